This is an optimization exercise on Yosys and OpenROAD, whose aim is small area, a short achievable clock period and few clock cycles, not a production implementation.
At most, simulation tests tie the RTL to the original design; equivalence was not proved.
The runs stand in the order in which they began. Some may have run side by side, so a run need not build on the results above it, and the first need not be the original design.
The series may have gaps, and a smaller design here may also do less where the tests do not look.
The RTL of runs 2, 3, 6 and 7 was laid out without a check of its function.
Power is estimated from default activity; no workload was simulated.

--- design/flow/design.v ---
package cfu_mac_pkg;
  typedef enum logic [2:0] {
    OP_NOP  = 3'd0,
    OP_MAC  = 3'd1,
    OP_MACU = 3'd2,
    OP_RDL  = 3'd3,
    OP_RDH  = 3'd4,
    OP_CLR  = 3'd5,
    OP_WR   = 3'd6,
    OP_RSVD = 3'd7
  } op_e;
  typedef enum logic [1:0] {
    StIdle,
    StBusy,
    StDone
  } state_e;
  localparam int unsigned CtrlOpLsb  = 0;
  localparam int unsigned CtrlOpW    = 3;
  localparam int unsigned CtrlIdxLsb = 3;
  localparam int unsigned CtrlIdxW   = 5;
endpackage
module cfu_mac_mul_iter #(
  parameter int unsigned XLEN    = 32,
  parameter int unsigned MUL_BPC = 4
) (
  input  logic              clk_i,
  input  logic              rst_ni,
  input  logic              start_i,
  input  logic [XLEN-1:0]   multiplicand_i,
  input  logic [XLEN-1:0]   multiplier_i,
  output logic              done_o,
  output logic [2*XLEN-1:0] product_o
);
  localparam int unsigned K     = XLEN / MUL_BPC;
  localparam int unsigned CntW  = (K > 1) ? $clog2(K) : 1;
  localparam int unsigned ProdW = 2 * XLEN;
  logic             busy_q;
  logic [CntW-1:0]  cnt_q;
  logic [ProdW-1:0] mcand_q;
  logic [XLEN-1:0]  mplier_q;
  logic [ProdW-1:0] prod_q;
  logic [ProdW-1:0] partial;
  assign partial   = mcand_q * ProdW'(mplier_q[MUL_BPC-1:0]);
  assign done_o    = busy_q && (cnt_q == CntW'(K - 1));
  assign product_o = prod_q;
  always_ff @(posedge clk_i or negedge rst_ni) begin
    if (!rst_ni) begin
      busy_q   <= 1'b0;
      cnt_q    <= '0;
      mcand_q  <= '0;
      mplier_q <= '0;
      prod_q   <= '0;
    end else if (start_i) begin
      busy_q   <= 1'b1;
      cnt_q    <= '0;
      mcand_q  <= ProdW'(multiplicand_i);
      mplier_q <= multiplier_i;
      prod_q   <= '0;
    end else if (busy_q) begin
      prod_q   <= prod_q + partial;
      mcand_q  <= mcand_q << MUL_BPC;
      mplier_q <= mplier_q >> MUL_BPC;
      cnt_q    <= cnt_q + CntW'(1);
      if (done_o) begin
        busy_q <= 1'b0;
      end
    end
  end
endmodule
module cfu_mac #(
  parameter int unsigned XLEN    = 32,
  parameter int unsigned NUM_ACC = 4,
  parameter int unsigned MUL_BPC = 4,
  parameter int unsigned CTRL_W  = 8
) (
  input  logic              clk_i,
  input  logic              rst_ni,
  input  logic              stall_i,
  input  logic              valid_i,
  input  logic [CTRL_W-1:0] cfu_ctrl_i,
  input  logic [XLEN-1:0]   src1_i,
  input  logic [XLEN-1:0]   src2_i,
  output logic              stall_o,
  output logic [XLEN-1:0]   rslt_o
);
  localparam int unsigned AccW = 2 * XLEN;
  localparam int unsigned IdxW = (NUM_ACC > 1) ? $clog2(NUM_ACC) : 1;
  cfu_mac_pkg::state_e              state_q, state_d;
  logic [AccW-1:0]     acc_q [NUM_ACC];
  cfu_mac_pkg::op_e                 op;
  logic [IdxW-1:0]     idx;
  logic                fire, is_mac, mac_fire;
  logic                sign_in;
  logic [XLEN-1:0]     mag1, mag2;
  logic                sign_q;
  logic [IdxW-1:0]     idx_q;
  logic                mul_done;
  logic [AccW-1:0]     product, prod_fix;
  logic [AccW-1:0]     acc_rd, acc_rd_in;
  logic [AccW:0]       usum;
  logic [AccW-1:0]     sum_wrap, sum_final;
  logic                acc_we;
  logic [IdxW-1:0]     acc_widx;
  logic [AccW-1:0]     acc_wdata;
  logic                unused_ctrl;
  assign op          = cfu_mac_pkg::op_e'(cfu_ctrl_i[cfu_mac_pkg::CtrlOpLsb +: cfu_mac_pkg::CtrlOpW]);
  assign unused_ctrl = ^cfu_ctrl_i;
  if (NUM_ACC > 1) begin : g_idx
    assign idx = cfu_ctrl_i[cfu_mac_pkg::CtrlIdxLsb +: IdxW];
  end else begin : g_idx_single
    assign idx = '0;
  end
  assign fire     = valid_i && !stall_i && (state_q == cfu_mac_pkg::StIdle);
  assign is_mac   = (op == cfu_mac_pkg::OP_MAC) || (op == cfu_mac_pkg::OP_MACU);
  assign mac_fire = fire && is_mac;
  assign sign_in = (op == cfu_mac_pkg::OP_MAC) && (src1_i[XLEN-1] ^ src2_i[XLEN-1]);
  assign mag1    = ((op == cfu_mac_pkg::OP_MAC) && src1_i[XLEN-1]) ? -src1_i : src1_i;
  assign mag2    = ((op == cfu_mac_pkg::OP_MAC) && src2_i[XLEN-1]) ? -src2_i : src2_i;
  cfu_mac_mul_iter #(
    .XLEN    (XLEN),
    .MUL_BPC (MUL_BPC)
  ) u_mul (
    .clk_i          (clk_i),
    .rst_ni         (rst_ni),
    .start_i        (mac_fire),
    .multiplicand_i (mag1),
    .multiplier_i   (mag2),
    .done_o         (mul_done),
    .product_o      (product)
  );
  always_ff @(posedge clk_i or negedge rst_ni) begin
    if (!rst_ni) begin
      sign_q <= 1'b0;
      idx_q  <= '0;
    end else if (mac_fire) begin
      sign_q <= sign_in;
      idx_q  <= idx;
    end
  end
  assign acc_rd_in = acc_q[idx];
  assign acc_rd    = acc_q[idx_q];
  assign prod_fix  = sign_q ? -product : product;
  assign usum      = {1'b0, acc_rd} + {1'b0, prod_fix};
  assign sum_wrap  = usum[AccW-1:0];
  logic unused_carry;
  assign unused_carry = usum[AccW];
  assign sum_final    = sum_wrap;
  always_ff @(posedge clk_i or negedge rst_ni) begin
    if (!rst_ni) begin
      state_q <= cfu_mac_pkg::StIdle;
    end else begin
      state_q <= state_d;
    end
  end
  always_comb begin
    state_d = state_q;
    unique case (state_q)
      cfu_mac_pkg::StIdle:  if (mac_fire) state_d = cfu_mac_pkg::StBusy;
      cfu_mac_pkg::StBusy:  if (mul_done) state_d = cfu_mac_pkg::StDone;
      cfu_mac_pkg::StDone:  if (!stall_i) state_d = cfu_mac_pkg::StIdle;
      default: state_d = cfu_mac_pkg::StIdle;
    endcase
  end
  always_comb begin
    stall_o   = (state_q == cfu_mac_pkg::StBusy) || mac_fire;
    rslt_o    = '0;
    acc_we    = 1'b0;
    acc_widx  = idx;
    acc_wdata = '0;
    if (state_q == cfu_mac_pkg::StDone) begin
      rslt_o = sum_final[XLEN-1:0];
      if (!stall_i) begin
        acc_we    = 1'b1;
        acc_widx  = idx_q;
        acc_wdata = sum_final;
      end
    end else if (fire) begin
      case (op)
        cfu_mac_pkg::OP_RDL: rslt_o = acc_rd_in[XLEN-1:0];
        cfu_mac_pkg::OP_RDH: rslt_o = acc_rd_in[AccW-1:XLEN];
        cfu_mac_pkg::OP_CLR: begin
          rslt_o = acc_rd_in[XLEN-1:0];
          acc_we = 1'b1;
        end
        cfu_mac_pkg::OP_WR: begin
          acc_we    = 1'b1;
          acc_wdata = {src2_i, src1_i};
        end
        default: ;
      endcase
    end
  end
  always_ff @(posedge clk_i or negedge rst_ni) begin
    if (!rst_ni) begin
      for (int i = 0; i < NUM_ACC; i++) begin
        acc_q[i] <= '0;
      end
    end else if (acc_we) begin
      acc_q[acc_widx] <= acc_wdata;
    end
  end
endmodule
--- design/flow/run.sh ---
#!/bin/bash
# synth_recipe.tcl (not shown) runs the flow's synth.tcl, then flattens the netlist and writes it again
# the make line also repeats each setting of config.mk as NAME=value (left out here)
make -C /OpenROAD-flow-scripts/flow DESIGN_CONFIG=/design/flow/config.mk WORK_HOME=/design/flow/orfs CLKGATE_MAP_FILE= SYNTH_SCRIPT=/design/flow/synth_recipe.tcl finish
--- design/flow/config.mk ---
export PLATFORM = sky130hd
export DESIGN_NAME = cfu_mac
export DESIGN_NICKNAME = cfu_mac
export VERILOG_FILES = /design/flow/design.v
export SDC_FILE = /design/flow/constraint.sdc
export NUM_CORES = 4
export LEC_CHECK = 0
export CAP_MARGIN = 20
export CORE_MARGIN = 2
export CORE_UTILIZATION = 40
export SLEW_MARGIN = 20
--- design/flow/constraint.sdc ---
create_clock -name core_clock -period 10.0 [get_ports {clk_i}]
set_input_delay 2.0000 -clock core_clock [delete_from_list [all_inputs] [get_ports {clk_i}]]
set_output_delay 2.0000 -clock core_clock [all_outputs]
set_load 0.01 [all_outputs]
==> out/results.ini, run 1 <==
[worst_hold_path]
worstHoldPathType=reg -> reg
hold_path_depth=2

[pwr]
p_per_area_mw_per_mm2=297
peakVddDrop_uv=172
leakage_nw=18.0

[cts]
cts_setup_buffers=0
clockBufferDepth=3
holdBufCountCts=0
cts_resized=0
clk_latency_ns=0.65
cts-root-buf=clkbuf_16
clkTransAtPathRegs_ns=0.06
clock-sinks=425
h-tree-depth=2
numCtsBuffers=51
tritoncts=built

[synth]
syn_area_mm2=0.0368
syn_inst=4136
synth_cell_type_count=77
synth_area_leaders=dfrtp_1 (29%), fa_1 (10%), mux4_2 (7.8%), nand2_1 (5.5%), o21ai_0 (4.8%)
synth_seq_cells=425
synth_top_cell_by_area=dfrtp_1
syn_area_per_cell_um2=8.89
yosysWarnings=3
yosysMostFrequentCell=nand2_1
synth_seq_area_share_pct=28.9
synthFlopType=dfrtp_1
synthTopCellsByCount=nand2_1 (536), dfrtp_1 (425), o21ai_0 (355), inv_1 (351), and2_1 (240)
synthDominantCellAreaShare_pct=28.9
synthArstFlopShare_pct=100
synth-edff-count=0

[worst_setup_path]
cp_max_fo=5
reg2regPathDepth=19
start_kind=register
crit_chain=nor4_1 > nand4_1 > or3_1 > or4_1 > nand2b_1 > o21ai_0 > xnor2_1 > ha_1 > nand2_1 > or3_1 > or2_1 > or3_1 > nand3_1 > nand2b_1 > o22ai_1 > clkdlybuf4s50_1
cp.arrival_ns=6.46
slowest_delay_ns=0.66
crit_slowest_cell=nor4_1
ff2ff_setup_slack_ns=3.26
end_kind=primary output
required_ns=8.00
crit_type=reg -> out
crit_top_cell=or3_1

[detailed_routing]
via_count=30600
dr.pass1.iters=7
totalWireLength_um=120000
vias_per_cell=5.77
ant_nets=0
wl_per_cell_um=22.6
drt_iter0_markers=2870
drc_errors=0

[cells_and_area]
fill_cells=8983
area_growth_pct=10.4
layout-drive-gt1-share_pct=7.57
final_area_mm2=0.0406
nNetsFinal=4466
post-route-util_pct=44.4
layoutNonFillerInstCount=5302

[sta]
fin_crit_ns=8.46
max_freq_mhz=118
maxSlewViolCount=0
fin_skew_ns=0.0311
hold_viol=0
worst_pin_slew_ns=0.995
rsz0062_at_grt=false
timing.final.crit_share_pct=84.6
slew_headroom_pct=33.7
setup_tns_ns=0
finalSetupViolCount=0
postLayoutSetupSlackWorst_ns=1.54

[place]
placed_area_mm2=0.0387
globalplace.congestion=0.971
place_ws_ns=2.29
hpwl_um=88600
port_buffers=105
placed_cells=5204

[global_route]
grt_overflow=0
antenna_found_initial=12
grt_use_total_pct=25.5
grt_pass1_wl_um=185000
grt_pass1_vias=29900
grt_max_degree=197

[floorplanning]
pin_count=109
dieArea_mm2=0.0943
initial_core_util_pct=40.2
die-width_um=307
die_height_um=307
rows=111
core-area_mm2=0.0914

[job]
maxCapViolations=0

[status]
status=timing/DRC/antenna clean

layout by cell type (no fill, tap or decap), drive strengths merged, types with 9 or more instances in the layout:
cell             n
fa             183
clkinv           9
o41ai           11
inv            355
and2           240
a211oi          13
clkdlybuf4s50  102
nand2          536
mux2i          131
clkbuf          67
a21o            65
or4             13
nor4            16
ha             135
o31ai           33
o21ai          403
a31oi           21
nor2b           13
or3             25
nor2           232
a22oi           51
nand3           41
nor3            36
o21a            19
xor2            74
buf             40
a21oi          230
xnor2          169
nand2b          22
nand4           61
and3            11
mux4           128
dfrtp          425
o21bai          35
o22ai           34
mux2            21
final timing paths:
check                                       from           end
worst min-delay path                acc_q[1][42]  acc_q[1][42]
max in group asynchronous                 rst_ni        sign_q
worst min register to register      acc_q[1][42]  acc_q[1][42]
min in group asynchronous                 rst_ni  acc_q[3][32]
worst max-delay path            u_mul.prod_q[11]    rslt_o[30]
worst max register to register  u_mul.prod_q[11]  acc_q[2][54]
critical path, delay by kind of cell (launching register included):
kind	cells	cell delay [ns]
compound gates	2	0.63
xor+xnor	1	0.10
fa+ha+maj	1	0.38
buf+inv	1	0.64
flops	1	0.45
simple gates	11	3.62
area by class of cell:
class / count / area, um2 / area share, %
multi-input cells: 3100 / 23900 / 59.0
clock buffers: 67 / 1420 / 3.49
inverters: 352 / 1320 / 3.26
well taps: 1186 / 1480 / 3.66
repair buffers: 142 / 1370 / 3.39
clock inverters: 25 / 383 / 0.944
diodes: 5 / 12.5 / 0.0309
flip-flops and latches: 425 / 10600 / 26.3
sequential cells by signal (all words and copies together), names as in the netlist:
name / cells
u_mul.mplier_q: 32
u_mul.prod_q: 64
state_q: 2
u_mul.busy_q: 1
idx_q: 2
u_mul.mcand_q: 64
sign_q: 1
u_mul.cnt_q: 3
acc_q: 256
per-stage QoR:
stage	hold WS, ns	total power [mW]
finish	0.493	12.0
global route	0.518	13.0
CTS	0.498	12.0
detailed placement	0.484	9.88
global placement	0.473	9.85
floorplan	0.457	7.89
metal layers:
layer,global-route usage [%],share of wire (%),routed length [um]
met2,39.1,44,53200
met5,0,0.065,78
met1,35.9,44,52900
met3,5.73,8.5,10200
met4,7.60,3.0,3540
report_power, final:
| part | switching (mW) | total, mW | internal, mW |
|---|---|---|---|
| Clock | 0.828 | 2.04 | 1.21 |
| Combinational | 4.53 | 7.30 | 2.77 |
| Sequential | 0.575 | 2.70 | 2.12 |
cells by family after synthesis:
kind of cell | after synthesis | synth area share, %
buffers and inverters | 611 | 6.27
xor gates and xnor gates | 243 | 5.79
adders and majority gates | 318 | 14.6
muxes | 280 | 12.1
DFF | 425 | 28.9
AOI/OAI and AO/OA | 986 | 16.0
and+or+nand+nor | 1273 | 16.4
Testbench counts, summed over its fixed seeds: cycles 38,825.
==> inputs of run 2 (changes only) <==
==> design/flow/design.v (replaced) <==
package cfu_mac_pkg;
  typedef enum logic [2:0] {
    OP_NOP  = 3'd0,
    OP_MAC  = 3'd1,
    OP_MACU = 3'd2,
    OP_RDL  = 3'd3,
    OP_RDH  = 3'd4,
    OP_CLR  = 3'd5,
    OP_WR   = 3'd6,
    OP_RSVD = 3'd7
  } op_e;
  typedef enum logic [1:0] {
    StIdle,
    StBusy,
    StDone
  } state_e;
  localparam int unsigned CtrlOpLsb  = 0;
  localparam int unsigned CtrlOpW    = 3;
  localparam int unsigned CtrlIdxLsb = 3;
  localparam int unsigned CtrlIdxW   = 5;
endpackage
module cfu_mac_mul_iter (
  input  logic [63:0] ws_i,      
  input  logic [3:0]  one_i,     
  input  logic [3:0]  two_i,     
  input  logic [3:0]  neg_i,     
  input  logic        e4_i,      
  input  logic [1:0]  k_i,       
  output logic [4:0][63:0] row_o
);
  for (genvar j = 0; j < 4; j++) begin : g_row
    logic [63:0] m, lo_ok, hi_ok, top, cst, nin;
    always_comb begin
      for (int i = 0; i < 64; i++) begin
        m[i]     = (one_i[j] && (i >= 2 * j) && ws_i[(i >= 2 * j) ? i - 2 * j : 0]) ||
                   (two_i[j] && (i >= 2 * j + 1) && ws_i[(i >= 2 * j + 1) ? i - 2 * j - 1 : 0]);
        lo_ok[i] = (i >= 2 * j + 8 * k_i);
        hi_ok[i] = (i <= 2 * j + 8 * k_i + ((j == 0) ? 35 : 33));
        top[i]   = (i == 2 * j + 8 * k_i + ((j == 0) ? 35 : 33));
        cst[i]   = 1'b0;
        if (j == 0) begin
          cst[i] = (i == 8 * k_i + 36) || (i == 8 * k_i + 38) || (i >= 8 * k_i + 41);
        end
        nin[i]   = 1'b0;
        if (j != 0) nin[i] = (i == 2 * j - 2 + 8 * k_i) && neg_i[j-1];
      end
    end
    assign row_o[j] = (lo_ok & hi_ok & ({64{neg_i[j]}} ^ m ^ top)) | cst | nin;
  end
  logic [63:0] m4, lo4, hi4, top4, nin4;
  always_comb begin
    for (int i = 0; i < 64; i++) begin
      m4[i]   = e4_i && (i >= 8) && ws_i[(i >= 8) ? i - 8 : 0];
      lo4[i]  = (i >= 8 + 8 * k_i);
      hi4[i]  = (i <= 40 + 8 * k_i);
      top4[i] = (i == 40 + 8 * k_i);
      nin4[i] = (i == 6 + 8 * k_i) && neg_i[3];
    end
  end
  assign row_o[4] = (lo4 & hi4 & (m4 ^ top4)) | nin4;
endmodule
module cfu_mac #(
  parameter int unsigned XLEN    = 32,
  parameter int unsigned NUM_ACC = 4,
  parameter int unsigned MUL_BPC = 4,
  parameter int unsigned CTRL_W  = 8
) (
  input  logic              clk_i,
  input  logic              rst_ni,
  input  logic              stall_i,
  input  logic              valid_i,
  input  logic [CTRL_W-1:0] cfu_ctrl_i,
  input  logic [XLEN-1:0]   src1_i,
  input  logic [XLEN-1:0]   src2_i,
  output logic              stall_o,
  output logic [XLEN-1:0]   rslt_o
);
  logic [2:0]  op;
  logic [1:0]  idx;
  logic        is_mac, sgn, is_wr, is_clr, is_rdh, rd_any;
  logic [31:0] a, b;
  assign op     = cfu_ctrl_i[2:0];
  assign idx    = cfu_ctrl_i[4:3];
  assign a      = src1_i;
  assign b      = src2_i;
  assign is_mac = (op == cfu_mac_pkg::OP_MAC) || (op == cfu_mac_pkg::OP_MACU);
  assign sgn    = (op == cfu_mac_pkg::OP_MAC);
  assign is_wr  = (op == cfu_mac_pkg::OP_WR);
  assign is_clr = (op == cfu_mac_pkg::OP_CLR);
  assign is_rdh = (op == cfu_mac_pkg::OP_RDH);
  assign rd_any = is_mac || (op == cfu_mac_pkg::OP_RDL) || is_clr || is_rdh;
  logic [3:0] fits_a, fits_b, need;
  assign fits_a[0] = 1'b0;
  assign fits_b[0] = 1'b0;
  for (genvar c = 1; c < 4; c++) begin : g_fit
    assign fits_a[c] = sgn ? ((&a[31:c*8-1]) || !(|a[31:c*8-1])) : !(|a[31:c*8]);
    assign fits_b[c] = sgn ? ((&b[31:c*8-1]) || !(|b[31:c*8-1])) : !(|b[31:c*8]);
  end
  assign need = ~(fits_a | fits_b);
  logic       use_a;   
  logic [1:0] k_q;     
  logic       more;    
  assign use_a = |(fits_a & ~fits_b);
  always_comb begin
    case (k_q)
      2'd0:    more = need[1];
      2'd1:    more = need[2];
      2'd2:    more = need[3];
      default: more = 1'b0;
    endcase
  end
  logic [7:0] ach, bch;
  logic [3:0] one_a, two_a, neg_a, one_b, two_b, neg_b;
  logic [3:0] one, two, neg;
  logic       e4;
  assign ach = a[k_q*8 +: 8];
  assign bch = b[k_q*8 +: 8];
  function automatic logic [11:0] booth(input logic [7:0] c);
    logic [8:0]  x;
    logic [2:0]  t;
    logic [11:0] r;
    x = {c, 1'b0};
    for (int j = 0; j < 4; j++) begin
      t = x[2*j +: 3];
      r[j]     = t[1] ^ t[0];
      r[4 + j] = (t == 3'b100) || (t == 3'b011);
      r[8 + j] = t[2];
    end
    booth = r;
  endfunction
  assign {neg_a, two_a, one_a} = booth(ach);
  assign {neg_b, two_b, one_b} = booth(bch);
  assign one = is_mac ? (use_a ? one_a : one_b) : 4'b0;
  assign two = is_mac ? (use_a ? two_a : two_b) : 4'b0;
  assign neg = is_mac ? (use_a ? neg_a : neg_b) : 4'b0;
  assign e4  = is_mac && (use_a ? ach[7] : bch[7]) && !(sgn && !more);
  logic [63:0] ws_a, ws_b, ws;
  assign ws_a = {{32{sgn && a[31]}}, a} << (8 * k_q);
  assign ws_b = {{32{sgn && b[31]}}, b} << (8 * k_q);
  assign ws   = use_a ? ws_b : ws_a;
  logic [4:0][63:0] row;
  cfu_mac_mul_iter u_mul (
    .ws_i  (ws),
    .one_i (one),
    .two_i (two),
    .neg_i (neg),
    .e4_i  (e4),
    .k_i   (k_q),
    .row_o (row)
  );
  logic [63:0]        acc_q [NUM_ACC];
  logic [NUM_ACC-1:0] z_q;
  logic [63:0]        acc_rd, acc_in;
  always_comb begin
    acc_rd = '0;
    for (int i = 0; i < NUM_ACC; i++) begin
      if (idx == 2'(i) && !z_q[i]) acc_rd = acc_rd | acc_q[i];
    end
  end
  assign acc_in = is_wr  ? {b, a} :
                  is_rdh ? {acc_rd[63:32], acc_rd[63:32]} : acc_rd;
  function automatic logic [127:0] csa(input logic [63:0] x, input logic [63:0] y,
                                       input logic [63:0] z);
    logic [63:0]  s, c;
    logic [127:0] r;
    s = x ^ y ^ z;
    c = ((x & y) | (x & z) | (y & z)) << 1;
    r = {c, s};
    csa = r;
  endfunction
  logic [63:0] s1, c1, s2, c2, s3, c3, s4, c4, sum;
  assign {c1, s1} = csa(row[0], row[1], row[2]);
  assign {c2, s2} = csa(row[3], row[4], acc_in);
  assign {c3, s3} = csa(s1, c1, s2);
  assign {c4, s4} = csa(s3, c3, c2);
  assign sum      = s4 + c4;
  assign stall_o = is_mac && more;
  assign rslt_o  = rd_any ? sum[31:0] : '0;
  logic wr_any, clr_any;
  assign wr_any  = valid_i && ((is_mac && (more || !stall_i)) || (is_wr && !stall_i));
  assign clr_any = valid_i && is_clr && !stall_i;
  for (genvar i = 0; i < NUM_ACC; i++) begin : g_acc
    always_ff @(posedge clk_i) begin
      if (wr_any && idx == 2'(i)) acc_q[i] <= sum;
    end
    always_ff @(posedge clk_i or negedge rst_ni) begin
      if (!rst_ni) begin
        z_q[i] <= 1'b1;
      end else if (wr_any && idx == 2'(i)) begin
        z_q[i] <= 1'b0;
      end else if (clr_any && idx == 2'(i)) begin
        z_q[i] <= 1'b1;
      end
    end
  end
  always_ff @(posedge clk_i or negedge rst_ni) begin
    if (!rst_ni) begin
      k_q <= '0;
    end else if (valid_i && is_mac && more) begin
      k_q <= k_q + 2'd1;
    end else if (!stall_i) begin
      k_q <= '0;
    end
  end
endmodule
==> out/results.ini, run 2 <==
[sta]
fin_skew_ns=0.0213  ; -0.00976 ns
finalSetupViolCount=65  ; +65
setup_tns_ns=-23.32  ; -23.32 ns
hold_viol=0  ; unchanged
rsz0062_at_grt=true
timing.final.crit_share_pct=110  ; +26 points
worst_pin_slew_ns=1.27  ; +0.280 ns
postLayoutSetupSlackWorst_ns=-1.02  ; -2.55 ns
whs_ns=0.524  ; +0.0320 ns
max_freq_mhz=90.8  ; -23%
maxSlewViolCount=0  ; unchanged
slew_headroom_pct=15.0  ; -19 points
fin_crit_ns=11.02  ; +2.55 ns

[place]
globalplace.congestion=1.03  ; +6.5%
hpwl_um=105000  ; +19%
port_buffers=105  ; unchanged

[floorplanning]
die-width_um=267  ; -13%
die_height_um=267  ; -13%
core-area_mm2=0.0687  ; -25%
initial_core_util_pct=40.4  ; +0.18 points
pin_count=109  ; unchanged
dieArea_mm2=0.0715  ; -24%
rows=96  ; -14%

[global_route]
grt_max_degree=65  ; -67%
grt_pass1_vias=27700  ; -7.3%
antenna_found_initial=5  ; -7
grt_pass1_wl_um=189000  ; +2.0%
grt_use_total_pct=36.7  ; +11 points
grt_overflow=0  ; unchanged

[cells_and_area]
largest_reg_flops=256  ; unchanged
area_growth_pct=41.0
layout_commonest_cell=buf_4
layout-drive-gt1-share_pct=37.1  ; +30 points
largest-register=acc_q
fill_cells=6051  ; -33%
most-common-layout-cells=buf_4 (769), edfxtp_1 (256), fa_1 (217)
top_regs=acc_q: 256 flops, z_q: 4 flops, k_q: 2 flops
nNetsFinal=3975  ; -11%
post-route-util_pct=57.0  ; +13 points

[pwr]
peakVddDrop_uv=531  ; +210%
leakage_nw=16.2  ; -9.6%
p_per_area_mw_per_mm2=298  ; +0.46%

[synth]
syn_area_mm2=0.0278  ; -24%
synth_top_cell_by_area=edfxtp_1
synth_seq_cells=262  ; -38%
syn_area_per_cell_um2=10.0  ; +13%
synth_cell_type_count=94  ; +22%
synthArstFlopShare_pct=2.29  ; -98 points
yosysMostFrequentCell=edfxtp_1
synthDominantCellAreaShare_pct=27.7  ; -1.2 points
synth_area_leaders=edfxtp_1 (28%), fa_1 (17%), xnor2_1 (4.3%), ha_1 (4.1%), o22ai_1 (3.5%)
synth_seq_area_share_pct=28.3  ; -0.68 points
synthFlopType=edfxtp_1
synthTopCellsByCount=edfxtp_1 (256), fa_1 (231), inv_1 (215), nand2_1 (214), a21oi_1 (160)
synth-edff-count=256  ; +256
syn_inst=2772  ; -33%
yosysWarnings=3  ; unchanged

[detailed_routing]
via_count=27200  ; -11%
totalWireLength_um=133000  ; +11%
drc_errors=0  ; unchanged
dr.pass1.iters=6  ; -1
vias_per_cell=5.99  ; +3.8%
wl_per_cell_um=29.3  ; +29%
drt_iter0_markers=2708  ; -5.6%
ant_nets=0  ; unchanged

[worst_setup_path]
crit_slowest_cell=or4_4
end_kind=primary output
slowest_delay_ns=0.62  ; -0.04 ns
crit_top_cell=buf_6
ff2ff_setup_slack_ns=1.63  ; -1.63 ns
required_ns=8.00  ; about the same
cp.arrival_ns=9.02  ; +2.56 ns
crit_type=in -> out
cp_max_fo=6  ; +1
start_kind=input pin
reg2regPathDepth=38  ; +19

[cts]
h-tree-depth=1  ; -1
clk_latency_ns=0.56  ; -0.09 ns
holdBufCountCts=0  ; unchanged
clock-sinks=262  ; -38%
numCtsBuffers=28  ; -45%
tritoncts=built
clkTransAtPathRegs_ns=0.05  ; about the same
cts-root-buf=clkbuf_16
clockBufferDepth=3  ; unchanged

[status]
so_faults=setup timing
status=failed layout checks

[worst_hold_path]
worstHoldPathType=reg -> reg
hold_path_depth=1  ; -1

[job]
maxCapViolations=0  ; unchanged

run 2: cells by family after synthesis:
group,share of synthesized area [%]
AOI/OAI and AO/OA,18.9
xor gates and xnor gates,7.60
adders and majority gates,20.8
other,0.0135
DFF,28.3
and+or+nand+nor,10.6
muxes,7.82
buffers and inverters,6.05
run 2: layout make-up:
type	instances	area (um2)	share of cell area (%)
multi-input cells	2100	20300	51.9
inverters	218	818	2.09
well taps	931	1160	2.98
diodes	6	15.0	0.0384
flip-flops and latches	262	7850	20.0
clock inverters	16	153	0.390
clock buffers	35	727	1.86
repair buffers	966	8100	20.7
run 2: final timing paths:
path / startpoint / endpoint
max: src2_i[25] / rslt_o[31]
min: z_q[0] / z_q[0]
max reg2reg: k_q[0] / acc_q[0][57]
min reg2reg: z_q[0] / z_q[0]
max in group asynchronous: rst_ni / k_q[1]
min in group asynchronous: rst_ni / k_q[1]
run 2: routing by layer:
metal | track usage (%) | share of wire (%) | up-vias
li1 | - | - | 11700
met1 | 47.4 | 40 | 13800
met2 | 58.2 | 45 | 1317
met3 | 8.26 | 8.7 | 303
met4 | 17.8 | 5.8 | 2
met5 | 0 | 0.012 | -
run 2: through the flow:
| stage | power (mW) | worst slack (ns) | area, um2 | std cells |
|---|---|---|---|---|
| 2_1_floorplan | 5.38 | -0.103 | 28300 | 2772 |
| 3_3_place_gp | 9.13 | -2.07 | 35800 | 4388 |
| 3_5_place_dp | 9.24 | -2.19 | 35800 | 4388 |
| 4_1_cts | 10.7 | -0.874 | 37700 | 4481 |
| 5_1_grt | 12.2 | -1.20 | 39100 | 4528 |
| 6_report | 11.7 | -1.02 | 39100 | 4534 |
run 2: repair_timing:
action | in CTS | in global routing
endpoints found under the setup margin | 125 | 68
cloned | 0 | 1
pin swaps | 101 | 132
resized for setup | 318 | 241
setup buffers | 45 | 53
run 2: critical path, delay by kind of cell:
family / cells / cell delay, ns
XOR/XNOR: 2 / 0.43
AO/OA/AOI/OAI: 7 / 1.15
buffers and inverters: 9 / 1.09
adder cells (fa/ha/maj): 4 / 1.92
AND/OR/NAND/NOR: 9 / 2.07
multiplexers: 1 / 0.33
run 2: power by group:
part           total (mW)  leakage (nW)  internal [mW]  switching [mW]
Combinational        8.73          13.4           4.09            4.64
Clock               0.987         0.426          0.569           0.418
Sequential           1.95          2.38           1.92          0.0320
==> inputs of run 3 (changes only) <==
--- a/design/flow/design.v
+++ b/design/flow/design.v
@@ -96,11 +96,16 @@
     assign fits_a[c] = sgn ? ((&a[31:c*8-1]) || !(|a[31:c*8-1])) : !(|a[31:c*8]);
     assign fits_b[c] = sgn ? ((&b[31:c*8-1]) || !(|b[31:c*8-1])) : !(|b[31:c*8]);
   end
-  assign need = ~(fits_a | fits_b);
   logic       use_a;   
   logic [1:0] k_q;     
   logic       more;    
-  assign use_a = |(fits_a & ~fits_b);
+  logic a8, b8, a16, b16;
+  assign a8    = ((&a[15:8]) || !(|a[15:8])) && (sgn ? (a[8] == a[7]) : !a[8]);
+  assign b8    = ((&b[15:8]) || !(|b[15:8])) && (sgn ? (b[8] == b[7]) : !b[8]);
+  assign a16   = ((&a[23:16]) || !(|a[23:16])) && (sgn ? (a[16] == a[15]) : !a[16]);
+  assign b16   = ((&b[23:16]) || !(|b[23:16])) && (sgn ? (b[16] == b[15]) : !b[16]);
+  assign use_a = (a8 && !b8) || (!b8 && a16 && !b16);
+  assign need = use_a ? ~fits_a : ~fits_b;
   always_comb begin
     case (k_q)
       2'd0:    more = need[1];
==> out/results.ini, run 3 <==
[cells_and_area]
top_regs=acc_q: 256 flops, z_q: 4 flops, k_q: 2 flops
largest_reg_flops=256  ; unchanged
largest-register=acc_q
fill_cells=6079  ; +0.46%
multiInputGateArea_mm2=0.0206  ; +1.5%
final_area_mm2=0.0395  ; +0.92%
most-common-layout-cells=buf_4 (737), edfxtp_1 (256), fa_1 (226)
layout_commonest_cell=buf_4
num_antenna_cells=0  ; -6
area_growth_pct=40.4
regArea_mm2=0.00785  ; about the same
layout-drive-gt1-share_pct=36.8  ; -0.28 points
nNetsFinal=4038  ; +1.6%

[cts]
clkTransAtPathRegs_ns=0.07  ; +0.02 ns
holdBufCountCts=0  ; unchanged
numCtsBuffers=28  ; unchanged
clock-sinks=262  ; unchanged
h-tree-depth=1  ; unchanged
clockBufferDepth=3  ; unchanged
tritoncts=built
clk_latency_ns=0.59  ; +0.03 ns
cts-root-buf=clkbuf_16

[floorplanning]
die-width_um=269  ; +0.66%
pin_count=109  ; unchanged
core-area_mm2=0.0698  ; +1.6%
rows=97  ; +1.0%
initial_core_util_pct=40.3  ; -0.087 points
dieArea_mm2=0.0725  ; +1.3%
die_height_um=269  ; +0.66%

[sta]
maxSlewViolCount=0  ; unchanged
rsz0062_at_grt=true
timing.final.crit_share_pct=109  ; -0.69 points
hold_viol=0  ; unchanged
slew_headroom_pct=32.0  ; +17 points
max_freq_mhz=91.4  ; +0.63%
fin_crit_ns=10.95  ; -0.0690 ns
finalSetupViolCount=20  ; -69%
postLayoutSetupSlackWorst_ns=-0.946  ; +0.0690 ns
fin_skew_ns=0.0148  ; -0.00659 ns
worst_pin_slew_ns=1.01  ; -0.265 ns

[synth]
synth_area_leaders=edfxtp_1 (27%), fa_1 (16%), xnor2_1 (5.9%), ha_1 (4.4%), o22ai_1 (3.1%)
synth_seq_area_share_pct=27.9  ; -0.38 points
syn_area_per_cell_um2=9.95  ; -0.58%
synth_cell_type_count=103  ; +9.6%
synthDominantCellAreaShare_pct=27.3  ; -0.37 points
synthFlopType=edfxtp_1
synthTopCellsByCount=edfxtp_1 (256), fa_1 (231), inv_1 (221), nand2_1 (217), xnor2_1 (190)
synth-edff-count=256  ; unchanged
synth_seq_cells=262  ; unchanged
synth_top_cell_by_area=edfxtp_1
yosysMostFrequentCell=edfxtp_1
syn_area_mm2=0.0281  ; +1.4%
yosysWarnings=3  ; unchanged
syn_inst=2826  ; +1.9%
synthArstFlopShare_pct=2.29  ; unchanged

[worst_setup_path]
worst-path-buf-inv=9  ; unchanged
startpoint=src2_i[13]
cp.arrival_ns=8.95  ; -0.07 ns
cp_top_family=adder cells
crit_path_end=rslt_o[25]
ff2ff_setup_slack_ns=1.32  ; -0.31 ns
cp_max_fo=6  ; unchanged
start_kind=input pin
slowest_delay_ns=0.60  ; -0.02 ns
rr_startpoint=k_q[0]
reg2regPathDepth=31  ; -18%
crit_type=in -> out
end_kind=primary output
required_ns=8.00  ; about the same
crit_top_cell=buf_4
cp.depth=31  ; -3.1%
crit_slowest_cell=or4b_4
r2r_end=acc_q[1][61]

[pwr]
p_seq_share_pct=15.8  ; -0.9 points
fin_total_pwr_mw=14.2  ; +21%
internal_power_mw=7.84  ; +19%
p_sw_mw=6.34  ; +25%
clockPowerShare_pct=7.1  ; -1.4 points
switching_share_pct=44.7  ; +1.1 points
leakage_nw=15.9  ; -2.2%
p_per_area_mw_per_mm2=359  ; +20%
peakVddDrop_uv=481  ; -9.4%
p_comb_share_pct=77.1  ; +2.3 points

[detailed_routing]
via_count=26900  ; -1.2%
ant_nets=0  ; unchanged
drt_iter0_markers=2779  ; +2.6%
vias_per_cell=5.85  ; -2.4%
drc_errors=0  ; unchanged
wl_per_cell_um=27.5  ; -6.3%
totalWireLength_um=126000  ; -5.1%
dr.pass1.iters=6  ; unchanged

[status]
status=failed layout checks
so_faults=setup timing

[place]
port_buffers=105  ; unchanged
hpwl_um=100000  ; -4.7%
globalplace.congestion=1.04  ; +0.30%
placed_area_mm2=0.0359  ; +0.25%

[global_route]
busiest_layer=met2
grt_overflow=0  ; unchanged
gr-usage-met3_pct=5.63  ; -2.6 points
grt_max_degree=65  ; unchanged
grt_pass1_vias=27300  ; -1.5%
grt_use_total_pct=34.1  ; -2.6 points
grt_use_met1_pct=47.8  ; +0.40 points
antenna_found_initial=6  ; +1
grt_pass1_wl_um=184000  ; -2.6%
use_met2_pct=52.8  ; -5.4 points

[worst_hold_path]
min_from=z_q[0]
worstHoldPathType=reg -> reg

[job]
maxCapViolations=0  ; unchanged

## run 3: cell types whose count changed in the layout (fill, tap and decap cells not counted), sizes merged, moves of 21 or more
| cell | previous run | this run |
|---|---|---|
| mux2i | 89 | 113 |
| nor2 | 93 | 164 |
| or2 | 3 | 24 |
| or3 | 34 | 3 |
| xnor2 | 136 | 190 |
| xor2 | 105 | 63 |
## run 3: repair_timing
action,CTS,global route
gates resized for setup,465,138
endpoints found under the setup margin,68,91
setup buffers,88,33
pin swaps,135,107
## run 3: final cells by class
cell class | count | area share (%)
Multi-Input combinational cell | 2165 | 52.2
Sequential cell | 262 | 19.9
Inverter | 224 | 2.14
Clock buffer | 31 | 1.80
Timing Repair Buffer | 950 | 20.6
Clock inverter | 19 | 0.443
Tap cell | 940 | 2.98
## run 3: worst min-delay path: stages (launching register included)
cell     delay, ns
dfstp_2       0.37
a21oi_1       0.11
a21oi_1       0.05
## run 3: power groups by stage
stage | logic [mW] | clock network, mW | registers [mW]
final | 10.9 | 1.01 | 2.24
after global placement | 9.13 | 0 | 2.25
after detailed placement | 9.26 | 0 | 2.26
after CTS | 10.3 | 1.03 | 2.24
after floorplan | 4.47 | 0 | 2.24
after global routing | 11.6 | 1.07 | 2.25
## run 3: per-layer routing
| metal | vias up | part of all wire (%) |
|---|---|---|
| met1 | 13500 | 42 |
| met3 | 243 | 8.6 |
| met4 | 6 | 4.7 |
| met2 | 1285 | 45 |
| li1 | 11800 | - |
| met5 | - | 0.036 |
## run 3: logic make-up (layout without fill, tap and decap cells)
| family | Yosys count | in the layout | share of synthesized area (%) |
|---|---|---|---|
| adders and majority gates | 331 | 331 | 20.9 |
| and+or+nand+nor | 648 | 648 | 11.0 |
| AOI/OAI and AO/OA | 763 | 763 | 18.5 |
| muxes | 169 | 169 | 8.07 |
| xor gates and xnor gates | 253 | 253 | 7.88 |
| other | 1 | 1 | 0.0133 |
| DFF | 262 | 262 | 27.9 |
| buffers and inverters | 399 | 1224 | 5.76 |
## run 3: per-stage QoR
stage                     TNS, ns  setup slack [ns]  std cells  hold WS, ns  util, %
after global placement     -86.43             -2.09       4433        0.516     51.4
after CTS                  -10.53            -0.859       4569        0.531     55.6
after global routing       -16.79             -1.14       4591        0.558     56.6
after floorplan             -1.57            -0.379       2826        0.497        -
final                      -11.76            -0.946       4591        0.529     56.6
after detailed placement   -93.11             -2.13       4433        0.521     51.4
## run 3: worst min-delay path by stage
stage / cells after the start / endpoint / slack, ns
final: 2 / z_q[0] / 0.53
after floorplan: 2 / z_q[0] / 0.50
after global placement: 2 / z_q[0] / 0.52
after global routing: 2 / z_q[1] / 0.56
after CTS: 2 / z_q[0] / 0.53
after detailed placement: 2 / z_q[0] / 0.52
==> inputs of run 4 (changes only) <==
--- a/design/flow/design.v
+++ b/design/flow/design.v
@@ -77,7 +77,7 @@
 );
   logic [2:0]  op;
   logic [1:0]  idx;
-  logic        is_mac, sgn, is_wr, is_clr, is_rdh, rd_any;
+  logic        is_mac, sgn, is_wr, is_clr, is_rdh;
   logic [31:0] a, b;
   assign op     = cfu_ctrl_i[2:0];
   assign idx    = cfu_ctrl_i[4:3];
@@ -88,7 +88,6 @@
   assign is_wr  = (op == cfu_mac_pkg::OP_WR);
   assign is_clr = (op == cfu_mac_pkg::OP_CLR);
   assign is_rdh = (op == cfu_mac_pkg::OP_RDH);
-  assign rd_any = is_mac || (op == cfu_mac_pkg::OP_RDL) || is_clr || is_rdh;
   logic [3:0] fits_a, fits_b, need;
   assign fits_a[0] = 1'b0;
   assign fits_b[0] = 1'b0;
@@ -99,6 +98,8 @@
   logic       use_a;   
   logic [1:0] k_q;     
   logic       more;    
+  logic       ph_q;    
+  logic       pl_q;    
   logic a8, b8, a16, b16;
   assign a8    = ((&a[15:8]) || !(|a[15:8])) && (sgn ? (a[8] == a[7]) : !a[8]);
   assign b8    = ((&b[15:8]) || !(|b[15:8])) && (sgn ? (b[8] == b[7]) : !b[8]);
@@ -135,10 +136,12 @@
   endfunction
   assign {neg_a, two_a, one_a} = booth(ach);
   assign {neg_b, two_b, one_b} = booth(bch);
-  assign one = is_mac ? (use_a ? one_a : one_b) : 4'b0;
-  assign two = is_mac ? (use_a ? two_a : two_b) : 4'b0;
-  assign neg = is_mac ? (use_a ? neg_a : neg_b) : 4'b0;
-  assign e4  = is_mac && (use_a ? ach[7] : bch[7]) && !(sgn && !more);
+  logic dig_en;
+  assign dig_en = is_mac && !(ph_q && pl_q);
+  assign one = dig_en ? (use_a ? one_a : one_b) : 4'b0;
+  assign two = dig_en ? (use_a ? two_a : two_b) : 4'b0;
+  assign neg = dig_en ? (use_a ? neg_a : neg_b) : 4'b0;
+  assign e4  = dig_en && (use_a ? ach[7] : bch[7]) && !(sgn && !more);
   logic [63:0] ws_a, ws_b, ws;
   assign ws_a = {{32{sgn && a[31]}}, a} << (8 * k_q);
   assign ws_b = {{32{sgn && b[31]}}, b} << (8 * k_q);
@@ -155,15 +158,16 @@
   );
   logic [63:0]        acc_q [NUM_ACC];
   logic [NUM_ACC-1:0] z_q;
-  logic [63:0]        acc_rd, acc_in;
+  logic [63:0]        acc_rd, xrow, sum;
+  logic [63:0]        ps_q, pc_q;
   always_comb begin
     acc_rd = '0;
     for (int i = 0; i < NUM_ACC; i++) begin
       if (idx == 2'(i) && !z_q[i]) acc_rd = acc_rd | acc_q[i];
     end
   end
-  assign acc_in = is_wr  ? {b, a} :
-                  is_rdh ? {acc_rd[63:32], acc_rd[63:32]} : acc_rd;
+  assign sum  = ps_q + pc_q;
+  assign xrow = ph_q ? sum : acc_rd;
   function automatic logic [127:0] csa(input logic [63:0] x, input logic [63:0] y,
                                        input logic [63:0] z);
     logic [63:0]  s, c;
@@ -173,20 +177,37 @@
     r = {c, s};
     csa = r;
   endfunction
-  logic [63:0] s1, c1, s2, c2, s3, c3, s4, c4, sum;
+  logic [63:0] s1, c1, s2, c2, s3, c3, s4, c4;
   assign {c1, s1} = csa(row[0], row[1], row[2]);
-  assign {c2, s2} = csa(row[3], row[4], acc_in);
+  assign {c2, s2} = csa(row[3], row[4], xrow);
   assign {c3, s3} = csa(s1, c1, s2);
   assign {c4, s4} = csa(s3, c3, c2);
-  assign sum      = s4 + c4;
-  assign stall_o = is_mac && more;
-  assign rslt_o  = rd_any ? sum[31:0] : '0;
-  logic wr_any, clr_any;
-  assign wr_any  = valid_i && ((is_mac && (more || !stall_i)) || (is_wr && !stall_i));
-  assign clr_any = valid_i && is_clr && !stall_i;
+  always_ff @(posedge clk_i) begin
+    ps_q <= s4;
+    pc_q <= c4;
+  end
+  logic done;
+  assign done    = ph_q && pl_q;
+  assign stall_o = is_mac && !done;
+  always_comb begin
+    if (ph_q) begin
+      rslt_o = sum[31:0];
+    end else if (op == cfu_mac_pkg::OP_RDL || is_clr) begin
+      rslt_o = acc_rd[31:0];
+    end else if (is_rdh) begin
+      rslt_o = acc_rd[63:32];
+    end else begin
+      rslt_o = '0;
+    end
+  end
+  logic        wr_any, clr_any;
+  logic [63:0] wdata;
+  assign wr_any  = valid_i && !stall_i && ((is_mac && done) || is_wr);
+  assign clr_any = valid_i && !stall_i && is_clr;
+  assign wdata   = ph_q ? sum : {b, a};
   for (genvar i = 0; i < NUM_ACC; i++) begin : g_acc
     always_ff @(posedge clk_i) begin
-      if (wr_any && idx == 2'(i)) acc_q[i] <= sum;
+      if (wr_any && idx == 2'(i)) acc_q[i] <= wdata;
     end
     always_ff @(posedge clk_i or negedge rst_ni) begin
       if (!rst_ni) begin
@@ -200,11 +221,17 @@
   end
   always_ff @(posedge clk_i or negedge rst_ni) begin
     if (!rst_ni) begin
-      k_q <= '0;
-    end else if (valid_i && is_mac && more) begin
-      k_q <= k_q + 2'd1;
+      ph_q <= 1'b0;
+      pl_q <= 1'b0;
+      k_q  <= '0;
+    end else if (valid_i && is_mac && !done) begin
+      ph_q <= 1'b1;
+      pl_q <= !more;
+      if (more) k_q <= k_q + 2'd1;
     end else if (!stall_i) begin
-      k_q <= '0;
+      ph_q <= 1'b0;
+      pl_q <= 1'b0;
+      k_q  <= '0;
     end
   end
 endmodule
==> out/results.ini, run 4 <==
[job]
maxCapViolations=0  ; unchanged

[floorplanning]
pin_count=109  ; unchanged
rows=103  ; +6.2%
core-area_mm2=0.0786  ; +13%
dieArea_mm2=0.0812  ; +12%
die_height_um=285  ; +5.9%
initial_core_util_pct=40.2  ; -0.13 points
die-width_um=285  ; +5.9%

[sta]
worst_pin_slew_ns=1.22  ; +0.212 ns
finalSetupViolCount=0  ; -100%
fin_skew_ns=0.0233  ; +0.00852 ns
hold_viol=0  ; unchanged
slew_headroom_pct=18.5  ; -13 points
timing.final.crit_share_pct=81.9  ; -28 points
setup_tns_ns=0  ; +11.76 ns
max_freq_mhz=122  ; +34%
maxSlewViolCount=0  ; unchanged
fin_crit_ns=8.19  ; -2.75 ns
rsz0062_at_grt=false

[cts]
holdBufCountCts=0  ; unchanged
h-tree-depth=2  ; +1
cts_setup_buffers=0  ; -100%
clkTransAtPathRegs_ns=0.06  ; about the same
clock-sinks=390  ; +49%
cts-root-buf=clkbuf_16
cts_resized=0  ; -100%
tritoncts=built
numCtsBuffers=44  ; +57%
clk_latency_ns=0.60  ; about the same
clockBufferDepth=3  ; unchanged

[cells_and_area]
largest-register=acc_q
most-common-layout-cells=nand2_1 (256), edfxtp_1 (256), inv_1 (249)
multiInputGateArea_mm2=0.0192  ; -6.7%
regArea_mm2=0.0104  ; +33%
area_growth_pct=11.0
nNetsFinal=3533  ; -13%
post-route-util_pct=44.6  ; -12 points
layout-drive-gt1-share_pct=9.49  ; -27 points
top_regs=acc_q: 256 flops, ps_q: 64 flops, pc_q: 62 flops
fill_cells=7545  ; +24%
largest_reg_flops=256  ; unchanged

[synth]
syn_area_mm2=0.0316  ; +12%
synth_top_cell_by_area=edfxtp_1
synth_area_leaders=edfxtp_1 (24%), fa_1 (15%), dfxtp_1 (8.0%), o22ai_1 (4.0%), ha_1 (3.9%)
yosysWarnings=3  ; unchanged
syn_area_per_cell_um2=10.1  ; +1.5%
synthTopCellsByCount=nand2_1 (258), edfxtp_1 (256), inv_1 (249), fa_1 (231), a21oi_1 (206)
synth_seq_cells=390  ; +49%
syn_inst=3126  ; +11%
synthFlopType=edfxtp_1
yosysMostFrequentCell=nand2_1
synth_cell_type_count=103  ; unchanged
synthDominantCellAreaShare_pct=24.3  ; -3.0 points
synth-edff-count=256  ; unchanged
synthArstFlopShare_pct=2.05  ; -0.24 points
synth_seq_area_share_pct=33.0  ; +5.1 points

[detailed_routing]
dr_wl_met2_um=50800  ; -9.5%
ant_nets=0  ; unchanged
drt_iter0_markers=3351  ; +21%
totalWireLength_um=118000  ; -6.2%
drc_errors=0  ; unchanged
dr.pass1.iters=6  ; unchanged
routed.top_layer=met4
met3WireLength_um=13000  ; +19%
vias_per_cell=6.20  ; +6.0%
wl_per_cell_um=28.1  ; +2.2%
drt-met1-wl_um=46700  ; -12%
via_count=26100  ; -2.7%

[global_route]
grt_pass1_wl_um=173000  ; -6.2%
grt_pass1_vias=25100  ; -8.0%
grt_max_degree=69  ; +6.2%
grt_use_total_pct=28.7  ; -5.4 points
antenna_found_initial=7  ; +1
grt_overflow=0  ; unchanged

[worst_setup_path]
crit_chain=clkdlybuf4s50_1 > or3b_1 > or4_1 > a2111o_1 > and3_4 > nor2_8 > mux4_4 > mux2i_1 > o22ai_1 > o22a_1 > fa_1 > fa_1 > inv_1 > fa_1
cp_top_family=simple AND/OR/NAND/NOR gates
slowest_delay_ns=0.79  ; +0.19 ns
crit_type=in -> reg
worst-path-buf-inv=2  ; -7
cp.arrival_ns=8.65  ; -0.30 ns
ff2ff_setup_slack_ns=3.77  ; +2.45 ns
cp_max_fo=34  ; +28
startpoint=cfu_ctrl_i[0]
start_kind=input pin
crit_top_cell=fa_1
crit_slowest_cell=mux4_4
rr_startpoint=ps_q[2]
required_ns=10.46  ; +2.46 ns
end_kind=register

[pwr]
p_per_area_mw_per_mm2=235  ; -34%
leakage_nw=13.5  ; -15%
peakVddDrop_uv=180  ; -63%

[worst_hold_path]
worstHoldPathType=reg -> reg
min_from=z_q[0]

[place]
globalplace.congestion=0.977  ; -5.8%
hpwl_um=88600  ; -12%
port_buffers=105  ; unchanged

[status]
status=timing/DRC/antenna clean

[run 4: cell types whose count changed after synthesis, moves of 38 or more]
cell,delta
and2_1,-38
xnor2_1,-61
o22ai_1,+64
clkbuf_1,+39
nand2_1,+41
dfxtp_1,+126
nand3_1,-38
nor2_1,-39
a21oi_1,+50
[run 4: cell families (layout without fill, tap and decap cells)]
kind of cell,Yosys count,count (layout),share of synthesized area (%)
other cells,1,3,0.0119
xor+xnor,203,203,5.63
buf+inv,487,522,6.55
mux,152,152,7.11
simple gates,635,635,9.71
flops,390,390,33.0
fa+ha+maj,330,330,18.6
compound gates,928,928,19.5
[run 4: metrics by stage]
| stage | setup slack (ns) | area (um2) | hold WS (ns) | total power, mW | cells |
|---|---|---|---|---|---|
| global placement | 1.27 | 33600 | 0.536 | 6.60 | 4130 |
| CTS | 1.88 | 35000 | 0.563 | 8.22 | 4210 |
| floorplan | 1.84 | 31600 | 0.497 | 4.95 | 3126 |
| finish | 1.81 | 35000 | 0.553 | 8.25 | 4213 |
| detailed placement | 1.25 | 33600 | 0.554 | 6.62 | 4130 |
| global route | 1.47 | 35000 | 0.583 | 8.75 | 4212 |
[run 4: layer usage]
| layer | global-route usage, % | vias up |
|---|---|---|
| met5 | 0 | - |
| met4 | 16.0 | 0 |
| met3 | 7.00 | 305 |
| met2 | 42.5 | 1510 |
| met1 | 38.6 | 12900 |
| li1 | - | 11400 |
[run 4: path summary, 6_finish.rpt]
kind / endpoint / depth (start not counted)
setup / recovery: ps_q[26] / 14
hold / removal: z_q[0] / 2
setup reg to reg: ps_q[24] / 16
hold reg to reg: z_q[0] / 2
max in group asynchronous: ph_q / 1
min in group asynchronous: ph_q / 1
[run 4: report_power, final]
part	switching, mW	total (mW)	internal [mW]	leakage (nW)
Sequential	0.0882	2.17	2.08	3.45
Clock	0.700	1.59	0.890	0.690
Combinational	2.97	4.50	1.53	9.32
[run 4: area by class of cell]
cell class,instances,share of cell area [%]
flip-flops and latches,390,29.7
multi-input cells,2249,54.9
well taps,1050,3.75
repair buffers,190,4.96
inverters,252,2.70
clock inverters,28,0.668
diodes,2,0.0143
clock buffers,52,3.32
[run 4: worst register-to-register path, delay by kind of cell, from the launching register on]
| family | cells | cell delay, ns |
|---|---|---|
| buffers and inverters | 1 | 0.07 |
| flip-flops | 1 | 0.30 |
| AO/OA/AOI/OAI | 7 | 1.87 |
| adder cells (fa/ha/maj) | 5 | 2.22 |
| AND/OR/NAND/NOR | 2 | 0.88 |
| XOR/XNOR | 1 | 0.76 |
Testbench counts for the RTL of run 4, summed over its fixed seeds: cycles 9,624.
==> inputs of run 5 (changes only) <==
--- a/design/flow/config.mk
+++ b/design/flow/config.mk
@@ -8,4 +8,5 @@
 export CAP_MARGIN = 20
 export CORE_MARGIN = 2
 export CORE_UTILIZATION = 40
+export SETUP_SLACK_MARGIN = 4.5
 export SLEW_MARGIN = 20
==> out/results.ini, run 5 <==
[cells_and_area]
largest_reg_flops=256  ; unchanged
top_regs=acc_q: 256 flops, ps_q: 64 flops, pc_q: 62 flops
layout_commonest_cell=edfxtp_1
layoutNonFillerInstCount=4622  ; +9.7%
layout-drive-gt1-share_pct=38.3  ; +29 points
largest-register=acc_q
area_growth_pct=38.8
nNetsFinal=3941  ; +12%
most-common-layout-cells=edfxtp_1 (256), buf_4 (244), nand2_1 (222)

[place]
globalplace.congestion=0.978  ; about the same
port_buffers=105  ; unchanged
hpwl_um=90800  ; +2.4%
placed_cells=4119  ; -0.27%

[pwr]
peakVddDrop_uv=183  ; +1.8%
p_sw_mw=4.35  ; +16%
p_seq_share_pct=23.2  ; -3.1 points
leakage_nw=16.7  ; +24%
p_per_area_mw_per_mm2=214  ; -9.1%
clockPowerShare_pct=16.7  ; -2.6 points
p_comb_share_pct=60.2  ; +5.7 points
switching_share_pct=46.3  ; +0.77 points
internal_power_mw=5.04  ; +12%

[worst_setup_path]
end_kind=register
cp.arrival_ns=7.33  ; -1.32 ns
crit_type=in -> reg
cp_max_fo=5  ; -85%
required_ns=10.56  ; +0.10 ns
ff2ff_setup_slack_ns=3.57  ; -0.20 ns
start_kind=input pin

[sta]
fin_crit_ns=6.78  ; -1.41 ns
max_freq_mhz=148  ; +21%
maxSlewViolCount=0  ; unchanged
finalSetupViolCount=0  ; unchanged
setup_tns_ns=0  ; unchanged
fin_skew_ns=0.0291  ; +0.00588 ns
timing.final.crit_share_pct=67.8  ; -14 points
slew_headroom_pct=23.9  ; +5.4 points
hold_viol=0  ; unchanged
rsz0062_at_grt=true
worst_pin_slew_ns=1.13  ; -0.0884 ns

[synth]
synth_seq_cells=390  ; unchanged
yosysMostFrequentCell=nand2_1
synth_top_cell_by_area=edfxtp_1
syn_area_per_cell_um2=10.1  ; unchanged
syn_area_mm2=0.0316  ; unchanged
yosysWarnings=3  ; unchanged
synth_area_leaders=edfxtp_1 (24%), fa_1 (15%), dfxtp_1 (8.0%), o22ai_1 (4.0%), ha_1 (3.9%)
synth_cell_type_count=103  ; unchanged
synthTopCellsByCount=nand2_1 (258), edfxtp_1 (256), inv_1 (249), fa_1 (231), a21oi_1 (206)
syn_inst=3126  ; unchanged
synthDominantCellAreaShare_pct=24.3  ; unchanged
synthArstFlopShare_pct=2.05  ; unchanged
synth_seq_area_share_pct=33.0  ; unchanged
synth-edff-count=256  ; unchanged
synthFlopType=edfxtp_1

[floorplanning]
dieArea_mm2=0.0812  ; unchanged
rows=103  ; unchanged
pin_count=109  ; unchanged
die_height_um=285  ; unchanged
core-area_mm2=0.0786  ; unchanged
initial_core_util_pct=40.2  ; unchanged
die-width_um=285  ; unchanged

[detailed_routing]
totalWireLength_um=143000  ; +21%
vias_per_cell=6.46  ; +4.2%
dr.pass1.iters=10  ; +4
wl_per_cell_um=30.8  ; +10%
via_count=29900  ; +14%
ant_nets=0  ; unchanged
drt_iter0_markers=4225  ; +26%
drc_errors=0  ; unchanged

[cts]
tritoncts=built
clk_latency_ns=0.61  ; about the same
numCtsBuffers=43  ; -2.3%
cts-root-buf=clkbuf_16
h-tree-depth=2  ; unchanged
clock-sinks=390  ; unchanged
clkTransAtPathRegs_ns=0.06  ; about the same
holdBufCountCts=0  ; unchanged
clockBufferDepth=3  ; unchanged

[worst_hold_path]
worstHoldPathType=reg -> reg

[global_route]
grt_use_total_pct=33.0  ; +4.3 points
busiest_layer=met2
gr-usage-met3_pct=12.1  ; +5.1 points
antenna_found_initial=7  ; unchanged
use_met2_pct=48.4  ; +5.9 points
grt_pass1_vias=28300  ; +13%
grt_use_met1_pct=40.8  ; +2.3 points
grt_overflow=0  ; unchanged
grt_max_degree=76  ; +10%
grt_pass1_wl_um=196000  ; +13%

[status]
status=timing/DRC/antenna clean

[job]
maxCapViolations=0  ; unchanged

==> run 5: cell counts after synthesis <==
Identical to the previous run, type by type.
==> run 5: timing repair <==
| action | CTS | global route |
|---|---|---|
| setup buffers | 255 | 121 |
| gates resized for setup | 789 | 374 |
| setup endpoints to repair | 162 | 158 |
| gates cloned | 36 | 9 |
| pin swaps | 298 | 286 |
==> run 5: metrics by stage <==
| stage | utilization [%] | power, mW | instance area, um2 | setup WS [ns] | hold slack, ns |
|---|---|---|---|---|---|
| final | 55.8 | 9.38 | 43800 | 3.22 | 0.571 |
| after global routing | 55.8 | 9.80 | 43800 | 3.20 | 0.607 |
| after CTS | 52.1 | 8.87 | 40900 | 3.42 | 0.564 |
| after detailed placement | 43.6 | 6.74 | 34300 | 1.40 | 0.549 |
| after global placement | 43.6 | 6.73 | 34300 | 1.45 | 0.553 |
| after floorplan | - | 5.01 | 32400 | 2.96 | 0.497 |
==> run 5: cells by family (layout without fill, tap and decap cells) <==
group,after synthesis,after routing,synth area share (%)
buf+inv,487,914,6.55
other cells,1,3,0.0119
fa+ha+maj,330,330,18.6
simple gates,635,643,9.71
flops,390,390,33.0
compound gates,928,932,19.5
mux,152,157,7.11
xor+xnor,203,203,5.63
==> run 5: power groups by stage <==
stage	clock [mW]	sequential (mW)	combinational, mW
after global placement	0	2.19	4.54
final	1.56	2.17	5.65
after detailed placement	0	2.20	4.55
after global routing	1.64	2.19	5.98
after CTS	1.58	2.17	5.12
after floorplan	0	2.17	2.85
==> run 5: layout make-up <==
| type | count | area (um2) |
|---|---|---|
| fill | 6470 | 34800 |
| multi-input combinational | 2266 | 23200 |
| sequential | 390 | 10400 |
| timing repair buffer | 582 | 6580 |
| tap | 1050 | 1310 |
| clock buffer | 56 | 1130 |
| inverter | 252 | 958 |
| clock inverter | 24 | 213 |
| antenna | 2 | 5.00 |
==> run 5: worst max-delay path, cell delays in order <==
cell      delay [ns]
buf_12          0.10
or4_4           0.53
or4_4           0.50
a2111o_1        0.41
and3_4          0.22
nor2_4          0.19
buf_6           0.12
mux4_2          0.57
mux2i_4         0.23
buf_12          0.19
o221a_1         0.22
o21ai_0         0.14
and3_1          0.31
fa_1            0.54
fa_1            0.50
inv_1           0.05
fa_2            0.50
==> run 5: worst paths after layout <==
path | start | endpoint | cells after the start
setup / recovery | src1_i[17] | ps_q[35] | 17
hold / removal | z_q[3] | z_q[3] | 2
setup reg to reg | pc_q[7] | ps_q[40] | 19
hold reg to reg | z_q[3] | z_q[3] | 2
max in group asynchronous | rst_ni | k_q[1] | 1
min in group asynchronous | rst_ni | ph_q | 1
==> run 5: layer usage <==
metal	wire, um	up-vias
met5	90	-
met4	11800	8
met3	20100	685
met2	60100	2285
met1	50500	14700
li1	-	12200
==> inputs of run 6 (changes only) <==
--- a/design/flow/design.v
+++ b/design/flow/design.v
@@ -101,10 +101,10 @@
   logic       ph_q;    
   logic       pl_q;    
   logic a8, b8, a16, b16;
-  assign a8    = ((&a[15:8]) || !(|a[15:8])) && (sgn ? (a[8] == a[7]) : !a[8]);
-  assign b8    = ((&b[15:8]) || !(|b[15:8])) && (sgn ? (b[8] == b[7]) : !b[8]);
-  assign a16   = ((&a[23:16]) || !(|a[23:16])) && (sgn ? (a[16] == a[15]) : !a[16]);
-  assign b16   = ((&b[23:16]) || !(|b[23:16])) && (sgn ? (b[16] == b[15]) : !b[16]);
+  assign a8    = (&a[15:8]) || !(|a[15:8]);
+  assign b8    = (&b[15:8]) || !(|b[15:8]);
+  assign a16   = (&a[23:16]) || !(|a[23:16]);
+  assign b16   = (&b[23:16]) || !(|b[23:16]);
   assign use_a = (a8 && !b8) || (!b8 && a16 && !b16);
   assign need = use_a ? ~fits_a : ~fits_b;
   always_comb begin
@@ -142,10 +142,10 @@
   assign two = dig_en ? (use_a ? two_a : two_b) : 4'b0;
   assign neg = dig_en ? (use_a ? neg_a : neg_b) : 4'b0;
   assign e4  = dig_en && (use_a ? ach[7] : bch[7]) && !(sgn && !more);
-  logic [63:0] ws_a, ws_b, ws;
-  assign ws_a = {{32{sgn && a[31]}}, a} << (8 * k_q);
-  assign ws_b = {{32{sgn && b[31]}}, b} << (8 * k_q);
-  assign ws   = use_a ? ws_b : ws_a;
+  logic [31:0] wid;
+  logic [63:0] ws;
+  assign wid = use_a ? b : a;
+  assign ws  = {{32{sgn && wid[31]}}, wid} << (8 * k_q);
   logic [4:0][63:0] row;
   cfu_mac_mul_iter u_mul (
     .ws_i  (ws),
@@ -167,7 +167,7 @@
     end
   end
   assign sum  = ps_q + pc_q;
-  assign xrow = ph_q ? sum : acc_rd;
+  assign xrow = ph_q ? sum : (is_wr ? {b, a} : acc_rd);
   function automatic logic [127:0] csa(input logic [63:0] x, input logic [63:0] y,
                                        input logic [63:0] z);
     logic [63:0]  s, c;
@@ -186,11 +186,12 @@
     ps_q <= s4;
     pc_q <= c4;
   end
-  logic done;
+  logic done, slow;
+  assign slow    = is_mac || is_wr;
   assign done    = ph_q && pl_q;
-  assign stall_o = is_mac && !done;
-  always_comb begin
-    if (ph_q) begin
+  assign stall_o = slow && !done;
+  always_comb begin
+    if (ph_q && is_mac) begin
       rslt_o = sum[31:0];
     end else if (op == cfu_mac_pkg::OP_RDL || is_clr) begin
       rslt_o = acc_rd[31:0];
@@ -202,9 +203,9 @@
   end
   logic        wr_any, clr_any;
   logic [63:0] wdata;
-  assign wr_any  = valid_i && !stall_i && ((is_mac && done) || is_wr);
+  assign wr_any  = valid_i && !stall_i && slow && done;
   assign clr_any = valid_i && !stall_i && is_clr;
-  assign wdata   = ph_q ? sum : {b, a};
+  assign wdata   = sum;
   for (genvar i = 0; i < NUM_ACC; i++) begin : g_acc
     always_ff @(posedge clk_i) begin
       if (wr_any && idx == 2'(i)) acc_q[i] <= wdata;
@@ -224,10 +225,10 @@
       ph_q <= 1'b0;
       pl_q <= 1'b0;
       k_q  <= '0;
-    end else if (valid_i && is_mac && !done) begin
+    end else if (valid_i && slow && !done) begin
       ph_q <= 1'b1;
-      pl_q <= !more;
-      if (more) k_q <= k_q + 2'd1;
+      pl_q <= !(more && is_mac);
+      if (more && is_mac) k_q <= k_q + 2'd1;
     end else if (!stall_i) begin
       ph_q <= 1'b0;
       pl_q <= 1'b0;
--- a/design/flow/config.mk
+++ b/design/flow/config.mk
@@ -8,5 +8,5 @@
 export CAP_MARGIN = 20
 export CORE_MARGIN = 2
 export CORE_UTILIZATION = 40
-export SETUP_SLACK_MARGIN = 4.5
+export SETUP_SLACK_MARGIN = 4
 export SLEW_MARGIN = 20
==> out/results.ini, run 6 <==
[synth]
synthFlopType=edfxtp_1
yosysMostFrequentCell=edfxtp_1
yosysWarnings=3  ; unchanged
synth_mux_area_share_pct=6.92  ; -0.19 points
synthDominantCellAreaShare_pct=24.4  ; +0.074 points
synthArstFlopShare_pct=2.05  ; unchanged
synth_area_leaders=edfxtp_1 (24%), fa_1 (15%), dfxtp_1 (8.0%), xnor2_1 (4.4%), ha_1 (3.6%)
synth-edff-count=256  ; unchanged
post_synth_xor_area_fraction_pct=5.90  ; +0.27 points
syn_inst=3084  ; -1.3%
syn_area_mm2=0.0315  ; -0.30%
synth_compound_area_share_pct=20.3  ; +0.87 points
synth_top_cell_by_area=edfxtp_1
synth_comb_area_leader=compound AO/OA/AOI/OAI gates
synthSimpleGateAreaFrac_pct=9.61  ; -0.10 points
synthTopCellsByCount=edfxtp_1 (256), nand2_1 (249), fa_1 (231), inv_1 (221), nor2_1 (184)
synth_seq_area_share_pct=33.1  ; +0.10 points
synth_seq_cells=390  ; unchanged
synth_cell_type_count=93  ; -9.7%
syn_area_per_cell_um2=10.2  ; +1.1%
synth-adder-area-share_pct=18.3  ; -0.26 points

[floorplanning]
die_height_um=285  ; -0.15%
core-area_mm2=0.0777  ; -1.1%
die-width_um=285  ; -0.15%
rows=102  ; -0.97%
dieArea_mm2=0.0810  ; -0.30%
initial_core_util_pct=40.5  ; +0.34 points
pin_count=109  ; unchanged

[place]
globalplace.congestion=1.00  ; +2.3%
placed_area_mm2=0.0335  ; -2.2%
hpwl_um=91000  ; +0.29%
place_ws_ns=1.70  ; +0.296 ns
port_buffers=105  ; unchanged

[cells_and_area]
largest-register=acc_q
most-common-layout-cells=edfxtp_1 (256), nand2_1 (239), fa_1 (226)
largest_reg_flops=256  ; unchanged
area_growth_pct=26.7
top_regs=acc_q: 256 flops, ps_q: 64 flops, pc_q: 62 flops
layout_commonest_cell=edfxtp_1
final_area_mm2=0.0399  ; -9.0%
nNetsFinal=3724  ; -5.5%
layout-drive-gt1-share_pct=23.7  ; -15 points

[cts]
clk_latency_ns=0.63  ; +0.02 ns
tritoncts=built
clock-sinks=390  ; unchanged
cts-root-buf=clkbuf_16
numCtsBuffers=45  ; +4.7%
clockBufferDepth=3  ; unchanged
clkTransAtPathRegs_ns=0.06  ; about the same
h-tree-depth=2  ; unchanged

[sta]
max_freq_mhz=164  ; +11%
hold_viol=0  ; unchanged
timing.final.crit_share_pct=61.0  ; -6.8 points
rsz0062_at_grt=true
setup_tns_ns=0  ; unchanged
fin_skew_ns=0.0268  ; -0.00237 ns
worst_pin_slew_ns=1.34  ; +0.206 ns
postLayoutSetupSlackWorst_ns=3.90  ; +0.679 ns
slew_headroom_pct=10.5  ; -13 points
maxSlewViolCount=0  ; unchanged
fin_crit_ns=6.10  ; -0.679 ns
whs_ns=0.531  ; -0.0398 ns
finalSetupViolCount=0  ; unchanged

[worst_setup_path]
end_kind=register
start_kind=input pin
required_ns=10.49  ; -0.07 ns
cp.arrival_ns=6.59  ; -0.74 ns
crit_type=in -> reg
cp_max_fo=7  ; +2
ff2ff_setup_slack_ns=4.19  ; +0.62 ns

[detailed_routing]
wl_per_cell_um=31.1  ; +0.89%
dr_wl_met2_um=56300  ; -6.3%
routed.top_layer=met5
ant_nets=0  ; unchanged
drc_errors=0  ; unchanged
dr.pass1.iters=12  ; +2
totalWireLength_um=137000  ; -3.8%
via_count=28800  ; -3.6%
drt-met1-wl_um=52300  ; +3.5%
vias_per_cell=6.54  ; +1.1%
met3WireLength_um=18900  ; -6.3%
drt_iter0_markers=4469  ; +5.8%

[job]
maxCapViolations=0  ; unchanged

[global_route]
grt_use_total_pct=32.3  ; -0.79 points
grt_pass1_wl_um=191000  ; -2.2%
grt_overflow=0  ; unchanged
grt_pass1_vias=27200  ; -3.7%
grt_max_degree=129  ; +70%
antenna_found_initial=4  ; -3

[status]
status=timing/DRC/antenna clean

[pwr]
peakVddDrop_uv=146  ; -20%
leakage_nw=15.1  ; -9.4%
p_per_area_mw_per_mm2=247  ; +15%

[worst_hold_path]
worstHoldPathType=reg -> reg

-- run 6: routing by layer --
| metal | vias to the layer above | GRT usage [%] |
|---|---|---|
| met5 | - | 0 |
| met3 | 621 | 11.2 |
| met4 | 4 | 15.9 |
| met1 | 14100 | 42.9 |
| li1 | 11800 | - |
| met2 | 2207 | 46.6 |
-- run 6: kinds of logic after synthesis --
kind of cell / after synthesis
other cells: 1
flops: 390
fa+ha+maj: 322
simple gates: 661
buf+inv: 449
xor+xnor: 212
mux: 149
compound gates: 900
-- run 6: power breakdown --
part / internal (mW) / switching, mW
Combinational: 1.96 / 3.71
Sequential: 2.44 / 0.103
Clock: 0.914 / 0.719
-- run 6: critical path, cell delays in order --
cell,delay (ns)
buf_2,0.28
nand4_1,0.27
o221a_4,0.34
o21ai_4,0.24
buf_6,0.14
buf_12,0.12
buf_12,0.13
mux4_2,0.52
buf_4,0.17
mux2i_4,0.20
buf_12,0.16
buf_16,0.11
o22ai_2,0.07
xnor2_1,0.27
fa_2,0.50
fa_1,0.54
inv_1,0.05
fa_1,0.45
-- run 6: path summary, 6_finish.rpt --
| kind | start | end | depth (start not counted) |
|---|---|---|---|
| min in group asynchronous | rst_ni | k_q[0] | 1 |
| min reg2reg | ps_q[0] | acc_q[3][0] | 0 |
| max in group asynchronous | rst_ni | z_q[3] | 1 |
| max | src2_i[21] | ps_q[28] | 18 |
| min | ps_q[0] | acc_q[3][0] | 0 |
| max reg2reg | ps_q[32] | ps_q[61] | 14 |
-- run 6: metrics by stage --
stage               std cells  power, mW  utilization [%]
finish                   4405       9.84             51.3
global route             4403       10.4             51.3
CTS                      4312       9.53             49.4
detailed placement       4075       7.59             43.1
global placement         4075       7.54             43.1
floorplan                3084       5.85                -
-- run 6: area by class of cell --
type | count | area (um2)
Fill cell | 6832 | 37800
Clock inverter | 32 | 279
Sequential cell | 390 | 10400
Tap cell | 1040 | 1300
Inverter | 222 | 833
Clock buffer | 52 | 1150
Timing Repair Buffer | 412 | 4340
Antenna cell | 2 | 5.00
Multi-Input combinational cell | 2255 | 21600
-- run 6: timing repair --
item	in CTS	in global routing
setup buffers	136	81
hold buffers	0	0
setup endpoints to repair	159	140
gates cloned	17	9
pin swaps	55	102
resized for setup	522	240
==> inputs of run 7 (changes only) <==
--- a/design/flow/config.mk
+++ b/design/flow/config.mk
@@ -8,5 +8,5 @@
 export CAP_MARGIN = 20
 export CORE_MARGIN = 2
 export CORE_UTILIZATION = 40
-export SETUP_SLACK_MARGIN = 4
+export SETUP_SLACK_MARGIN = 3
 export SLEW_MARGIN = 20
==> out/results.ini, run 7 <==
[detailed_routing]
ant_nets=0  ; unchanged
wl_per_cell_um=29.7  ; -4.4%
drt_iter0_markers=3607  ; -19%
drc_errors=0  ; unchanged
dr.pass1.iters=9  ; -3
via_count=26700  ; -7.2%
vias_per_cell=6.39  ; -2.3%
totalWireLength_um=124000  ; -9.2%

[cts]
clockBufferDepth=3  ; unchanged
clkTransAtPathRegs_ns=0.06  ; about the same
h-tree-depth=2  ; unchanged
numCtsBuffers=45  ; unchanged
clock-sinks=390  ; unchanged
cts-root-buf=clkbuf_16
clk_latency_ns=0.60  ; -0.03 ns
tritoncts=built

[synth]
synth_top_cell_by_area=edfxtp_1
synth_area_leaders=edfxtp_1 (24%), fa_1 (15%), dfxtp_1 (8.0%), xnor2_1 (4.4%), ha_1 (3.6%)
synthFlopType=edfxtp_1
synth_cell_type_count=93  ; unchanged
syn_area_mm2=0.0315  ; unchanged
syn_area_per_cell_um2=10.2  ; unchanged
yosysWarnings=3  ; unchanged
synth-edff-count=256  ; unchanged
synthDominantCellAreaShare_pct=24.4  ; unchanged
synthArstFlopShare_pct=2.05  ; unchanged
syn_inst=3084  ; unchanged
yosysMostFrequentCell=edfxtp_1
synth_seq_area_share_pct=33.1  ; unchanged
synth_seq_cells=390  ; unchanged
synthTopCellsByCount=edfxtp_1 (256), nand2_1 (249), fa_1 (231), inv_1 (221), nor2_1 (184)

[floorplanning]
rows=102  ; unchanged
die_height_um=285  ; unchanged
initial_core_util_pct=40.5  ; unchanged
pin_count=109  ; unchanged
core-area_mm2=0.0777  ; unchanged
dieArea_mm2=0.0810  ; unchanged
die-width_um=285  ; unchanged

[global_route]
grt_overflow=0  ; unchanged
grt_pass1_vias=25700  ; -5.7%
grt_max_degree=129  ; unchanged
grt_use_total_pct=30.0  ; -2.2 points
antenna_found_initial=5  ; +1
grt_pass1_wl_um=179000  ; -6.4%

[worst_setup_path]
cp.arrival_ns=7.45  ; +0.86 ns
required_ns=10.47  ; -0.02 ns
end_kind=register
cp_max_fo=10  ; +3
crit_type=in -> reg
start_kind=input pin
reg2regPathDepth=15  ; +1

[cells_and_area]
fill_cells=7279  ; +6.5%
largest-register=acc_q
largest_reg_flops=256  ; unchanged
post-route-util_pct=45.9  ; -5.4 points
multiInputGateArea_mm2=0.0198  ; -8.1%
area_growth_pct=13.3
num_antenna_cells=0  ; -2
top_regs=acc_q: 256 flops, ps_q: 64 flops, pc_q: 62 flops
final_area_mm2=0.0357  ; -11%
nNetsFinal=3505  ; -5.9%
most-common-layout-cells=edfxtp_1 (256), nand2_1 (249), fa_1 (231)
regArea_mm2=0.0104  ; unchanged
layout_commonest_cell=edfxtp_1
layout-drive-gt1-share_pct=11.6  ; -12 points

[place]
place_ws_ns=1.70  ; unchanged
port_buffers=105  ; unchanged
hpwl_um=91000  ; unchanged
globalplace.congestion=1.00  ; unchanged
placed_area_mm2=0.0335  ; unchanged

[sta]
hold_viol=0  ; unchanged
slew_headroom_pct=20.6  ; +10 points
setup_tns_ns=0  ; unchanged
fin_crit_ns=6.99  ; +0.888 ns
fin_skew_ns=0.0196  ; -0.00720 ns
worst_pin_slew_ns=1.19  ; -0.148 ns
max_freq_mhz=143  ; -13%
finalSetupViolCount=0  ; unchanged
maxSlewViolCount=0  ; unchanged
timing.final.crit_share_pct=69.9  ; +8.9 points
rsz0062_at_grt=true
postLayoutSetupSlackWorst_ns=3.01  ; -0.888 ns

[status]
status=timing/DRC/antenna clean

[worst_hold_path]
hold_path_depth=0  ; unchanged
worstHoldPathType=reg -> reg

[pwr]
leakage_nw=13.3  ; -12%
peakVddDrop_uv=147  ; +0.57%
p_per_area_mw_per_mm2=262  ; +6.4%

[job]
maxCapViolations=0  ; unchanged

run 7: cell counts after synthesis:
No cell type changed its count.
run 7: routing by layer:
metal	vias up	wire length (um)	global-route usage (%)	part of all wire (%)
li1	11400	-	-	-
met3	381	14600	8.88	12
met1	13200	50700	41.1	41
met4	0	6340	12.6	5.1
met5	-	0	0	0
met2	1738	52800	44.3	42
run 7: what timing repair did:
action,in CTS,in global routing
gates cloned,2,1
resized for setup,48,39
hold buffers,0,0
pin swaps,4,1
setup buffers,11,10
setup endpoints to repair,143,136
run 7: per-stage QoR:
| stage | hold WS [ns] | std cells | power, mW |
|---|---|---|---|
| 3_3_place_gp | 0.516 | 4075 | 7.54 |
| 4_1_cts | 0.528 | 4172 | 9.27 |
| 5_1_grt | 0.553 | 4184 | 9.95 |
| 2_1_floorplan | 0.482 | 3084 | 5.85 |
| 6_report | 0.533 | 4184 | 9.36 |
| 3_5_place_dp | 0.519 | 4075 | 7.59 |
run 7: final cells by class:
cell class	count	share of cell area, %
flip-flops and latches	390	29.2
well taps	1040	3.65
inverters	222	2.34
repair buffers	200	5.28
clock buffers	52	3.23
clock inverters	32	0.782
multi-input cells	2248	55.5
run 7: critical path, stage by stage:
cell and delay (ns):
clkdlybuf4s50_1 0.89, nand4_1 0.23, nor3_2 0.28, o221a_2 0.40
o21ai_4 0.12, buf_12 0.19, buf_4 0.18, mux2i_1 0.22
mux4_2 0.71, o22ai_1 0.24, xor2_1 0.18, nand2_1 0.09
fa_1 0.55, fa_1 0.58, inv_1 0.07, fa_1 0.47
run 7: where the power goes:
group	leakage [nW]	total, mW	internal, mW	switching (mW)
logic	9.15	5.20	1.71	3.48
clock network	0.693	1.63	0.914	0.711
registers	3.44	2.54	2.44	0.101
run 7: final timing paths:
| kind | from | end | slack (ns) |
|---|---|---|---|
| worst min register to register | ps_q[0] | acc_q[3][0] | 0.53 |
| max in group asynchronous | rst_ni | k_q[1] | 7.97 |
| worst min-delay path | ps_q[0] | acc_q[3][0] | 0.53 |
| min in group asynchronous | rst_ni | k_q[0] | 1.70 |
| worst max register to register | ps_q[2] | ps_q[54] | 4.01 |
| worst max-delay path | src1_i[22] | ps_q[39] | 3.01 |
run 7: logic make-up after synthesis:
logic type      synth area share [%]
compound gates                  20.3
xor+xnor                        5.90
fa+ha+maj                       18.3
buf+inv                         5.87
flops                           33.1
mux                             6.92
other cells                   0.0119
simple gates                    9.61
==> inputs of run 8 (changes only) <==
==> design/flow/design.v: back to that of run 4 <==
==> out/results.ini, run 8 <==
[synth]
synth-adder-area-share_pct=18.6  ; +0.26 points
yosysMostFrequentCell=nand2_1
syn_area_mm2=0.0316  ; +0.31%
yosysWarnings=3  ; unchanged
synth_cell_type_count=103  ; +11%
synthFlopType=edfxtp_1
synth_seq_cells=390  ; unchanged
synth_top_cell_by_area=edfxtp_1
syn_area_per_cell_um2=10.1  ; -1.0%
synthSimpleGateAreaFrac_pct=9.71  ; +0.10 points
synth_area_leaders=edfxtp_1 (24%), fa_1 (15%), dfxtp_1 (8.0%), o22ai_1 (4.0%), ha_1 (3.9%)
synth_mux_area_share_pct=7.11  ; +0.19 points
synthTopCellsByCount=nand2_1 (258), edfxtp_1 (256), inv_1 (249), fa_1 (231), a21oi_1 (206)
post_synth_xor_area_fraction_pct=5.63  ; -0.27 points
synthArstFlopShare_pct=2.05  ; unchanged
syn_inst=3126  ; +1.4%
synthDominantCellAreaShare_pct=24.3  ; -0.074 points
synth-edff-count=256  ; unchanged
synth_comb_area_leader=compound AO/OA/AOI/OAI gates
synth_compound_area_share_pct=19.5  ; -0.87 points
synth_seq_area_share_pct=33.0  ; -0.10 points

[sta]
maxSlewViolCount=0  ; unchanged
timing.final.crit_share_pct=69.7  ; -0.20 points
slew_headroom_pct=23.2  ; +2.7 points
hold_viol=0  ; unchanged
worst_pin_slew_ns=1.14  ; -0.0481 ns
rsz0062_at_grt=true
whs_ns=0.569  ; +0.0362 ns
max_freq_mhz=144  ; +0.29%
fin_skew_ns=0.0298  ; +0.0103 ns
fin_crit_ns=6.97  ; -0.0201 ns
setup_tns_ns=0  ; unchanged
finalSetupViolCount=0  ; unchanged

[worst_setup_path]
end_kind=register
reg2regPathDepth=15  ; unchanged
start_kind=input pin
cp.arrival_ns=7.42  ; -0.03 ns
ff2ff_setup_slack_ns=3.84  ; -0.17 ns
startpoint=src1_i[23]
rr_startpoint=ps_q[35]
crit_type=in -> reg
cp_max_fo=7  ; -3
required_ns=10.45  ; -0.02 ns

[pwr]
leakage_nw=13.8  ; +4.2%
p_seq_share_pct=26.1  ; -1.0 points
p_per_area_mw_per_mm2=230  ; -12%
clockPowerShare_pct=19.7  ; +2.3 points
p_sw_mw=3.74  ; -13%
fin_total_pwr_mw=8.31  ; -11%
p_comb_share_pct=54.1  ; -1.4 points
switching_share_pct=45.0  ; -0.91 points
peakVddDrop_uv=156  ; +6.1%
internal_power_mw=4.57  ; -9.7%

[floorplanning]
die_height_um=285  ; +0.15%
initial_core_util_pct=40.2  ; -0.34 points
rows=103  ; +0.98%
pin_count=109  ; unchanged
core-area_mm2=0.0786  ; +1.1%
die-width_um=285  ; +0.15%
dieArea_mm2=0.0812  ; +0.30%

[place]
port_buffers=105  ; unchanged
globalplace.congestion=1.00  ; +0.21%
hpwl_um=88000  ; -3.3%

[worst_hold_path]
hold_path_depth=2  ; +2
worstHoldPathType=reg -> reg
min_from=z_q[1]

[global_route]
grt_max_degree=98  ; -24%
grt_overflow=0  ; unchanged
grt_pass1_vias=25200  ; -1.8%
grt_use_total_pct=29.0  ; -1.1 points
grt_pass1_wl_um=174000  ; -3.1%
antenna_found_initial=6  ; +1

[detailed_routing]
via_count=26500  ; -0.97%
totalWireLength_um=121000  ; -3.1%
drc_errors=0  ; unchanged
dr.pass1.iters=6  ; -3
ant_nets=0  ; unchanged
drt_iter0_markers=3579  ; -0.78%
wl_per_cell_um=28.3  ; -4.8%
vias_per_cell=6.21  ; -2.7%

[cells_and_area]
layout_commonest_cell=edfxtp_1
largest_reg_flops=256  ; unchanged
top_regs=acc_q: 256 flops, ps_q: 64 flops, pc_q: 62 flops
layout-drive-gt1-share_pct=13.5  ; +1.9 points
nNetsFinal=3579  ; +2.1%
fill_cells=7477  ; +2.7%
largest-register=acc_q
most-common-layout-cells=edfxtp_1 (256), nand2_1 (254), inv_1 (246)
area_growth_pct=14.4

[cts]
cts-root-buf=clkbuf_16
clk_latency_ns=0.61  ; about the same
clock-sinks=390  ; unchanged
numCtsBuffers=45  ; unchanged
h-tree-depth=2  ; unchanged
tritoncts=built
clkTransAtPathRegs_ns=0.06  ; about the same
clockBufferDepth=3  ; unchanged
holdBufCountCts=0  ; unchanged

[job]
maxCapViolations=0  ; unchanged

[status]
status=timing/DRC/antenna clean

run 8: area by class of cell:
type | instances | area, um2 | area share (%)
multi-input combinational | 2255 | 19900 | 54.9
sequential | 390 | 10400 | 28.8
timing repair buffer | 229 | 2120 | 5.86
tap | 1050 | 1310 | 3.63
clock buffer | 56 | 1220 | 3.38
inverter | 252 | 947 | 2.62
clock inverter | 25 | 258 | 0.713
antenna | 1 | 2.50 | 0.00692
run 8: kinds of logic (layout without fill, tap and decap cells):
group / after synthesis / in the layout
AOI/OAI and AO/OA: 928 / 928
xor gates and xnor gates: 203 / 203
adders and majority gates: 330 / 330
buffers and inverters: 487 / 562
DFF: 390 / 390
muxes: 152 / 152
other: 1 / 2
and+or+nand+nor: 635 / 641
run 8: timing repair:
| item | 4_1_cts | 5_1_grt |
|---|---|---|
| setup buffers | 26 | 21 |
| gates resized for setup | 96 | 72 |
| pin swaps | 8 | 19 |
| gates cloned | 5 | 4 |
| hold endpoints to repair | 0 | 0 |
| endpoints found under the setup margin | 155 | 141 |
run 8: worst paths after layout:
check,endpoint
worst max-delay path,pc_q[47]
worst min-delay path,z_q[1]
worst max register to register,ps_q[56]
worst min register to register,z_q[1]
max in group asynchronous,ph_q
min in group asynchronous,ph_q
run 8: critical path, stage by stage:
cell and delay [ns]:
buf_4 0.15, or4_4 0.54, or4_4 0.49, a2111o_1 0.46, and3_4 0.27, nor2_8 0.14, buf_12 0.13, mux4_4 0.69
mux2i_4 0.30, buf_6 0.20, o22ai_2 0.08, xor2_1 0.14, nand2_1 0.10, fa_1 0.59, fa_1 0.59, inv_2 0.05
fa_1 0.48
run 8: metal layers:
layer | vias up | GRT usage [%] | share of wire [%]
met5 | - | 0 | 0.044
met4 | 8 | 17.3 | 7.1
met3 | 333 | 7.06 | 11
met2 | 1529 | 43.0 | 43
met1 | 13100 | 38.3 | 39
li1 | 11400 | - | -
run 8: power groups by stage:
| stage | registers (mW) | logic [mW] | clock network (mW) |
|---|---|---|---|
| 2_1_floorplan | 2.17 | 2.79 | 0 |
| 3_3_place_gp | 2.20 | 4.34 | 0 |
| 6_report | 2.17 | 4.50 | 1.64 |
| 3_5_place_dp | 2.20 | 4.35 | 0 |
| 4_1_cts | 2.17 | 4.41 | 1.66 |
| 5_1_grt | 2.19 | 4.88 | 1.72 |
run 8: stage by stage:
stage               cell area, um2  setup WS [ns]  cells  util [%]
finish                       36100           3.03   4258      46.0
global route                 36100           2.94   4257      46.0
CTS                          35700           2.88   4232      45.5
detailed placement           33600           1.10   4120      42.8
global placement             33600           1.14   4118      42.8
floorplan                    31700           2.84   3126         -
Testbench counts for the RTL of run 8, summed over its fixed seeds: cycles 9,624.
==> inputs of run 9 (changes only) <==
--- a/design/flow/design.v
+++ b/design/flow/design.v
@@ -101,10 +101,10 @@
   logic       ph_q;    
   logic       pl_q;    
   logic a8, b8, a16, b16;
-  assign a8    = ((&a[15:8]) || !(|a[15:8])) && (sgn ? (a[8] == a[7]) : !a[8]);
-  assign b8    = ((&b[15:8]) || !(|b[15:8])) && (sgn ? (b[8] == b[7]) : !b[8]);
-  assign a16   = ((&a[23:16]) || !(|a[23:16])) && (sgn ? (a[16] == a[15]) : !a[16]);
-  assign b16   = ((&b[23:16]) || !(|b[23:16])) && (sgn ? (b[16] == b[15]) : !b[16]);
+  assign a8    = (&a[15:8]) || !(|a[15:8]);
+  assign b8    = (&b[15:8]) || !(|b[15:8]);
+  assign a16   = (&a[23:16]) || !(|a[23:16]);
+  assign b16   = (&b[23:16]) || !(|b[23:16]);
   assign use_a = (a8 && !b8) || (!b8 && a16 && !b16);
   assign need = use_a ? ~fits_a : ~fits_b;
   always_comb begin
@@ -142,10 +142,10 @@
   assign two = dig_en ? (use_a ? two_a : two_b) : 4'b0;
   assign neg = dig_en ? (use_a ? neg_a : neg_b) : 4'b0;
   assign e4  = dig_en && (use_a ? ach[7] : bch[7]) && !(sgn && !more);
-  logic [63:0] ws_a, ws_b, ws;
-  assign ws_a = {{32{sgn && a[31]}}, a} << (8 * k_q);
-  assign ws_b = {{32{sgn && b[31]}}, b} << (8 * k_q);
-  assign ws   = use_a ? ws_b : ws_a;
+  logic [31:0] wid;
+  logic [63:0] ws;
+  assign wid = use_a ? b : a;
+  assign ws  = {{32{sgn && wid[31]}}, wid} << (8 * k_q);
   logic [4:0][63:0] row;
   cfu_mac_mul_iter u_mul (
     .ws_i  (ws),
@@ -159,15 +159,13 @@
   logic [63:0]        acc_q [NUM_ACC];
   logic [NUM_ACC-1:0] z_q;
   logic [63:0]        acc_rd, xrow, sum;
-  logic [63:0]        ps_q, pc_q;
+  logic [63:0]        pa_q, pb_q, pc_q;
   always_comb begin
     acc_rd = '0;
     for (int i = 0; i < NUM_ACC; i++) begin
       if (idx == 2'(i) && !z_q[i]) acc_rd = acc_rd | acc_q[i];
     end
   end
-  assign sum  = ps_q + pc_q;
-  assign xrow = ph_q ? sum : acc_rd;
   function automatic logic [127:0] csa(input logic [63:0] x, input logic [63:0] y,
                                        input logic [63:0] z);
     logic [63:0]  s, c;
@@ -177,20 +175,25 @@
     r = {c, s};
     csa = r;
   endfunction
-  logic [63:0] s1, c1, s2, c2, s3, c3, s4, c4;
+  logic [63:0] s4, c4;
+  assign {c4, s4} = csa(pa_q, pb_q, pc_q);
+  assign sum  = s4 + c4;
+  assign xrow = ph_q ? sum : (is_wr ? {b, a} : acc_rd);
+  logic [63:0] s1, c1, s2, c2, s3, c3;
   assign {c1, s1} = csa(row[0], row[1], row[2]);
   assign {c2, s2} = csa(row[3], row[4], xrow);
   assign {c3, s3} = csa(s1, c1, s2);
-  assign {c4, s4} = csa(s3, c3, c2);
   always_ff @(posedge clk_i) begin
-    ps_q <= s4;
-    pc_q <= c4;
-  end
-  logic done;
+    pa_q <= s3;
+    pb_q <= c3;
+    pc_q <= c2;
+  end
+  logic done, slow;
+  assign slow    = is_mac || is_wr;
   assign done    = ph_q && pl_q;
-  assign stall_o = is_mac && !done;
-  always_comb begin
-    if (ph_q) begin
+  assign stall_o = slow && !done;
+  always_comb begin
+    if (ph_q && is_mac) begin
       rslt_o = sum[31:0];
     end else if (op == cfu_mac_pkg::OP_RDL || is_clr) begin
       rslt_o = acc_rd[31:0];
@@ -202,9 +205,9 @@
   end
   logic        wr_any, clr_any;
   logic [63:0] wdata;
-  assign wr_any  = valid_i && !stall_i && ((is_mac && done) || is_wr);
+  assign wr_any  = valid_i && !stall_i && slow && done;
   assign clr_any = valid_i && !stall_i && is_clr;
-  assign wdata   = ph_q ? sum : {b, a};
+  assign wdata   = sum;
   for (genvar i = 0; i < NUM_ACC; i++) begin : g_acc
     always_ff @(posedge clk_i) begin
       if (wr_any && idx == 2'(i)) acc_q[i] <= wdata;
@@ -224,10 +227,10 @@
       ph_q <= 1'b0;
       pl_q <= 1'b0;
       k_q  <= '0;
-    end else if (valid_i && is_mac && !done) begin
+    end else if (valid_i && slow && !done) begin
       ph_q <= 1'b1;
-      pl_q <= !more;
-      if (more) k_q <= k_q + 2'd1;
+      pl_q <= !(more && is_mac);
+      if (more && is_mac) k_q <= k_q + 2'd1;
     end else if (!stall_i) begin
       ph_q <= 1'b0;
       pl_q <= 1'b0;
==> out/results.ini, run 9 <==
[status]
status=timing/DRC/antenna clean

[place]
globalplace.congestion=1.00  ; about the same
placed_area_mm2=0.0341  ; +1.4%
hpwl_um=88700  ; +0.84%
port_buffers=105  ; unchanged

[cells_and_area]
largest_reg_flops=256  ; unchanged
regArea_mm2=0.0116  ; +11%
largest-register=acc_q
num_antenna_cells=0  ; -1
area_growth_pct=12.5
top_regs=acc_q: 256 flops, pa_q: 64 flops, pb_q: 63 flops
most-common-layout-cells=nor2_1 (272), edfxtp_1 (256), nand2_1 (236)
fill_cells=7596  ; +1.6%
nNetsFinal=3517  ; -1.7%
final_area_mm2=0.0362  ; +0.18%
layout-drive-gt1-share_pct=10.1  ; -3.3 points
multiInputGateArea_mm2=0.0194  ; -2.5%
layout_commonest_cell=nor2_1

[sta]
finalSetupViolCount=0  ; unchanged
maxSlewViolCount=0  ; unchanged
fin_skew_ns=0.0594  ; +0.0296 ns
setup_tns_ns=0  ; unchanged
slew_headroom_pct=8.22  ; -15 points
fin_crit_ns=7.09  ; +0.129 ns
rsz0062_at_grt=true
timing.final.crit_share_pct=70.9  ; +1.3 points
max_freq_mhz=141  ; -1.8%
whs_ns=0.533  ; -0.0358 ns
hold_viol=0  ; unchanged
worst_pin_slew_ns=1.36  ; +0.219 ns

[global_route]
grt_max_degree=63  ; -36%
grt_pass1_wl_um=174000  ; about the same
grt_overflow=0  ; unchanged
grt_pass1_vias=25100  ; -0.52%
antenna_found_initial=2  ; -4
grt_use_total_pct=28.6  ; -0.32 points

[synth]
synthFlopType=edfxtp_1
syn_area_per_cell_um2=10.3  ; +2.1%
synth-edff-count=256  ; unchanged
synthTopCellsByCount=nor2_1 (280), edfxtp_1 (256), nand2_1 (241), fa_1 (231), dfxtp_1 (185)
syn_area_mm2=0.0322  ; +1.9%
syn_inst=3120  ; -0.19%
synth_cell_type_count=102  ; -0.97%
synth_area_leaders=edfxtp_1 (24%), fa_1 (14%), dfxtp_1 (12%), xnor2_1 (3.6%), ha_1 (3.5%)
synth_seq_cells=449  ; +15%
synth_top_cell_by_area=edfxtp_1
yosysMostFrequentCell=nor2_1
synth_seq_area_share_pct=36.0  ; +3.1 points
synthArstFlopShare_pct=1.78  ; -0.27 points
yosysWarnings=3  ; unchanged
synthDominantCellAreaShare_pct=23.9  ; -0.45 points

[worst_setup_path]
required_ns=10.51  ; +0.06 ns
startpoint=src2_i[19]
crit_type=in -> reg
start_kind=input pin
crit_slowest_cell=clkdlybuf4s50_1
end_kind=register
cp_max_fo=15  ; +8
rr_startpoint=pa_q[2]
cp_top_family=compound AO/OA/AOI/OAI gates
cp.arrival_ns=7.61  ; +0.19 ns
slowest_delay_ns=0.77  ; +0.08 ns
crit_chain=clkdlybuf4s50_1 > or4_1 > nor2_1 > a221oi_2 > o21ai_4 > buf_4 > mux2i_1 > mux2i_1 > a22oi_2 > o22ai_1 > xnor2_1 > nor2_1 > fa_1 > fa_1
worst-path-buf-inv=2  ; -2

[worst_hold_path]
min_from=pl_q
worstHoldPathType=reg -> reg

[pwr]
peakVddDrop_uv=183  ; +18%
p_per_area_mw_per_mm2=331  ; +44%
leakage_nw=14.0  ; +1.2%

[cts]
numCtsBuffers=51  ; +13%
clkTransAtPathRegs_ns=0.06  ; about the same
clockBufferDepth=3  ; unchanged
h-tree-depth=2  ; unchanged
clk_latency_ns=0.64  ; +0.03 ns
cts-root-buf=clkbuf_16
tritoncts=built
clock-sinks=449  ; +15%

[detailed_routing]
ant_nets=0  ; unchanged
drc_errors=0  ; unchanged
dr.pass1.iters=8  ; +2
vias_per_cell=6.25  ; +0.63%
wl_per_cell_um=28.6  ; +1.1%
totalWireLength_um=121000  ; +0.21%
via_count=26400  ; -0.27%
drt_iter0_markers=3695  ; +3.2%

[floorplanning]
core-area_mm2=0.0800  ; +1.8%
die_height_um=288  ; +0.92%
rows=104  ; +0.97%
initial_core_util_pct=40.2  ; about the same
die-width_um=288  ; +0.92%
pin_count=109  ; unchanged
dieArea_mm2=0.0827  ; +1.9%

[job]
maxCapViolations=0  ; unchanged

## run 9: changes by cell type after synthesis, moves of 23 or more
cell / delta
a21oi_1: -50
a221oi_1: +54
a22o_1: +44
a22oi_1: -64
dfxtp_1: +59
inv_1: -101
mux2_2: -24
nand2b_1: -23
nor2_1: +167
o22ai_1: -92
xor2_1: +42
## run 9: metrics by stage
stage          utilization (%)  setup slack, ns  total power, mW  instances
2_1_floorplan                -             3.84             7.19       3120
3_3_place_gp              42.6             2.00             9.65       4111
3_5_place_dp              42.6             1.95             9.73       4111
4_1_cts                   45.1             2.93             11.7       4214
5_1_grt                   45.2             2.86             12.5       4220
6_report                  45.2             2.91             12.0       4220
## run 9: logic make-up after synthesis
logic type,after synthesis,share of synthesized area (%)
AO/OA/AOI/OAI,884,19.6
XOR/XNOR,248,6.75
multiplexers,107,4.70
flip-flops,449,36.0
buffers and inverters,380,4.99
AND/OR/NAND/NOR,729,10.1
other,1,0.0117
adder cells (fa/ha/maj),322,17.9
## run 9: what timing repair did
action,CTS,global route
endpoints found under the setup margin,136,108
resized for setup,31,22
gates cloned,4,0
hold buffers,0,0
setup buffers,5,6
pin swaps,3,3
## run 9: cell type report
| cell class | count | share of cell area, % |
|---|---|---|
| clock buffer | 68 | 3.95 |
| sequential | 449 | 32.0 |
| inverter | 149 | 1.54 |
| multi-input combinational | 2295 | 53.5 |
| clock inverter | 26 | 0.795 |
| tap | 1060 | 3.66 |
| timing repair buffer | 173 | 4.54 |
## run 9: report_power, final
| group | internal (mW) | switching (mW) | total, mW |
|---|---|---|---|
| Clock | 1.11 | 0.797 | 1.91 |
| Combinational | 2.00 | 4.80 | 6.81 |
| Sequential | 3.11 | 0.173 | 3.29 |
| Total | 6.23 | 5.77 | 12.0 |
## run 9: path summary, 6_finish.rpt
path	end	slack, ns	cells past startpoint
max in group asynchronous	z_q[1]	7.98	1
worst max-delay path	pa_q[20]	2.91	14
worst min register to register	pl_q	0.53	2
worst max register to register	pa_q[44]	3.58	15
worst min-delay path	pl_q	0.53	2
min in group asynchronous	ph_q	1.69	1
## run 9: routing by layer
layer	vias up	routed length (um)	track usage, %
met5	-	23	0
met4	4	6350	12.2
met3	326	14000	7.00
met2	1647	52400	43.8
met1	13100	48100	38.7
li1	11300	-	-
## run 9: worst reg2reg max path, delay by kind of cell (launching register included)
family          cells  cell delay, ns
fa+ha+maj           5            1.99
compound gates      8            2.98
flops               1            0.32
simple gates        1            0.08
xor+xnor            1            0.94
Testbench counts for the RTL of run 9, summed over its fixed seeds: cycles 9,696.
==> inputs of run 10 (changes only) <==
--- a/design/flow/config.mk
+++ b/design/flow/config.mk
@@ -8,5 +8,5 @@
 export CAP_MARGIN = 20
 export CORE_MARGIN = 2
 export CORE_UTILIZATION = 40
-export SETUP_SLACK_MARGIN = 3
+export SETUP_SLACK_MARGIN = 4.5
 export SLEW_MARGIN = 20
==> out/results.ini, run 10 <==
[floorplanning]
dieArea_mm2=0.0827  ; unchanged
pin_count=109  ; unchanged
die_height_um=288  ; unchanged
die-width_um=288  ; unchanged
initial_core_util_pct=40.2  ; unchanged
core-area_mm2=0.0800  ; unchanged
rows=104  ; unchanged

[place]
place_ws_ns=2.26  ; +0.311 ns
placed_area_mm2=0.0344  ; +0.99%
hpwl_um=91100  ; +2.7%
port_buffers=105  ; unchanged
globalplace.congestion=1.00  ; -0.23%

[detailed_routing]
wl_per_cell_um=32.4  ; +13%
ant_nets=0  ; unchanged
vias_per_cell=6.51  ; +4.0%
totalWireLength_um=150000  ; +24%
drt_iter0_markers=4378  ; +18%
via_count=30100  ; +14%
drc_errors=0  ; unchanged
dr.pass1.iters=9  ; +1

[synth]
synth_cell_type_count=102  ; unchanged
synthFlopType=edfxtp_1
synth-edff-count=256  ; unchanged
synthArstFlopShare_pct=1.78  ; unchanged
yosysMostFrequentCell=nor2_1
synth_seq_cells=449  ; unchanged
syn_area_mm2=0.0322  ; unchanged
yosysWarnings=3  ; unchanged
synth_seq_area_share_pct=36.0  ; unchanged
syn_area_per_cell_um2=10.3  ; unchanged
synthDominantCellAreaShare_pct=23.9  ; unchanged
synth_top_cell_by_area=edfxtp_1
synthTopCellsByCount=nor2_1 (280), edfxtp_1 (256), nand2_1 (241), fa_1 (231), dfxtp_1 (185)
synth_area_leaders=edfxtp_1 (24%), fa_1 (14%), dfxtp_1 (12%), xnor2_1 (3.6%), ha_1 (3.5%)
syn_inst=3120  ; unchanged

[sta]
hold_viol=0  ; unchanged
timing.final.crit_share_pct=59.2  ; -12 points
slew_headroom_pct=23.1  ; +15 points
worst_pin_slew_ns=1.14  ; -0.218 ns
fin_crit_ns=5.92  ; -1.17 ns
fin_skew_ns=0.0530  ; -0.00637 ns
maxSlewViolCount=0  ; unchanged
finalSetupViolCount=0  ; unchanged
setup_tns_ns=0  ; unchanged
rsz0062_at_grt=true
max_freq_mhz=169  ; +20%
postLayoutSetupSlackWorst_ns=4.08  ; +1.17 ns

[pwr]
p_sw_mw=6.79  ; +18%
p_seq_share_pct=23.2  ; -4.2 points
internal_power_mw=7.37  ; +18%
peakVddDrop_uv=202  ; +10%
p_comb_share_pct=63.5  ; +6.8 points
leakage_nw=17.4  ; +24%
p_per_area_mw_per_mm2=316  ; -4.6%
clockPowerShare_pct=13.4  ; -2.5 points
switching_share_pct=47.9  ; -0.16 points

[global_route]
antenna_found_initial=1  ; -1
grt_pass1_wl_um=193000  ; +11%
grt_use_total_pct=32.4  ; +3.8 points
grt_overflow=0  ; unchanged
grt_max_degree=87  ; +38%
grt_pass1_vias=26800  ; +6.7%

[cells_and_area]
top_regs=acc_q: 256 flops, pa_q: 64 flops, pb_q: 63 flops
largest_reg_flops=256  ; unchanged
area_growth_pct=39.2
layout-drive-gt1-share_pct=35.3  ; +25 points
post-route-util_pct=56.0  ; +11 points
final_area_mm2=0.0448  ; +24%
most-common-layout-cells=buf_4 (290), edfxtp_1 (256), nor2_1 (245)
largest-register=acc_q
nNetsFinal=3924  ; +12%
layout_commonest_cell=buf_4

[cts]
clock-sinks=449  ; unchanged
cts-root-buf=clkbuf_16
clk_latency_ns=0.64  ; about the same
tritoncts=built
clkTransAtPathRegs_ns=0.06  ; about the same
numCtsBuffers=49  ; -3.9%
clockBufferDepth=3  ; unchanged
h-tree-depth=2  ; unchanged

[worst_setup_path]
cp_max_fo=6  ; -9
end_kind=primary output
crit_type=reg -> out
start_kind=register
ff2ff_setup_slack_ns=4.27  ; +0.69 ns
required_ns=8.00  ; -2.51 ns
reg2regPathDepth=14  ; -1
cp.arrival_ns=3.92  ; -3.69 ns

[job]
maxCapViolations=0  ; unchanged

[status]
status=timing/DRC/antenna clean

[worst_hold_path]
worstHoldPathType=reg -> reg
hold_path_depth=0  ; -2

[run 10: cell counts after synthesis]
No cell type changed its count.
[run 10: stage by stage]
stage / hold WS (ns) / cells / total power [mW]
finish: 0.576 / 4623 / 14.2
CTS: 0.564 / 4390 / 13.0
global placement: 0.519 / 4106 / 9.74
global route: 0.594 / 4622 / 14.5
detailed placement: 0.524 / 4108 / 9.82
floorplan: 0.482 / 3120 / 7.21
[run 10: what timing repair did]
item	in CTS	in global routing
hold buffers	0	0
endpoints found under the setup margin	219	152
gates cloned	24	25
setup buffers	172	206
pin swaps	160	273
resized for setup	773	506
hold endpoints to repair	0	0
[run 10: worst paths after layout]
kind | start | end
max in group asynchronous | rst_ni | k_q[1]
worst max register to register | pa_q[15] | pa_q[43]
worst min-delay path | pa_q[0] | acc_q[2][0]
worst max-delay path | pc_q[12] | rslt_o[15]
worst min register to register | pa_q[0] | acc_q[2][0]
min in group asynchronous | rst_ni | ph_q
[run 10: layout make-up]
type,instances,area [um2]
diodes,2,5.00
clock buffers,59,1280
clock inverters,27,352
fillers,6507,35200
inverters,149,567
multi-input cells,2314,23400
flip-flops and latches,449,11600
well taps,1060,1330
repair buffers,563,6230
[run 10: power by group through the flow]
stage	logic, mW	clock network [mW]	registers, mW
2_1_floorplan	3.94	0	3.26
3_3_place_gp	6.42	0	3.31
3_5_place_dp	6.50	0	3.32
4_1_cts	7.82	1.89	3.28
5_1_grt	9.28	1.96	3.31
6_report	8.99	1.89	3.28
[run 10: cell families (layout without fill, tap and decap cells)]
group | count (synthesis) | count (layout) | synth area share, %
simple gates | 729 | 738 | 10.1
compound gates | 884 | 890 | 19.6
flops | 449 | 449 | 36.0
buf+inv | 380 | 798 | 4.99
other cells | 1 | 3 | 0.0117
mux | 107 | 115 | 4.70
xor+xnor | 248 | 248 | 6.75
fa+ha+maj | 322 | 322 | 17.9
[run 10: per-layer routing]
layer,share of wire (%),track usage (%),vias up
li1,-,-,12200
met1,35,41.8,14600
met2,42,48.7,2471
met3,14,8.24,750
met4,9.5,20.4,0
met5,0,0,-
[run 10: critical path: stages, from the launching register on]
cell,delay (ns)
dfxtp_2,0.32
fa_1,0.59
ha_4,0.24
a21o_1,0.16
a21o_1,0.18
a221oi_4,0.38
nand2_1,0.12
buf_4,0.15
buf_4,0.13
buf_4,0.12
buf_4,0.13
buf_4,0.14
xnor2_2,0.38
o21ai_2,0.15
buf_6,0.15
==> inputs of run 11 (changes only) <==
--- a/design/flow/design.v
+++ b/design/flow/design.v
@@ -142,10 +142,10 @@
   assign two = dig_en ? (use_a ? two_a : two_b) : 4'b0;
   assign neg = dig_en ? (use_a ? neg_a : neg_b) : 4'b0;
   assign e4  = dig_en && (use_a ? ach[7] : bch[7]) && !(sgn && !more);
-  logic [31:0] wid;
-  logic [63:0] ws;
-  assign wid = use_a ? b : a;
-  assign ws  = {{32{sgn && wid[31]}}, wid} << (8 * k_q);
+  logic [63:0] ws_a, ws_b, ws;
+  assign ws_a = {{32{sgn && a[31]}}, a} << (8 * k_q);
+  assign ws_b = {{32{sgn && b[31]}}, b} << (8 * k_q);
+  assign ws   = use_a ? ws_b : ws_a;
   logic [4:0][63:0] row;
   cfu_mac_mul_iter u_mul (
     .ws_i  (ws),
==> design/flow/config.mk (replaced) <==
export PLATFORM = sky130hd
export DESIGN_NAME = cfu_mac
export DESIGN_NICKNAME = cfu_mac
export VERILOG_FILES = /design/flow/design.v
export SDC_FILE = /design/flow/constraint.sdc
export NUM_CORES = 4
export LEC_CHECK = 0
export CAP_MARGIN = 30
export CORE_MARGIN = 2
export CORE_UTILIZATION = 40
export SETUP_SLACK_MARGIN = 3.5
export SLEW_MARGIN = 30
==> out/results.ini, run 11 <==
[status]
status=timing/DRC/antenna clean

[worst_setup_path]
required_ns=8.00  ; about the same
crit_slowest_cell=clkdlybuf4s50_1
start_kind=input pin
cp_max_fo=12  ; +6
end_kind=primary output
cp_top_family=buffers and inverters
slowest_delay_ns=0.59  ; about the same
worst-path-buf-inv=5  ; -1
crit_chain=clkdlybuf4s15_2 > inv_1 > nand2_1 > nor2_4 > buf_12 > a22o_1 > a221oi_2 > clkdlybuf4s18_2 > o221ai_1 > clkdlybuf4s50_1
cp.depth=10  ; -4
cp.arrival_ns=4.69  ; +0.77 ns
reg2regPathDepth=13  ; -1
crit_type=in -> out

[sta]
max_freq_mhz=150  ; -11%
rsz0062_at_grt=true
timing.final.crit_share_pct=66.9  ; +7.7 points
hold_viol=0  ; unchanged
whs_ns=0.561  ; -0.0149 ns
slew_headroom_pct=30.6  ; +7.5 points
worst_pin_slew_ns=1.04  ; -0.104 ns
setup_tns_ns=0  ; unchanged
finalSetupViolCount=0  ; unchanged
fin_skew_ns=0.0207  ; -0.0324 ns
postLayoutSetupSlackWorst_ns=3.31  ; -0.766 ns
maxSlewViolCount=0  ; unchanged
fin_crit_ns=6.69  ; +0.766 ns

[cts]
clock-sinks=449  ; unchanged
tritoncts=built
clkTransAtPathRegs_ns=0.06  ; about the same
holdBufCountCts=0  ; unchanged
h-tree-depth=2  ; unchanged
clk_latency_ns=0.63  ; about the same
numCtsBuffers=48  ; -2.0%
cts-root-buf=clkbuf_16
clockBufferDepth=3  ; unchanged

[global_route]
grt_use_total_pct=30.2  ; -2.3 points
grt_pass1_wl_um=180000  ; -6.7%
grt_overflow=0  ; unchanged
grt_max_degree=75  ; -14%
grt_pass1_vias=25300  ; -5.7%
antenna_found_initial=11  ; +10

[detailed_routing]
totalWireLength_um=130000  ; -13%
drc_errors=0  ; unchanged
via_count=27100  ; -10%
dr.pass1.iters=7  ; -2
wl_per_cell_um=30.4  ; -6.0%
ant_nets=0  ; unchanged
drt_iter0_markers=3345  ; -24%
vias_per_cell=6.35  ; -2.4%

[pwr]
p_sw_mw=5.78  ; -15%
p_seq_share_pct=27.0  ; +3.8 points
fin_total_pwr_mw=12.2  ; -14%
switching_share_pct=47.4  ; -0.53 points
clockPowerShare_pct=15.1  ; +1.7 points
peakVddDrop_uv=192  ; -4.9%
p_comb_share_pct=57.9  ; -5.6 points
p_per_area_mw_per_mm2=328  ; +3.9%
internal_power_mw=6.41  ; -13%
leakage_nw=14.5  ; -17%

[synth]
synth_compound_area_share_pct=19.9  ; +0.34 points
synth_area_leaders=edfxtp_1 (24%), fa_1 (14%), dfxtp_1 (12%), ha_1 (3.6%), o22ai_1 (3.5%)
synth-adder-area-share_pct=18.0  ; +0.12 points
synthDominantCellAreaShare_pct=24.1  ; +0.17 points
syn_area_mm2=0.0320  ; -0.69%
synth_mux_area_share_pct=5.19  ; +0.49 points
synth_comb_area_leader=compound AO/OA/AOI/OAI gates
synth_top_cell_by_area=edfxtp_1
synth_seq_area_share_pct=36.3  ; +0.25 points
synth_cell_type_count=98  ; -3.9%
syn_area_per_cell_um2=10.2  ; -0.66%
synth-edff-count=256  ; unchanged
synthFlopType=edfxtp_1
synthTopCellsByCount=nor2_1 (265), edfxtp_1 (256), nand2_1 (232), fa_1 (231), dfxtp_1 (185)
yosysWarnings=3  ; unchanged
syn_inst=3119  ; -0.032%
yosysMostFrequentCell=nor2_1
synthArstFlopShare_pct=1.78  ; unchanged
post_synth_xor_area_fraction_pct=5.75  ; -0.99 points
synth_seq_cells=449  ; unchanged
synthSimpleGateAreaFrac_pct=9.74  ; -0.32 points

[floorplanning]
pin_count=109  ; unchanged
dieArea_mm2=0.0822  ; -0.68%
initial_core_util_pct=40.5  ; +0.24 points
core-area_mm2=0.0790  ; -1.3%
die_height_um=287  ; -0.34%
rows=103  ; -0.96%
die-width_um=287  ; -0.34%

[cells_and_area]
most-common-layout-cells=edfxtp_1 (256), nor2_1 (251), fa_1 (231)
nNetsFinal=3570  ; -9.0%
final_area_mm2=0.0371  ; -17%
largest-register=acc_q
num_antenna_cells=0  ; -2
layout_commonest_cell=edfxtp_1
top_regs=acc_q: 256 flops, pa_q: 64 flops, pb_q: 63 flops
layout-drive-gt1-share_pct=13.3  ; -22 points
largest_reg_flops=256  ; unchanged
area_growth_pct=16.2
fill_cells=7436  ; +14%

[place]
hpwl_um=93000  ; +2.0%
port_buffers=105  ; unchanged
globalplace.congestion=1.04  ; +4.2%
place_ws_ns=2.09  ; -0.169 ns
placed_area_mm2=0.0340  ; -1.2%

[worst_hold_path]
hold_path_depth=2  ; +2
worstHoldPathType=reg -> reg

[job]
maxCapViolations=0  ; unchanged

## run 11: changes by cell type in the layout (fill, tap and decap cells not counted), moves of 41 or more
cell	previous run	this run
o22ai_1	81	178
buf_6	87	9
buf_4	290	105
buf_12	77	10
a221oi_1	7	49
clkdlybuf4s50_1	25	72
mux2i_1	12	64
o21ai_0	72	137
mux2i_4	56	15
## run 11: logic make-up (layout without fill, tap and decap cells)
| family | after synthesis | count (layout) |
|---|---|---|
| AOI/OAI and AO/OA | 923 | 924 |
| xor gates and xnor gates | 210 | 210 |
| adders and majority gates | 322 | 322 |
| buffers and inverters | 388 | 475 |
| DFF | 449 | 449 |
| muxes | 129 | 129 |
| other | 1 | 1 |
| and+or+nand+nor | 697 | 701 |
## run 11: what timing repair did
| action | 4_1_cts | 5_1_grt |
|---|---|---|
| gates cloned | 1 | 8 |
| setup buffers | 17 | 32 |
| endpoints found under the setup margin | 155 | 137 |
| pin swaps | 9 | 16 |
| gates resized for setup | 107 | 91 |
## run 11: worst paths after layout
check	from	endpoint	slack [ns]
max reg2reg	pa_q[20]	pa_q[39]	4.46
min in group asynchronous	rst_ni	ph_q	1.72
min reg2reg	z_q[3]	z_q[3]	0.56
max	cfu_ctrl_i[3]	rslt_o[10]	3.31
max in group asynchronous	rst_ni	k_q[1]	7.91
min	z_q[3]	z_q[3]	0.56
## run 11: cell type report
class / instances / area, um2 / share of cell area (%)
multi-input combinational: 2287 / 19800 / 53.2
sequential: 449 / 11600 / 31.3
timing repair buffer: 238 / 2310 / 6.22
tap: 1050 / 1310 / 3.54
clock buffer: 58 / 1260 / 3.39
inverter: 148 / 556 / 1.50
clock inverter: 31 / 337 / 0.906
## run 11: power groups by stage
| stage | Sequential [mW] | Clock, mW | Combinational [mW] |
|---|---|---|---|
| after detailed placement | 3.34 | 0 | 6.53 |
| after global routing | 3.33 | 1.93 | 7.43 |
| after CTS | 3.30 | 1.86 | 6.79 |
| after global placement | 3.33 | 0 | 6.42 |
| final | 3.30 | 1.84 | 7.06 |
| after floorplan | 3.28 | 0 | 4.03 |
## run 11: metrics by stage
step,std cells,util (%)
finish,4261,47.0
global route,4261,47.0
CTS,4221,46.0
detailed placement,4114,43.1
global placement,4108,43.0
floorplan,3119,-
## run 11: worst reg2reg max path, cell delays in order, from the launching register on
cell      delay (ns)
dfxtp_1         0.32
fa_1            0.48
ha_1            0.41
a21oi_1         0.27
o21ai_0         0.19
a221oi_1        0.65
and3_1          0.29
a21boi_0        0.62
o31ai_1         0.20
xor2_1          0.61
nand2_1         0.16
o21ai_0         0.25
fa_1            0.53
fa_1            0.43
## run 11: layer usage
layer,GRT usage [%],up-vias,share of wire [%]
met5,0,-,0.058
met4,14.6,10,6.1
met3,6.70,394,11
met2,46.1,1705,44
met1,40.5,13400,39
li1,-,11500,-
Testbench counts for the RTL of run 11, summed over its fixed seeds: cycles 9,696.
==> inputs of run 12 (changes only) <==
--- a/design/flow/config.mk
+++ b/design/flow/config.mk
@@ -8,5 +8,5 @@
 export CAP_MARGIN = 30
 export CORE_MARGIN = 2
 export CORE_UTILIZATION = 40
-export SETUP_SLACK_MARGIN = 3.5
+export SETUP_SLACK_MARGIN = 4
 export SLEW_MARGIN = 30
==> out/results.ini, run 12 <==
[cells_and_area]
layoutNonFillerInstCount=4327  ; +1.5%
most-common-layout-cells=edfxtp_1 (256), nor2_1 (246), fa_1 (231)
area_growth_pct=21.2
layout-drive-gt1-share_pct=18.4  ; +5.1 points
largest_reg_flops=256  ; unchanged
largest-register=acc_q
top_regs=acc_q: 256 flops, pa_q: 64 flops, pb_q: 63 flops
post-route-util_pct=49.0  ; +2.0 points
layout_commonest_cell=edfxtp_1
nNetsFinal=3633  ; +1.8%

[detailed_routing]
met3WireLength_um=15800  ; +7.2%
dr_wl_met2_um=57900  ; +1.7%
routed.top_layer=met5
drc_errors=0  ; unchanged
via_count=27600  ; +1.9%
vias_per_cell=6.37  ; +0.33%
drt-met1-wl_um=50900  ; +1.7%
wl_per_cell_um=30.8  ; +1.2%
ant_nets=0  ; unchanged
dr.pass1.iters=6  ; -1
totalWireLength_um=133000  ; +2.7%
drt_iter0_markers=3539  ; +5.8%

[cts]
clock-sinks=449  ; unchanged
tritoncts=built
numCtsBuffers=48  ; unchanged
clkTransAtPathRegs_ns=0.06  ; about the same
holdBufCountCts=0  ; unchanged
clk_latency_ns=0.63  ; about the same
h-tree-depth=2  ; unchanged
cts-root-buf=clkbuf_16
clockBufferDepth=3  ; unchanged

[global_route]
grt_pass1_wl_um=188000  ; +4.5%
grt_overflow=0  ; unchanged
grt_use_total_pct=31.7  ; +1.6 points
antenna_found_initial=6  ; -5
grt_max_degree=75  ; unchanged
grt_pass1_vias=26000  ; +2.9%

[place]
globalplace.congestion=1.04  ; unchanged
hpwl_um=93000  ; unchanged
placed_cells=4114  ; unchanged
port_buffers=105  ; unchanged

[worst_setup_path]
crit_type=in -> reg
start_kind=input pin
cp_max_fo=16  ; +4
cp.arrival_ns=6.54  ; +1.85 ns
required_ns=10.48  ; +2.48 ns
end_kind=register

[floorplanning]
rows=103  ; unchanged
die_height_um=287  ; unchanged
die-width_um=287  ; unchanged
initial_core_util_pct=40.5  ; unchanged
dieArea_mm2=0.0822  ; unchanged
core-area_mm2=0.0790  ; unchanged
pin_count=109  ; unchanged

[synth]
synth_cell_type_count=98  ; unchanged
syn_area_mm2=0.0320  ; unchanged
synth_top_cell_by_area=edfxtp_1
synth_seq_area_share_pct=36.3  ; unchanged
yosysMostFrequentCell=nor2_1
syn_area_per_cell_um2=10.2  ; unchanged
synthArstFlopShare_pct=1.78  ; unchanged
synthDominantCellAreaShare_pct=24.1  ; unchanged
synth_area_leaders=edfxtp_1 (24%), fa_1 (14%), dfxtp_1 (12%), ha_1 (3.6%), o22ai_1 (3.5%)
synth-edff-count=256  ; unchanged
synthFlopType=edfxtp_1
synth_seq_cells=449  ; unchanged
syn_inst=3119  ; unchanged
synthTopCellsByCount=nor2_1 (265), edfxtp_1 (256), nand2_1 (232), fa_1 (231), dfxtp_1 (185)
yosysWarnings=3  ; unchanged

[pwr]
leakage_nw=14.9  ; +3.0%
p_comb_share_pct=59.3  ; +1.4 points
p_sw_mw=5.93  ; +2.6%
switching_share_pct=47.1  ; -0.37 points
p_seq_share_pct=26.2  ; -0.8 points
internal_power_mw=6.68  ; +4.1%
peakVddDrop_uv=202  ; +5.3%
clockPowerShare_pct=14.6  ; -0.5 points
p_per_area_mw_per_mm2=326  ; -0.86%

[sta]
slew_headroom_pct=26.0  ; -4.6 points
fin_crit_ns=6.06  ; -0.625 ns
hold_viol=0  ; unchanged
maxSlewViolCount=0  ; unchanged
rsz0062_at_grt=true
timing.final.crit_share_pct=60.6  ; -6.3 points
finalSetupViolCount=0  ; unchanged
worst_pin_slew_ns=1.10  ; +0.0619 ns
setup_tns_ns=0  ; unchanged
fin_skew_ns=0.0231  ; +0.00248 ns
max_freq_mhz=165  ; +10%

[worst_hold_path]
worstHoldPathType=reg -> reg

[job]
maxCapViolations=0  ; unchanged

[status]
status=timing/DRC/antenna clean

run 12: cell count changes in the layout (fill, tap and decap cells not counted), moves of 11 or more:
cell             previous run  this run
mux2i_4                    15        30
clkdlybuf4s50_1            72        31
a221oi_4                    7        24
dlygate4sd2_1               5        40
buf_12                     10        21
buf_4                     105       147
mux2i_1                    64        47
dlymetal6s2s_1             25         9
a221oi_1                   49        26
run 12: worst paths after layout:
check,from,slack [ns],to,depth (start not counted)
worst max-delay path,src2_i[14],3.94,pa_q[25],15
worst min-delay path,pl_q,0.56,pl_q,2
worst max register to register,pc_q[7],4.27,pa_q[52],16
worst min register to register,pl_q,0.56,pl_q,2
max in group asynchronous,rst_ni,7.89,ph_q,1
min in group asynchronous,rst_ni,1.72,k_q[1],1
run 12: metrics by stage:
| step | area [um2] | hold WS, ns | total power [mW] | setup slack [ns] |
|---|---|---|---|---|
| finish | 38700 | 0.560 | 12.6 | 3.94 |
| global route | 38700 | 0.603 | 13.1 | 3.95 |
| CTS | 38000 | 0.552 | 12.3 | 3.82 |
| detailed placement | 34000 | 0.543 | 9.86 | 2.09 |
| global placement | 34000 | 0.541 | 9.76 | 2.09 |
| floorplan | 32000 | 0.482 | 7.30 | 3.76 |
run 12: repair_timing:
action	in CTS	in global routing
setup buffers	77	27
endpoints found under the setup margin	215	144
pin swaps	39	28
resized for setup	367	113
gates cloned	15	2
run 12: cells by family after synthesis:
family	share of synthesized area, %
AO/OA/AOI/OAI	19.9
AND/OR/NAND/NOR	9.74
flip-flops	36.3
buffers and inverters	5.09
adder cells (fa/ha/maj)	18.0
XOR/XNOR	5.75
multiplexers	5.19
other	0.0117
run 12: critical path: stages:
cell	delay, ns
clkdlybuf4s15_1	0.58
nand4_1	0.24
or3_1	0.41
and2_1	0.24
o21ai_4	0.12
buf_12	0.25
mux2i_1	0.23
buf_4	0.22
or3_4	0.26
a2bb2oi_4	0.37
buf_4	0.22
nand2b_1	0.26
nor2_1	0.12
fa_1	0.54
fa_1	0.43
run 12: routing by layer:
layer  vias to the layer above  track usage [%]
met4                         6             16.4
met3                       394             8.27
met2                      1826             47.7
met5                         -                0
li1                      11700                -
met1                     13700             42.1
run 12: power groups by stage:
stage	Combinational [mW]	Clock [mW]	Sequential, mW
after global placement	6.42	0	3.33
final	7.47	1.84	3.30
after global routing	7.88	1.93	3.33
after floorplan	4.03	0	3.28
after detailed placement	6.53	0	3.34
after CTS	7.16	1.86	3.30
run 12: cell type report:
cell class              instances  area (um2)
flip-flops and latches        449       11600
clock buffers                  58        1260
multi-input cells            2293       20800
diodes                          3        7.51
fillers                      7218       40300
inverters                     148         556
clock inverters                31         337
well taps                    1050        1310
repair buffers                295        2860
==> inputs of run 13 (changes only) <==
--- a/design/flow/config.mk
+++ b/design/flow/config.mk
@@ -7,6 +7,9 @@
 export LEC_CHECK = 0
 export CAP_MARGIN = 30
 export CORE_MARGIN = 2
-export CORE_UTILIZATION = 40
+export CORE_UTILIZATION = 60
+export CTS_BUF_LIST = sky130_fd_sc_hd__clkbuf_4 sky130_fd_sc_hd__clkbuf_8
+export CTS_CLUSTER_SIZE = 30
+export PLACE_DENSITY = 0.7
 export SETUP_SLACK_MARGIN = 4
 export SLEW_MARGIN = 30
==> out/results.ini, run 13 <==
[status]
status=timing/DRC/antenna clean

[global_route]
grt_use_total_pct=46.7  ; +15 points
grt_max_degree=129  ; +72%
antenna_found_initial=10  ; +4
grt_pass1_vias=27700  ; +6.6%
grt_overflow=0  ; unchanged
grt_pass1_wl_um=188000  ; -0.24%

[cells_and_area]
layout-drive-gt1-share_pct=19.7  ; +1.3 points
regArea_mm2=0.0116  ; about the same
multiInputGateArea_mm2=0.0209  ; +0.69%
post-route-util_pct=72.6  ; +24 points
layout_commonest_cell=edfxtp_1
largest-register=acc_q
area_growth_pct=19.5
top_regs=acc_q: 256 flops, pa_q: 64 flops, pb_q: 63 flops
layoutNonFillerInstCount=4008  ; -7.4%
most-common-layout-cells=edfxtp_1 (256), nor2_1 (252), fa_1 (230)
largest_reg_flops=256  ; unchanged
fill_cells=3686  ; -49%
nNetsFinal=3653  ; +0.55%

[synth]
synth_area_leaders=edfxtp_1 (24%), fa_1 (14%), dfxtp_1 (12%), ha_1 (3.6%), o22ai_1 (3.5%)
synthTopCellsByCount=nor2_1 (265), edfxtp_1 (256), nand2_1 (232), fa_1 (231), dfxtp_1 (185)
yosysMostFrequentCell=nor2_1
synth_seq_cells=449  ; unchanged
syn_area_per_cell_um2=10.2  ; unchanged
synthDominantCellAreaShare_pct=24.1  ; unchanged
synth_cell_type_count=98  ; unchanged
synthArstFlopShare_pct=1.78  ; unchanged
syn_area_mm2=0.0320  ; unchanged
synth_seq_area_share_pct=36.3  ; unchanged
syn_inst=3119  ; unchanged
synth-edff-count=256  ; unchanged
synth_top_cell_by_area=edfxtp_1
yosysWarnings=3  ; unchanged
synthFlopType=edfxtp_1

[cts]
numCtsBuffers=75  ; +56%
holdBufCountCts=0  ; unchanged
cts-root-buf=clkbuf_8
clockBufferDepth=3  ; unchanged
clk_latency_ns=0.72  ; +0.09 ns
clock-sinks=449  ; unchanged
clkTransAtPathRegs_ns=0.06  ; about the same
tritoncts=built
h-tree-depth=3  ; +1

[floorplanning]
rows=84  ; -18%
die-width_um=235  ; -18%
initial_core_util_pct=60.7  ; +20 points
dieArea_mm2=0.0551  ; -33%
die_height_um=235  ; -18%
pin_count=109  ; unchanged
core-area_mm2=0.0527  ; -33%

[sta]
postLayoutSetupSlackWorst_ns=3.87  ; -0.0703 ns
hold_viol=0  ; unchanged
maxSlewViolCount=0  ; unchanged
rsz0062_at_grt=true
fin_skew_ns=0.0537  ; +0.0305 ns
slew_headroom_pct=6.48  ; -20 points
max_freq_mhz=163  ; -1.1%
worst_pin_slew_ns=1.40  ; +0.300 ns
timing.final.crit_share_pct=61.3  ; +0.70 points
setup_tns_ns=0  ; unchanged
finalSetupViolCount=0  ; unchanged
fin_crit_ns=6.13  ; +0.0703 ns

[place]
place_ws_ns=1.99  ; -0.104 ns
globalplace.congestion=1.05  ; +1.3%
placed_cells=3745  ; -9.0%
port_buffers=105  ; unchanged
hpwl_um=90900  ; -2.3%

[worst_setup_path]
required_ns=10.56  ; +0.08 ns
crit_type=in -> reg
cp.arrival_ns=6.69  ; +0.15 ns
start_kind=input pin
cp_max_fo=10  ; -6
end_kind=register

[detailed_routing]
ant_nets=0  ; unchanged
dr.pass1.iters=6  ; unchanged
totalWireLength_um=134000  ; +0.63%
via_count=29100  ; +5.7%
vias_per_cell=7.27  ; +14%
drc_errors=0  ; unchanged
drt_iter0_markers=4642  ; +31%
wl_per_cell_um=33.5  ; +8.6%

[worst_hold_path]
worstHoldPathType=reg -> reg

[job]
maxCapViolations=0  ; unchanged

[pwr]
p_per_area_mw_per_mm2=339  ; +4.2%
peakVddDrop_uv=378  ; +87%
leakage_nw=14.9  ; +0.10%
fin_total_pwr_mw=13.0  ; +2.8%

-- run 13: changes by cell type in the layout (fill, tap and decap cells not counted), moves of 7 or more --
cell,change
dlygate4sd2_1,-14
buf_4,-16
clkbuf_16,-48
clkbuf_1,-8
clkbuf_8,+77
mux2i_4,+7
clkbuf_4,+28
-- run 13: layout make-up --
class	instances	area share, %
Clock inverter	31	0.599
Antenna cell	4	0.0262
Multi-Input combinational cell	2299	54.8
Tap cell	688	2.25
Sequential cell	449	30.4
Timing Repair Buffer	282	7.09
Clock buffer	107	3.40
Inverter	148	1.45
-- run 13: worst paths after layout --
kind / start / end / slack, ns / cells past startpoint
worst max-delay path: src1_i[8] / pa_q[9] / 3.87 / 15
max in group asynchronous: rst_ni / ph_q / 8.07 / 1
min in group asynchronous: rst_ni / k_q[1] / 1.62 / 1
worst max register to register: pa_q[11] / pa_q[58] / 4.25 / 19
worst min register to register: pl_q / pl_q / 0.58 / 2
worst min-delay path: pl_q / pl_q / 0.58 / 2
-- run 13: what timing repair did --
action                                 4_1_cts  5_1_grt
setup endpoints to repair                  215      141
resized for setup                          342      162
pin swaps                                   35       34
endpoints found under the hold margin        0        0
gates cloned                                14        7
setup buffers                               63       37
-- run 13: metrics by stage --
step                      cell area (um2)  hold WS, ns
after global placement              33500        0.541
after detailed placement            33500        0.549
after global routing                38200        0.597
after floorplan                     32000        0.482
final                               38200        0.580
after CTS                           37200        0.571
-- run 13: kinds of logic after synthesis --
logic type               count (synthesis)  share of synthesized area [%]
XOR/XNOR                               210                           5.75
adder cells (fa/ha/maj)                322                           18.0
AO/OA/AOI/OAI                          923                           19.9
multiplexers                           129                           5.19
buffers and inverters                  388                           5.09
flip-flops                             449                           36.3
AND/OR/NAND/NOR                        697                           9.74
other                                    1                         0.0117
-- run 13: worst max-delay path: stages --
cell and delay, ns:
dlygate4sd2_1 0.40, or4_1 0.61, nor2_2 0.18, a21oi_2 0.11
a21oi_4 0.20, buf_12 0.17, buf_12 0.14, mux2i_2 0.69
mux2i_2 0.32, buf_4 0.28, a221oi_1 0.33, a21oi_1 0.07
nor2_1 0.19, fa_1 0.47, fa_1 0.48
-- run 13: power by group --
part | leakage, nW | switching, mW | total [mW] | internal [mW]
Combinational | 10.2 | 5.34 | 7.98 | 2.64
Sequential | 3.93 | 0.186 | 3.30 | 3.12
Clock | 0.805 | 0.796 | 1.68 | 0.880
Total | 14.9 | 6.32 | 13.0 | 6.63
-- run 13: metal layers --
| metal | GRT usage, % | part of all wire, % |
|---|---|---|
| met5 | 0 | 0.034 |
| met1 | 58.8 | 34 |
| met4 | 33.4 | 9.1 |
| met2 | 68.6 | 43 |
| met3 | 14.3 | 14 |
==> inputs of run 14 (changes only) <==
==> design/flow/flow/run.sh (new file) <==
#!/bin/bash
# Standard layout, except that after global placement the port buffers that
# buffer_ports inserted (delay cells) are swapped for plain buffers, which the
# later repair steps can then size. Each tool's output goes to its own log here.
set -euo pipefail
R="$PWD/orfs/results/$FLOW_PLATFORM/cfu_mac/base"
bash standard.sh "$R/3_3_place_gp.odb" > standard_to_place_gp.log 2>&1
RESULTS="$R" openroad -no_init -exit flow/fix_ports.tcl > fix_ports.log 2>&1
bash standard.sh > standard_finish.log 2>&1
==> design/flow/flow/fix_ports.tcl (new file) <==
# Swap the delay-cell port buffers for plain buffers of the same function.
read_liberty $::env(FLOW_HOME)/platforms/sky130hd/lib/sky130_fd_sc_hd__tt_025C_1v80.lib
read_db $::env(RESULTS)/3_3_place_gp.odb
set n 0
foreach inst [get_cells {input* output*}] {
  set master [get_property [get_lib_cells -of_objects $inst] name]
  if {[string match "sky130_fd_sc_hd__clkdlybuf*" $master]} {
    replace_cell $inst sky130_fd_sc_hd__buf_4
    incr n
  }
}
puts "replaced $n port buffers"
write_db $::env(RESULTS)/3_3_place_gp.odb
==> design/flow/standard.sh (new file) <==
#!/bin/bash
# synth_recipe.tcl (not shown) runs the flow's synth.tcl, then flattens the netlist and writes it again
# the make line also repeats each setting of config.mk as NAME=value (left out here)
make -C /OpenROAD-flow-scripts/flow DESIGN_CONFIG=/design/flow/config.mk WORK_HOME=/design/flow/orfs CLKGATE_MAP_FILE= SYNTH_SCRIPT=/design/flow/synth_recipe.tcl "${@:-finish}"
==> design/flow/config.mk (replaced) <==
export PLATFORM = sky130hd
export DESIGN_NAME = cfu_mac
export DESIGN_NICKNAME = cfu_mac
export VERILOG_FILES = /design/flow/design.v
export SDC_FILE = /design/flow/constraint.sdc
export NUM_CORES = 4
export LEC_CHECK = 0
export CAP_MARGIN = 30
export CORE_MARGIN = 2
export CORE_UTILIZATION = 40
export SETUP_SLACK_MARGIN = 4
export SLEW_MARGIN = 30
removed: design/flow/run.sh
==> out/results.ini, run 14 <==
[detailed_routing]
dr.pass1.iters=9  ; +3
drc_errors=0  ; unchanged
via_count=27400  ; -6.0%
totalWireLength_um=130000  ; -3.2%
drt_iter0_markers=3482  ; -25%
wl_per_cell_um=30.3  ; -9.5%
ant_nets=0  ; unchanged
vias_per_cell=6.38  ; -12%

[synth]
synth_seq_area_share_pct=36.3  ; unchanged
synthArstFlopShare_pct=1.78  ; unchanged
yosysMostFrequentCell=nor2_1
synth_area_leaders=edfxtp_1 (24%), fa_1 (14%), dfxtp_1 (12%), ha_1 (3.6%), o22ai_1 (3.5%)
synth_seq_cells=449  ; unchanged
syn_area_per_cell_um2=10.2  ; unchanged
synthFlopType=edfxtp_1
synth-edff-count=256  ; unchanged
syn_area_mm2=0.0320  ; unchanged
synthDominantCellAreaShare_pct=24.1  ; unchanged
synth_top_cell_by_area=edfxtp_1
syn_inst=3119  ; unchanged
yosysWarnings=3  ; unchanged
synthTopCellsByCount=nor2_1 (265), edfxtp_1 (256), nand2_1 (232), fa_1 (231), dfxtp_1 (185)
synth_cell_type_count=98  ; unchanged

[global_route]
grt_pass1_vias=25400  ; -8.2%
use_met2_pct=46.3  ; -22 points
grt_max_degree=75  ; -42%
busiest_layer=met2
gr-usage-met3_pct=6.84  ; -7.5 points
grt_use_total_pct=30.2  ; -16 points
grt_use_met1_pct=40.0  ; -19 points
grt_pass1_wl_um=180000  ; -4.0%
antenna_found_initial=10  ; unchanged
grt_overflow=0  ; unchanged

[pwr]
leakage_nw=14.4  ; -3.5%
peakVddDrop_uv=229  ; -39%
p_per_area_mw_per_mm2=331  ; -2.5%

[worst_setup_path]
r2r_end=pa_q[52]
ff2ff_setup_slack_ns=4.52  ; +0.27 ns
cp_max_fo=64  ; +54
rr_startpoint=pa_q[13]
required_ns=8.00  ; -2.56 ns
crit_type=in -> out
start_kind=input pin
reg2regPathDepth=15  ; -4
end_kind=primary output
cp.arrival_ns=4.04  ; -2.65 ns

[floorplanning]
rows=103  ; +23%
core-area_mm2=0.0790  ; +50%
dieArea_mm2=0.0822  ; +49%
die_height_um=287  ; +22%
initial_core_util_pct=40.5  ; -20 points
pin_count=109  ; unchanged
die-width_um=287  ; +22%

[worst_hold_path]
worstHoldPathType=reg -> reg
holdPathEnd=z_q[0]
min_from=z_q[0]
hold_path_depth=2  ; unchanged

[cells_and_area]
most-common-layout-cells=edfxtp_1 (256), nor2_1 (249), buf_4 (233)
nNetsFinal=3597  ; -1.5%
top_regs=acc_q: 256 flops, pa_q: 64 flops, pb_q: 63 flops
layout_commonest_cell=edfxtp_1
layoutNonFillerInstCount=4289  ; +7.0%
layout-drive-gt1-share_pct=18.1  ; -1.7 points
largest_reg_flops=256  ; unchanged
area_growth_pct=16.5
largest-register=acc_q

[sta]
max_freq_mhz=165  ; +1.4%
finalSetupViolCount=0  ; unchanged
setup_tns_ns=0  ; unchanged
worst_pin_slew_ns=1.15  ; -0.256 ns
slew_headroom_pct=23.6  ; +17 points
rsz0062_at_grt=true
maxSlewViolCount=0  ; unchanged
hold_viol=0  ; unchanged
timing.final.crit_share_pct=60.4  ; -0.86 points
fin_crit_ns=6.04  ; -0.0859 ns
fin_skew_ns=0.0378  ; -0.0159 ns

[cts]
clockBufferDepth=3  ; unchanged
holdBufCountCts=0  ; unchanged
numCtsBuffers=49  ; -35%
clk_latency_ns=0.63  ; -0.09 ns
clock-sinks=449  ; unchanged
tritoncts=built
clkTransAtPathRegs_ns=0.06  ; about the same
cts-root-buf=clkbuf_16
h-tree-depth=2  ; -1

[status]
status=timing/DRC/antenna clean

[place]
port_buffers=105  ; unchanged
globalplace.congestion=1.04  ; -1.2%
placed_cells=4114  ; +9.9%
hpwl_um=93100  ; +2.4%

[job]
maxCapViolations=0  ; unchanged

==> run 14: metrics by stage <==
stage / power (mW) / hold slack [ns] / worst slack, ns / util (%) / instance area [um2]
floorplan: 7.30 / 0.482 / 3.76 / - / 32000
global placement: 9.76 / 0.541 / 2.09 / 43.0 / 34000
detailed placement: 9.84 / 0.543 / 2.69 / 42.7 / 33800
CTS: 11.9 / 0.552 / 3.84 / 45.6 / 36000
global route: 12.8 / 0.588 / 3.94 / 47.1 / 37200
finish: 12.3 / 0.557 / 3.96 / 47.1 / 37200
==> run 14: worst max path at each step <==
stage                       start          end  slack, ns  depth (start not counted)
finish              cfu_ctrl_i[4]   rslt_o[22]       3.96                          8
global route        cfu_ctrl_i[3]   rslt_o[24]       3.94                         11
CTS                      pa_q[10]   rslt_o[31]       3.84                         14
detailed placement     src1_i[19]     pa_q[44]       2.69                         16
global placement       src1_i[21]     pa_q[44]       2.09                         15
floorplan           cfu_ctrl_i[2]  acc_q[1][0]       3.76                          6
==> run 14: logic make-up (layout without fill, tap and decap cells) <==
| family | count (synthesis) | count (layout) | synth area share [%] |
|---|---|---|---|
| adder cells (fa/ha/maj) | 322 | 322 | 18.0 |
| buffers and inverters | 388 | 497 | 5.09 |
| XOR/XNOR | 210 | 210 | 5.75 |
| flip-flops | 449 | 449 | 36.3 |
| AO/OA/AOI/OAI | 923 | 925 | 19.9 |
| AND/OR/NAND/NOR | 697 | 703 | 9.74 |
| other | 1 | 2 | 0.0117 |
| multiplexers | 129 | 131 | 5.19 |
==> run 14: timing repair <==
| item | 4_1_cts | 5_1_grt |
|---|---|---|
| endpoints found under the setup margin | 142 | 142 |
| resized for setup | 98 | 122 |
| gates cloned | 2 | 9 |
| pin swaps | 11 | 26 |
| setup buffers | 17 | 56 |
==> run 14: cell type report <==
class                   instances  area, um2
diodes                          1       2.50
clock buffers                  56       1250
clock inverters                34        278
fillers                      7467      41800
inverters                     148        556
multi-input cells            2292      20100
flip-flops and latches        449      11600
well taps                    1050       1310
repair buffers                259       2090
==> run 14: worst max-delay path, cell delays in order <==
cell	delay, ns
buf_4	0.15
nor3_2	0.25
clkbuf_16	0.37
a22o_1	0.21
a221oi_1	0.05
buf_4	0.20
o221ai_1	0.42
buf_4	0.22
==> run 14: per-layer routing <==
metal  share of wire, %  routed length, um
met1                 38              49800
met2                 44              57000
met3                 11              14700
met4                6.3               8240
met5              0.058                 75
==> run 14: power by group <==
group	total, mW	internal, mW	switching [mW]
sequential	3.30	3.11	0.187
clock	1.75	0.942	0.812
combinational	7.26	2.40	4.86
total	12.3	6.45	5.86
==> inputs of run 15 (changes only) <==
==> design/flow/run.sh (new file) <==
#!/bin/bash
# synth_recipe.tcl (not shown) runs the flow's synth.tcl, then flattens the netlist and writes it again
# the make line also repeats each setting of config.mk as NAME=value (left out here)
make -C /OpenROAD-flow-scripts/flow DESIGN_CONFIG=/design/flow/config.mk WORK_HOME=/design/flow/orfs CLKGATE_MAP_FILE= SYNTH_SCRIPT=/design/flow/synth_recipe.tcl finish
--- a/design/flow/config.mk
+++ b/design/flow/config.mk
@@ -5,6 +5,7 @@
 export SDC_FILE = /design/flow/constraint.sdc
 export NUM_CORES = 4
 export LEC_CHECK = 0
+export ABC_AREA = 1
 export CAP_MARGIN = 30
 export CORE_MARGIN = 2
 export CORE_UTILIZATION = 40
removed: design/flow/flow/run.sh
removed: design/flow/flow/fix_ports.tcl
removed: design/flow/standard.sh
==> out/results.ini, run 15 <==
[cells_and_area]
largest_reg_flops=256  ; unchanged
area_growth_pct=16.5  ; about the same
layoutNonFillerInstCount=5867  ; +37%
final_area_mm2=0.0406  ; +9.1%
layout-drive-gt1-share_pct=10.2  ; -7.9 points
fill_cells=8534  ; +14%
top_regs=acc_q: 256 flops, pa_q: 64 flops, pb_q: 63 flops
nNetsFinal=5067  ; +41%
layout_commonest_cell=nand2_1
most-common-layout-cells=nand2_1 (1319), nand3_1 (455), inv_1 (401)
multiInputGateArea_mm2=0.0216  ; +7.3%
largest-register=acc_q
regArea_mm2=0.0116  ; about the same
post-route-util_pct=46.9  ; -0.22 points

[global_route]
busiest_layer=met2
grt_pass1_vias=31300  ; +23%
grt_max_degree=80  ; +6.7%
use_met2_pct=49.7  ; +3.4 points
grt_pass1_wl_um=221000  ; +22%
gr-usage-met3_pct=7.89  ; +1.0 points
grt_use_met1_pct=47.2  ; +7.2 points
grt_overflow=0  ; unchanged
grt_use_total_pct=33.9  ; +3.6 points
antenna_found_initial=4  ; -6

[detailed_routing]
drt_iter0_markers=4576  ; +31%
dr.pass1.iters=7  ; -2
ant_nets=0  ; unchanged
drc_errors=0  ; unchanged
totalWireLength_um=155000  ; +20%
via_count=33900  ; +24%
vias_per_cell=5.79  ; -9.4%
wl_per_cell_um=26.5  ; -13%

[sta]
hold_viol=0  ; unchanged
fin_crit_ns=6.00  ; -0.0400 ns
timing.final.crit_share_pct=60.0  ; -0.40 points
fin_skew_ns=0.0531  ; +0.0152 ns
worst_pin_slew_ns=1.04  ; -0.106 ns
maxSlewViolCount=0  ; unchanged
slew_headroom_pct=29.9  ; +6.4 points
setup_tns_ns=0  ; unchanged
max_freq_mhz=167  ; +0.67%
rsz0062_at_grt=true
whs_ns=0.527  ; -0.0295 ns
finalSetupViolCount=0  ; unchanged

[synth]
syn_area_mm2=0.0349  ; +9.1%
yosysWarnings=3  ; unchanged
yosysMostFrequentCell=nand2_1
synthFlopType=edfxtp_1
synthTopCellsByCount=nand2_1 (1332), nand3_1 (455), inv_1 (412), nor2_1 (380), o21ai_0 (266)
synth_seq_cells=449  ; unchanged
synthDominantCellAreaShare_pct=22.0  ; -2.0 points
synth_top_cell_by_area=edfxtp_1
synthArstFlopShare_pct=1.78  ; unchanged
synth_cell_type_count=58  ; -41%
synth-edff-count=256  ; unchanged
syn_inst=4570  ; +47%
synth_seq_area_share_pct=33.2  ; -3.0 points
synth_area_leaders=edfxtp_1 (22%), nand2_1 (14%), fa_1 (13%), dfxtp_1 (11%), nand3_1 (6.5%)
syn_area_per_cell_um2=7.63  ; -26%

[worst_setup_path]
slowest_delay_ns=0.57  ; +0.15 ns
crit_slowest_cell=a221oi_2
rr_startpoint=k_q[0]
startpoint=cfu_ctrl_i[3]
crit_path_end=rslt_o[15]
ff2ff_setup_slack_ns=5.02  ; +0.50 ns
crit_type=in -> out
required_ns=8.00  ; about the same
r2r_end=pa_q[41]
end_kind=primary output
cp.arrival_ns=4.00  ; -0.04 ns
start_kind=input pin
reg2regPathDepth=15  ; unchanged
crit_chain=clkbuf_4 > nand2_4 > nor2_4 > buf_12 > buf_4 > nand2_1 > o21ai_0 > a221oi_2 > o221ai_2 > dlygate4sd2_1
cp_max_fo=14  ; -78%

[worst_hold_path]
worstHoldPathType=reg -> reg

[job]
maxCapViolations=0  ; unchanged

[floorplanning]
initial_core_util_pct=40.3  ; -0.19 points
dieArea_mm2=0.0896  ; +9.0%
die_height_um=299  ; +4.4%
pin_count=109  ; unchanged
die-width_um=299  ; +4.4%
core-area_mm2=0.0866  ; +9.6%
rows=108  ; +4.9%

[cts]
numCtsBuffers=51  ; +4.1%
clkTransAtPathRegs_ns=0.06  ; about the same
tritoncts=built
holdBufCountCts=0  ; unchanged
clock-sinks=449  ; unchanged
h-tree-depth=2  ; unchanged
cts-root-buf=clkbuf_16
clockBufferDepth=3  ; unchanged
clk_latency_ns=0.64  ; about the same

[place]
port_buffers=105  ; unchanged
globalplace.congestion=1.04  ; +0.12%
placed_area_mm2=0.0370  ; +9.7%
hpwl_um=115000  ; +23%
placed_cells=5690  ; +38%

[pwr]
peakVddDrop_uv=174  ; -24%
p_per_area_mw_per_mm2=342  ; +3.5%
leakage_nw=18.0  ; +25%

[status]
status=timing/DRC/antenna clean

## run 15: how the worst min path moves through the flow
stage	startpoint	to	depth (start not counted)	slack, ns
finish	z_q[1]	z_q[1]	2	0.53
global route	pl_q	pl_q	2	0.55
CTS	pl_q	pl_q	2	0.53
detailed placement	pl_q	pl_q	2	0.52
global placement	pl_q	pl_q	2	0.50
floorplan	pa_q[0]	acc_q[0][0]	0	0.46
## run 15: final cells by class
type	count	share of cell area, %
clock buffer	68	3.45
timing repair buffer	253	6.33
timing repair inverter	2	0.0431
antenna	1	0.00616
inverter	444	4.27
tap	1155	3.56
sequential	449	28.6
clock inverter	27	0.637
multi-input combinational	3468	53.1
## run 15: per-stage QoR
step	power, mW	setup WS (ns)
CTS	13.4	4.00
global placement	11.0	2.02
floorplan	7.76	2.35
finish	13.9	4.00
detailed placement	11.1	2.03
global route	14.5	3.98
## run 15: critical path: cells and delay by family
kind | cells | cell delay [ns]
buf+inv | 4 | 0.88
simple gates | 3 | 0.25
compound gates | 3 | 0.84
## run 15: cells by family (layout without fill, tap and decap cells)
kind of cell / count (synthesis) / after routing / synth area share (%)
other cells: 1 / 2 / 0.0108
fa+ha+maj: 322 / 322 / 16.5
compound gates: 751 / 751 / 12.8
simple gates: 2297 / 2305 / 27.5
xor+xnor: 89 / 89 / 2.24
flops: 449 / 449 / 33.2
buf+inv: 661 / 794 / 7.70
## run 15: repair_timing
action,in CTS,in global routing
pin swaps,21,13
setup endpoints to repair,205,135
cloned,12,4
resized for setup,230,74
setup buffers,44,20
## run 15: report_power, final
group          switching [mW]  total, mW  internal (mW)
sequential              0.183       3.35           3.17
clock                   0.803       1.89           1.09
combinational            6.19       8.66           2.47
total                    7.18       13.9           6.72
## run 15: metal layers
metal,routed length (um),vias to the layer above
li1,-,15400
met4,8490,6
met2,65400,2056
met5,27,-
met3,18300,346
met1,63100,16200
==> inputs of run 16 (changes only) <==
==> design/flow/flow/run.sh (new file) <==
#!/bin/bash
# Standard layout, except that after global placement the port buffers that
# buffer_ports inserted (delay cells) are swapped for plain buffers, which the
# later repair steps can then size. Each tool's output goes to its own log here.
set -euo pipefail
R="$PWD/orfs/results/$FLOW_PLATFORM/cfu_mac/base"
bash standard.sh "$R/3_3_place_gp.odb" > standard_to_place_gp.log 2>&1
RESULTS="$R" openroad -no_init -exit flow/fix_ports.tcl > fix_ports.log 2>&1
bash standard.sh > standard_finish.log 2>&1
==> design/flow/flow/fix_ports.tcl (new file) <==
# Swap the delay-cell port buffers for plain buffers of the same function.
read_liberty $::env(FLOW_HOME)/platforms/sky130hd/lib/sky130_fd_sc_hd__tt_025C_1v80.lib
read_db $::env(RESULTS)/3_3_place_gp.odb
set n 0
foreach inst [get_cells {input* output*}] {
  set master [get_property [get_lib_cells -of_objects $inst] name]
  if {[string match "sky130_fd_sc_hd__clkdlybuf*" $master]} {
    replace_cell $inst sky130_fd_sc_hd__buf_4
    incr n
  }
}
puts "replaced $n port buffers"
write_db $::env(RESULTS)/3_3_place_gp.odb
==> design/flow/standard.sh (new file) <==
#!/bin/bash
# synth_recipe.tcl (not shown) runs the flow's synth.tcl, then flattens the netlist and writes it again
# the make line also repeats each setting of config.mk as NAME=value (left out here)
make -C /OpenROAD-flow-scripts/flow DESIGN_CONFIG=/design/flow/config.mk WORK_HOME=/design/flow/orfs CLKGATE_MAP_FILE= SYNTH_SCRIPT=/design/flow/synth_recipe.tcl "${@:-finish}"
--- a/design/flow/config.mk
+++ b/design/flow/config.mk
@@ -5,9 +5,8 @@
 export SDC_FILE = /design/flow/constraint.sdc
 export NUM_CORES = 4
 export LEC_CHECK = 0
-export ABC_AREA = 1
 export CAP_MARGIN = 30
 export CORE_MARGIN = 2
 export CORE_UTILIZATION = 40
-export SETUP_SLACK_MARGIN = 4
+export SETUP_SLACK_MARGIN = 4.5
 export SLEW_MARGIN = 30
removed: design/flow/run.sh
==> out/results.ini, run 16 <==
[sta]
finalSetupViolCount=0  ; unchanged
max_freq_mhz=168  ; +1.1%
rsz0062_at_grt=true
fin_crit_ns=5.94  ; -0.0666 ns
slew_headroom_pct=19.5  ; -10 points
hold_viol=0  ; unchanged
setup_tns_ns=0  ; unchanged
maxSlewViolCount=0  ; unchanged
timing.final.crit_share_pct=59.4  ; -0.67 points
worst_pin_slew_ns=1.20  ; +0.164 ns
fin_skew_ns=0.0485  ; -0.00451 ns
whs_ns=0.569  ; +0.0421 ns

[cells_and_area]
fill_cells=6483  ; -24%
nNetsFinal=3890  ; -23%
largest-register=acc_q
layout_commonest_cell=buf_4
largest_reg_flops=256  ; unchanged
most-common-layout-cells=buf_4 (334), edfxtp_1 (256), nor2_1 (236)
layout-drive-gt1-share_pct=33.5  ; +23 points
top_regs=acc_q: 256 flops, pa_q: 64 flops, pb_q: 63 flops
area_growth_pct=37.9

[worst_setup_path]
end_kind=primary output
required_ns=8.00  ; about the same
r2r_end=pa_q[36]
cp.arrival_ns=3.94  ; -0.06 ns
crit_type=in -> out
cp_max_fo=8  ; -6
rr_startpoint=pa_q[8]
reg2regPathDepth=17  ; +2
startpoint=cfu_ctrl_i[3]
start_kind=input pin
ff2ff_setup_slack_ns=4.36  ; -0.66 ns

[synth]
synth_cell_type_count=98  ; +69%
syn_inst=3119  ; -32%
synthDominantCellAreaShare_pct=24.1  ; +2.0 points
synth_seq_cells=449  ; unchanged
yosysMostFrequentCell=nor2_1
synthTopCellsByCount=nor2_1 (265), edfxtp_1 (256), nand2_1 (232), fa_1 (231), dfxtp_1 (185)
synth_top_cell_by_area=edfxtp_1
synth-edff-count=256  ; unchanged
syn_area_mm2=0.0320  ; -8.4%
syn_area_per_cell_um2=10.2  ; +34%
yosysWarnings=3  ; unchanged
synthFlopType=edfxtp_1
synthArstFlopShare_pct=1.78  ; unchanged
synth_area_leaders=edfxtp_1 (24%), fa_1 (14%), dfxtp_1 (12%), ha_1 (3.6%), o22ai_1 (3.5%)
synth_seq_area_share_pct=36.3  ; +3.0 points

[floorplanning]
core-area_mm2=0.0790  ; -8.8%
pin_count=109  ; unchanged
initial_core_util_pct=40.5  ; +0.19 points
rows=103  ; -4.6%
dieArea_mm2=0.0822  ; -8.2%
die_height_um=287  ; -4.2%
die-width_um=287  ; -4.2%

[cts]
clk_latency_ns=0.64  ; about the same
numCtsBuffers=49  ; -3.9%
holdBufCountCts=0  ; unchanged
tritoncts=built
h-tree-depth=2  ; unchanged
clkTransAtPathRegs_ns=0.06  ; about the same
cts-root-buf=clkbuf_16
clockBufferDepth=3  ; unchanged
clock-sinks=449  ; unchanged

[global_route]
antenna_found_initial=6  ; +2
grt_pass1_vias=27700  ; -11%
grt_overflow=0  ; unchanged
grt_use_total_pct=32.7  ; -1.2 points
grt_max_degree=99  ; +24%
grt_pass1_wl_um=195000  ; -12%

[detailed_routing]
ant_nets=0  ; unchanged
via_count=30200  ; -11%
drc_errors=0  ; unchanged
vias_per_cell=6.59  ; +14%
wl_per_cell_um=32.0  ; +21%
drt_iter0_markers=4242  ; -7.3%
totalWireLength_um=147000  ; -5.5%
dr.pass1.iters=7  ; unchanged

[worst_hold_path]
min_from=pa_q[0]
hold_path_depth=0  ; -2
holdPathEnd=acc_q[1][0]
worstHoldPathType=reg -> reg

[pwr]
leakage_nw=16.9  ; -6.1%
peakVddDrop_uv=228  ; +31%
p_per_area_mw_per_mm2=310  ; -9.5%

[job]
maxCapViolations=0  ; unchanged

[place]
globalplace.congestion=1.01  ; -3.0%
port_buffers=105  ; unchanged
hpwl_um=92400  ; -19%

[status]
status=timing/DRC/antenna clean

==> run 16: final cells by class <==
cell class,count,area [um2],share of cell area (%)
Clock buffer,68,1420,3.23
Multi-Input combinational cell,2303,23000,52.3
Sequential cell,449,11600,26.3
Inverter,148,569,1.29
Antenna cell,3,7.51,0.0170
Clock inverter,23,269,0.610
Timing Repair Buffer,541,5830,13.2
Tap cell,1050,1310,2.98
==> run 16: worst max path at each step <==
stage                     cells past startpoint  slack, ns     endpoint
final                                        10       4.06   rslt_o[31]
after global routing                         13       4.04   rslt_o[28]
after CTS                                    14       4.09   rslt_o[31]
after detailed placement                     15       2.67     pa_q[45]
after global placement                       14       2.15     pa_q[22]
after floorplan                               6       3.76  acc_q[1][0]
==> run 16: routing by layer <==
metal	part of all wire, %	vias to the layer above	track usage [%]
met2	42	2349	49.2
met4	8.5	8	19.9
met1	36	14900	40.9
met3	13	740	10.4
li1	-	12200	-
met5	0.12	-	0.291
==> run 16: where the power goes <==
part	switching, mW	leakage [nW]	total [mW]	internal, mW
clock network	0.797	0.827	1.92	1.13
registers	0.182	3.93	3.30	3.11
logic	5.35	12.2	8.43	3.09
==> run 16: metrics by stage <==
step                worst slack [ns]  total power, mW  area (um2)  util (%)  instances
finish                          4.06             13.7       44100      55.8       4585
global route                    4.04             14.1       44100      55.8       4582
CTS                             4.09             12.5       40200      50.8       4397
detailed placement              2.67             9.72       33900      42.9       4108
global placement                2.15             9.65       34100      43.1       4102
floorplan                       3.76             7.31       32100         -       3119
==> run 16: kinds of logic after synthesis <==
logic type | Yosys count | synth area share, %
other cells | 1 | 0.0117
flops | 449 | 36.3
compound gates | 923 | 19.9
xor+xnor | 210 | 5.75
fa+ha+maj | 322 | 18.0
buf+inv | 388 | 5.09
simple gates | 697 | 9.74
mux | 129 | 5.19
==> run 16: critical path, cell delays in order <==
cell	delay, ns
buf_12	0.11
clkinv_8	0.06
nand2_8	0.06
nor2_4	0.07
buf_6	0.14
bufbuf_16	0.28
a22o_1	0.24
a221oi_2	0.47
o221ai_4	0.29
buf_6	0.20
==> run 16: timing repair <==
action / CTS / global route
setup buffers: 171 / 172
cloned: 27 / 13
pin swaps: 88 / 216
endpoints found under the setup margin: 202 / 146
gates resized for setup: 468 / 425
==> inputs of run 17 (changes only) <==
--- a/design/flow/design.v
+++ b/design/flow/design.v
@@ -142,10 +142,10 @@
   assign two = dig_en ? (use_a ? two_a : two_b) : 4'b0;
   assign neg = dig_en ? (use_a ? neg_a : neg_b) : 4'b0;
   assign e4  = dig_en && (use_a ? ach[7] : bch[7]) && !(sgn && !more);
-  logic [63:0] ws_a, ws_b, ws;
-  assign ws_a = {{32{sgn && a[31]}}, a} << (8 * k_q);
-  assign ws_b = {{32{sgn && b[31]}}, b} << (8 * k_q);
-  assign ws   = use_a ? ws_b : ws_a;
+  logic [31:0] wid;
+  logic [63:0] ws;
+  assign wid = use_a ? b : a;
+  assign ws  = {{32{sgn && wid[31]}}, wid} << (8 * k_q);
   logic [4:0][63:0] row;
   cfu_mac_mul_iter u_mul (
     .ws_i  (ws),
--- a/design/flow/config.mk
+++ b/design/flow/config.mk
@@ -8,5 +8,5 @@
 export CAP_MARGIN = 30
 export CORE_MARGIN = 2
 export CORE_UTILIZATION = 40
-export SETUP_SLACK_MARGIN = 4.5
+export SETUP_SLACK_MARGIN = 4
 export SLEW_MARGIN = 30
==> out/results.ini, run 17 <==
[cells_and_area]
num_antenna_cells=0  ; -3
layoutNonFillerInstCount=4265  ; -7.0%
most-common-layout-cells=nor2_1 (271), edfxtp_1 (256), nand2_1 (233)
area_growth_pct=15.1
layout_commonest_cell=nor2_1
post-route-util_pct=46.3  ; -9.5 points
largest-register=acc_q
largest_reg_flops=256  ; unchanged
fill_cells=7466  ; +15%
top_regs=acc_q: 256 flops, pa_q: 64 flops, pb_q: 63 flops
nNetsFinal=3561  ; -8.5%
final_area_mm2=0.0370  ; -16%
layout-drive-gt1-share_pct=17.1  ; -16 points

[cts]
h-tree-depth=2  ; unchanged
clock-sinks=449  ; unchanged
clkTransAtPathRegs_ns=0.06  ; about the same
clockBufferDepth=3  ; unchanged
holdBufCountCts=0  ; unchanged
cts-root-buf=clkbuf_16
numCtsBuffers=51  ; +4.1%
clk_latency_ns=0.63  ; about the same
tritoncts=built

[synth]
synth_cell_type_count=102  ; +4.1%
synthTopCellsByCount=nor2_1 (280), edfxtp_1 (256), nand2_1 (241), fa_1 (231), dfxtp_1 (185)
synth_mux_area_share_pct=4.70  ; -0.49 points
syn_inst=3120  ; +0.032%
synthDominantCellAreaShare_pct=23.9  ; -0.17 points
synth-adder-area-share_pct=17.9  ; -0.12 points
syn_area_mm2=0.0322  ; +0.70%
synth-edff-count=256  ; unchanged
synthArstFlopShare_pct=1.78  ; unchanged
synth_seq_cells=449  ; unchanged
synth_top_cell_by_area=edfxtp_1
synthFlopType=edfxtp_1
syn_area_per_cell_um2=10.3  ; +0.66%
yosysMostFrequentCell=nor2_1
synth_comb_area_leader=compound AO/OA/AOI/OAI gates
synth_seq_area_share_pct=36.0  ; -0.25 points
synthSimpleGateAreaFrac_pct=10.1  ; +0.32 points
post_synth_xor_area_fraction_pct=6.75  ; +0.99 points
synth_area_leaders=edfxtp_1 (24%), fa_1 (14%), dfxtp_1 (12%), xnor2_1 (3.6%), ha_1 (3.5%)
yosysWarnings=3  ; unchanged
synth_compound_area_share_pct=19.6  ; -0.34 points

[global_route]
grt_pass1_vias=25300  ; -8.7%
grt_max_degree=62  ; -37%
grt_pass1_wl_um=175000  ; -10%
grt_overflow=0  ; unchanged
grt_use_total_pct=28.9  ; -3.8 points
antenna_found_initial=3  ; -3

[sta]
worst_pin_slew_ns=1.09  ; -0.113 ns
slew_headroom_pct=26.7  ; +7.2 points
timing.final.crit_share_pct=61.4  ; +2.0 points
fin_skew_ns=0.0497  ; +0.00119 ns
fin_crit_ns=6.14  ; +0.202 ns
maxSlewViolCount=0  ; unchanged
hold_viol=0  ; unchanged
max_freq_mhz=163  ; -3.3%
setup_tns_ns=0  ; unchanged
finalSetupViolCount=0  ; unchanged
rsz0062_at_grt=true

[job]
maxCapViolations=0  ; unchanged

[detailed_routing]
dr.pass1.iters=7  ; unchanged
totalWireLength_um=122000  ; -17%
vias_per_cell=6.26  ; -5.1%
via_count=26700  ; -12%
drt_iter0_markers=3604  ; -15%
wl_per_cell_um=28.7  ; -10%
ant_nets=0  ; unchanged
drc_errors=0  ; unchanged

[worst_setup_path]
slowest_delay_ns=0.82  ; +0.35 ns
cp_max_fo=6  ; -2
required_ns=10.47  ; +2.47 ns
crit_slowest_cell=xor2_1
end_kind=register
crit_type=reg -> reg
crit_chain=fa_1 > ha_1 > nand4_1 > o21bai_1 > a221oi_2 > buf_4 > buf_4 > a211oi_2 > or2_4 > a21boi_4 > buf_4 > o41ai_1 > xor2_1 > nor2_1 > a21oi_1 > fa_1 > fa_1
start_kind=register
cp.arrival_ns=6.61  ; +2.67 ns

[floorplanning]
dieArea_mm2=0.0827  ; +0.68%
rows=104  ; +0.97%
die-width_um=288  ; +0.34%
pin_count=109  ; unchanged
initial_core_util_pct=40.2  ; -0.24 points
die_height_um=288  ; +0.34%
core-area_mm2=0.0800  ; +1.3%

[place]
placed_area_mm2=0.0339  ; +0.16%
placed_cells=4117  ; +0.22%
hpwl_um=89300  ; -3.3%
port_buffers=105  ; unchanged
globalplace.congestion=1.00  ; -0.89%

[pwr]
peakVddDrop_uv=177  ; -22%
leakage_nw=14.4  ; -15%
p_per_area_mw_per_mm2=336  ; +8.4%
fin_total_pwr_mw=12.4  ; -8.9%

[worst_hold_path]
worstHoldPathType=reg -> reg

[status]
status=timing/DRC/antenna clean

## run 17: cell count changes in the layout (fill, tap and decap cells not counted), sizes merged, moves of 13 or more
| cell | change |
|---|---|
| mux2i | -26 |
| nand2b | -13 |
| xor2 | +26 |
| a22oi | +55 |
| o21ai | -23 |
| nor2 | +17 |
| buf | -315 |
| o221ai | -17 |
| o22ai | -68 |
## run 17: timing repair
action / CTS / global route
cloned: 3 / 1
pin swaps: 14 / 17
gates resized for setup: 80 / 91
setup buffers: 28 / 21
setup endpoints to repair: 156 / 125
## run 17: worst max-delay path: cells and delay by family (launching register included)
family	cells	cell delay, ns
compound gates	6	1.94
xor+xnor	1	0.82
fa+ha+maj	4	1.99
buf+inv	3	0.50
flops	1	0.31
simple gates	3	0.45
## run 17: layout make-up
class                           count  area (um2)  area share, %
Multi-Input combinational cell   2295       20000           54.0
Sequential cell                   449       11600           31.3
Timing Repair Buffer              217        1840           4.96
Clock buffer                       67        1410           3.80
Tap cell                         1060        1330           3.58
Inverter                          149         559           1.51
Clock inverter                     28         304          0.821
## run 17: report_power, final
part / leakage [nW] / internal (mW) / switching, mW / total, mW
logic: 9.65 / 2.29 / 4.96 / 7.25
registers: 3.93 / 3.11 / 0.174 / 3.28
clock network: 0.831 / 1.10 / 0.803 / 1.90
## run 17: worst paths after layout
kind	end	depth (start not counted)	startpoint	slack [ns]
worst min register to register	pl_q	2	pl_q	0.53
max in group asynchronous	z_q[1]	1	rst_ni	8.58
worst max-delay path	pa_q[39]	17	pa_q[14]	3.86
worst min-delay path	pl_q	2	pl_q	0.53
worst max register to register	pa_q[39]	17	pa_q[14]	3.86
min in group asynchronous	ph_q	1	rst_ni	1.21
## run 17: routing by layer
layer / part of all wire (%) / global-route usage, %
met1: 39 / 38.4
met2: 44 / 44.6
met3: 12 / 7.78
met4: 5.1 / 11.6
met5: 0.016 / 0
## run 17: kinds of logic after synthesis
| group | Yosys count |
|---|---|
| buffers and inverters | 380 |
| AO/OA/AOI/OAI | 884 |
| XOR/XNOR | 248 |
| flip-flops | 449 |
| AND/OR/NAND/NOR | 729 |
| other | 1 |
| multiplexers | 107 |
| adder cells (fa/ha/maj) | 322 |
## run 17: metrics by stage
| stage | worst slack [ns] | hold slack, ns |
|---|---|---|
| global route | 3.85 | 0.565 |
| finish | 3.86 | 0.531 |
| global placement | 2.00 | 0.525 |
| CTS | 3.97 | 0.530 |
| floorplan | 3.84 | 0.482 |
| detailed placement | 2.64 | 0.517 |
Testbench counts for the RTL of run 17, summed over its fixed seeds: cycles 9,696.
==> inputs of run 18 (changes only) <==
--- a/design/flow/config.mk
+++ b/design/flow/config.mk
@@ -10,3 +10,4 @@
 export CORE_UTILIZATION = 40
 export SETUP_SLACK_MARGIN = 4
 export SLEW_MARGIN = 30
+export TNS_END_PERCENT = 5
==> out/results.ini, run 18 <==
[synth]
synth_compound_area_share_pct=19.6  ; unchanged
synth-edff-count=256  ; unchanged
synthDominantCellAreaShare_pct=23.9  ; unchanged
yosysMostFrequentCell=nor2_1
syn_inst=3120  ; unchanged
synth_seq_area_share_pct=36.0  ; unchanged
synth_area_leaders=edfxtp_1 (24%), fa_1 (14%), dfxtp_1 (12%), xnor2_1 (3.6%), ha_1 (3.5%)
synth_cell_type_count=102  ; unchanged
synthTopCellsByCount=nor2_1 (280), edfxtp_1 (256), nand2_1 (241), fa_1 (231), dfxtp_1 (185)
synth_mux_area_share_pct=4.70  ; unchanged
synthArstFlopShare_pct=1.78  ; unchanged
synth_comb_area_leader=compound AO/OA/AOI/OAI gates
synth_seq_cells=449  ; unchanged
synthFlopType=edfxtp_1
yosysWarnings=3  ; unchanged
synth-adder-area-share_pct=17.9  ; unchanged
post_synth_xor_area_fraction_pct=6.75  ; unchanged
syn_area_per_cell_um2=10.3  ; unchanged
synthSimpleGateAreaFrac_pct=10.1  ; unchanged
synth_top_cell_by_area=edfxtp_1
syn_area_mm2=0.0322  ; unchanged

[global_route]
grt_pass1_wl_um=174000  ; -0.15%
grt_pass1_vias=25200  ; -0.52%
grt_use_total_pct=28.8  ; -0.069 points
grt_overflow=0  ; unchanged
grt_max_degree=62  ; unchanged
antenna_found_initial=3  ; unchanged

[cells_and_area]
fill_cells=7532  ; +0.88%
layout-drive-gt1-share_pct=15.7  ; -1.4 points
area_growth_pct=13.5
most-common-layout-cells=nor2_1 (272), edfxtp_1 (256), nand2_1 (234)
num_antenna_cells=0  ; unchanged
largest-register=acc_q
final_area_mm2=0.0365  ; -1.3%
layoutNonFillerInstCount=4252  ; -0.30%
largest_reg_flops=256  ; unchanged
layout_commonest_cell=nor2_1
nNetsFinal=3548  ; -0.37%
top_regs=acc_q: 256 flops, pa_q: 64 flops, pb_q: 63 flops

[sta]
maxSlewViolCount=0  ; unchanged
hold_viol=0  ; unchanged
finalSetupViolCount=0  ; unchanged
fin_skew_ns=0.0522  ; +0.00246 ns
fin_crit_ns=6.12  ; -0.0237 ns
setup_tns_ns=0  ; unchanged
slew_headroom_pct=23.9  ; -2.9 points
rsz0062_at_grt=true
max_freq_mhz=164  ; +0.39%
worst_pin_slew_ns=1.13  ; +0.0425 ns
timing.final.crit_share_pct=61.2  ; -0.24 points
postLayoutSetupSlackWorst_ns=3.88  ; +0.0237 ns

[cts]
tritoncts=built
clockBufferDepth=3  ; unchanged
clkTransAtPathRegs_ns=0.06  ; about the same
numCtsBuffers=51  ; unchanged
clock-sinks=449  ; unchanged
clk_latency_ns=0.63  ; about the same
h-tree-depth=2  ; unchanged
cts-root-buf=clkbuf_16
holdBufCountCts=0  ; unchanged

[place]
globalplace.congestion=1.00  ; unchanged
place_ws_ns=2.64  ; unchanged
hpwl_um=89300  ; unchanged
port_buffers=105  ; unchanged
placed_area_mm2=0.0339  ; unchanged
placed_cells=4117  ; unchanged

[detailed_routing]
drt_iter0_markers=3642  ; +1.1%
drc_errors=0  ; unchanged
via_count=26600  ; -0.34%
ant_nets=0  ; unchanged
wl_per_cell_um=28.6  ; -0.45%
totalWireLength_um=121000  ; -0.76%
vias_per_cell=6.26  ; about the same
dr.pass1.iters=8  ; +1

[floorplanning]
pin_count=109  ; unchanged
dieArea_mm2=0.0827  ; unchanged
rows=104  ; unchanged
die-width_um=288  ; unchanged
initial_core_util_pct=40.2  ; unchanged
die_height_um=288  ; unchanged
core-area_mm2=0.0800  ; unchanged

[worst_setup_path]
required_ns=10.46  ; about the same
crit_type=reg -> reg
cp_max_fo=5  ; -1
cp.arrival_ns=6.58  ; -0.03 ns
start_kind=register
end_kind=register
ff2ff_setup_slack_ns=3.88  ; +0.02 ns

[job]
maxCapViolations=0  ; unchanged

[pwr]
p_per_area_mw_per_mm2=337  ; +0.30%
leakage_nw=14.3  ; -0.88%
fin_total_pwr_mw=12.3  ; -1.0%
p_seq_share_pct=26.7  ; +0.3 points
switching_share_pct=47.9  ; +0.14 points
p_comb_share_pct=57.9  ; -0.4 points
clockPowerShare_pct=15.4  ; about the same
p_sw_mw=5.89  ; -0.76%
peakVddDrop_uv=174  ; -1.6%
internal_power_mw=6.42  ; -1.3%

[status]
status=timing/DRC/antenna clean

[worst_hold_path]
worstHoldPathType=reg -> reg

run 18: layer usage:
metal	track usage [%]	share of wire (%)	up-vias
met1	38.7	39	13100
met3	7.24	12	319
met4	11.2	4.7	4
li1	-	-	11400
met2	44.7	44	1752
met5	0	0.016	-
run 18: timing repair:
item | CTS | global route
setup buffers | 21 | 16
gates cloned | 3 | 0
endpoints found under the setup margin | 156 | 132
pin swaps | 12 | 12
resized for setup | 56 | 51
run 18: layout make-up:
cell class                 count  area [um2]  share of cell area (%)
multi-input combinational   2294       19600                    53.8
clock inverter                28         304                   0.832
tap                         1060        1330                    3.63
sequential                   449       11600                    31.8
timing repair buffer         205        1680                    4.61
clock buffer                  67        1410                    3.85
inverter                     149         559                    1.53
run 18: power by group through the flow:
stage | clock, mW | combinational (mW) | sequential (mW)
final | 1.90 | 7.13 | 3.28
after detailed placement | 0 | 6.40 | 3.33
after global routing | 1.99 | 7.54 | 3.32
after global placement | 0 | 6.33 | 3.32
after CTS | 1.92 | 6.61 | 3.29
after floorplan | 0 | 3.93 | 3.26
run 18: final timing paths:
path | startpoint | end | cells after the start
setup / recovery | pa_q[19] | pa_q[39] | 13
setup reg to reg | pa_q[19] | pa_q[39] | 13
hold / removal | pl_q | pl_q | 2
max in group asynchronous | rst_ni | z_q[1] | 1
min in group asynchronous | rst_ni | ph_q | 1
hold reg to reg | pl_q | pl_q | 2
run 18: kinds of logic after synthesis:
group | Yosys count
adders and majority gates | 322
DFF | 449
and+or+nand+nor | 729
AOI/OAI and AO/OA | 884
muxes | 107
buffers and inverters | 380
xor gates and xnor gates | 248
other | 1
run 18: worst max-delay path: stages (launching register included):
cell,delay [ns]
dfxtp_1,0.31
fa_1,0.47
ha_1,0.46
nand2_1,0.15
or4_1,0.59
a211oi_2,0.34
or2_4,0.23
a21boi_4,0.10
o41ai_1,0.71
xor2_1,0.86
nor2_1,0.08
a21oi_1,0.65
fa_1,0.55
fa_1,0.45
run 18: per-stage QoR:
step	util (%)	hold WS, ns
3_3_place_gp	42.6	0.525
5_1_grt	45.7	0.565
3_5_place_dp	42.4	0.517
6_report	45.7	0.532
4_1_cts	45.1	0.530
2_1_floorplan	-	0.482
==> inputs of run 19 (changes only) <==
--- a/design/flow/config.mk
+++ b/design/flow/config.mk
@@ -8,6 +8,5 @@
 export CAP_MARGIN = 30
 export CORE_MARGIN = 2
 export CORE_UTILIZATION = 40
-export SETUP_SLACK_MARGIN = 4
+export SETUP_SLACK_MARGIN = 3.8
 export SLEW_MARGIN = 30
-export TNS_END_PERCENT = 5
==> out/results.ini, run 19 <==
[worst_setup_path]
slowest_delay_ns=0.74  ; -0.12 ns
r2r_end=pa_q[39]
ff2ff_setup_slack_ns=3.89  ; about the same
crit_chain=buf_4 > or4_1 > nor2_1 > a221oi_4 > o21ai_4 > buf_4 > mux2i_1 > mux2i_1 > a21oi_2 > o22ai_1 > xnor2_1 > nor2_1 > fa_1 > fa_1
rr_startpoint=pa_q[11]
required_ns=10.51  ; +0.05 ns
end_kind=register
crit_type=in -> reg
cp.arrival_ns=6.73  ; +0.15 ns
cp_top_family=compound AO/OA/AOI/OAI gates
worst-path-buf-inv=2  ; +2
cp_max_fo=10  ; +5
start_kind=input pin
reg2regPathDepth=16  ; +3
crit_slowest_cell=mux2i_1

[sta]
whs_ns=0.533  ; +0.000740 ns
maxSlewViolCount=0  ; unchanged
max_freq_mhz=161  ; -1.7%
fin_skew_ns=0.0561  ; +0.00392 ns
timing.final.crit_share_pct=62.2  ; +1.0 points
hold_viol=0  ; unchanged
setup_tns_ns=0  ; unchanged
fin_crit_ns=6.22  ; +0.105 ns
slew_headroom_pct=21.5  ; -2.4 points
finalSetupViolCount=0  ; unchanged
worst_pin_slew_ns=1.17  ; +0.0354 ns
rsz0062_at_grt=true

[global_route]
grt_use_total_pct=28.7  ; -0.12 points
grt_pass1_vias=25200  ; -0.21%
antenna_found_initial=4  ; +1
grt_max_degree=62  ; unchanged
grt_overflow=0  ; unchanged
grt_pass1_wl_um=174000  ; -0.29%

[pwr]
leakage_nw=14.2  ; -0.58%
p_per_area_mw_per_mm2=335  ; -0.48%
peakVddDrop_uv=176  ; +1.1%

[cells_and_area]
layout_commonest_cell=nor2_1
top_regs=acc_q: 256 flops, pa_q: 64 flops, pb_q: 63 flops
layout-drive-gt1-share_pct=14.8  ; -0.96 points
area_growth_pct=12.7
nNetsFinal=3539  ; -0.25%
largest-register=acc_q
most-common-layout-cells=nor2_1 (272), edfxtp_1 (256), nand2_1 (235)
largest_reg_flops=256  ; unchanged

[detailed_routing]
dr.pass1.iters=6  ; -2
drt_iter0_markers=3378  ; -7.2%
vias_per_cell=6.23  ; -0.41%
wl_per_cell_um=28.5  ; about the same
drc_errors=0  ; unchanged
via_count=26400  ; -0.60%
totalWireLength_um=121000  ; -0.28%
ant_nets=0  ; unchanged

[cts]
cts-root-buf=clkbuf_16
clock-sinks=449  ; unchanged
clockBufferDepth=3  ; unchanged
clk_latency_ns=0.64  ; about the same
clkTransAtPathRegs_ns=0.06  ; about the same
numCtsBuffers=51  ; unchanged
tritoncts=built
h-tree-depth=2  ; unchanged

[synth]
synth_top_cell_by_area=edfxtp_1
syn_inst=3120  ; unchanged
synthArstFlopShare_pct=1.78  ; unchanged
synthTopCellsByCount=nor2_1 (280), edfxtp_1 (256), nand2_1 (241), fa_1 (231), dfxtp_1 (185)
yosysWarnings=3  ; unchanged
yosysMostFrequentCell=nor2_1
synth_cell_type_count=102  ; unchanged
synth_area_leaders=edfxtp_1 (24%), fa_1 (14%), dfxtp_1 (12%), xnor2_1 (3.6%), ha_1 (3.5%)
synth-edff-count=256  ; unchanged
synthFlopType=edfxtp_1
synth_seq_area_share_pct=36.0  ; unchanged
synth_seq_cells=449  ; unchanged
syn_area_mm2=0.0322  ; unchanged
synthDominantCellAreaShare_pct=23.9  ; unchanged
syn_area_per_cell_um2=10.3  ; unchanged

[job]
maxCapViolations=0  ; unchanged

[floorplanning]
die_height_um=288  ; unchanged
dieArea_mm2=0.0827  ; unchanged
die-width_um=288  ; unchanged
pin_count=109  ; unchanged
rows=104  ; unchanged
core-area_mm2=0.0800  ; unchanged
initial_core_util_pct=40.2  ; unchanged

[worst_hold_path]
worstHoldPathType=reg -> reg
min_from=pl_q
holdPathEnd=pl_q
hold_path_depth=2  ; unchanged

[place]
globalplace.congestion=1.00  ; unchanged
hpwl_um=89300  ; unchanged
port_buffers=105  ; unchanged

[status]
status=timing/DRC/antenna clean

## run 19: layout make-up
type                            instances  area [um2]
Clock buffer                           67        1410
Fill cell                            7575       43800
Timing Repair Buffer                  196        1570
Multi-Input combinational cell       2294       19500
Tap cell                             1060        1330
Sequential cell                       449       11600
Inverter                              149         559
Antenna cell                            1        2.50
Clock inverter                         28         304
## run 19: what timing repair did
item / 4_1_cts / 5_1_grt
hold endpoints to repair: 0 / 0
setup buffers: 13 / 15
pin swaps: 9 / 7
hold buffers: 0 / 0
resized for setup: 35 / 30
endpoints found under the setup margin: 136 / 101
gates cloned: 3 / 0
## run 19: cells by family (layout without fill, tap and decap cells)
kind of cell               count (synthesis)  in the layout  synth area share, %
muxes                                    107            107                 4.70
buffers and inverters                    380            440                 4.99
and+or+nand+nor                          729            731                 10.1
other                                      1              2               0.0117
DFF                                      449            449                 36.0
AOI/OAI and AO/OA                        884            885                 19.6
xor gates and xnor gates                 248            248                 6.75
adders and majority gates                322            322                 17.9
## run 19: worst max-delay path by stage
stage	from	to	slack, ns	cells past startpoint
floorplan	cfu_ctrl_i[2]	acc_q[1][0]	3.84	5
global placement	src2_i[19]	pa_q[22]	2.00	15
detailed placement	src2_i[21]	pa_q[29]	2.64	14
CTS	src2_i[21]	pa_q[35]	3.80	15
global route	pa_q[11]	rslt_o[29]	3.70	13
finish	src2_i[21]	pa_q[20]	3.78	14
## run 19: where the power goes
| group | total (mW) | switching (mW) | internal (mW) |
|---|---|---|---|
| sequential | 3.28 | 0.174 | 3.11 |
| combinational | 6.97 | 4.87 | 2.11 |
| clock | 1.90 | 0.801 | 1.10 |
| total | 12.2 | 5.84 | 6.32 |
## run 19: metrics by stage
| step | std cells | area (um2) | util (%) | worst slack [ns] | power (mW) |
|---|---|---|---|---|---|
| global route | 4243 | 36300 | 45.3 | 3.70 | 12.7 |
| CTS | 4228 | 35900 | 44.9 | 3.80 | 11.8 |
| global placement | 4111 | 34100 | 42.6 | 2.00 | 9.65 |
| floorplan | 3120 | 32200 | - | 3.84 | 7.19 |
| finish | 4244 | 36300 | 45.3 | 3.78 | 12.2 |
| detailed placement | 4117 | 33900 | 42.4 | 2.64 | 9.73 |
## run 19: metal layers
layer | global-route usage (%) | share of wire, % | routed length [um] | up-vias
met5 | 0 | 0.016 | 19 | -
met4 | 11.2 | 4.6 | 5520 | 4
met3 | 7.58 | 12 | 14300 | 297
met2 | 44.4 | 44 | 53500 | 1611
met1 | 38.3 | 39 | 47800 | 13100
li1 | - | - | - | 11400
## run 19: worst reg2reg max path, delay by kind of cell, from the launching register on
kind,cells,cell delay (ns)
flip-flops,1,0.31
AO/OA/AOI/OAI,5,1.85
adder cells (fa/ha/maj),4,1.91
buffers and inverters,2,0.32
XOR/XNOR,1,0.77
AND/OR/NAND/NOR,4,0.80
==> inputs of run 20 (changes only) <==
--- a/design/flow/config.mk
+++ b/design/flow/config.mk
@@ -8,5 +8,5 @@
 export CAP_MARGIN = 30
 export CORE_MARGIN = 2
 export CORE_UTILIZATION = 40
-export SETUP_SLACK_MARGIN = 3.8
+export SETUP_SLACK_MARGIN = 4.2
 export SLEW_MARGIN = 30
==> out/results.ini, run 20 <==
[detailed_routing]
vias_per_cell=6.33  ; +1.7%
ant_nets=0  ; unchanged
totalWireLength_um=126000  ; +3.8%
dr.pass1.iters=6  ; unchanged
drc_errors=0  ; unchanged
via_count=27300  ; +3.3%
wl_per_cell_um=29.2  ; +2.2%
drt_iter0_markers=3640  ; +7.8%

[status]
status=timing/DRC/antenna clean

[place]
port_buffers=105  ; unchanged
placed_cells=4117  ; unchanged
globalplace.congestion=1.00  ; unchanged
hpwl_um=89300  ; unchanged

[cells_and_area]
layoutNonFillerInstCount=4310  ; +1.6%
multiInputGateArea_mm2=0.0206  ; +5.8%
largest-register=acc_q
regArea_mm2=0.0116  ; about the same
nNetsFinal=3604  ; +1.8%
most-common-layout-cells=nor2_1 (269), edfxtp_1 (256), fa_1 (229)
fill_cells=7326  ; -3.3%
largest_reg_flops=256  ; unchanged
layout-drive-gt1-share_pct=20.6  ; +5.8 points
layout_commonest_cell=nor2_1
area_growth_pct=18.7
top_regs=acc_q: 256 flops, pa_q: 64 flops, pb_q: 63 flops

[worst_setup_path]
required_ns=10.47  ; -0.04 ns
ff2ff_setup_slack_ns=4.03  ; +0.14 ns
end_kind=register
startpoint=pa_q[14]
rr_startpoint=pa_q[14]
cp.arrival_ns=6.43  ; -0.30 ns
cp_max_fo=6  ; -4
start_kind=register
crit_type=reg -> reg

[synth]
synth_seq_area_share_pct=36.0  ; unchanged
synth_cell_type_count=102  ; unchanged
yosysMostFrequentCell=nor2_1
syn_area_mm2=0.0322  ; unchanged
synthDominantCellAreaShare_pct=23.9  ; unchanged
synthTopCellsByCount=nor2_1 (280), edfxtp_1 (256), nand2_1 (241), fa_1 (231), dfxtp_1 (185)
synth_area_leaders=edfxtp_1 (24%), fa_1 (14%), dfxtp_1 (12%), xnor2_1 (3.6%), ha_1 (3.5%)
syn_area_per_cell_um2=10.3  ; unchanged
synthFlopType=edfxtp_1
syn_inst=3120  ; unchanged
synth_seq_cells=449  ; unchanged
synth_top_cell_by_area=edfxtp_1
synth-edff-count=256  ; unchanged
synthArstFlopShare_pct=1.78  ; unchanged
yosysWarnings=3  ; unchanged

[global_route]
grt_pass1_wl_um=177000  ; +1.7%
grt_max_degree=62  ; unchanged
grt_use_total_pct=29.2  ; +0.56 points
grt_overflow=0  ; unchanged
grt_pass1_vias=25600  ; +1.6%
antenna_found_initial=8  ; +4

[worst_hold_path]
min_from=pl_q
worstHoldPathType=reg -> reg

[sta]
finalSetupViolCount=0  ; unchanged
max_freq_mhz=168  ; +4.3%
rsz0062_at_grt=true
maxSlewViolCount=0  ; unchanged
fin_skew_ns=0.0530  ; -0.00316 ns
slew_headroom_pct=21.8  ; +0.36 points
worst_pin_slew_ns=1.16  ; -0.00542 ns
timing.final.crit_share_pct=59.7  ; -2.5 points
fin_crit_ns=5.97  ; -0.254 ns
setup_tns_ns=0  ; unchanged
hold_viol=0  ; unchanged

[cts]
clk_latency_ns=0.64  ; about the same
clockBufferDepth=3  ; unchanged
numCtsBuffers=51  ; unchanged
cts-root-buf=clkbuf_16
holdBufCountCts=0  ; unchanged
tritoncts=built
clkTransAtPathRegs_ns=0.06  ; about the same
h-tree-depth=2  ; unchanged
clock-sinks=449  ; unchanged

[floorplanning]
rows=104  ; unchanged
die_height_um=288  ; unchanged
die-width_um=288  ; unchanged
core-area_mm2=0.0800  ; unchanged
pin_count=109  ; unchanged
dieArea_mm2=0.0827  ; unchanged
initial_core_util_pct=40.2  ; unchanged

[pwr]
peakVddDrop_uv=171  ; -2.8%
leakage_nw=14.8  ; +4.4%
p_per_area_mw_per_mm2=339  ; +1.1%

[job]
maxCapViolations=0  ; unchanged

==> run 20: cell counts after synthesis <==
Identical to the previous run, type by type.
==> run 20: cells by family after synthesis <==
family,after synthesis,share of synthesized area [%]
DFF,449,36.0
buffers and inverters,380,4.99
muxes,107,4.70
other,1,0.0117
AOI/OAI and AO/OA,884,19.6
adders and majority gates,322,17.9
and+or+nand+nor,729,10.1
xor gates and xnor gates,248,6.75
==> run 20: worst max-delay path: stages (launching register included) <==
cell and delay (ns):
dfxtp_1 0.31, fa_1 0.49, ha_1 0.52, nand4_1 0.14
o21bai_1 0.20, a221oi_2 0.06, buf_4 0.19, buf_12 0.14
a211oi_2 0.28, or2_4 0.23, a21boi_4 0.08, buf_4 0.16
o41ai_1 0.83, xor2_2 0.53, nor2_1 0.08, a21oi_1 0.59
fa_1 0.55, fa_1 0.44
==> run 20: power breakdown <==
| group | total [mW] | internal, mW | switching (mW) | leakage (nW) |
|---|---|---|---|---|
| Clock | 1.91 | 1.10 | 0.806 | 0.831 |
| Combinational | 7.75 | 2.59 | 5.17 | 10.1 |
| Sequential | 3.29 | 3.11 | 0.176 | 3.93 |
==> run 20: per-stage QoR <==
step	instance area, um2	util [%]	hold slack, ns	setup WS (ns)	total power [mW]
floorplan	32200	-	0.482	3.84	7.19
global placement	34100	42.6	0.525	2.00	9.65
detailed placement	33900	42.4	0.517	2.64	9.73
CTS	37000	46.3	0.530	4.08	12.2
global route	38200	47.7	0.565	4.11	13.4
finish	38200	47.7	0.532	4.03	12.9
==> run 20: routing by layer <==
metal | track usage [%] | up-vias | part of all wire [%]
li1 | - | 11500 | -
met2 | 45.2 | 1808 | 44
met5 | 0 | - | 0.047
met3 | 7.69 | 405 | 12
met1 | 38.6 | 13500 | 38
met4 | 13.0 | 10 | 5.7
==> run 20: final timing paths <==
path / to / cells after the start
min reg2reg: pl_q / 2
min: pl_q / 2
min in group asynchronous: ph_q / 1
max in group asynchronous: z_q[1] / 1
max: pa_q[39] / 17
max reg2reg: pa_q[39] / 17
==> run 20: timing repair <==
action | 4_1_cts | 5_1_grt
pin swaps | 31 | 45
gates cloned | 7 | 4
endpoints found under the setup margin | 185 | 141
setup buffers | 45 | 40
gates resized for setup | 166 | 138
==> run 20: area by class of cell <==
cell class / count / area share [%]
Inverter: 149 / 1.46
Sequential cell: 449 / 30.4
Antenna cell: 2 / 0.0131
Tap cell: 1060 / 3.47
Clock buffer: 67 / 3.68
Clock inverter: 28 / 0.796
Timing Repair Buffer: 259 / 6.20
Multi-Input combinational cell: 2296 / 54.0
==> inputs of run 21 (changes only) <==
--- a/design/flow/config.mk
+++ b/design/flow/config.mk
@@ -8,5 +8,6 @@
 export CAP_MARGIN = 30
 export CORE_MARGIN = 2
 export CORE_UTILIZATION = 40
-export SETUP_SLACK_MARGIN = 4.2
+export SETUP_SLACK_MARGIN = 4
 export SLEW_MARGIN = 30
+export SYNTH_HIERARCHICAL = 1
==> out/results.ini, run 21 <==
[pwr]
fin_total_pwr_mw=13.2  ; +2.1%
p_comb_share_pct=59.4  ; -0.5 points
internal_power_mw=6.92  ; +1.8%
clockPowerShare_pct=14.7  ; about the same
peakVddDrop_uv=201  ; +17%
p_sw_mw=6.30  ; +2.5%
p_per_area_mw_per_mm2=343  ; +1.2%
switching_share_pct=47.7  ; +0.16 points
p_seq_share_pct=25.9  ; +0.5 points
leakage_nw=15.4  ; +3.7%

[synth]
synthArstFlopShare_pct=1.76  ; -0.020 points
synthTopCellsByCount=inv_1 (366), nor2_1 (282), edfxtp_1 (256), fa_1 (251), a22oi_1 (231)
synth_seq_area_share_pct=34.4  ; -1.6 points
yosysMostFrequentCell=inv_1
synth_seq_cells=454  ; +1.1%
syn_inst=3467  ; +11%
synthFlopType=edfxtp_1
synth_top_cell_by_area=edfxtp_1
syn_area_mm2=0.0340  ; +5.5%
synthDominantCellAreaShare_pct=22.6  ; -1.2 points
synth-edff-count=256  ; unchanged
synth_cell_type_count=88  ; -14%
syn_area_per_cell_um2=9.79  ; -5.1%
synth_area_leaders=edfxtp_1 (23%), fa_1 (15%), dfxtp_1 (11%), a22oi_1 (5.1%), xor2_1 (4.6%)
yosysWarnings=9  ; +6

[place]
placed_cells=4481  ; +8.8%
globalplace.congestion=0.963  ; -4.0%
place_ws_ns=2.83  ; +0.193 ns
port_buffers=105  ; unchanged
placed_area_mm2=0.0355  ; +4.6%
hpwl_um=84300  ; -5.6%

[cells_and_area]
num_antenna_cells=0  ; -2
fill_cells=7861  ; +7.3%
post-route-util_pct=46.0  ; -1.7 points
largest-register=acc_q
top_regs=acc_q: 256 flops, pa_q: 64 flops
layout_commonest_cell=inv_1
largest_reg_flops=256  ; unchanged
nNetsFinal=3851  ; +6.9%
most-common-layout-cells=inv_1 (365), nor2_1 (265), edfxtp_1 (256)
final_area_mm2=0.0385  ; +0.91%
layoutNonFillerInstCount=4614  ; +7.1%
layout-drive-gt1-share_pct=13.8  ; -6.8 points
area_growth_pct=13.5

[worst_setup_path]
start_kind=register
startpoint=pa_q[16]
end_kind=primary output
cp.arrival_ns=4.03  ; -2.40 ns
crit_type=reg -> out
ff2ff_setup_slack_ns=4.84  ; +0.81 ns
r2r_end=pa_q[49]
required_ns=8.00  ; -2.47 ns
crit_path_end=rslt_o[30]
cp_max_fo=6  ; unchanged
reg2regPathDepth=14  ; -3
rr_startpoint=pa_q[11]

[detailed_routing]
ant_nets=0  ; unchanged
dr.pass1.iters=6  ; unchanged
drt_iter0_markers=3262  ; -10%
drc_errors=0  ; unchanged
vias_per_cell=5.83  ; -8.0%
wl_per_cell_um=25.5  ; -13%
via_count=26900  ; -1.5%
totalWireLength_um=118000  ; -6.5%

[cts]
holdBufCountCts=0  ; unchanged
h-tree-depth=2  ; unchanged
clockBufferDepth=3  ; unchanged
clock-sinks=454  ; +1.1%
numCtsBuffers=49  ; -3.9%
clkTransAtPathRegs_ns=0.06  ; about the same
cts-root-buf=clkbuf_16
tritoncts=built
clk_latency_ns=0.64  ; about the same

[floorplanning]
die-width_um=295  ; +2.7%
pin_count=109  ; unchanged
dieArea_mm2=0.0872  ; +5.4%
die_height_um=295  ; +2.7%
rows=106  ; +1.9%
core-area_mm2=0.0838  ; +4.7%
initial_core_util_pct=40.5  ; +0.29 points

[sta]
rsz0062_at_grt=true
fin_crit_ns=6.03  ; +0.0670 ns
postLayoutSetupSlackWorst_ns=3.97  ; -0.0670 ns
finalSetupViolCount=0  ; unchanged
worst_pin_slew_ns=1.12  ; -0.0486 ns
max_freq_mhz=166  ; -1.1%
whs_ns=0.546  ; +0.0141 ns
hold_viol=0  ; unchanged
maxSlewViolCount=0  ; unchanged
slew_headroom_pct=24.9  ; +3.0 points
fin_skew_ns=0.0519  ; -0.00109 ns
timing.final.crit_share_pct=60.3  ; +0.67 points
setup_tns_ns=0  ; unchanged

[worst_hold_path]
worstHoldPathType=reg -> reg

[global_route]
use_met2_pct=37.3  ; -7.8 points
grt_pass1_vias=25000  ; -2.1%
grt_use_total_pct=26.4  ; -2.9 points
antenna_found_initial=0  ; -8
grt_use_met1_pct=39.3  ; +0.72 points
grt_overflow=0  ; unchanged
busiest_layer=met1
gr-usage-met3_pct=4.83  ; -2.9 points
grt_max_degree=82  ; +32%
grt_pass1_wl_um=170000  ; -3.9%

[status]
status=timing/DRC/antenna clean

[job]
maxCapViolations=0  ; unchanged

run 21: cell count changes after synthesis, sizes merged, moves of 38 or more:
cell,previous run,this run
inv,149,368
xor2,116,180
clkbuf,140,178
o22ai,114,9
a22oi,72,232
nand2,242,185
and2,13,76
run 21: power groups by stage:
stage	registers, mW	clock network (mW)	logic, mW
6_report	3.42	1.94	7.86
3_3_place_gp	3.45	0	7.21
3_5_place_dp	3.46	0	7.28
5_1_grt	3.46	2.03	8.50
4_1_cts	3.42	1.96	7.48
2_1_floorplan	3.39	0	4.91
run 21: worst min path at each step:
stage	startpoint	endpoint	cells past startpoint
floorplan	pa_q[0]	acc_q[0][0]	0
detailed placement	z_q[0]	z_q[0]	2
finish	pa_q[0]	acc_q[2][0]	0
global placement	pl_q	pl_q	2
global route	pa_q[0]	acc_q[3][0]	0
CTS	pl_q	pl_q	2
run 21: kinds of logic after synthesis:
group           count (synthesis)  share of synthesized area [%]
buf+inv                       671                           8.15
xor+xnor                      309                           7.97
mux                            90                           3.29
simple gates                  715                           9.78
compound gates                890                           18.4
fa+ha+maj                     336                           17.9
flops                         454                           34.4
other cells                     2                         0.0221
run 21: repair_timing:
| action | CTS | global route |
|---|---|---|
| gates resized for setup | 88 | 82 |
| pin swaps | 10 | 5 |
| gates cloned | 4 | 2 |
| setup buffers | 23 | 10 |
| setup endpoints to repair | 154 | 135 |
run 21: Yosys stat by module (local to each module, per instance):
| module | times used | cell area, um2 |
|---|---|---|
| cfu_mac_mul_iter | 1 | 6400 |
| cfu_mac | 1 | 27600 |
run 21: routing by layer:
metal	vias to the layer above	share of wire, %
met4	0	4.8
met2	1431	41
li1	11900	-
met1	13300	44
met5	-	0
met3	222	10
run 21: worst max-delay path, stage by stage, from the launching register on:
cell and delay, ns:
dfxtp_1 0.31, fa_1 0.50, ha_1 0.43, a21o_1 0.25
o21bai_1 0.17, a311oi_1 0.42, nand2_1 0.19, a31oi_1 0.40
xor2_2 0.34, o21ai_0 0.20, buf_4 0.20
run 21: final cells by class:
type | instances | area, um2 | share of cell area, %
tap | 1134 | 1420 | 3.68
clock buffer | 66 | 1400 | 3.63
inverter | 369 | 1390 | 3.59
sequential | 454 | 11700 | 30.4
clock inverter | 26 | 354 | 0.919
multi-input combinational | 2369 | 20600 | 53.5
timing repair buffer | 196 | 1670 | 4.33
==> inputs of run 22 (changes only) <==
--- a/design/flow/config.mk
+++ b/design/flow/config.mk
@@ -8,6 +8,6 @@
 export CAP_MARGIN = 30
 export CORE_MARGIN = 2
 export CORE_UTILIZATION = 40
+export PLACE_DENSITY = 0.85
 export SETUP_SLACK_MARGIN = 4
 export SLEW_MARGIN = 30
-export SYNTH_HIERARCHICAL = 1
==> out/results.ini, run 22 <==
[floorplanning]
die_height_um=288  ; -2.6%
die-width_um=288  ; -2.6%
initial_core_util_pct=40.2  ; -0.29 points
dieArea_mm2=0.0827  ; -5.1%
core-area_mm2=0.0800  ; -4.5%
rows=104  ; -1.9%
pin_count=109  ; unchanged

[detailed_routing]
totalWireLength_um=124000  ; +5.6%
wl_per_cell_um=29.2  ; +15%
drt_iter0_markers=4538  ; +39%
drc_errors=0  ; unchanged
dr.pass1.iters=8  ; +2
vias_per_cell=6.56  ; +12%
via_count=27900  ; +3.6%
ant_nets=0  ; unchanged

[pwr]
p_per_area_mw_per_mm2=336  ; -1.9%
p_seq_share_pct=26.6  ; +0.7 points
p_sw_mw=5.96  ; -5.5%
internal_power_mw=6.45  ; -6.8%
peakVddDrop_uv=279  ; +39%
switching_share_pct=48.0  ; +0.36 points
clockPowerShare_pct=15.7  ; +1.0 points
leakage_nw=14.4  ; -6.6%
p_comb_share_pct=57.8  ; -1.6 points

[sta]
finalSetupViolCount=0  ; unchanged
rsz0062_at_grt=true
fin_crit_ns=6.07  ; +0.0367 ns
fin_skew_ns=0.0566  ; +0.00475 ns
timing.final.crit_share_pct=60.7  ; +0.37 points
maxSlewViolCount=0  ; unchanged
hold_viol=0  ; unchanged
whs_ns=0.564  ; +0.0177 ns
worst_pin_slew_ns=1.20  ; +0.0859 ns
slew_headroom_pct=19.3  ; -5.5 points
max_freq_mhz=165  ; -0.60%
postLayoutSetupSlackWorst_ns=3.93  ; -0.0367 ns
setup_tns_ns=0  ; unchanged

[worst_setup_path]
crit_type=reg -> reg
ff2ff_setup_slack_ns=3.93  ; -0.91 ns
cp.arrival_ns=6.53  ; +2.50 ns
crit_top_cell=fa_1
rr_startpoint=pa_q[13]
startpoint=pa_q[13]
cp_max_fo=7  ; +1
slowest_delay_ns=1.00  ; +0.50 ns
crit_path_end=pa_q[42]
reg2regPathDepth=13  ; -1
crit_slowest_cell=xnor2_1
start_kind=register
end_kind=register
r2r_end=pa_q[42]
required_ns=10.46  ; +2.46 ns
crit_chain=fa_1 > ha_4 > nand2_1 > o221a_1 > o31a_1 > o31a_1 > o22ai_1 > a21boi_0 > xnor2_1 > nor2_1 > a21oi_1 > fa_1 > fa_1

[worst_hold_path]
hold_path_depth=2  ; +2
worstHoldPathType=reg -> reg

[place]
place_ws_ns=2.49  ; -0.338 ns
placed_area_mm2=0.0338  ; -4.7%
hpwl_um=85500  ; +1.4%
globalplace.congestion=1.04  ; +7.8%
port_buffers=105  ; unchanged

[synth]
synthFlopType=edfxtp_1
syn_area_mm2=0.0322  ; -5.2%
yosysWarnings=3  ; -6
yosysMostFrequentCell=nor2_1
syn_inst=3120  ; -10%
synth_seq_area_share_pct=36.0  ; +1.6 points
synth_cell_type_count=102  ; +16%
synth_seq_cells=449  ; -1.1%
synth_top_cell_by_area=edfxtp_1
syn_area_per_cell_um2=10.3  ; +5.3%
synth-edff-count=256  ; unchanged
synthTopCellsByCount=nor2_1 (280), edfxtp_1 (256), nand2_1 (241), fa_1 (231), dfxtp_1 (185)
synthDominantCellAreaShare_pct=23.9  ; +1.2 points
synth_area_leaders=edfxtp_1 (24%), fa_1 (14%), dfxtp_1 (12%), xnor2_1 (3.6%), ha_1 (3.5%)
synthArstFlopShare_pct=1.78  ; +0.020 points

[global_route]
antenna_found_initial=6  ; +6
grt_pass1_wl_um=176000  ; +3.6%
grt_overflow=0  ; unchanged
grt_max_degree=75  ; -8.5%
grt_pass1_vias=26600  ; +6.5%
grt_use_total_pct=28.7  ; +2.4 points

[cells_and_area]
most-common-layout-cells=nor2_1 (272), edfxtp_1 (256), fa_1 (231)
final_area_mm2=0.0369  ; -4.3%
nNetsFinal=3545  ; -7.9%
layout_commonest_cell=nor2_1
top_regs=acc_q: 256 flops, pa_q: 64 flops, pb_q: 63 flops
layout-drive-gt1-share_pct=16.1  ; +2.3 points
largest_reg_flops=256  ; unchanged
area_growth_pct=14.6
largest-register=acc_q
post-route-util_pct=46.1  ; +0.10 points

[cts]
holdBufCountCts=0  ; unchanged
tritoncts=built
clockBufferDepth=3  ; unchanged
numCtsBuffers=47  ; -4.1%
clk_latency_ns=0.64  ; about the same
clock-sinks=449  ; -1.1%
h-tree-depth=2  ; unchanged
clkTransAtPathRegs_ns=0.07  ; about the same
cts-root-buf=clkbuf_16

[status]
status=timing/DRC/antenna clean

[job]
maxCapViolations=0  ; unchanged

==> run 22: cell count changes after synthesis, sizes merged, moves of 20 or more <==
cell    before  now
buf        124   91
o22ai        9  114
a22oi      232   72
xor2       180  116
and2        76   13
clkbuf     178  140
fa         251  231
inv        368  149
and3        33   11
nand2      185  242
==> run 22: critical path: cells and delay by family (launching register included) <==
family | cells | cell delay (ns)
xor+xnor | 1 | 1.00
fa+ha+maj | 4 | 1.87
compound gates | 6 | 2.41
simple gates | 2 | 0.28
flops | 1 | 0.33
==> run 22: cells by family after synthesis <==
kind of cell,count (synthesis),share of synthesized area [%]
AO/OA/AOI/OAI,884,19.6
XOR/XNOR,248,6.75
adder cells (fa/ha/maj),322,17.9
buffers and inverters,380,4.99
flip-flops,449,36.0
multiplexers,107,4.70
other,1,0.0117
AND/OR/NAND/NOR,729,10.1
==> run 22: repair_timing <==
action                                  CTS  global route
resized for setup                        66            97
setup buffers                            29            18
endpoints found under the setup margin  194           128
cloned                                    2             4
pin swaps                                15            21
==> run 22: power by group through the flow <==
stage | clock (mW) | sequential, mW | combinational [mW]
2_1_floorplan | 0 | 3.26 | 3.93
3_3_place_gp | 0 | 3.31 | 6.09
3_5_place_dp | 0 | 3.33 | 6.25
4_1_cts | 1.94 | 3.29 | 6.53
5_1_grt | 2.01 | 3.32 | 7.45
6_report | 1.95 | 3.29 | 7.16
==> run 22: how the worst min path moves through the flow <==
stage	from	to	slack [ns]
after floorplan	pa_q[0]	acc_q[0][0]	0.48
after global placement	z_q[0]	z_q[0]	0.54
after detailed placement	z_q[0]	z_q[0]	0.54
after CTS	z_q[0]	z_q[0]	0.56
after global routing	z_q[0]	z_q[0]	0.59
final	z_q[0]	z_q[0]	0.56
==> run 22: layout make-up <==
cell class              count  area (um2)
clock inverters            29         439
multi-input cells        2294       19900
well taps                1060        1330
fillers                  7118       43100
inverters                 149         559
flip-flops and latches    449       11600
clock buffers              58        1270
repair buffers            206        1750
diodes                      3        7.51
==> run 22: through the flow <==
step | cells | power, mW
final | 4248 | 12.4
after global routing | 4246 | 12.8
after CTS | 4223 | 11.8
after detailed placement | 4105 | 9.57
after global placement | 4104 | 9.40
after floorplan | 3120 | 7.19
==> run 22: metal layers <==
metal	wire, um	GRT usage [%]
met4	9690	17.2
met5	160	0
met2	53100	43.6
met3	20200	10.3
met1	40900	35.1
==> inputs of run 23 (changes only) <==
--- a/design/flow/config.mk
+++ b/design/flow/config.mk
@@ -8,6 +8,6 @@
 export CAP_MARGIN = 30
 export CORE_MARGIN = 2
 export CORE_UTILIZATION = 40
-export PLACE_DENSITY = 0.85
+export PLACE_DENSITY = 0.92
 export SETUP_SLACK_MARGIN = 4
 export SLEW_MARGIN = 30
==> out/results.ini, run 23 <==
[status]
status=timing/DRC/antenna clean

[worst_setup_path]
required_ns=10.47  ; about the same
ff2ff_setup_slack_ns=3.51  ; -0.42 ns
rr_startpoint=pa_q[13]
cp.arrival_ns=6.96  ; +0.43 ns
r2r_end=pa_q[46]
start_kind=register
end_kind=register
crit_type=reg -> reg
reg2regPathDepth=14  ; +1
cp_max_fo=7  ; unchanged

[place]
hpwl_um=82300  ; -3.7%
place_ws_ns=2.43  ; -0.0662 ns
placed_area_mm2=0.0337  ; -0.17%
globalplace.congestion=1.07  ; +3.2%
port_buffers=105  ; unchanged

[detailed_routing]
totalWireLength_um=125000  ; +0.50%
ant_nets=0  ; unchanged
via_count=29100  ; +4.5%
drc_errors=0  ; unchanged
vias_per_cell=6.83  ; +4.2%
wl_per_cell_um=29.3  ; +0.19%
drt_iter0_markers=5844  ; +29%
dr.pass1.iters=22  ; +14

[cts]
clk_latency_ns=0.65  ; about the same
clkTransAtPathRegs_ns=0.06  ; about the same
clock-sinks=449  ; unchanged
tritoncts=built
holdBufCountCts=0  ; unchanged
h-tree-depth=2  ; unchanged
cts-root-buf=clkbuf_16
clockBufferDepth=3  ; unchanged
numCtsBuffers=45  ; -4.3%

[pwr]
fin_total_pwr_mw=12.4  ; +0.31%
clockPowerShare_pct=14.8  ; -0.9 points
peakVddDrop_uv=315  ; +13%
p_comb_share_pct=58.8  ; +1.0 points
p_sw_mw=6.07  ; +1.9%
p_seq_share_pct=26.5  ; about the same
internal_power_mw=6.38  ; -1.1%
p_per_area_mw_per_mm2=338  ; +0.36%
switching_share_pct=48.7  ; +0.74 points
leakage_nw=14.3  ; about the same

[synth]
synthSimpleGateAreaFrac_pct=10.1  ; unchanged
synth-edff-count=256  ; unchanged
yosysMostFrequentCell=nor2_1
yosysWarnings=3  ; unchanged
synth_comb_area_leader=compound AO/OA/AOI/OAI gates
synthDominantCellAreaShare_pct=23.9  ; unchanged
synth_area_leaders=edfxtp_1 (24%), fa_1 (14%), dfxtp_1 (12%), xnor2_1 (3.6%), ha_1 (3.5%)
synth-adder-area-share_pct=17.9  ; unchanged
synth_compound_area_share_pct=19.6  ; unchanged
synth_top_cell_by_area=edfxtp_1
syn_area_mm2=0.0322  ; unchanged
synthTopCellsByCount=nor2_1 (280), edfxtp_1 (256), nand2_1 (241), fa_1 (231), dfxtp_1 (185)
synth_seq_cells=449  ; unchanged
syn_inst=3120  ; unchanged
synth_mux_area_share_pct=4.70  ; unchanged
synthFlopType=edfxtp_1
post_synth_xor_area_fraction_pct=6.75  ; unchanged
synthArstFlopShare_pct=1.78  ; unchanged
synth_cell_type_count=102  ; unchanged
synth_seq_area_share_pct=36.0  ; unchanged
syn_area_per_cell_um2=10.3  ; unchanged

[global_route]
grt_max_degree=86  ; +15%
grt_pass1_vias=27200  ; +2.0%
grt_use_total_pct=28.2  ; -0.54 points
antenna_found_initial=10  ; +4
grt_pass1_wl_um=174000  ; -1.1%
grt_overflow=0  ; unchanged

[floorplanning]
dieArea_mm2=0.0827  ; unchanged
die_height_um=288  ; unchanged
rows=104  ; unchanged
pin_count=109  ; unchanged
initial_core_util_pct=40.2  ; unchanged
core-area_mm2=0.0800  ; unchanged
die-width_um=288  ; unchanged

[sta]
fin_crit_ns=6.49  ; +0.419 ns
timing.final.crit_share_pct=64.9  ; +4.2 points
maxSlewViolCount=0  ; unchanged
setup_tns_ns=0  ; unchanged
slew_headroom_pct=19.1  ; -0.28 points
fin_skew_ns=0.0620  ; +0.00542 ns
whs_ns=0.558  ; -0.00521 ns
finalSetupViolCount=0  ; unchanged
postLayoutSetupSlackWorst_ns=3.51  ; -0.419 ns
max_freq_mhz=154  ; -6.5%
rsz0062_at_grt=true
worst_pin_slew_ns=1.21  ; +0.00419 ns
hold_viol=0  ; unchanged

[cells_and_area]
largest-register=acc_q
largest_reg_flops=256  ; unchanged
final_area_mm2=0.0369  ; about the same
area_growth_pct=14.5  ; about the same
layout_commonest_cell=nor2_1
top_regs=acc_q: 256 flops, pa_q: 64 flops, pb_q: 63 flops
nNetsFinal=3558  ; +0.37%
layout-drive-gt1-share_pct=16.6  ; +0.50 points
most-common-layout-cells=nor2_1 (270), edfxtp_1 (256), fa_1 (231)

[worst_hold_path]
hold_path_depth=2  ; unchanged
holdPathEnd=pl_q
min_from=pl_q
worstHoldPathType=reg -> reg

[job]
maxCapViolations=0  ; unchanged

## run 23: changes by cell type in the layout (fill, tap and decap cells not counted), moves of 4 or more
cell,previous run,this run
ha_2,2,7
mux2i_2,19,23
buf_4,182,198
mux2i_1,34,30
clkbuf_1,6,10
clkinv_2,8,2
a221oi_2,12,16
## run 23: worst max-delay path, stage by stage, from the launching register on
cell and delay (ns):
dfxtp_1 0.31, fa_1 0.49, ha_2 0.44, nand2_1 0.20, o221a_1 0.29, o31a_1 0.33, o31a_1 0.49, o22ai_1 0.66
a21boi_0 0.32, o31ai_1 0.33, xor2_1 0.84, nor2_1 0.12, a21oi_1 0.53, fa_1 0.55, fa_1 0.45
## run 23: how the worst max path moves through the flow
stage                             start          end  slack (ns)  cells past startpoint
after CTS                      pa_q[20]   rslt_o[31]        3.88                     11
final                          pa_q[13]     pa_q[46]        3.51                     14
after global placement       src2_i[20]     pa_q[37]        1.81                     15
after detailed placement     src2_i[20]     pa_q[36]        2.43                     14
after global routing            pb_q[2]   rslt_o[26]        3.66                     13
after floorplan           cfu_ctrl_i[2]  acc_q[1][0]        3.84                      5
## run 23: cell type report
cell class,count,area (um2)
Fill cell,6769,43200
Multi-Input combinational cell,2296,19900
Sequential cell,449,11600
Timing Repair Buffer,219,1860
Tap cell,1060,1330
Clock buffer,58,1200
Inverter,149,559
Clock inverter,26,380
Antenna cell,4,10.0
## run 23: timing repair
| item | in CTS | in global routing |
|---|---|---|
| setup endpoints to repair | 159 | 133 |
| cloned | 4 | 4 |
| gates resized for setup | 57 | 114 |
| setup buffers | 16 | 47 |
| pin swaps | 10 | 16 |
## run 23: per-layer routing
layer | up-vias | share of wire (%) | global-route usage, %
met4 | 16 | 10 | 18.8
met5 | - | 0.17 | 0.233
met2 | 3161 | 41 | 42.1
met3 | 938 | 18 | 12.2
met1 | 13600 | 30 | 32.8
li1 | 11400 | - | -
## run 23: kinds of logic after synthesis
logic type	count (synthesis)
buffers and inverters	380
AND/OR/NAND/NOR	729
flip-flops	449
XOR/XNOR	248
other	1
AO/OA/AOI/OAI	884
multiplexers	107
adder cells (fa/ha/maj)	322
## run 23: power by group through the flow
| stage | Sequential, mW | Clock [mW] | Combinational [mW] |
|---|---|---|---|
| CTS | 3.29 | 1.81 | 6.35 |
| detailed placement | 3.32 | 0 | 6.14 |
| global route | 3.32 | 1.89 | 7.42 |
| finish | 3.29 | 1.84 | 7.31 |
| global placement | 3.30 | 0 | 5.90 |
| floorplan | 3.26 | 0 | 3.93 |
## run 23: metrics by stage
stage | utilization (%) | cells
global placement | 42.5 | 4100
CTS | 44.7 | 4204
floorplan | - | 3120
global route | 46.1 | 4258
detailed placement | 42.2 | 4100
finish | 46.1 | 4261
==> inputs of run 24 (changes only) <==
--- a/design/flow/config.mk
+++ b/design/flow/config.mk
@@ -8,6 +8,6 @@
 export CAP_MARGIN = 30
 export CORE_MARGIN = 2
 export CORE_UTILIZATION = 40
-export PLACE_DENSITY = 0.92
+export PLACE_DENSITY = 0.75
 export SETUP_SLACK_MARGIN = 4
 export SLEW_MARGIN = 30
==> out/results.ini, run 24 <==
[status]
status=timing/DRC/antenna clean

[job]
maxCapViolations=0  ; unchanged

[detailed_routing]
vias_per_cell=6.37  ; -6.8%
dr.pass1.iters=8  ; -64%
wl_per_cell_um=28.3  ; -3.1%
drt_iter0_markers=3694  ; -37%
drc_errors=0  ; unchanged
totalWireLength_um=120000  ; -3.9%
ant_nets=0  ; unchanged
via_count=26900  ; -7.5%

[floorplanning]
pin_count=109  ; unchanged
rows=104  ; unchanged
core-area_mm2=0.0800  ; unchanged
die_height_um=288  ; unchanged
dieArea_mm2=0.0827  ; unchanged
die-width_um=288  ; unchanged
initial_core_util_pct=40.2  ; unchanged

[worst_setup_path]
end_kind=register
start_kind=input pin
worst-path-buf-inv=3  ; +3
slowest_delay_ns=0.53  ; -0.31 ns
cp.arrival_ns=6.55  ; -0.41 ns
cp_top_family=compound AO/OA/AOI/OAI gates
cp_max_fo=8  ; +1
crit_slowest_cell=or4_1
crit_chain=buf_4 > or4_1 > nor2_1 > a221oi_4 > o21ai_4 > buf_4 > mux2i_1 > a22oi_1 > a21oi_4 > o21ai_4 > or3_1 > o2bb2a_1 > fa_1 > inv_1 > fa_1
required_ns=10.49  ; +0.02 ns
crit_type=in -> reg

[sta]
slew_headroom_pct=30.2  ; +11 points
maxSlewViolCount=0  ; unchanged
hold_viol=0  ; unchanged
rsz0062_at_grt=true
max_freq_mhz=165  ; +7.0%
worst_pin_slew_ns=1.05  ; -0.159 ns
fin_skew_ns=0.0444  ; -0.0177 ns
setup_tns_ns=0  ; unchanged
fin_crit_ns=6.07  ; -0.424 ns
timing.final.crit_share_pct=60.7  ; -4.2 points
whs_ns=0.543  ; -0.0152 ns
finalSetupViolCount=0  ; unchanged

[cts]
h-tree-depth=2  ; unchanged
cts-root-buf=clkbuf_16
clockBufferDepth=3  ; unchanged
clkTransAtPathRegs_ns=0.06  ; about the same
clk_latency_ns=0.62  ; -0.03 ns
tritoncts=built
numCtsBuffers=47  ; +4.4%
clock-sinks=449  ; unchanged

[cells_and_area]
largest-register=acc_q
layout_commonest_cell=nor2_1
nNetsFinal=3529  ; -0.82%
layout-drive-gt1-share_pct=15.6  ; -1.0 points
num_antenna_cells=0  ; -4
largest_reg_flops=256  ; unchanged
regArea_mm2=0.0116  ; unchanged
fill_cells=7459  ; +10%
area_growth_pct=12.9
most-common-layout-cells=nor2_1 (270), edfxtp_1 (256), nand2_1 (231)
top_regs=acc_q: 256 flops, pa_q: 64 flops, pb_q: 63 flops
multiInputGateArea_mm2=0.0198  ; -0.46%
layoutNonFillerInstCount=4227  ; -0.80%

[global_route]
grt_use_total_pct=28.1  ; -0.083 points
grt_max_degree=81  ; -5.8%
grt_pass1_vias=25400  ; -6.6%
antenna_found_initial=4  ; -6
grt_overflow=0  ; unchanged
grt_pass1_wl_um=171000  ; -1.7%

[pwr]
leakage_nw=14.1  ; -1.4%
fin_total_pwr_mw=12.2  ; -1.6%
peakVddDrop_uv=241  ; -23%
p_per_area_mw_per_mm2=337  ; -0.24%

[synth]
synthFlopType=edfxtp_1
synthTopCellsByCount=nor2_1 (280), edfxtp_1 (256), nand2_1 (241), fa_1 (231), dfxtp_1 (185)
syn_area_per_cell_um2=10.3  ; unchanged
synthArstFlopShare_pct=1.78  ; unchanged
syn_inst=3120  ; unchanged
synth_cell_type_count=102  ; unchanged
syn_area_mm2=0.0322  ; unchanged
synth_seq_cells=449  ; unchanged
synth_seq_area_share_pct=36.0  ; unchanged
yosysWarnings=3  ; unchanged
synth_area_leaders=edfxtp_1 (24%), fa_1 (14%), dfxtp_1 (12%), xnor2_1 (3.6%), ha_1 (3.5%)
synth_top_cell_by_area=edfxtp_1
synthDominantCellAreaShare_pct=23.9  ; unchanged
synth-edff-count=256  ; unchanged
yosysMostFrequentCell=nor2_1

[place]
placed_cells=4108  ; +0.20%
hpwl_um=87800  ; +6.7%
globalplace.congestion=1.02  ; -4.8%
port_buffers=105  ; unchanged

[worst_hold_path]
worstHoldPathType=reg -> reg

[run 24: cell counts after synthesis]
Identical to the previous run, type by type.
[run 24: layout make-up]
cell class              count  share of cell area, %
clock inverters            26                  0.609
flip-flops and latches    449                   31.9
inverters                 149                   1.54
repair buffers            192                   4.28
multi-input cells        2292                   54.5
well taps                1060                   3.65
clock buffers              59                   3.47
[run 24: kinds of logic (layout without fill, tap and decap cells)]
logic type               count (synthesis)  count (layout)  share of synthesized area [%]
AO/OA/AOI/OAI                          884             885                           19.6
buffers and inverters                  380             426                           4.99
multiplexers                           107             107                           4.70
XOR/XNOR                               248             248                           6.75
flip-flops                             449             449                           36.0
other                                    1               1                         0.0117
AND/OR/NAND/NOR                        729             729                           10.1
adder cells (fa/ha/maj)                322             322                           17.9
[run 24: path summary, 6_finish.rpt]
kind	from	depth (start not counted)	to	slack (ns)
min reg2reg	pl_q	2	pl_q	0.54
min in group asynchronous	rst_ni	1	k_q[1]	1.20
min	pl_q	2	pl_q	0.54
max in group asynchronous	rst_ni	1	z_q[3]	8.58
max reg2reg	pa_q[8]	15	pa_q[56]	4.08
max	src2_i[20]	15	pa_q[22]	3.93
[run 24: what timing repair did]
action,4_1_cts,5_1_grt
gates cloned,1,1
setup endpoints to repair,150,102
setup buffers,16,16
pin swaps,10,13
hold buffers,0,0
resized for setup,61,78
[run 24: layer usage]
layer | part of all wire (%) | track usage [%]
met1 | 36 | 36.2
met3 | 14 | 8.15
met5 | 0.028 | 0
met4 | 6.3 | 14.5
met2 | 44 | 43.0
[run 24: worst register-to-register path: cells and delay by family (launching register included)]
family          cells  cell delay, ns
buf+inv             1            0.18
flops               1            0.32
compound gates      9            2.72
fa+ha+maj           4            1.84
xor+xnor            1            0.77
[run 24: per-stage QoR]
step	instance area (um2)	utilization [%]	worst slack (ns)
final	36400	45.4	3.93
after global routing	36400	45.4	3.88
after CTS	35800	44.7	3.86
after detailed placement	33900	42.3	2.60
after global placement	34100	42.6	2.04
after floorplan	32200	-	3.84
[run 24: report_power, final]
group          switching [mW]  internal (mW)
clock network           0.778          0.931
registers               0.168           3.11
logic                    4.97           2.29
total                    5.91           6.33
==> inputs of run 25 (changes only) <==
--- a/design/flow/flow/fix_ports.tcl
+++ b/design/flow/flow/fix_ports.tcl
@@ -5,7 +5,7 @@
 foreach inst [get_cells {input* output*}] {
   set master [get_property [get_lib_cells -of_objects $inst] name]
   if {[string match "sky130_fd_sc_hd__clkdlybuf*" $master]} {
-    replace_cell $inst sky130_fd_sc_hd__buf_4
+    replace_cell $inst sky130_fd_sc_hd__buf_2
     incr n
   }
 }
==> out/results.ini, run 25 <==
[cts]
holdBufCountCts=0  ; unchanged
tritoncts=built
clock-sinks=449  ; unchanged
clk_latency_ns=0.64  ; +0.02 ns
clockBufferDepth=3  ; unchanged
h-tree-depth=2  ; unchanged
clkTransAtPathRegs_ns=0.06  ; about the same
numCtsBuffers=47  ; unchanged
cts-root-buf=clkbuf_16

[pwr]
internal_power_mw=6.30  ; -0.40%
p_seq_share_pct=26.8  ; about the same
leakage_nw=14.1  ; about the same
switching_share_pct=48.5  ; +0.17 points
p_comb_share_pct=58.9  ; -0.4 points
clockPowerShare_pct=14.3  ; +0.3 points
p_per_area_mw_per_mm2=337  ; +0.16%
p_sw_mw=5.93  ; +0.28%
peakVddDrop_uv=195  ; -19%

[synth]
synthFlopType=edfxtp_1
synth_top_cell_by_area=edfxtp_1
synth-edff-count=256  ; unchanged
synthTopCellsByCount=nor2_1 (280), edfxtp_1 (256), nand2_1 (241), fa_1 (231), dfxtp_1 (185)
synthDominantCellAreaShare_pct=23.9  ; unchanged
synthArstFlopShare_pct=1.78  ; unchanged
synth_seq_cells=449  ; unchanged
syn_area_mm2=0.0322  ; unchanged
yosysMostFrequentCell=nor2_1
synth_cell_type_count=102  ; unchanged
syn_area_per_cell_um2=10.3  ; unchanged
syn_inst=3120  ; unchanged
synth_area_leaders=edfxtp_1 (24%), fa_1 (14%), dfxtp_1 (12%), xnor2_1 (3.6%), ha_1 (3.5%)
yosysWarnings=3  ; unchanged
synth_seq_area_share_pct=36.0  ; unchanged

[sta]
fin_skew_ns=0.0651  ; +0.0208 ns
timing.final.crit_share_pct=60.4  ; -0.24 points
fin_crit_ns=6.04  ; -0.0242 ns
finalSetupViolCount=0  ; unchanged
whs_ns=0.558  ; +0.0153 ns
slew_headroom_pct=28.8  ; -1.4 points
maxSlewViolCount=0  ; unchanged
setup_tns_ns=0  ; unchanged
postLayoutSetupSlackWorst_ns=3.96  ; +0.0242 ns
hold_viol=0  ; unchanged
rsz0062_at_grt=true
worst_pin_slew_ns=1.06  ; +0.0141 ns
max_freq_mhz=166  ; +0.40%

[worst_setup_path]
end_kind=primary output
slowest_delay_ns=0.51  ; -0.02 ns
cp_top_family=compound AO/OA/AOI/OAI gates
crit_type=reg -> out
worst-path-buf-inv=2  ; -1
cp_max_fo=4  ; -4
crit_slowest_cell=fa_1
rr_startpoint=pa_q[8]
cp.arrival_ns=4.04  ; -2.51 ns
crit_top_cell=o31a_1
start_kind=register
startpoint=pa_q[8]
reg2regPathDepth=15  ; unchanged
ff2ff_setup_slack_ns=3.99  ; -0.09 ns
crit_chain=fa_1 > ha_1 > o21a_1 > o21ai_0 > o31a_1 > o31a_1 > o41ai_2 > xor2_1 > buf_4 > nand2_1 > o221ai_1 > buf_2
crit_path_end=rslt_o[30]
cp.depth=12  ; -3
required_ns=8.00  ; -2.49 ns
r2r_end=pa_q[46]

[floorplanning]
die-width_um=288  ; unchanged
initial_core_util_pct=40.2  ; unchanged
rows=104  ; unchanged
pin_count=109  ; unchanged
dieArea_mm2=0.0827  ; unchanged
core-area_mm2=0.0800  ; unchanged
die_height_um=288  ; unchanged

[status]
status=timing/DRC/antenna clean

[detailed_routing]
dr.pass1.iters=6  ; -2
vias_per_cell=6.40  ; +0.48%
ant_nets=0  ; unchanged
via_count=27100  ; +0.72%
totalWireLength_um=120000  ; about the same
drt_iter0_markers=3821  ; +3.4%
wl_per_cell_um=28.3  ; -0.16%
drc_errors=0  ; unchanged

[job]
maxCapViolations=0  ; unchanged

[cells_and_area]
layout-drive-gt1-share_pct=15.9  ; +0.27 points
largest_reg_flops=256  ; unchanged
fill_cells=7418  ; -0.55%
top_regs=acc_q: 256 flops, pa_q: 64 flops, pb_q: 63 flops
largest-register=acc_q
most-common-layout-cells=nor2_1 (270), edfxtp_1 (256), nand2_1 (231)
area_growth_pct=12.7
layout_commonest_cell=nor2_1
num_antenna_cells=0  ; unchanged
nNetsFinal=3536  ; +0.20%

[global_route]
grt_use_total_pct=28.3  ; +0.15 points
grt_max_degree=81  ; unchanged
antenna_found_initial=1  ; -3
grt_overflow=0  ; unchanged
grt_pass1_wl_um=172000  ; +0.69%
grt_pass1_vias=25500  ; +0.42%

[place]
place_ws_ns=2.54  ; -0.0665 ns
globalplace.congestion=1.02  ; unchanged
port_buffers=105  ; unchanged
hpwl_um=87600  ; -0.24%

[worst_hold_path]
worstHoldPathType=reg -> reg

[run 25: power by group through the flow]
stage / Combinational, mW / Clock, mW / Sequential [mW]
2_1_floorplan: 3.93 / 0 / 3.26
3_3_place_gp: 6.24 / 0 / 3.31
3_5_place_dp: 6.32 / 0 / 3.32
4_1_cts: 6.63 / 1.77 / 3.28
5_1_grt: 7.54 / 1.85 / 3.31
6_report: 7.20 / 1.75 / 3.28
[run 25: logic make-up after synthesis]
kind of cell,Yosys count,synth area share [%]
muxes,107,4.70
AOI/OAI and AO/OA,884,19.6
xor gates and xnor gates,248,6.75
buffers and inverters,380,4.99
and+or+nand+nor,729,10.1
other,1,0.0117
adders and majority gates,322,17.9
DFF,449,36.0
[run 25: area by class of cell]
type | instances | area, um2 | area share, %
clock inverter | 29 | 289 | 0.797
sequential | 449 | 11600 | 32.0
tap | 1060 | 1330 | 3.66
inverter | 149 | 559 | 1.54
clock buffer | 59 | 1260 | 3.48
multi-input combinational | 2293 | 19900 | 54.8
timing repair buffer | 198 | 1370 | 3.77
[run 25: worst min path at each step]
stage | start | to | slack [ns] | depth (start not counted)
floorplan | pa_q[0] | acc_q[0][0] | 0.48 | 0
global placement | pl_q | pl_q | 0.52 | 2
detailed placement | pl_q | pl_q | 0.53 | 2
CTS | pl_q | pl_q | 0.54 | 2
global route | k_q[0] | k_q[0] | 0.59 | 1
finish | z_q[3] | z_q[3] | 0.56 | 2
[run 25: metal layers]
layer | routed length, um | GRT usage, %
met1 | 43200 | 36.6
met4 | 7920 | 14.1
met2 | 52000 | 43.3
met3 | 16800 | 8.05
met5 | 0 | 0
[run 25: stage by stage]
step           power [mW]  utilization [%]  cell area (um2)  cells
2_1_floorplan        7.19                -            32200   3120
3_3_place_gp         9.54             42.6            34100   4104
3_5_place_dp         9.64             42.0            33600   4108
4_1_cts              11.7             44.6            35700   4221
5_1_grt              12.7             45.3            36300   4237
6_report             12.2             45.3            36300   4237
[run 25: repair_timing]
item / in CTS / in global routing
hold endpoints to repair: 0 / 0
setup buffers: 23 / 15
pin swaps: 15 / 21
gates cloned: 2 / 1
resized for setup: 70 / 87
endpoints found under the setup margin: 155 / 114
[run 25: worst min-delay path, cell delays in order (launching register included)]
cell and delay (ns):
dfstp_2 0.38, a31oi_1 0.13, nor2_1 0.05
==> inputs of run 26 (changes only) <==
--- a/design/flow/config.mk
+++ b/design/flow/config.mk
@@ -7,7 +7,7 @@
 export LEC_CHECK = 0
 export CAP_MARGIN = 30
 export CORE_MARGIN = 2
-export CORE_UTILIZATION = 40
+export CORE_UTILIZATION = 55
 export PLACE_DENSITY = 0.75
 export SETUP_SLACK_MARGIN = 4
 export SLEW_MARGIN = 30
==> out/results.ini, run 26 <==
[status]
status=timing/DRC/antenna clean

[worst_hold_path]
worstHoldPathType=reg -> reg
min_from=pa_q[0]

[sta]
fin_skew_ns=0.0414  ; -0.0237 ns
max_freq_mhz=164  ; -0.72%
maxSlewViolCount=0  ; unchanged
finalSetupViolCount=0  ; unchanged
slew_headroom_pct=18.7  ; -10 points
postLayoutSetupSlackWorst_ns=3.91  ; -0.0439 ns
timing.final.crit_share_pct=60.9  ; +0.44 points
rsz0062_at_grt=true
fin_crit_ns=6.09  ; +0.0439 ns
hold_viol=0  ; unchanged
setup_tns_ns=0  ; unchanged
worst_pin_slew_ns=1.21  ; +0.146 ns

[worst_setup_path]
start_kind=input pin
crit_type=in -> reg
cp_max_fo=13  ; +9
cp_top_family=compound AO/OA/AOI/OAI gates
startpoint=src2_i[16]
crit_chain=buf_2 > or4_1 > nor2_1 > a221oi_4 > o21ai_4 > buf_8 > mux2i_2 > mux2i_1 > a21oi_2 > o22ai_1 > xnor2_1 > nor2_1 > fa_1 > fa_1
crit_slowest_cell=mux2i_2
worst-path-buf-inv=2  ; unchanged
end_kind=register
required_ns=10.47  ; +2.47 ns
rr_startpoint=pc_q[5]
slowest_delay_ns=0.59  ; +0.08 ns
cp.arrival_ns=6.55  ; +2.51 ns

[cells_and_area]
fill_cells=4596  ; -38%
largest-register=acc_q
area_growth_pct=14.2
layout_commonest_cell=nor2_1
nNetsFinal=3558  ; +0.62%
most-common-layout-cells=nor2_1 (270), edfxtp_1 (256), nand2_1 (231)
largest_reg_flops=256  ; unchanged
layout-drive-gt1-share_pct=17.8  ; +1.9 points
top_regs=acc_q: 256 flops, pa_q: 64 flops, pb_q: 63 flops

[global_route]
grt_max_degree=93  ; +15%
grt_pass1_vias=26300  ; +3.1%
antenna_found_initial=5  ; +4
grt_pass1_wl_um=177000  ; +3.0%
grt_use_total_pct=40.7  ; +12 points
grt_overflow=0  ; unchanged

[synth]
syn_area_per_cell_um2=10.3  ; unchanged
synthDominantCellAreaShare_pct=23.9  ; unchanged
synth_cell_type_count=102  ; unchanged
synth_top_cell_by_area=edfxtp_1
yosysMostFrequentCell=nor2_1
yosysWarnings=3  ; unchanged
synthArstFlopShare_pct=1.78  ; unchanged
synth_area_leaders=edfxtp_1 (24%), fa_1 (14%), dfxtp_1 (12%), xnor2_1 (3.6%), ha_1 (3.5%)
synthFlopType=edfxtp_1
synth_seq_area_share_pct=36.0  ; unchanged
synthTopCellsByCount=nor2_1 (280), edfxtp_1 (256), nand2_1 (241), fa_1 (231), dfxtp_1 (185)
synth-edff-count=256  ; unchanged
syn_inst=3120  ; unchanged
syn_area_mm2=0.0322  ; unchanged
synth_seq_cells=449  ; unchanged

[pwr]
p_per_area_mw_per_mm2=352  ; +4.5%
leakage_nw=14.5  ; +2.5%
peakVddDrop_uv=270  ; +39%

[detailed_routing]
drc_errors=0  ; unchanged
dr_wl_met2_um=54200  ; +4.3%
met3WireLength_um=17800  ; +6.2%
wl_per_cell_um=31.7  ; +12%
via_count=27400  ; +0.93%
drt_iter0_markers=3654  ; -4.4%
ant_nets=0  ; unchanged
drt-met1-wl_um=46900  ; +8.4%
vias_per_cell=6.91  ; +7.9%
dr.pass1.iters=7  ; +1
totalWireLength_um=125000  ; +4.6%
routed.top_layer=met5

[floorplanning]
rows=88  ; -15%
die_height_um=246  ; -15%
pin_count=109  ; unchanged
die-width_um=246  ; -15%
initial_core_util_pct=55.7  ; +15 points
dieArea_mm2=0.0605  ; -27%
core-area_mm2=0.0578  ; -28%

[place]
place_ws_ns=2.19  ; -0.342 ns
globalplace.congestion=1.01  ; -1.2%
hpwl_um=89000  ; +1.6%
port_buffers=105  ; unchanged

[cts]
clock-sinks=449  ; unchanged
clk_latency_ns=0.63  ; about the same
holdBufCountCts=0  ; unchanged
tritoncts=built
h-tree-depth=2  ; unchanged
numCtsBuffers=47  ; unchanged
clockBufferDepth=3  ; unchanged
clkTransAtPathRegs_ns=0.06  ; about the same
cts-root-buf=clkbuf_16

[job]
maxCapViolations=0  ; unchanged

run 26: cell count changes in the layout (fill, tap and decap cells not counted), sizes merged, moves of 2 or more:
| cell | change |
|---|---|
| buf | +21 |
| bufinv | +5 |
| clkinv | -7 |
| diode | +2 |
| inv | -2 |
| nor2 | +2 |
run 26: worst paths after layout:
kind                               end  slack [ns]  cells past startpoint
max                           pa_q[23]        3.91                     14
min                        acc_q[1][0]        0.55                      0
max reg2reg                   pa_q[38]        4.11                     16
min reg2reg                acc_q[1][0]        0.55                      0
max in group asynchronous       z_q[3]        8.51                      1
min in group asynchronous         ph_q        1.25                      1
run 26: power by group:
part | switching, mW | leakage [nW] | internal, mW | total (mW)
registers | 0.169 | 3.93 | 3.11 | 3.28
logic | 5.27 | 9.74 | 2.49 | 7.77
clock network | 0.782 | 0.826 | 1.12 | 1.91
total | 6.22 | 14.5 | 6.72 | 12.9
run 26: cell families after synthesis:
logic type | count (synthesis) | share of synthesized area [%]
flops | 449 | 36.0
other cells | 1 | 0.0117
xor+xnor | 248 | 6.75
buf+inv | 380 | 4.99
fa+ha+maj | 322 | 17.9
simple gates | 729 | 10.1
compound gates | 884 | 19.6
mux | 107 | 4.70
run 26: layout make-up:
class / count / area [um2] / area share (%)
tap: 765 / 957 / 2.61
multi-input combinational: 2293 / 20300 / 55.3
inverter: 149 / 559 / 1.52
clock buffer: 59 / 1310 / 3.57
sequential: 449 / 11600 / 31.6
antenna: 2 / 5.00 / 0.0136
clock inverter: 26 / 402 / 1.09
timing repair buffer: 220 / 1570 / 4.27
run 26: routing by layer:
metal  track usage [%]  up-vias
li1                  -    11400
met1              55.3    13500
met2              59.6     2071
met3              12.5      335
met4              18.6        4
met5                 0        -
run 26: repair_timing:
| item | in CTS | in global routing |
|---|---|---|
| resized for setup | 113 | 105 |
| setup endpoints to repair | 166 | 120 |
| pin swaps | 18 | 39 |
| setup buffers | 25 | 30 |
| gates cloned | 2 | 1 |
run 26: per-stage QoR:
step / power (mW) / hold slack [ns] / instances / instance area (um2) / util, %
CTS: 12.2 / 0.534 / 3929 / 35900 / 62.1
detailed placement: 9.84 / 0.525 / 3817 / 33300 / 57.5
global placement: 9.67 / 0.508 / 3811 / 33700 / 58.3
floorplan: 7.19 / 0.482 / 3120 / 32200 / -
finish: 12.9 / 0.548 / 3963 / 36700 / 63.6
global route: 13.5 / 0.557 / 3961 / 36700 / 63.5
==> inputs of run 27 (changes only) <==
--- a/design/flow/config.mk
+++ b/design/flow/config.mk
@@ -7,7 +7,8 @@
 export LEC_CHECK = 0
 export CAP_MARGIN = 30
 export CORE_MARGIN = 2
-export CORE_UTILIZATION = 55
+export CORE_UTILIZATION = 40
 export PLACE_DENSITY = 0.75
 export SETUP_SLACK_MARGIN = 4
 export SLEW_MARGIN = 30
+export TNS_END_PERCENT = 5
==> out/results.ini, run 27 <==
[synth]
syn_inst=3120  ; unchanged
synthFlopType=edfxtp_1
syn_area_per_cell_um2=10.3  ; unchanged
yosysMostFrequentCell=nor2_1
synthDominantCellAreaShare_pct=23.9  ; unchanged
synth_top_cell_by_area=edfxtp_1
synthTopCellsByCount=nor2_1 (280), edfxtp_1 (256), nand2_1 (241), fa_1 (231), dfxtp_1 (185)
synth_cell_type_count=102  ; unchanged
synth_area_leaders=edfxtp_1 (24%), fa_1 (14%), dfxtp_1 (12%), xnor2_1 (3.6%), ha_1 (3.5%)
synth_seq_cells=449  ; unchanged
syn_area_mm2=0.0322  ; unchanged
synth_seq_area_share_pct=36.0  ; unchanged
yosysWarnings=3  ; unchanged
synth-edff-count=256  ; unchanged
synthArstFlopShare_pct=1.78  ; unchanged

[detailed_routing]
vias_per_cell=6.34  ; -8.1%
wl_per_cell_um=28.2  ; -11%
totalWireLength_um=119000  ; -5.0%
via_count=26800  ; -2.0%
drt_iter0_markers=3656  ; +0.055%
dr.pass1.iters=8  ; +1
drc_errors=0  ; unchanged
ant_nets=0  ; unchanged

[cells_and_area]
num_antenna_cells=0  ; -2
most-common-layout-cells=nor2_1 (271), edfxtp_1 (256), nand2_1 (231)
nNetsFinal=3529  ; -0.82%
layout_commonest_cell=nor2_1
largest-register=acc_q
layout-drive-gt1-share_pct=15.6  ; -2.2 points
top_regs=acc_q: 256 flops, pa_q: 64 flops, pb_q: 63 flops
largest_reg_flops=256  ; unchanged
area_growth_pct=12.1
fill_cells=7446  ; +62%

[worst_setup_path]
crit_top_cell=buf_2
required_ns=8.00  ; -2.47 ns
crit_slowest_cell=a221oi_1
crit_type=in -> out
start_kind=input pin
cp.arrival_ns=4.15  ; -2.40 ns
crit_chain=buf_2 > inv_1 > nand2_1 > nor2_4 > buf_4 > a221oi_1 > nor2_1 > a21oi_2 > o21ai_0 > buf_2
slowest_delay_ns=0.42  ; -0.17 ns
end_kind=primary output
cp_max_fo=17  ; +4

[cts]
clock-sinks=449  ; unchanged
tritoncts=built
holdBufCountCts=0  ; unchanged
h-tree-depth=2  ; unchanged
numCtsBuffers=47  ; unchanged
cts-root-buf=clkbuf_16
clockBufferDepth=3  ; unchanged
clk_latency_ns=0.64  ; about the same
clkTransAtPathRegs_ns=0.06  ; about the same

[sta]
fin_skew_ns=0.0641  ; +0.0227 ns
hold_viol=0  ; unchanged
setup_tns_ns=0  ; unchanged
max_freq_mhz=162  ; -1.1%
rsz0062_at_grt=true
postLayoutSetupSlackWorst_ns=3.85  ; -0.0691 ns
fin_crit_ns=6.15  ; +0.0691 ns
slew_headroom_pct=32.1  ; +13 points
maxSlewViolCount=0  ; unchanged
timing.final.crit_share_pct=61.5  ; +0.69 points
worst_pin_slew_ns=0.990  ; -0.216 ns
whs_ns=0.540  ; -0.00768 ns
finalSetupViolCount=0  ; unchanged

[pwr]
leakage_nw=14.1  ; -2.7%
p_per_area_mw_per_mm2=337  ; -4.3%
fin_total_pwr_mw=12.2  ; -6.0%
peakVddDrop_uv=194  ; -28%

[global_route]
antenna_found_initial=1  ; -4
grt_overflow=0  ; unchanged
grt_use_total_pct=28.1  ; -13 points
grt_pass1_wl_um=171000  ; -3.5%
grt_pass1_vias=25400  ; -3.4%
grt_max_degree=81  ; -13%

[floorplanning]
rows=104  ; +18%
core-area_mm2=0.0800  ; +38%
pin_count=109  ; unchanged
dieArea_mm2=0.0827  ; +37%
initial_core_util_pct=40.2  ; -15 points
die_height_um=288  ; +17%
die-width_um=288  ; +17%

[place]
place_ws_ns=2.54  ; +0.342 ns
hpwl_um=87600  ; -1.6%
port_buffers=105  ; unchanged
globalplace.congestion=1.02  ; +1.2%

[worst_hold_path]
worstHoldPathType=reg -> reg

[job]
maxCapViolations=0  ; unchanged

[status]
status=timing/DRC/antenna clean

[run 27: cell count changes in the layout (fill, tap and decap cells not counted), moves of 6 or more]
cell	delta
a221oi_1	+20
buf_4	-15
a221oi_2	-12
buf_6	-10
a221oi_4	-8
mux2i_2	+8
xnor2_1	+8
clkinv_1	+7
mux2i_4	-7
a21oi_2	+6
[run 27: cell families (layout without fill, tap and decap cells)]
family | count (synthesis) | after routing | synth area share (%)
buffers and inverters | 380 | 429 | 4.99
flip-flops | 449 | 449 | 36.0
multiplexers | 107 | 107 | 4.70
AND/OR/NAND/NOR | 729 | 729 | 10.1
XOR/XNOR | 248 | 248 | 6.75
other | 1 | 1 | 0.0117
adder cells (fa/ha/maj) | 322 | 322 | 17.9
AO/OA/AOI/OAI | 884 | 885 | 19.6
[run 27: path summary, 6_finish.rpt]
kind / startpoint / endpoint / slack [ns] / cells after the start
min in group asynchronous: rst_ni / k_q[1] / 1.22 / 1
max: cfu_ctrl_i[4] / rslt_o[0] / 3.85 / 10
min reg2reg: pl_q / pl_q / 0.54 / 2
max reg2reg: pa_q[11] / pa_q[43] / 4.02 / 16
max in group asynchronous: rst_ni / z_q[1] / 8.52 / 1
min: pl_q / pl_q / 0.54 / 2
[run 27: cell type report]
class / instances / area [um2] / share of cell area (%)
Clock buffer: 59 / 1260 / 3.50
Sequential cell: 449 / 11600 / 32.2
Timing Repair Buffer: 192 / 1290 / 3.58
Clock inverter: 29 / 289 / 0.801
Tap cell: 1060 / 1330 / 3.68
Multi-Input combinational cell: 2292 / 19800 / 54.7
Inverter: 149 / 559 / 1.55
[run 27: metal layers]
| metal | track usage [%] | up-vias | share of wire (%) |
|---|---|---|---|
| met5 | 0 | - | 0 |
| met4 | 13.4 | 0 | 6.0 |
| met3 | 8.16 | 364 | 14 |
| met2 | 43.2 | 1908 | 44 |
| met1 | 36.4 | 13200 | 36 |
| li1 | - | 11400 | - |
[run 27: power breakdown]
part	internal, mW	switching [mW]
clock network	0.962	0.795
logic	2.19	4.95
registers	3.11	0.168
total	6.26	5.91
[run 27: timing repair]
item                                   4_1_cts  5_1_grt
setup buffers                               13       20
endpoints found under the hold margin        0        0
setup endpoints to repair                  155      142
gates resized for setup                     39       90
pin swaps                                    9       19
cloned                                       1        0
[run 27: metrics by stage]
stage	cell area, um2	util [%]	cells
2_1_floorplan	32200	-	3120
3_3_place_gp	34100	42.6	4104
3_5_place_dp	33600	42.0	4108
4_1_cts	35400	44.3	4210
5_1_grt	36100	45.1	4230
6_report	36100	45.1	4230
[run 27: critical path, delay by kind of cell]
kind	cells	cell delay, ns
AOI/OAI and AO/OA	3	1.06
buffers and inverters	4	0.73
and+or+nand+nor	3	0.37
==> inputs of run 28 (changes only) <==
--- a/design/flow/config.mk
+++ b/design/flow/config.mk
@@ -8,7 +8,7 @@
 export CAP_MARGIN = 30
 export CORE_MARGIN = 2
 export CORE_UTILIZATION = 40
+export GPL_ROUTABILITY_DRIVEN = 0
 export PLACE_DENSITY = 0.75
 export SETUP_SLACK_MARGIN = 4
 export SLEW_MARGIN = 30
-export TNS_END_PERCENT = 5
==> out/results.ini, run 28 <==
[pwr]
internal_power_mw=6.33  ; +1.1%
leakage_nw=14.3  ; +1.3%
clockPowerShare_pct=14.5  ; about the same
fin_total_pwr_mw=12.2  ; +0.15%
p_seq_share_pct=26.9  ; about the same
p_per_area_mw_per_mm2=333  ; -1.2%
p_comb_share_pct=58.7  ; about the same
peakVddDrop_uv=199  ; +2.5%
p_sw_mw=5.86  ; -0.82%
switching_share_pct=48.1  ; -0.47 points

[place]
placed_cells=4109  ; +0.024%
hpwl_um=83300  ; -4.9%
placed_area_mm2=0.0336  ; about the same
place_ws_ns=2.72  ; +0.182 ns
port_buffers=105  ; unchanged

[cells_and_area]
largest_reg_flops=256  ; unchanged
most-common-layout-cells=nor2_1 (269), edfxtp_1 (256), nand2_1 (234)
regArea_mm2=0.0116  ; about the same
multiInputGateArea_mm2=0.0201  ; +1.7%
top_regs=acc_q: 256 flops, pa_q: 64 flops, pb_q: 63 flops
area_growth_pct=13.6
final_area_mm2=0.0366  ; +1.3%
layout_commonest_cell=nor2_1
layout-drive-gt1-share_pct=16.7  ; +1.1 points
nNetsFinal=3544  ; +0.43%
largest-register=acc_q
layoutNonFillerInstCount=4242  ; +0.28%
fill_cells=7215  ; -3.1%
post-route-util_pct=45.7  ; +0.60 points

[synth]
synth_area_leaders=edfxtp_1 (24%), fa_1 (14%), dfxtp_1 (12%), xnor2_1 (3.6%), ha_1 (3.5%)
synth-edff-count=256  ; unchanged
synth_seq_cells=449  ; unchanged
syn_inst=3120  ; unchanged
syn_area_per_cell_um2=10.3  ; unchanged
yosysWarnings=3  ; unchanged
yosysMostFrequentCell=nor2_1
synthArstFlopShare_pct=1.78  ; unchanged
syn_area_mm2=0.0322  ; unchanged
synthDominantCellAreaShare_pct=23.9  ; unchanged
synth_top_cell_by_area=edfxtp_1
synth_cell_type_count=102  ; unchanged
synthFlopType=edfxtp_1
synth_seq_area_share_pct=36.0  ; unchanged
synthTopCellsByCount=nor2_1 (280), edfxtp_1 (256), nand2_1 (241), fa_1 (231), dfxtp_1 (185)

[floorplanning]
die-width_um=288  ; unchanged
die_height_um=288  ; unchanged
pin_count=109  ; unchanged
core-area_mm2=0.0800  ; unchanged
rows=104  ; unchanged
dieArea_mm2=0.0827  ; unchanged
initial_core_util_pct=40.2  ; unchanged

[detailed_routing]
ant_nets=0  ; unchanged
via_count=27500  ; +2.5%
wl_per_cell_um=27.8  ; -1.3%
drt_iter0_markers=4197  ; +15%
dr.pass1.iters=11  ; +3
totalWireLength_um=118000  ; -1.0%
vias_per_cell=6.49  ; +2.3%
drc_errors=0  ; unchanged

[sta]
whs_ns=0.578  ; +0.0381 ns
rsz0062_at_grt=true
setup_tns_ns=0  ; unchanged
finalSetupViolCount=0  ; unchanged
hold_viol=0  ; unchanged
fin_skew_ns=0.0371  ; -0.0269 ns
maxSlewViolCount=0  ; unchanged
worst_pin_slew_ns=1.19  ; +0.195 ns
postLayoutSetupSlackWorst_ns=3.88  ; +0.0364 ns
timing.final.crit_share_pct=61.2  ; -0.36 points
fin_crit_ns=6.12  ; -0.0364 ns
slew_headroom_pct=20.4  ; -12 points
max_freq_mhz=163  ; +0.60%

[worst_setup_path]
ff2ff_setup_slack_ns=4.11  ; +0.09 ns
rr_startpoint=pa_q[2]
slowest_delay_ns=0.52  ; +0.10 ns
crit_type=in -> out
cp.arrival_ns=4.12  ; -0.03 ns
crit_chain=clkbuf_4 > inv_1 > nand2_4 > nor2_4 > buf_4 > a22o_1 > a221oi_1 > o221ai_1 > buf_2
cp_max_fo=14  ; -3
end_kind=primary output
required_ns=8.00  ; about the same
reg2regPathDepth=16  ; unchanged
r2r_end=pa_q[56]
start_kind=input pin
crit_slowest_cell=o221ai_1

[cts]
cts-root-buf=clkbuf_16
tritoncts=built
h-tree-depth=2  ; unchanged
clk_latency_ns=0.62  ; -0.02 ns
clockBufferDepth=3  ; unchanged
clkTransAtPathRegs_ns=0.07  ; about the same
clock-sinks=449  ; unchanged
numCtsBuffers=45  ; -4.3%

[status]
status=timing/DRC/antenna clean

[global_route]
grt_pass1_wl_um=169000  ; -1.3%
grt_max_degree=78  ; -3.7%
grt_use_total_pct=27.3  ; -0.77 points
grt_pass1_vias=26100  ; +2.7%
antenna_found_initial=2  ; +1
grt_overflow=0  ; unchanged

[worst_hold_path]
holdPathEnd=acc_q[2][0]
hold_path_depth=0  ; -2
min_from=pa_q[0]
worstHoldPathType=reg -> reg

[job]
maxCapViolations=0  ; unchanged

[run 28: cell counts after synthesis]
No cell type changed its count.
[run 28: layout make-up]
type	count	area share (%)
multi-input cells	2298	54.9
clock inverters	25	0.804
clock buffers	57	3.37
inverters	149	1.53
well taps	1060	3.63
flip-flops and latches	449	31.7
repair buffers	203	4.00
diodes	1	0.00684
[run 28: layer usage]
layer | global-route usage [%] | vias up | share of wire, %
met2 | 41.3 | 2334 | 43
met4 | 16.4 | 4 | 7.8
met3 | 10.1 | 597 | 16
li1 | - | 11400 | -
met5 | 0 | - | 0.031
met1 | 33.4 | 13200 | 34
[run 28: cells by family (layout without fill, tap and decap cells)]
logic type	Yosys count	count (layout)	synth area share, %
AOI/OAI and AO/OA	884	885	19.6
xor gates and xnor gates	248	248	6.75
adders and majority gates	322	322	17.9
buffers and inverters	380	434	4.99
DFF	449	449	36.0
muxes	107	107	4.70
other	1	2	0.0117
and+or+nand+nor	729	735	10.1
[run 28: worst max-delay path: cells and delay by family]
kind            cells  cell delay [ns]
compound gates      3             0.79
buf+inv             4             0.88
simple gates        2             0.44
[run 28: how the worst max path moves through the flow]
| stage | startpoint | endpoint |
|---|---|---|
| 2_1_floorplan | cfu_ctrl_i[2] | acc_q[1][0] |
| 3_3_place_gp | src2_i[20] | pa_q[55] |
| 3_5_place_dp | src2_i[20] | pa_q[51] |
| 4_1_cts | pa_q[11] | rslt_o[29] |
| 5_1_grt | src2_i[20] | pa_q[35] |
| 6_report | cfu_ctrl_i[3] | rslt_o[14] |
[run 28: power groups by stage]
stage / Clock, mW / Combinational, mW / Sequential, mW
CTS: 1.76 / 6.40 / 3.28
floorplan: 0 / 3.93 / 3.26
global route: 1.83 / 7.48 / 3.31
global placement: 0 / 6.09 / 3.30
detailed placement: 0 / 6.22 / 3.31
finish: 1.76 / 7.15 / 3.28
[run 28: repair_timing]
| item | CTS | global route |
|---|---|---|
| pin swaps | 13 | 23 |
| cloned | 7 | 1 |
| endpoints found under the hold margin | 0 | 0 |
| hold buffers | 0 | 0 |
| setup buffers | 18 | 23 |
| setup endpoints to repair | 155 | 130 |
| gates resized for setup | 65 | 113 |

## what the ideal ports hide
In the flow no input, the clock included, has a driving cell. The finished layouts below were timed again as built, in two steps. Step 1: set_driving_cell puts a clkbuf_16 on clk_i and a buf_2 on each other input, an assumption about the parent block. Step 2 moves the port delays by t, midway between the first and last clock arrival at a register: inputs arrive t later, outputs are due t later. That takes back most of the time a late clock gives input paths. Slacks: no drivers / after step 1 / after step 2; pairs: no drivers / after step 1.
| run | t (ns) | slack for setup (ns) | worst setup path after step 2 |
|---|---|---|---|
| run 1 | 0.704 | 1.538 / 1.469 / 2.173 | register to output |
| run 2 | 0.619 | -1.015 / -1.047 / -1.047 | input to output |
| run 3 | 0.645 | -0.946 / -0.972 / -0.972 | input to output |
| run 4 | 0.658 | 1.808 / 1.840 / 1.182 | input to register |
| run 5 | 0.661 | 3.223 / 3.241 / 2.580 | input to register |
| run 6 | 0.688 | 3.902 / 3.929 / 3.256 | input to register |
| run 7 | 0.663 | 3.014 / 3.056 / 2.393 | input to register |
| run 8 | 0.659 | 3.034 / 3.079 / 2.419 | input to register |
| run 9 | 0.680 | 2.905 / 2.901 / 2.269 | input to register |
| run 10 | 0.684 | 4.080 / 4.012 / 3.585 | input to register |
| run 11 | 0.690 | 3.314 / 3.280 / 2.760 | input to register |
| run 12 | 0.678 | 3.940 / 3.941 / 3.295 | input to register |
| run 13 | 0.760 | 3.869 / 3.870 / 3.145 | input to register |
| run 14 | 0.678 | 3.955 / 3.912 / 3.420 | input to register |
| run 15 | 0.681 | 3.995 / 3.976 / 3.395 | input to register |
| run 16 | 0.692 | 4.062 / 3.987 / 3.640 | input to register |
| run 17 | 0.672 | 3.860 / 3.860 / 3.336 | input to register |
| run 18 | 0.671 | 3.884 / 3.884 / 3.270 | input to register |
| run 19 | 0.673 | 3.779 / 3.732 / 3.142 | input to register |
| run 20 | 0.673 | 4.033 / 4.033 / 3.535 | input to register |
| run 21 | 0.684 | 3.966 / 3.898 / 3.483 | input to register |
| run 22 | 0.677 | 3.929 / 3.900 / 3.418 | input to register |
| run 23 | 0.685 | 3.510 / 3.510 / 3.287 | input to register |
| run 24 | 0.664 | 3.934 / 3.966 / 3.312 | input to register |
| run 25 | 0.674 | 3.958 / 3.892 / 3.383 | input to register |
| run 26 | 0.672 | 3.914 / 3.921 / 3.282 | input to register |
| run 27 | 0.672 | 3.845 / 3.822 / 3.279 | input to register |
| run 28 | 0.672 | 3.882 / 3.858 / 3.264 | input to register |
For run 13, which loses most, drivers alone change the setup slack by +0.001 ns; drivers and shift together by -0.724 ns.
